What follows belongs to an exercise in optimizing a design on an open flow for small area and a short achievable clock period; a production flow would make more cautious choices. At most, simulation tests tie the RTL to the original design; equivalence was not proved. The runs stand in the order in which they began. Some may have run side by side, so a run need not build on the results above it, and the first need not be the original design. Not every run is shown, and edits may drop behaviour that the tests do not exercise. Only the layout flow was run in runs 1 to 6, 8 and 14; the RTL was not checked for function there. No activity file was given, so power comes from the tool's default toggle rates.

## flow/config.mk

```make
export PLATFORM = sky130hd
export DESIGN_NAME = soc_top
export DESIGN_NICKNAME = soc_top
export VERILOG_FILES = /design/flow/design.v
export SDC_FILE = /design/flow/constraint.sdc
export NUM_CORES = 8
export LEC_CHECK = 0
export CAP_MARGIN = 20
export CORE_MARGIN = 2
export CORE_UTILIZATION = 30
export SLEW_MARGIN = 20
export SYNTH_HIERARCHICAL = 1
```

## flow/constraint.sdc

```tcl
create_clock -name core_clock -period 7.5 [get_ports {hclk}]
set_input_delay 1.5000 -clock core_clock [delete_from_list [all_inputs] [get_ports {hclk}]]
set_output_delay 1.5000 -clock core_clock [all_outputs]
set_load 0.01 [all_outputs]
```

## flow/design.v

```verilog
package ahb_pkg;
    localparam int HADDR_WIDTH = 32;
    localparam int HDATA_WIDTH = 32;
    typedef enum logic [1:0] {
        IDLE   = 2'b00,
        BUSY   = 2'b01,
        NONSEQ = 2'b10,
        SEQ    = 2'b11
    } htrans_t;
    typedef enum logic [2:0] {
        BYTE = 3'b000,
        HALF = 3'b001,
        WORD = 3'b010
    } hsize_t;
    typedef enum logic {
        OKAY  = 1'b0,
        ERROR = 1'b1
    } hresp_t;
    localparam logic [3:0] REGION_ITCM = 4'h0;
    localparam logic [3:0] REGION_DTCM = 4'h2;
    localparam logic [3:0] REGION_APB  = 4'h4;
    function automatic logic [HDATA_WIDTH/8-1:0] byte_strb(hsize_t size, logic [1:0] addr);
        logic [HDATA_WIDTH/8-1:0] strb;
        case (size)
            3'b000:  strb = {{(HDATA_WIDTH/8-1){1'b0}}, 1'b1} << addr;
            3'b001:  strb = {{(HDATA_WIDTH/8-2){1'b0}}, 2'b11} << {addr[1], 1'b0};
            default: strb = '1;
        endcase
        byte_strb = strb;
    endfunction
endpackage
package apb_pkg;
    localparam int PADDR_WIDTH = 16;
    typedef enum logic [1:0] {
        IDLE    = 2'b00,
        WAIT_EN = 2'b01,
        SETUP   = 2'b10,
        ACCESS  = 2'b11
    } apb_state_t;
endpackage
module soc_top #(
    parameter int ITCM_DEPTH    = 64,
    parameter int DTCM_DEPTH    = 64,
    parameter int APB_MEM_DEPTH = 64,
    parameter int DIV_WID       = 4
) (
    input  logic                            hclk,
    input  logic                            hresetn,
    input  logic [DIV_WID-1:0]              div_factor_i,
    input  logic [ahb_pkg::HADDR_WIDTH-1:0] haddr_i,
    input  ahb_pkg::htrans_t                htrans_i,
    input  logic                            hwrite_i,
    input  ahb_pkg::hsize_t                 hsize_i,
    input  logic [ahb_pkg::HDATA_WIDTH-1:0] hwdata_i,
    output logic [ahb_pkg::HDATA_WIDTH-1:0] hrdata_o,
    output logic                            hready_o,
    output ahb_pkg::hresp_t                 hresp_o
);
    localparam int DEPTH = 64;
    localparam int AW    = 6;
    localparam int NB    = 4;
    logic       trans;
    logic       rg_itcm, rg_dtcm, rg_apb, rg_none;
    logic [3:0] strb_ap;
    assign trans   = htrans_i[1];
    assign rg_itcm = (haddr_i[31:28] == ahb_pkg::REGION_ITCM);
    assign rg_dtcm = (haddr_i[31:28] == ahb_pkg::REGION_DTCM);
    assign rg_apb  = (haddr_i[31:28] == ahb_pkg::REGION_APB);
    assign rg_none = !(rg_itcm || rg_dtcm || rg_apb);
    assign strb_ap = ahb_pkg::byte_strb(hsize_i, haddr_i[1:0]);
    logic                rdy_q;     
    logic                resp_q;    
    logic                err1_q;    
    apb_pkg::apb_state_t st_q;      
    logic [DIV_WID-1:0]  cnt_q;     
    logic                wr_i_q;    
    logic                wr_d_q;    
    logic                pclken;
    logic                unmapped;
    logic                start;
    apb_pkg::apb_state_t st_n;
    logic                err1_n;
    assign pclken   = (cnt_q == '0);
    assign unmapped = rdy_q && trans && rg_none;
    assign start    = rdy_q && trans && rg_apb;
    always_comb begin
        st_n = st_q;
        case (st_q)
            apb_pkg::IDLE:    if (start)  st_n = apb_pkg::WAIT_EN;
            apb_pkg::WAIT_EN: if (pclken) st_n = apb_pkg::SETUP;
            apb_pkg::SETUP:   if (pclken) st_n = apb_pkg::ACCESS;
            default:          if (pclken) st_n = apb_pkg::IDLE;
        endcase
    end
    assign err1_n = !err1_q && unmapped;
    always_ff @(posedge hclk or negedge hresetn) begin
        if (!hresetn) begin
            rdy_q  <= 1'b1;
            resp_q <= ahb_pkg::OKAY;
            err1_q <= 1'b0;
            st_q   <= apb_pkg::IDLE;
            cnt_q  <= '0;
            wr_i_q <= 1'b0;
            wr_d_q <= 1'b0;
        end else begin
            rdy_q  <= !err1_n && (st_n == apb_pkg::IDLE);
            resp_q <= err1_q || unmapped;
            err1_q <= err1_n;
            st_q   <= st_n;
            cnt_q  <= pclken ? div_factor_i : cnt_q - 1'b1;
            wr_i_q <= rdy_q && trans && hwrite_i && rg_itcm;
            wr_d_q <= rdy_q && trans && hwrite_i && rg_dtcm;
        end
    end
    assign hready_o = rdy_q;
    assign hresp_o  = ahb_pkg::hresp_t'(resp_q);
    logic [AW-1:0] a_idx;
    logic [NB-1:0] a_strb;
    logic          a_write;
    always_ff @(posedge hclk) begin
        if (rdy_q) begin
            a_idx   <= haddr_i[AW+1:2];
            a_strb  <= strb_ap;
            a_write <= hwrite_i;
        end
    end
    logic [DEPTH-1:0] a_dec;      
    logic [DEPTH-1:0] r_dec;      
    logic             apb_acc;
    logic             apb_we;
    always_comb begin
        for (int w = 0; w < DEPTH; w++) begin
            a_dec[w] = (a_idx == AW'(w));
            r_dec[w] = (haddr_i[AW+1:2] == AW'(w));
        end
    end
    assign apb_acc = (st_q == apb_pkg::ACCESS);
    assign apb_we  = apb_acc && pclken && a_write;
    logic [DEPTH-1:0][31:0] itcm_q;
    logic [DEPTH-1:0][31:0] dtcm_q;
    logic [DEPTH-1:0][31:0] apbm_q;
    logic [2:0][DEPTH-1:0]      wsel_n;
    logic [2:0][DEPTH-1:0][3:0] we;
    logic [2:0]                 wr_m;
    assign wr_m = {apb_we, wr_d_q, wr_i_q};
    for (genvar m = 0; m < 3; m++) begin : g_we
        for (genvar w = 0; w < DEPTH; w++) begin : g_w
            assign wsel_n[m][w] = !(wr_m[m] && a_dec[w]);
            for (genvar b = 0; b < NB; b++) begin : g_b
                rd_nor2 u (.a(wsel_n[m][w]), .b(!a_strb[b]), .y(we[m][w][b]));
            end
        end
    end
    always_ff @(posedge hclk) begin
        for (int w = 0; w < DEPTH; w++) begin
            for (int b = 0; b < NB; b++) begin
                if (we[0][w][b]) itcm_q[w][8*b +: 8] <= hwdata_i[8*b +: 8];
                if (we[1][w][b]) dtcm_q[w][8*b +: 8] <= hwdata_i[8*b +: 8];
                if (we[2][w][b]) apbm_q[w][8*b +: 8] <= hwdata_i[8*b +: 8];
            end
        end
    end
    logic        tcm_rd;
    logic [DEPTH-1:0] sel_i, sel_d, sel_a;
    logic [31:0] rd;
    logic        fwd;
    logic [31:0] rd_n;
    logic [31:0] rdata_q;
    assign tcm_rd = rdy_q;
    always_comb begin
        for (int w = 0; w < DEPTH; w++) begin
            sel_i[w] = tcm_rd && rg_itcm && r_dec[w];
            sel_d[w] = tcm_rd && rg_dtcm && r_dec[w];
            sel_a[w] = apb_acc && a_dec[w];
        end
    end
    for (genvar k = 0; k < 32; k++) begin : g_rd
        logic [63:0] t1;    
        logic [15:0] t2;    
        logic [7:0]  t3;    
        logic [1:0]  t4;    
        for (genvar w = 0; w < 64; w++) begin : g_t1
            rd_aoi222 u (.a1(sel_i[w]), .a2(itcm_q[w][k]),
                         .b1(sel_d[w]), .b2(dtcm_q[w][k]),
                         .c1(sel_a[w]), .c2(apbm_q[w][k]), .y(t1[w]));
        end
        for (genvar j = 0; j < 16; j++) begin : g_t2
            rd_nand4 u (.a(t1[4*j]), .b(t1[4*j+1]), .c(t1[4*j+2]), .d(t1[4*j+3]), .y(t2[j]));
        end
        for (genvar j = 0; j < 8; j++) begin : g_t3
            rd_nor2 u (.a(t2[2*j]), .b(t2[2*j+1]), .y(t3[j]));
        end
        for (genvar j = 0; j < 2; j++) begin : g_t4
            rd_nand4 u (.a(t3[4*j]), .b(t3[4*j+1]), .c(t3[4*j+2]), .d(t3[4*j+3]), .y(t4[j]));
        end
        assign rd[k] = t4[0] | t4[1];
    end
    assign fwd = ((wr_i_q && rg_itcm) || (wr_d_q && rg_dtcm)) && (a_idx == haddr_i[AW+1:2]);
    always_comb begin
        for (int b = 0; b < NB; b++)
            rd_n[8*b +: 8] = (fwd && a_strb[b]) ? hwdata_i[8*b +: 8] : rd[8*b +: 8];
    end
    always_ff @(posedge hclk) begin
        rdata_q <= rd_n;
    end
    assign hrdata_o = rdata_q;
endmodule
module rd_aoi222 (
    input  logic a1, a2, b1, b2, c1, c2,
    output logic y
);
    assign y = !((a1 && a2) || (b1 && b2) || (c1 && c2));
endmodule
module rd_nand4 (
    input  logic a, b, c, d,
    output logic y
);
    assign y = !(a && b && c && d);
endmodule
module rd_nor2 (
    input  logic a, b,
    output logic y
);
    assign y = !(a || b);
endmodule
```

## flow/run.sh

```bash
#!/bin/bash
# synth_recipe.tcl (not shown) runs the flow's synth.tcl, then flattens the netlist and writes it again
# the make line also repeats each setting of config.mk as NAME=value (left out here)
make -C /OpenROAD-flow-scripts/flow DESIGN_CONFIG=/design/flow/config.mk WORK_HOME=/design/flow/orfs CLKGATE_MAP_FILE= SYNTH_SCRIPT=/design/flow/synth_recipe.tcl finish
```

==> results.sh, run 1 <==
export IMPL_power_leakage_nw=76.99
export IMPL_synthTopCellsByArea="edfxtp_1, a222oi_1, nor2_1, nand4_1, nand2_1"
export IMPL_cts_tree="built"
export IMPL_reg2reg_slack_ps=2100
export IMPL_initial_utilization=0.3008
export IMPL_asyncSetResetFlopFracSynth=0.001775
export IMPL_clock_sinks=6198
export IMPL_hold_buffers=0
export IMPL_syn2layout_area_growth_pct=16.50
export IMPL_overflow=0
export IMPL_synth_top_area_frac=0.8519
export IMPL_fp_dieH_um=854.4
export IMPL_cts_root_buffer="clkbuf_16"
export IMPL_setup_tns_ps=0
export IMPL_criticalPathCategory="in -> reg"
export IMPL_power_density_nw_per_um2=279.9
export IMPL_syn_area_um2=217000
export IMPL_syn_inst=10564
export IMPL_finalHoldViolations=0
export IMPL_route_met3_wl_um=82490
export IMPL_setup_viol=0
export IMPL_synth_cell_type_count=36
export IMPL_path_cells="clkdlybuf4s50_1 -> or3_1 -> nor3b_1 -> nand3_1 -> buf_4 -> nor2_2 -> buf_4 -> a222oi_1 -> nand4_1 -> nor2_1 -> nand4_1 -> nor2_1 -> mux2i_1 -> buf_4"
export IMPL_r2r_start="rdy_q"
export IMPL_antenna_found_initial=46
export IMPL_cpMostUsedCell="buf_4"
export IMPL_synth_most_common_cell="edfxtp_1"
export IMPL_worstSetupEndpointType="flop"
export IMPL_worst_setup_path_start_kind="input port"
export IMPL_clk_latency_ps=1110
export IMPL_crit_arrival_ps=7120
export IMPL_ir_drop_v=0.0002590
export IMPL_avgViaCountPerCell=5.690
export IMPL_boundaryPins=110
export IMPL_floorplan_die_area_um2=730000
export IMPL_yosys_area_top_type="edfxtp_1"
export IMPL_core_area_um2=721400
export IMPL_first_pass_iters=22
export IMPL_worstHoldEndpoint="err1_q"
export IMPL_drtIter0Drc=27830
export IMPL_timing_rr_end="rdata_q[25]"
export IMPL_cpMaxStageDelayCell="nand3_1"
export IMPL_synth_area_per_cell_um2=20.54
export IMPL_holdPathStages=1
export IMPL_yosysWarnings=7
export IMPL_grt_setup_unrepaired="no"
export IMPL_cp_startpoint="haddr_i[28]"
export IMPL_hold_path_class="reg -> reg"
export IMPL_ant_nets=0
export IMPL_h_tree_depth=6
export IMPL_cts_resized_gates=0
export IMPL_synth_commonest_cells="edfxtp_1, a222oi_1, nor2_1"
export IMPL_syn_num_nets=10641
export IMPL_min_from="err1_q"
export IMPL_drv_cap=0
export IMPL_die_w_um=854.4
export IMPL_fmax_mhz=164.6
export IMPL_grt_usage=0.1728
export IMPL_vias=123353
export IMPL_portBuffers=88
export IMPL_crit_required_ps=8550
export IMPL_routabilityCongestion=0.8638
export IMPL_grt_pass1_wl_um=905400
export IMPL_yosysSeqAreaShare=0.8561
export IMPL_fin_crit_sh=0.8098
export IMPL_cts_buffers=605
export IMPL_finalWirelength_um=663700
export IMPL_drive_above_1_share=0.1201
export IMPL_finalNetCount=11671
export IMPL_wl_met1_um=250400
export IMPL_cts_buffer_depth=4
export IMPL_status="complete, no violations"
export IMPL_wl_per_cell_um=30.61
export IMPL_final_setup_skew_ps=77.30
export IMPL_path_clk_slew_ps=60
export IMPL_wl_met2_um=298600
export IMPL_ys_flop_type="edfxtp_1"
export IMPL_reg2reg_depth=12
export IMPL_grt_max_degree=163
export IMPL_finish_utilization=0.3504
export IMPL_synth_edf_count=6155
export IMPL_grt_pass1_vias=115829
export IMPL_post_cts_buffers=0
export IMPL_hpwlAfterDp_um=420400
export IMPL_worstMarginPinSlew_ps=1198
export IMPL_rows=312
export IMPL_slew_headroom=0.1991
export IMPL_ys_seq_elements=6198
export IMPL_drv_slew=0
export IMPL_cpPeakStageDelay_ps=780
export IMPL_cp_max_fo=17
export IMPL_finalCriticalPeriod_ps=6074
export IMPL_route_detailed_drc=0
export IMPL_top_layer="met5"
## registers in the layout (all words and copies together) (netlist names), 2 cells and up
name     count
rdata_q     32
a_idx        6
dtcm_q    2048
apbm_q    2048
st_q         2
a_strb       4
cnt_q        4
itcm_q    2048
## per-layer routing
metal  vias up  GRT usage
met5         -          0
met4        12    0.07593
met3      1076    0.03798
li1      50224          -
met1     63644     0.2375
met2      8397     0.2641
## worst max path at each step
stage,end,slack (ps),depth (start not counted)
after floorplan,rdata_q[0],3020,11
after global placement,rdata_q[25],400,12
after detailed placement,rdata_q[25],430,14
after CTS,rdata_q[25],1620,14
after global routing,rdata_q[25],1400,14
final,rdata_q[25],1430,14
## Yosys stat by module, one instance, submodules excluded
| module | flip-flops and latches | area (µm²) | times used |
|---|---|---|---|
| rd_aoi222 | 0 | 10.01 | 2048 |
| rd_nand4 | 0 | 6.256 | 576 |
| rd_nor2 | 0 | 3.754 | 1024 |
| soc_top | 6198 | 189000 | 1 |
## cells in the final DEF, fill, tap and decap left out, drive strengths merged, types with 2 or more instances in the layout
cell type	count
o21ai	6
xor2	6
clkinvlp	9
nor3b	3
clkinv	263
nor2b	11
buf	393
nand2b	2
mux2i	34
a222oi	2048
nand2	221
nor4	2
nor2	1255
clkdlybuf4s50	56
nand4	578
inv	70
a21oi	2
o31ai	2
diode	26
bufinv	29
dfxtp	32
clkbuf	789
nor3	68
nand3	18
dfrtp	10
nor4bb	2
edfxtp	6155
## cell families (layout without fill, tap and decap cells)
| family | Yosys count | in the layout | synth area share |
|---|---|---|---|
| muxes | 34 | 34 | 0.001569 |
| buffers and inverters | 97 | 1609 | 0.001759 |
| AOI/OAI and AO/OA | 2062 | 2062 | 0.09488 |
| xor gates and xnor gates | 7 | 7 | 0.0002826 |
| and+or+nand+nor | 2165 | 2165 | 0.04536 |
| other | 0 | 26 | 0 |
| DFF | 6198 | 6198 | 0.8561 |
| adders and majority gates | 1 | 1 | 0.00005766 |
## per-stage QoR
| stage | std cells | setup slack, ps | power, mW | instance area (µm²) | hold slack (ps) |
|---|---|---|---|---|---|
| 6_report | 21679 | 1426 | 70.75 | 252800 | 457.4 |
| 5_1_grt | 21663 | 1405 | 72.48 | 252700 | 481.4 |
| 4_1_cts | 21652 | 1615 | 71.00 | 252700 | 461.9 |
| 3_5_place_dp | 20563 | 433.9 | 42.06 | 233600 | 447.5 |
| 3_3_place_gp | 20563 | 402.1 | 42.01 | 233600 | 439.9 |
| 2_1_floorplan | 10564 | 3023 | 39.68 | 217000 | 415.8 |
## power breakdown
part / internal, mW / switching [mW]
sequential: 38.2 / 0.329
clock: 16.1 / 13.2
combinational: 0.551 / 2.31
total: 54.9 / 15.8
## final cells by class
class	instances	area [µm²]
inverters	41	183.9
flip-flops and latches	6198	185800
diodes	26	65.06
fillers	66705	468700
repair buffers	479	4138
well taps	9577	11980
clock buffers	759	15790
clock inverters	330	3282
multi-input cells	4269	31570
## worst max-delay path, delay by kind of cell
kind,cells,cell delay [ps]
and+or+nand+nor,8,3410
buffers and inverters,4,1600
muxes,1,420
AOI/OAI and AO/OA,1,150
==> run 2, diff against run 1 <==
--- a/flow/config.mk
+++ b/flow/config.mk
@@ -10,2 +10,3 @@
 export CORE_UTILIZATION = 30
+export SETUP_SLACK_MARGIN = 4.3
 export SLEW_MARGIN = 20
==> run 2 against run 1 <==
Total power increased by 1.0%. Critical path type unchanged. Core utilization increased by 1.1 points. Global-route usage increased by 0.51 points. Critical endpoint is now rdata_q[3]. Still clean.
==> results.sh, run 2 <==
export IMPL_fp_dieH_um=854.4
export IMPL_finalWirelength_um=688300
export IMPL_yosysWarnings=7
export IMPL_syn_area_um2=217000
export IMPL_synth_top_area_frac=0.8519
export IMPL_finalCriticalPeriod_ps=4156
export IMPL_portBuffers=88
export IMPL_final_common_cell="edfxtp_1"
export IMPL_cpPeakStageDelay_ps=640
export IMPL_synth_cell_type_count=36
export IMPL_fillCellCount=66129
export IMPL_avgViaCountPerCell=5.727
export IMPL_yosys_area_top_type="edfxtp_1"
export IMPL_syn_num_nets=10641
export IMPL_reg2reg_slack_ps=3390
export IMPL_crit_arrival_ps=5150
export IMPL_reg2reg_depth=13
export IMPL_holdWs_ps=460.2
export IMPL_finish_utilization=0.3610
export IMPL_die_w_um=854.4
export IMPL_cts_root_buffer="clkbuf_16"
export IMPL_ir_drop_v=0.0002521
export IMPL_finalHoldViolations=0
export IMPL_asyncSetResetFlopFracSynth=0.001775
export IMPL_fin_area_um2=260500
export IMPL_drtIter0Drc=26869
export IMPL_synth_most_common_cell="edfxtp_1"
export IMPL_ant_nets=0
export IMPL_antenna_found_initial=50
export IMPL_setup_viol=0
export IMPL_boundaryPins=110
export IMPL_clock_sinks=6198
export IMPL_fmax_mhz=240.6
export IMPL_mostFrequentLayoutCells="edfxtp_1, a222oi_1, clkbuf_16"
export IMPL_h_tree_depth=6
export IMPL_synthTopCellsByArea="edfxtp_1, a222oi_1, nor2_1, nand4_1, nand2_1"
export IMPL_drv_slew=0
export IMPL_hold_path_class="reg -> reg"
export IMPL_worstSetupEndpointType="flop"
export IMPL_rows=312
export IMPL_routabilityCongestion=0.8699
export IMPL_syn_inst=10564
export IMPL_path_clk_slew_ps=60
export IMPL_cp_startpoint="haddr_i[28]"
export IMPL_crit_path_end="rdata_q[3]"
export IMPL_power_leakage_nw=79.98
export IMPL_cp_max_fo=6
export IMPL_grt_setup_unrepaired="yes"
export IMPL_overflow=0
export IMPL_synth_area_per_cell_um2=20.54
export IMPL_reg_top3="apbm_q x2048, dtcm_q x2048, itcm_q x2048"
export IMPL_finalNetCount=12017
export IMPL_path_cells="buf_8 -> or3_4 -> nor3b_4 -> buf_6 -> nand2_8 -> buf_6 -> nor2_4 -> buf_8 -> a222oi_1 -> nand4_1 -> nor2_4 -> nand4_1 -> nor2_2 -> mux2i_1 -> buf_4"
export IMPL_worst_setup_path_start_kind="input port"
export IMPL_cts_buffers=604
export IMPL_cts_buffer_depth=4
export IMPL_grt_max_degree=123
export IMPL_yosysSeqAreaShare=0.8561
export IMPL_cts_tree="built"
export IMPL_grt_pass1_wl_um=929600
export IMPL_syn2layout_area_growth_pct=20.04
export IMPL_ys_seq_elements=6198
export IMPL_hpwlAfterDp_um=433500
export IMPL_final_setup_skew_ps=65.41
export IMPL_initial_utilization=0.3008
export IMPL_first_pass_iters=12
export IMPL_setup_tns_ps=0
export IMPL_place_area_um2=234200
export IMPL_clk_latency_ps=1110
export IMPL_synth_edf_count=6155
export IMPL_wl_per_cell_um=31.21
export IMPL_r2r_start="a_idx[1]"
export IMPL_vias=126311
export IMPL_criticalPathCategory="in -> reg"
export IMPL_slew_headroom=0.1815
export IMPL_crit_required_ps=8490
export IMPL_core_area_um2=721400
export IMPL_synth_commonest_cells="edfxtp_1, a222oi_1, nor2_1"
export IMPL_status="complete, no violations"
export IMPL_ys_flop_type="edfxtp_1"
export IMPL_floorplan_die_area_um2=730000
export IMPL_route_detailed_drc=0
export IMPL_drv_cap=0
export IMPL_fin_crit_sh=0.5541
export IMPL_power_density_nw_per_um2=274.5
export IMPL_cpMaxStageDelayCell="nand4_1"
export IMPL_grt_usage=0.1779
export IMPL_drive_above_1_share=0.1973
export IMPL_grt_pass1_vias=118042
export IMPL_timing_rr_end="rdata_q[3]"
export IMPL_worstMarginPinSlew_ps=1228
[run 2: cell counts after synthesis]
Identical to the previous run, type by type.
[run 2: logic make-up after synthesis]
group / share of synthesized area
DFF: 0.8561
AOI/OAI and AO/OA: 0.09488
adders and majority gates: 0.00005766
xor gates and xnor gates: 0.0002826
buffers and inverters: 0.001759
and+or+nand+nor: 0.04536
muxes: 0.001569
[run 2: area by class of cell]
| class | instances | area [µm²] | share of cell area |
|---|---|---|---|
| timing repair buffer | 811 | 8327 | 0.03197 |
| timing repair inverter | 4 | 27.53 | 0.0001057 |
| clock inverter | 332 | 3153 | 0.01211 |
| sequential | 6198 | 185800 | 0.7136 |
| antenna | 47 | 117.6 | 0.0004516 |
| inverter | 41 | 168.9 | 0.0006485 |
| multi-input combinational | 4280 | 34880 | 0.1339 |
| tap | 9577 | 11980 | 0.04601 |
| clock buffer | 765 | 15950 | 0.06123 |
[run 2: report_power, final]
part / leakage [nW] / switching, mW / internal, mW
Combinational: 15.0 / 2.67 / 0.746
Sequential: 55.7 / 0.304 / 38.3
Clock: 9.30 / 13.2 / 16.3
[run 2: routing by layer]
layer	track usage	wire length [µm]	share of wire
met1	0.2398	254600	0.37
met2	0.2740	311500	0.45
met3	0.04533	90070	0.13
met4	0.07508	32070	0.047
met5	0	113	0.00016
[run 2: timing repair]
item | in CTS | in global routing
cloned | 14 | 13
resized for setup | 874 | 449
pin swaps | 179 | 308
setup buffers | 183 | 122
setup endpoints to repair | 4573 | 1339
hold buffers | 0 | 0
[run 2: worst min-delay path by stage]
stage / slack [ps] / cells past startpoint / from / end
after floorplan: 420 / 1 / err1_q / err1_q
after global placement: 450 / 1 / err1_q / err1_q
after detailed placement: 450 / 1 / err1_q / err1_q
after CTS: 460 / 1 / err1_q / err1_q
after global routing: 470 / 1 / err1_q / err1_q
final: 460 / 1 / err1_q / err1_q
[run 2: worst max-delay path: cells and delay by family]
family                 cells  cell delay (ps)
multiplexers               1              100
AO/OA/AOI/OAI              1              360
AND/OR/NAND/NOR            8             2410
buffers and inverters      5              730
[run 2: Yosys stat by module, one instance, submodules excluded]
module     cell area, µm²  copies in the design  flops+latches  cells
rd_nor2             3.754                  1024              0      1
rd_nand4            6.256                   576              0      1
soc_top            189000                     1           6198   6916
rd_aoi222           10.01                  2048              0      1
[run 2: stage by stage]
step           cells  total power, mW  setup slack, ps
2_1_floorplan  10564            39.70             3605
3_3_place_gp   20575            41.98            865.9
3_5_place_dp   20577            42.02            752.0
4_1_cts        21871            71.46             3543
5_1_grt        22031            73.12             3357
6_report       22055            71.49             3344
==> run 3, diff against run 2 <==
--- a/flow/design.v
+++ b/flow/design.v
@@ -127,3 +127,2 @@
     logic [DEPTH-1:0] a_dec;      
-    logic [DEPTH-1:0] r_dec;      
     logic             apb_acc;
@@ -133,3 +132,2 @@
             a_dec[w] = (a_idx == AW'(w));
-            r_dec[w] = (haddr_i[AW+1:2] == AW'(w));
         end
@@ -162,15 +160,22 @@
     end
-    logic        tcm_rd;
+    logic [7:0]       p_lo_n;     
+    logic [7:0]       p_hi_i_n;   
+    logic [7:0]       p_hi_d_n;   
     logic [DEPTH-1:0] sel_i, sel_d, sel_a;
-    logic [31:0] rd;
-    logic        fwd;
-    logic [31:0] rd_n;
-    logic [31:0] rdata_q;
-    assign tcm_rd = rdy_q;
-    always_comb begin
-        for (int w = 0; w < DEPTH; w++) begin
-            sel_i[w] = tcm_rd && rg_itcm && r_dec[w];
-            sel_d[w] = tcm_rd && rg_dtcm && r_dec[w];
+    logic [31:0]      rd;
+    logic             fwd;
+    logic [31:0]      rd_n;
+    logic [31:0]      rdata_q;
+    always_comb begin
+        for (int j = 0; j < 8; j++) begin
+            p_lo_n[j]   = !(!apb_acc && (haddr_i[4:2] == 3'(j)));
+            p_hi_i_n[j] = !(!haddr_i[29] && (haddr_i[7:5] == 3'(j)));
+            p_hi_d_n[j] = !( haddr_i[29] && (haddr_i[7:5] == 3'(j)));
+        end
+        for (int w = 0; w < DEPTH; w++)
             sel_a[w] = apb_acc && a_dec[w];
-        end
+    end
+    for (genvar w = 0; w < DEPTH; w++) begin : g_sel
+        rd_nor2 u_i (.a(p_hi_i_n[w/8]), .b(p_lo_n[w%8]), .y(sel_i[w]));
+        rd_nor2 u_d (.a(p_hi_d_n[w/8]), .b(p_lo_n[w%8]), .y(sel_d[w]));
     end
@@ -197,3 +202,3 @@
     end
-    assign fwd = ((wr_i_q && rg_itcm) || (wr_d_q && rg_dtcm)) && (a_idx == haddr_i[AW+1:2]);
+    assign fwd = ((wr_i_q && !haddr_i[29]) || (wr_d_q && haddr_i[29])) && (a_idx == haddr_i[AW+1:2]);
     always_comb begin
--- a/flow/config.mk
+++ b/flow/config.mk
@@ -10,2 +10,4 @@
 export CORE_UTILIZATION = 30
+export CTS_CLUSTER_DIAMETER = 100
+export CTS_CLUSTER_SIZE = 24
 export SETUP_SLACK_MARGIN = 4.3
==> run 3 against run 2 <==
Clock-buffer cell count down 351. Total power down 14%. Critical path depth down 2. Global-route usage down 0.075 points. Via count down 1.5%. Worst hold slack worse by 6.2 ps. Clock power down 38%. Register-to-register slack better by 110 ps. Critical path type unchanged.
==> results.sh, run 3 <==
export IMPL_initial_utilization=0.3007
export IMPL_fmax_mhz=247.8
export IMPL_grt_pass1_wl_um=923900
export IMPL_cts_buffer_depth=4
export IMPL_placedCellCount=20636
export IMPL_path_clk_slew_ps=100
export IMPL_synthXorXnorAreaFrac=0.0004383
export IMPL_synth_cell_type_count=41
export IMPL_worst_setup_path_start_kind="input port"
export IMPL_grt_met1_usage=0.2432
export IMPL_antenna_found_initial=49
export IMPL_syn2layout_area_growth_pct=15.12
export IMPL_portBuffers=88
export IMPL_synth_area_per_cell_um2=20.56
export IMPL_power_leakage_nw=74.81
export IMPL_crit_required_ps=8380
export IMPL_status="complete, no violations"
export IMPL_core_area_um2=721400
export IMPL_rows=312
export IMPL_setup_viol=0
export IMPL_hpwlAfterDp_um=435200
export IMPL_fin_crit_sh=0.5381
export IMPL_worstMarginPinSlew_ps=1334
export IMPL_path_cells="buf_6 -> nor2b_4 -> nand3_4 -> buf_12 -> buf_8 -> nor2_4 -> buf_12 -> a222oi_1 -> nand4_1 -> nor2_1 -> nand4_1 -> nor2_1 -> mux2i_1"
export IMPL_r2r_start="a_idx[0]"
export IMPL_grt_pass1_vias=115810
export IMPL_synth_mux_area_frac=0.001574
export IMPL_finalPower_mw=61.35
export IMPL_yosys_area_top_type="edfxtp_1"
export IMPL_synth_compound_area_frac=0.09490
export IMPL_drtIter0Drc=28299
export IMPL_slew_headroom=0.1107
export IMPL_grt_setup_unrepaired="yes"
export IMPL_drv_slew=0
export IMPL_asyncSetResetFlopFracSynth=0.001775
export IMPL_top_usage_layer="met2"
export IMPL_synth_comb_area_leader="compound AO/OA/AOI/OAI gates"
export IMPL_syn_area_um2=217000
export IMPL_grt_use_met2=0.2755
export IMPL_route_detailed_drc=0
export IMPL_clk_latency_ps=1050
export IMPL_synth_top_area_frac=0.8519
export IMPL_min_from="err1_q"
export IMPL_first_pass_iters=10
export IMPL_synth_simple_area_share=0.04523
export IMPL_die_w_um=854.4
export IMPL_final_setup_skew_ps=104.5
export IMPL_ys_flop_type="edfxtp_1"
export IMPL_clock_sinks=6198
export IMPL_setup_tns_ps=0
export IMPL_syn_num_nets=10632
export IMPL_ir_drop_v=0.0002417
export IMPL_synth_edf_count=6155
export IMPL_cp_startpoint="haddr_i[4]"
export IMPL_crit_family="simple AND/OR/NAND/NOR gates"
export IMPL_cts_root_buffer="clkbuf_16"
export IMPL_synth_commonest_cells="edfxtp_1, a222oi_1, nor2_1"
export IMPL_syn_inst=10555
export IMPL_finalNetCount=11719
export IMPL_mostFrequentLayoutCells="edfxtp_1, a222oi_1, nor2_1"
export IMPL_synth_adder_area_share=0.00005767
export IMPL_wl_per_cell_um=31.95
export IMPL_stdcell_count=21385
export IMPL_finalCriticalPeriod_ps=4036
export IMPL_power_density_nw_per_um2=245.6
export IMPL_finish_utilization=0.3462
export IMPL_yosysSeqAreaShare=0.8561
export IMPL_finalHoldViolations=0
export IMPL_routabilityCongestion=0.8590
export IMPL_h_tree_depth=5
export IMPL_drv_cap=0
export IMPL_hold_path_class="reg -> reg"
export IMPL_vias=124354
export IMPL_grt_usage=0.1772
export IMPL_avgViaCountPerCell=5.815
export IMPL_criticalPathCategory="in -> reg"
export IMPL_reg_top3="apbm_q x2048, dtcm_q x2048, itcm_q x2048"
export IMPL_finalWirelength_um=683200
export IMPL_drive_above_1_share=0.1602
export IMPL_crit_buf_inv=4
export IMPL_grt_max_degree=134
export IMPL_worstSetupEndpointType="flop"
export IMPL_ys_seq_elements=6198
export IMPL_floorplan_die_area_um2=730000
export IMPL_use_met3=0.03947
export IMPL_cpMaxStageDelayCell="a222oi_1"
export IMPL_overflow=0
export IMPL_crit_arrival_ps=4920
export IMPL_cts_buffers=301
export IMPL_cp_max_fo=7
export IMPL_cpPeakStageDelay_ps=640
export IMPL_ant_nets=0
export IMPL_boundaryPins=110
export IMPL_synthTopCellsByArea="edfxtp_1, a222oi_1, nor2_1, nand4_1, nand2_1"
export IMPL_yosysWarnings=7
export IMPL_fp_dieH_um=854.4
export IMPL_cts_tree="built"
export IMPL_final_common_cell="edfxtp_1"
export IMPL_synth_most_common_cell="edfxtp_1"
[run 3: cell count changes after synthesis, sizes merged, moves of 3 or more]
| cell | before | now |
|---|---|---|
| clkbuf | 35 | 26 |
| xnor2 | 1 | 7 |
| xor2 | 6 | 0 |
| nor3 | 68 | 71 |
| nand2 | 221 | 218 |
[run 3: repair_timing]
action / 4_1_cts / 5_1_grt
pin swaps: 421 / 181
endpoints found under the setup margin: 4256 / 1700
gates cloned: 15 / 6
gates resized for setup: 979 / 295
setup buffers: 202 / 54
hold buffers: 0 / 0
[run 3: cells by family after synthesis]
logic type,Yosys count
flops,6198
mux,34
compound gates,2062
simple gates,2163
xor+xnor,7
buf+inv,90
fa+ha+maj,1
[run 3: layout make-up]
cell class / instances / area (µm²)
clock buffer: 414 / 8127
fill: 67008 / 471600
tap: 9577 / 11980
inverter: 41 / 168.9
antenna: 27 / 67.56
timing repair inverter: 1 / 7.507
timing repair buffer: 831 / 8871
multi-input combinational: 4268 / 34250
sequential: 6198 / 185800
clock inverter: 28 / 450.4
[run 3: worst paths after layout]
| kind | end | slack (ps) | depth (start not counted) |
|---|---|---|---|
| max in group asynchronous | st_q[1] | 6280 | 1 |
| min in group asynchronous | cnt_q[2] | 820 | 1 |
| worst max-delay path | rdata_q[11] | 3460 | 13 |
| worst min register to register | err1_q | 450 | 1 |
| worst min-delay path | err1_q | 450 | 1 |
| worst max register to register | rdata_q[11] | 3500 | 12 |
[run 3: routing by layer]
| layer | wire length [µm] | share of wire | vias to the layer above |
|---|---|---|---|
| met5 | 107 | 0.00016 | - |
| met4 | 30440 | 0.045 | 16 |
| met3 | 88030 | 0.13 | 960 |
| met2 | 310700 | 0.45 | 8583 |
| met1 | 254000 | 0.37 | 64848 |
| li1 | - | - | 49947 |
[run 3: worst register-to-register path: cells and delay by family (launching register included)]
family	cells	cell delay, ps
simple gates	7	2120
compound gates	1	640
buf+inv	3	590
flops	1	420
mux	1	110
[run 3: through the flow]
stage | instance area [µm²] | hold slack (ps) | setup slack [ps]
floorplan | 217100 | 415.8 | 3591
global placement | 234100 | 449.0 | 544.2
detailed placement | 234200 | 452.7 | 517.5
CTS | 248200 | 464.1 | 3677
global route | 249700 | 486.2 | 3506
finish | 249800 | 454.0 | 3464
[run 3: power breakdown]
group	total [mW]	switching [mW]	internal (mW)
registers	38.5	0.271	38.2
logic	4.55	3.36	1.18
clock network	18.3	10.6	7.75
[run 3: modules after synthesis, one instance, submodules excluded]
| module | flops+latches | cells inside | area (µm²) | times used |
|---|---|---|---|---|
| rd_aoi222 | 0 | 1 | 10.01 | 2048 |
| soc_top | 6198 | 6779 | 188500 | 1 |
| rd_nand4 | 0 | 1 | 6.256 | 576 |
| rd_nor2 | 0 | 1 | 3.754 | 1152 |
==> run 4, diff against run 3 <==
--- a/flow/design.v
+++ b/flow/design.v
@@ -71,2 +71,3 @@
     logic                rdy_q;     
+    logic                nrdy_q;    
     logic                resp_q;    
@@ -82,2 +83,3 @@
     logic                err1_n;
+    assign rdy_q    = !nrdy_q;
     assign pclken   = (cnt_q == '0);
@@ -97,3 +99,3 @@
         if (!hresetn) begin
-            rdy_q  <= 1'b1;
+            nrdy_q <= 1'b0;
             resp_q <= ahb_pkg::OKAY;
@@ -105,3 +107,3 @@
         end else begin
-            rdy_q  <= !err1_n && (st_n == apb_pkg::IDLE);
+            nrdy_q <= err1_n || (st_n != apb_pkg::IDLE);
             resp_q <= err1_q || unmapped;
@@ -116,3 +118,4 @@
     assign hresp_o  = ahb_pkg::hresp_t'(resp_q);
-    logic [AW-1:0] a_idx;
+    logic [7:0]    a_lo_n;
+    logic [7:0]    a_hi;
     logic [NB-1:0] a_strb;
@@ -121,3 +124,6 @@
         if (rdy_q) begin
-            a_idx   <= haddr_i[AW+1:2];
+            for (int j = 0; j < 8; j++) begin
+                a_lo_n[j] <= (haddr_i[4:2] != 3'(j));
+                a_hi[j]   <= (haddr_i[7:5] == 3'(j));
+            end
             a_strb  <= strb_ap;
@@ -126,10 +132,4 @@
     end
-    logic [DEPTH-1:0] a_dec;      
-    logic             apb_acc;
-    logic             apb_we;
-    always_comb begin
-        for (int w = 0; w < DEPTH; w++) begin
-            a_dec[w] = (a_idx == AW'(w));
-        end
-    end
+    logic apb_acc;
+    logic apb_we;
     assign apb_acc = (st_q == apb_pkg::ACCESS);
@@ -139,11 +139,16 @@
     logic [DEPTH-1:0][31:0] apbm_q;
-    logic [2:0][DEPTH-1:0]      wsel_n;
+    logic [2:0]                 wr_m;
+    logic [2:0][7:0][NB-1:0]    row_n;
     logic [2:0][DEPTH-1:0][3:0] we;
-    logic [2:0]                 wr_m;
     assign wr_m = {apb_we, wr_d_q, wr_i_q};
+    always_comb begin
+        for (int m = 0; m < 3; m++)
+            for (int j = 0; j < 8; j++)
+                for (int b = 0; b < NB; b++)
+                    row_n[m][j][b] = !(wr_m[m] && a_hi[j] && a_strb[b]);
+    end
     for (genvar m = 0; m < 3; m++) begin : g_we
         for (genvar w = 0; w < DEPTH; w++) begin : g_w
-            assign wsel_n[m][w] = !(wr_m[m] && a_dec[w]);
             for (genvar b = 0; b < NB; b++) begin : g_b
-                rd_nor2 u (.a(wsel_n[m][w]), .b(!a_strb[b]), .y(we[m][w][b]));
+                rd_nor2 u (.a(row_n[m][w/8][b]), .b(a_lo_n[w%8]), .y(we[m][w][b]));
             end
@@ -163,7 +168,4 @@
     logic [7:0]       p_hi_d_n;   
+    logic [7:0]       p_hi_a_n;   
     logic [DEPTH-1:0] sel_i, sel_d, sel_a;
-    logic [31:0]      rd;
-    logic             fwd;
-    logic [31:0]      rd_n;
-    logic [31:0]      rdata_q;
     always_comb begin
@@ -173,5 +175,4 @@
             p_hi_d_n[j] = !( haddr_i[29] && (haddr_i[7:5] == 3'(j)));
-        end
-        for (int w = 0; w < DEPTH; w++)
-            sel_a[w] = apb_acc && a_dec[w];
+            p_hi_a_n[j] = !(apb_acc && a_hi[j]);
+        end
     end
@@ -180,3 +181,16 @@
         rd_nor2 u_d (.a(p_hi_d_n[w/8]), .b(p_lo_n[w%8]), .y(sel_d[w]));
-    end
+        rd_nor2 u_a (.a(p_hi_a_n[w/8]), .b(a_lo_n[w%8]), .y(sel_a[w]));
+    end
+    logic          fwd;
+    logic [NB-1:0] fwd_b, fwd_b_n;
+    assign fwd = ((wr_i_q && !haddr_i[29]) || (wr_d_q && haddr_i[29])) &&
+                 !a_lo_n[haddr_i[4:2]] && a_hi[haddr_i[7:5]];
+    always_comb begin
+        for (int b = 0; b < NB; b++) begin
+            fwd_b[b]   = fwd && a_strb[b];
+            fwd_b_n[b] = !fwd_b[b];
+        end
+    end
+    logic [31:0] rd_n;
+    logic [31:0] rdata_q;
     for (genvar k = 0; k < 32; k++) begin : g_rd
@@ -186,2 +200,3 @@
         logic [1:0]  t4;    
+        logic [2:0]  t5;    
         for (genvar w = 0; w < 64; w++) begin : g_t1
@@ -200,8 +215,6 @@
         end
-        assign rd[k] = t4[0] | t4[1];
-    end
-    assign fwd = ((wr_i_q && !haddr_i[29]) || (wr_d_q && haddr_i[29])) && (a_idx == haddr_i[AW+1:2]);
-    always_comb begin
-        for (int b = 0; b < NB; b++)
-            rd_n[8*b +: 8] = (fwd && a_strb[b]) ? hwdata_i[8*b +: 8] : rd[8*b +: 8];
+        rd_nand2 u_t50 (.a(fwd_b_n[k/8]), .b(t4[0]), .y(t5[0]));
+        rd_nand2 u_t51 (.a(fwd_b_n[k/8]), .b(t4[1]), .y(t5[1]));
+        rd_nand2 u_t52 (.a(fwd_b[k/8]), .b(hwdata_i[k]), .y(t5[2]));
+        rd_nand3 u_t6 (.a(t5[0]), .b(t5[1]), .c(t5[2]), .y(rd_n[k]));
     end
@@ -230 +243,13 @@
 endmodule
+module rd_nand2 (
+    input  logic a, b,
+    output logic y
+);
+    assign y = !(a && b);
+endmodule
+module rd_nand3 (
+    input  logic a, b, c,
+    output logic y
+);
+    assign y = !(a && b && c);
+endmodule
--- a/flow/config.mk
+++ b/flow/config.mk
@@ -9,3 +9,3 @@
 export CORE_MARGIN = 2
-export CORE_UTILIZATION = 30
+export CORE_UTILIZATION = 50
 export CTS_CLUSTER_DIAMETER = 100
==> run 4 against run 3 <==
Still clean on timing, DRC and antenna. Synthesized cell count shrank 1.1%. Maximum frequency rose by 0.80%. Sequential power barely moved. Critical endpoint is now rdata_q[12].
==> results.sh, run 4 <==
export IMPL_cts_buffer_depth=4
export IMPL_yosysSeqAreaShare=0.8589
export IMPL_mostFrequentLayoutCells="edfxtp_1, a222oi_1, nand4_1"
export IMPL_rows=241
export IMPL_worstSetupEndpointType="flop"
export IMPL_wl_per_cell_um=37.65
export IMPL_stdcell_count=17252
export IMPL_synthXorXnorAreaFrac=0.00004044
export IMPL_crit_family="simple AND/OR/NAND/NOR gates"
export IMPL_synth_top_area_frac=0.8547
export IMPL_grt_max_degree=143
export IMPL_criticalPathCategory="in -> reg"
export IMPL_antenna_found_initial=40
export IMPL_hold_path_class="reg -> reg"
export IMPL_synth_edf_count=6165
export IMPL_synth_cell_type_count=42
export IMPL_worstMarginPinSlew_ps=1222
export IMPL_power_density_nw_per_um2=256.6
export IMPL_cpMostUsedCell="nor2_4"
export IMPL_cp_max_fo=7
export IMPL_synth_simple_area_share=0.04417
export IMPL_ys_seq_elements=6208
export IMPL_power_leakage_nw=72.46
export IMPL_drtIter0Drc=27077
export IMPL_ir_drop_v=0.0001886
export IMPL_ant_nets=0
export IMPL_core_area_um2=431200
export IMPL_hpwlAfterDp_um=400200
export IMPL_cpPeakStageDelay_ps=640
export IMPL_reg_top3="apbm_q x2048, dtcm_q x2048, itcm_q x2048"
export IMPL_routabilityCongestion=0.9378
export IMPL_crit_buf_inv=3
export IMPL_path_cells="buf_16 -> nand2b_4 -> nor2_4 -> nand2_8 -> nor2_4 -> buf_6 -> buf_16 -> a222oi_1 -> nand4_1 -> nor2_4 -> nand4_1 -> nand2_2 -> nand3_2"
export IMPL_boundaryPins=110
export IMPL_dp_slack_ps=592.6
export IMPL_placedCellCount=16517
export IMPL_syn_num_nets=10517
export IMPL_slew_headroom=0.1854
export IMPL_status="complete, no violations"
export IMPL_grt_pass1_wl_um=888400
export IMPL_crit_arrival_ps=4870
export IMPL_synth_comb_area_leader="compound AO/OA/AOI/OAI gates"
export IMPL_finalCriticalPeriod_ps=4004
export IMPL_syn2layout_area_growth_pct=12.98
export IMPL_holdWs_ps=469.5
export IMPL_grt_usage=0.2891
export IMPL_fmax_mhz=249.8
export IMPL_yosys_area_top_type="edfxtp_1"
export IMPL_drv_cap=0
export IMPL_synth_adder_area_share=0.00005776
export IMPL_initial_utilization=0.5023
export IMPL_finalPower_mw=62.79
export IMPL_drv_slew=0
export IMPL_synth_compound_area_frac=0.09557
export IMPL_vias=122828
export IMPL_finalNetCount=11520
export IMPL_fp_dieH_um=662.2
export IMPL_grt_setup_unrepaired="yes"
export IMPL_asyncSetResetFlopFracSynth=0.001772
export IMPL_synth_area_per_cell_um2=20.75
export IMPL_final_common_cell="edfxtp_1"
export IMPL_setup_viol=0
export IMPL_synth_mux_area_frac=0.0003293
export IMPL_floorplan_die_area_um2=438500
export IMPL_fin_ws_ps=3496
export IMPL_cts_tree="built"
export IMPL_cts_buffers=298
export IMPL_cpMaxStageDelayCell="nand4_1"
export IMPL_portBuffers=88
export IMPL_place_area_um2=227900
export IMPL_crit_required_ps=8370
export IMPL_clk_latency_ps=1000
export IMPL_setup_tns_ps=0
export IMPL_final_setup_skew_ps=44.36
export IMPL_die_w_um=662.2
export IMPL_ys_flop_type="edfxtp_1"
export IMPL_overflow=0
export IMPL_route_detailed_drc=0
export IMPL_syn_inst=10440
export IMPL_syn_area_um2=216600
export IMPL_fin_area_um2=244700
export IMPL_finish_utilization=0.5675
export IMPL_path_clk_slew_ps=100
export IMPL_first_pass_iters=13
export IMPL_cts_root_buffer="clkbuf_16"
export IMPL_h_tree_depth=5
export IMPL_yosysWarnings=7
export IMPL_fin_crit_sh=0.5338
export IMPL_clock_sinks=6208
export IMPL_worst_setup_path_start_kind="input port"
export IMPL_synth_most_common_cell="edfxtp_1"
export IMPL_synth_commonest_cells="edfxtp_1, a222oi_1, nor2_1"
export IMPL_avgViaCountPerCell=7.120
export IMPL_grt_pass1_vias=116567
export IMPL_finalWirelength_um=649500
export IMPL_drive_above_1_share=0.1639
export IMPL_finalHoldViolations=0
export IMPL_synthTopCellsByArea="edfxtp_1, a222oi_1, nor2_1, nand4_1, nand3_1"
-- run 4: cell types whose count changed after synthesis, sizes merged, moves of 11 or more --
cell,before,now
nand3,17,133
nand2,218,134
nor3,71,5
inv,41,7
nor2,1257,1225
mux2i,33,6
buf,23,12
-- run 4: path summary, 6_finish.rpt --
kind | start | end | slack (ps) | cells after the start
worst min register to register | err1_q | err1_q | 470 | 1
worst max-delay path | haddr_i[6] | rdata_q[12] | 3500 | 13
worst min-delay path | err1_q | err1_q | 470 | 1
max in group asynchronous | hresetn | wr_i_q | 6260 | 1
worst max register to register | st_q[1] | rdata_q[31] | 3500 | 16
min in group asynchronous | hresetn | err1_q | 840 | 1
-- run 4: layout make-up --
class	count	area (µm²)
timing repair inverter	1	8.758
inverter	8	58.81
clock inverter	22	275.3
fill	31459	186500
clock buffer	351	7890
multi-input combinational	4202	34850
sequential	6208	186100
antenna	26	65.06
timing repair buffer	724	8308
tap	5710	7144
-- run 4: logic make-up (layout without fill, tap and decap cells) --
family	Yosys count	count (layout)
other cells	0	26
fa+ha+maj	1	1
buf+inv	47	1106
mux	7	7
xor+xnor	1	1
simple gates	2096	2113
flops	6208	6208
compound gates	2080	2080
-- run 4: report_power, final --
group	internal, mW	switching (mW)
Clock	7.59	10.2
Combinational	1.48	4.98
Sequential	38.3	0.221
Total	47.4	15.4
-- run 4: repair_timing --
item / in CTS / in global routing
gates cloned: 51 / 4
pin swaps: 431 / 206
hold buffers: 0 / 0
gates resized for setup: 1292 / 189
setup endpoints to repair: 3914 / 1750
endpoints found under the hold margin: 0 / 0
setup buffers: 221 / 60
-- run 4: worst reg2reg max path: cells and delay by family (launching register included) --
family	cells	cell delay (ps)
and+or+nand+nor	9	2080
buffers and inverters	6	910
AOI/OAI and AO/OA	1	500
DFF	1	400
-- run 4: per-module statistics from Yosys (local to each module, per instance) --
module | flip-flops and latches | cell area [µm²]
rd_nor2 | 0 | 3.754
rd_nand4 | 0 | 6.256
rd_aoi222 | 0 | 10.01
soc_top | 6208 | 187400
rd_nand3 | 0 | 5.005
rd_nand2 | 0 | 3.754
-- run 4: metal layers --
metal  wire (µm)  vias up  track usage
met3       81990      954      0.06029
met2      300500     8657       0.4511
li1            -    49547            -
met1      238700    63648       0.4047
met4       28100       22       0.1093
met5         137        -            0
==> run 5, diff against run 4 <==
--- a/flow/design.v
+++ b/flow/design.v
@@ -165,19 +165,33 @@
     end
-    logic [7:0]       p_lo_n;     
-    logic [7:0]       p_hi_i_n;   
-    logic [7:0]       p_hi_d_n;   
-    logic [7:0]       p_hi_a_n;   
-    logic [DEPTH-1:0] sel_i, sel_d, sel_a;
-    always_comb begin
-        for (int j = 0; j < 8; j++) begin
-            p_lo_n[j]   = !(!apb_acc && (haddr_i[4:2] == 3'(j)));
-            p_hi_i_n[j] = !(!haddr_i[29] && (haddr_i[7:5] == 3'(j)));
-            p_hi_d_n[j] = !( haddr_i[29] && (haddr_i[7:5] == 3'(j)));
-            p_hi_a_n[j] = !(apb_acc && a_hi[j]);
-        end
-    end
-    for (genvar w = 0; w < DEPTH; w++) begin : g_sel
-        rd_nor2 u_i (.a(p_hi_i_n[w/8]), .b(p_lo_n[w%8]), .y(sel_i[w]));
-        rd_nor2 u_d (.a(p_hi_d_n[w/8]), .b(p_lo_n[w%8]), .y(sel_d[w]));
-        rd_nor2 u_a (.a(p_hi_a_n[w/8]), .b(a_lo_n[w%8]), .y(sel_a[w]));
+    logic [2:0] ha_t, ha_f;     
+    logic [2:0] hb_t, hb_f;     
+    logic       hr_i, hr_d;     
+    logic       nacc;
+    assign ha_t = haddr_i[4:2];
+    assign ha_f = ~haddr_i[4:2];
+    assign hb_t = haddr_i[7:5];
+    assign hb_f = ~haddr_i[7:5];
+    assign hr_i = !haddr_i[29];
+    assign hr_d = haddr_i[29];
+    assign nacc = !apb_acc;
+    logic [NB-1:0][7:0]       p_lo_n;     
+    logic [NB-1:0][7:0]       p_hi_i_n;   
+    logic [NB-1:0][7:0]       p_hi_d_n;   
+    logic [NB-1:0][7:0]       p_hi_a_n;   
+    logic [NB-1:0][DEPTH-1:0] sel_i, sel_d, sel_a;
+    for (genvar b = 0; b < NB; b++) begin : g_dec
+        for (genvar j = 0; j < 8; j++) begin : g_p
+            rd_nand4 u_lo (.a(j[0] ? ha_t[0] : ha_f[0]), .b(j[1] ? ha_t[1] : ha_f[1]),
+                           .c(j[2] ? ha_t[2] : ha_f[2]), .d(nacc), .y(p_lo_n[b][j]));
+            rd_nand4 u_hi (.a(j[0] ? hb_t[0] : hb_f[0]), .b(j[1] ? hb_t[1] : hb_f[1]),
+                           .c(j[2] ? hb_t[2] : hb_f[2]), .d(hr_i), .y(p_hi_i_n[b][j]));
+            rd_nand4 u_hd (.a(j[0] ? hb_t[0] : hb_f[0]), .b(j[1] ? hb_t[1] : hb_f[1]),
+                           .c(j[2] ? hb_t[2] : hb_f[2]), .d(hr_d), .y(p_hi_d_n[b][j]));
+            rd_nand2 u_ha (.a(apb_acc), .b(a_hi[j]), .y(p_hi_a_n[b][j]));
+        end
+        for (genvar w = 0; w < DEPTH; w++) begin : g_sel
+            rd_nor2 u_i (.a(p_hi_i_n[b][w/8]), .b(p_lo_n[b][w%8]), .y(sel_i[b][w]));
+            rd_nor2 u_d (.a(p_hi_d_n[b][w/8]), .b(p_lo_n[b][w%8]), .y(sel_d[b][w]));
+            rd_nor2 u_a (.a(p_hi_a_n[b][w/8]), .b(a_lo_n[w%8]), .y(sel_a[b][w]));
+        end
     end
@@ -202,5 +216,5 @@
         for (genvar w = 0; w < 64; w++) begin : g_t1
-            rd_aoi222 u (.a1(sel_i[w]), .a2(itcm_q[w][k]),
-                         .b1(sel_d[w]), .b2(dtcm_q[w][k]),
-                         .c1(sel_a[w]), .c2(apbm_q[w][k]), .y(t1[w]));
+            rd_aoi222 u (.a1(sel_i[k/8][w]), .a2(itcm_q[w][k]),
+                         .b1(sel_d[k/8][w]), .b2(dtcm_q[w][k]),
+                         .c1(sel_a[k/8][w]), .c2(apbm_q[w][k]), .y(t1[w]));
         end
==> run 5 against run 4 <==
Non-clock buffer count fell by 170. Maximum frequency rose by 12%. Highest routed layer unchanged. Global-route usage fell by 2.5 points. Largest power group unchanged. Combinational power fell by 7.4%. Critical path depth rose by 3. Die area rose by 1.2%. Core utilization fell by 0.62 points. Final cell count rose by 3.0%. Sequential share of layout area fell by 0.27 points. Largest cell class unchanged. Area after synthesis rose by 1.3%.
==> results.sh, run 5 <==
export IMPL_synthTopCellsByArea="edfxtp_1, a222oi_1, nor2_1, nand4_1, nand3_1"
export IMPL_vias=124702
export IMPL_cp_max_fo=6
export IMPL_drv_cap=0
export IMPL_avgViaCountPerCell=7.020
export IMPL_final_setup_skew_ps=40.82
export IMPL_reg2reg_slack_ps=3960
export IMPL_cts_root_buffer="clkbuf_16"
export IMPL_first_pass_iters=14
export IMPL_asyncSetResetFlopFracSynth=0.001772
export IMPL_reg_top3="apbm_q x2048, dtcm_q x2048, itcm_q x2048"
export IMPL_clk_latency_ps=970
export IMPL_status="complete, no violations"
export IMPL_power_leakage_nw=71.84
export IMPL_cts_tree="built"
export IMPL_mostFrequentLayoutCells="edfxtp_1, a222oi_1, nor2_1"
export IMPL_path_clk_slew_ps=90
export IMPL_drive_above_1_share=0.1564
export IMPL_synth_most_common_cell="edfxtp_1"
export IMPL_finalNetCount=11998
export IMPL_antenna_found_initial=19
export IMPL_syn_num_nets=11180
export IMPL_portBuffers=88
export IMPL_worstSetupEndpointType="flop"
export IMPL_worst_setup_path_start_kind="input port"
export IMPL_hold_buffers=0
export IMPL_grt_usage=0.2640
export IMPL_syn2layout_area_growth_pct=11.98
export IMPL_ys_flop_type="edfxtp_1"
export IMPL_initial_utilization=0.5013
export IMPL_die_w_um=666.3
export IMPL_synth_cell_type_count=43
export IMPL_criticalPathCategory="in -> reg"
export IMPL_ir_drop_v=0.0001907
export IMPL_crit_required_ps=8330
export IMPL_finalCriticalPeriod_ps=3585
export IMPL_h_tree_depth=5
export IMPL_grt_setup_unrepaired="yes"
export IMPL_synth_commonest_cells="edfxtp_1, a222oi_1, nor2_1"
export IMPL_slew_headroom=0.2396
export IMPL_hold_path_class="reg -> reg"
export IMPL_grt_pass1_vias=119144
export IMPL_ys_seq_elements=6208
export IMPL_synth_top_area_frac=0.8441
export IMPL_clock_sinks=6208
export IMPL_fp_dieH_um=666.3
export IMPL_floorplan_die_area_um2=444000
export IMPL_crit_arrival_ps=4420
export IMPL_drtIter0Drc=25543
export IMPL_overflow=0
export IMPL_cts_buffer_depth=4
export IMPL_yosysWarnings=7
export IMPL_core_area_um2=437500
export IMPL_fmax_mhz=279.0
export IMPL_finalHoldViolations=0
export IMPL_fin_crit_sh=0.4780
export IMPL_setup_viol=0
export IMPL_drv_slew=0
export IMPL_synth_edf_count=6165
export IMPL_worstMarginPinSlew_ps=1141
export IMPL_synth_area_per_cell_um2=19.75
export IMPL_wl_per_cell_um=34.33
export IMPL_finalWirelength_um=609800
export IMPL_place_area_um2=228500
export IMPL_routabilityCongestion=0.8650
export IMPL_power_density_nw_per_um2=253.1
export IMPL_fin_area_um2=245600
export IMPL_setup_tns_ps=0
export IMPL_hpwlAfterDp_um=356800
export IMPL_syn_inst=11103
export IMPL_yosysSeqAreaShare=0.8483
export IMPL_yosys_area_top_type="edfxtp_1"
export IMPL_route_detailed_drc=0
export IMPL_cts_buffers=297
export IMPL_syn_area_um2=219300
export IMPL_grt_pass1_wl_um=849100
export IMPL_ant_nets=0
export IMPL_rows=243
export IMPL_final_common_cell="edfxtp_1"
export IMPL_boundaryPins=110
export IMPL_grt_max_degree=135
## run 5: changes by cell type after synthesis, sizes merged, moves of 3 or more
cell,delta
buf,+8
clkbuf,-10
inv,+7
nand2,+4
nand4,+95
nor2,+576
nor3b,-3
o21ai,-4
## run 5: final cells by class
| class | instances | area (µm²) |
|---|---|---|
| timing repair inverter | 2 | 15.01 |
| sequential | 6208 | 186100 |
| antenna | 9 | 22.52 |
| multi-input combinational | 4844 | 37590 |
| inverter | 14 | 102.6 |
| timing repair buffer | 554 | 6442 |
| tap | 5757 | 7203 |
| clock inverter | 18 | 209.0 |
| clock buffer | 359 | 7899 |
| fill | 32437 | 191900 |
## run 5: layer usage
metal / global-route usage / part of all wire
met3: 0.04412 / 0.11
met1: 0.3693 / 0.37
met5: 0 / 0.00015
met2: 0.4225 / 0.48
met4: 0.09507 / 0.036
## run 5: Yosys stat by module (local to each module, per instance)
module,flip-flops and latches,area [µm²]
rd_nand3,0,5.005
rd_nand2,0,3.754
rd_aoi222,0,10.01
rd_nand4,0,6.256
rd_nor2,0,3.754
soc_top,6208,187300
## run 5: per-stage QoR
step	std cells	utilization	total power [mW]	hold WS, ps	worst slack, ps
3_3_place_gp	17043	0.5221	43.96	428.4	1090
4_1_cts	17673	0.5558	62.06	454.3	4003
6_report	17765	0.5614	62.15	449.3	3915
2_1_floorplan	11103	-	40.90	412.6	3888
5_1_grt	17761	0.5613	63.68	483.3	3967
3_5_place_dp	17048	0.5223	44.04	439.2	1262
## run 5: worst max-delay path: stages
cell and delay (ps):
buf_12 80, buf_12 100, clkinvlp_4 90, buf_8 150, nand4_1 250, buf_6 230
buf_6 110, buf_6 100, nor2_4 50, buf_12 120, a222oi_1 510, nand4_1 310
nor2_4 210, nand4_1 330, nand2_1 160, nand3_1 80
## run 5: cell families after synthesis
family / count (synthesis) / synth area share
multiplexers: 6 / 0.0003879
AND/OR/NAND/NOR: 2762 / 0.05602
buffers and inverters: 51 / 0.0009870
AO/OA/AOI/OAI: 2074 / 0.09424
adder cells (fa/ha/maj): 1 / 0.00005704
XOR/XNOR: 1 / 0.00003994
flip-flops: 6208 / 0.8483
## run 5: worst paths after layout
path                                  from           to  depth (start not counted)
worst max-delay path            haddr_i[4]  rdata_q[14]                         16
worst min-delay path                err1_q       err1_q                          1
worst max register to register     st_q[0]  rdata_q[14]                         15
worst min register to register      err1_q       err1_q                          1
max in group asynchronous          hresetn       wr_i_q                          1
min in group asynchronous          hresetn       wr_d_q                          1
## run 5: repair_timing
action | 4_1_cts | 5_1_grt
resized for setup | 1312 | 389
pin swaps | 376 | 394
cloned | 10 | 6
endpoints found under the setup margin | 4673 | 2948
setup buffers | 238 | 72
## run 5: report_power, final
group | total [mW] | internal [mW] | switching (mW)
Clock | 17.7 | 7.56 | 10.1
Sequential | 38.5 | 38.3 | 0.203
Combinational | 5.98 | 1.57 | 4.40
==> run 6, diff against run 5 <==
--- a/flow/design.v
+++ b/flow/design.v
@@ -78,2 +78,5 @@
     logic                wr_d_q;    
+    logic                npclk_q;   
+    logic                acc_q;     
+    logic                apb_we_q;  
     logic                pclken;
@@ -82,5 +85,8 @@
     apb_pkg::apb_state_t st_n;
+    logic [DIV_WID-1:0]  cnt_n;
     logic                err1_n;
+    logic                a_write;
     assign rdy_q    = !nrdy_q;
-    assign pclken   = (cnt_q == '0);
+    assign pclken   = !npclk_q;
+    assign cnt_n    = pclken ? div_factor_i : cnt_q - 1'b1;
     assign unmapped = rdy_q && trans && rg_none;
@@ -106,2 +112,5 @@
             wr_d_q <= 1'b0;
+            npclk_q  <= 1'b0;
+            acc_q    <= 1'b0;
+            apb_we_q <= 1'b0;
         end else begin
@@ -111,3 +120,6 @@
             st_q   <= st_n;
-            cnt_q  <= pclken ? div_factor_i : cnt_q - 1'b1;
+            cnt_q  <= cnt_n;
+            npclk_q  <= (cnt_n != '0);
+            acc_q    <= (st_n == apb_pkg::ACCESS);
+            apb_we_q <= (st_n == apb_pkg::ACCESS) && (cnt_n == '0) && a_write;
             wr_i_q <= rdy_q && trans && hwrite_i && rg_itcm;
@@ -120,4 +132,4 @@
     logic [7:0]    a_hi;
+    logic [7:0]    a_lo_r_n;   
     logic [NB-1:0] a_strb;
-    logic          a_write;
     always_ff @(posedge hclk) begin
@@ -127,2 +139,3 @@
                 a_hi[j]   <= (haddr_i[7:5] == 3'(j));
+                a_lo_r_n[j] <= !((haddr_i[4:2] == 3'(j)) && rg_apb);
             end
@@ -134,4 +147,4 @@
     logic apb_we;
-    assign apb_acc = (st_q == apb_pkg::ACCESS);
-    assign apb_we  = apb_acc && pclken && a_write;
+    assign apb_acc = acc_q;
+    assign apb_we  = apb_we_q;
     logic [DEPTH-1:0][31:0] itcm_q;
@@ -194,3 +207,3 @@
             rd_nor2 u_d (.a(p_hi_d_n[b][w/8]), .b(p_lo_n[b][w%8]), .y(sel_d[b][w]));
-            rd_nor2 u_a (.a(p_hi_a_n[b][w/8]), .b(a_lo_n[w%8]), .y(sel_a[b][w]));
+            rd_nor2 u_a (.a(p_hi_a_n[b][w/8]), .b(a_lo_r_n[w%8]), .y(sel_a[b][w]));
         end
@@ -214,7 +227,9 @@
         logic [1:0]  t4;    
-        logic [2:0]  t5;    
+        logic [21:0] u1;    
+        logic [5:0]  u2;    
+        logic [1:0]  u3;    
+        logic        u4;    
+        logic [3:0]  t5;    
         for (genvar w = 0; w < 64; w++) begin : g_t1
-            rd_aoi222 u (.a1(sel_i[k/8][w]), .a2(itcm_q[w][k]),
-                         .b1(sel_d[k/8][w]), .b2(dtcm_q[w][k]),
-                         .c1(sel_a[k/8][w]), .c2(apbm_q[w][k]), .y(t1[w]));
+            assign t1[w] = !((sel_i[k/8][w] && itcm_q[w][k]) || (sel_d[k/8][w] && dtcm_q[w][k]));
         end
@@ -229,6 +244,20 @@
         end
+        for (genvar j = 0; j < 21; j++) begin : g_u1
+            rd_aoi222 u (.a1(sel_a[k/8][3*j]),   .a2(apbm_q[3*j][k]),
+                         .b1(sel_a[k/8][3*j+1]), .b2(apbm_q[3*j+1][k]),
+                         .c1(sel_a[k/8][3*j+2]), .c2(apbm_q[3*j+2][k]), .y(u1[j]));
+        end
+        rd_nand2 u_u1l (.a(sel_a[k/8][63]), .b(apbm_q[63][k]), .y(u1[21]));
+        for (genvar j = 0; j < 5; j++) begin : g_u2
+            rd_nand4 u (.a(u1[4*j]), .b(u1[4*j+1]), .c(u1[4*j+2]), .d(u1[4*j+3]), .y(u2[j]));
+        end
+        rd_nand2 u_u2l (.a(u1[20]), .b(u1[21]), .y(u2[5]));
+        rd_nor3 u_u30 (.a(u2[0]), .b(u2[1]), .c(u2[2]), .y(u3[0]));
+        rd_nor3 u_u31 (.a(u2[3]), .b(u2[4]), .c(u2[5]), .y(u3[1]));
+        rd_nand2 u_u4 (.a(u3[0]), .b(u3[1]), .y(u4));
         rd_nand2 u_t50 (.a(fwd_b_n[k/8]), .b(t4[0]), .y(t5[0]));
         rd_nand2 u_t51 (.a(fwd_b_n[k/8]), .b(t4[1]), .y(t5[1]));
-        rd_nand2 u_t52 (.a(fwd_b[k/8]), .b(hwdata_i[k]), .y(t5[2]));
-        rd_nand3 u_t6 (.a(t5[0]), .b(t5[1]), .c(t5[2]), .y(rd_n[k]));
+        rd_nand2 u_t52 (.a(fwd_b_n[k/8]), .b(u4), .y(t5[2]));
+        rd_nand2 u_t53 (.a(fwd_b[k/8]), .b(hwdata_i[k]), .y(t5[3]));
+        rd_nand4 u_t6 (.a(t5[0]), .b(t5[1]), .c(t5[2]), .d(t5[3]), .y(rd_n[k]));
     end
@@ -269 +298,13 @@
 endmodule
+module rd_aoi22 (
+    input  logic a1, a2, b1, b2,
+    output logic y
+);
+    assign y = !((a1 && a2) || (b1 && b2));
+endmodule
+module rd_nor3 (
+    input  logic a, b, c,
+    output logic y
+);
+    assign y = !(a || b || c);
+endmodule
==> run 6 against run 5 <==
Still clean on timing, DRC and antenna. Clock power hardly changed. Register-to-register slack better by 250 ps. Sequential share of layout area is 0.56 points higher. Highest routed layer unchanged.
==> results.sh, run 6 <==
export IMPL_power_density_nw_per_um2=244.1
export IMPL_crit_buf_inv=4
export IMPL_setup_tns_ps=0
export IMPL_mostFrequentLayoutCells="edfxtp_1, a22oi_1, nor2_1"
export IMPL_finalCriticalPeriod_ps=3326
export IMPL_grt_usage=0.2621
export IMPL_finalHoldViolations=0
export IMPL_floorplan_die_area_um2=456100
export IMPL_routabilityCongestion=0.8801
export IMPL_grt_setup_unrepaired="yes"
export IMPL_fmax_mhz=300.6
export IMPL_setup_viol=0
export IMPL_initial_utilization=0.5021
export IMPL_syn_area_um2=225300
export IMPL_crit_family="simple AND/OR/NAND/NOR gates"
export IMPL_syn_num_nets=12745
export IMPL_hold_buffers=0
export IMPL_grt_use_met2=0.4259
export IMPL_drv_cap=0
export IMPL_cts_buffers=300
export IMPL_fp_dieH_um=675.3
export IMPL_boundaryPins=110
export IMPL_worstSetupEndpointType="flop"
export IMPL_rows=246
export IMPL_drive_above_1_share=0.09586
export IMPL_final_common_cell="edfxtp_1"
export IMPL_synth_cell_type_count=40
export IMPL_synth_area_per_cell_um2=17.79
export IMPL_grt_pass1_wl_um=867700
export IMPL_portBuffers=88
export IMPL_yosys_area_top_type="edfxtp_1"
export IMPL_first_pass_iters=7
export IMPL_criticalPathCategory="in -> reg"
export IMPL_finalWirelength_um=612600
export IMPL_hpwlAfterDp_um=366500
export IMPL_status="complete, no violations"
export IMPL_cpMaxStageDelayCell="nor2_1"
export IMPL_slew_headroom=0.2061
export IMPL_fillCellCount=34383
export IMPL_fin_crit_sh=0.4435
export IMPL_cp_max_fo=22
export IMPL_path_cells="buf_12 -> clkinvlp_4 -> buf_6 -> nand4_1 -> buf_4 -> nor2_2 -> a22oi_1 -> nand4_1 -> nor2_1 -> nand4_1 -> nand2_1 -> nand4_1"
export IMPL_die_w_um=675.3
export IMPL_worst_setup_path_start_kind="input port"
export IMPL_core_area_um2=448800
export IMPL_synth_top_area_frac=0.8226
export IMPL_drtIter0Drc=20821
export IMPL_synth_most_common_cell="edfxtp_1"
export IMPL_grt_pass1_vias=123879
export IMPL_yosysSeqAreaShare=0.8270
export IMPL_finalNetCount=12884
export IMPL_clk_latency_ps=990
export IMPL_finalPower_mw=59.62
export IMPL_cts_buffer_depth=4
export IMPL_hold_path_class="reg -> reg"
export IMPL_asyncSetResetFlopFracSynth=0.002251
export IMPL_path_clk_slew_ps=90
export IMPL_syn2layout_area_growth_pct=8.379
export IMPL_vias=126734
export IMPL_synth_commonest_cells="edfxtp_1, a22oi_1, nor2_1"
export IMPL_wl_per_cell_um=32.47
export IMPL_antenna_found_initial=23
export IMPL_syn_inst=12668
export IMPL_power_leakage_nw=71.06
export IMPL_ys_flop_type="edfxtp_1"
export IMPL_yosysWarnings=7
export IMPL_avgViaCountPerCell=6.717
export IMPL_overflow=0
export IMPL_drv_slew=0
export IMPL_ir_drop_v=0.0001823
export IMPL_ys_seq_elements=6219
export IMPL_clock_sinks=6219
export IMPL_grt_met1_usage=0.3643
export IMPL_synth_edf_count=6173
export IMPL_worstMarginPinSlew_ps=1191
export IMPL_synthTopCellsByArea="edfxtp_1, a22oi_1, nor2_1, a222oi_1, nand4_1"
export IMPL_cpMostUsedCell="nand4_1"
export IMPL_route_detailed_drc=0
export IMPL_h_tree_depth=5
export IMPL_crit_arrival_ps=4200
export IMPL_cts_root_buffer="clkbuf_16"
export IMPL_cpPeakStageDelay_ps=340
export IMPL_grt_max_degree=134
export IMPL_cts_tree="built"
export IMPL_ant_nets=0
export IMPL_final_setup_skew_ps=43.37
export IMPL_use_met3=0.04719
export IMPL_top_usage_layer="met2"
export IMPL_reg_top3="apbm_q x2048, dtcm_q x2048, itcm_q x2048"
export IMPL_crit_required_ps=8370
[run 6: changes by cell type after synthesis, sizes merged, moves of 8 or more]
cell,change
a22oi,+2048
a222oi,-1376
clkbuf,+375
nand4,+192
nand2,+169
buf,+134
nand3,-66
nor3,+65
edfxtp,+8
nor2,+8
[run 6: cells by family after synthesis]
kind of cell | Yosys count | synth area share
AOI/OAI and AO/OA | 2742 | 0.09869
xor gates and xnor gates | 2 | 0.00007775
adders and majority gates | 1 | 0.00005552
and+or+nand+nor | 3139 | 0.06435
muxes | 6 | 0.0003776
DFF | 6219 | 0.8270
buffers and inverters | 559 | 0.009439
[run 6: final timing paths]
check                      startpoint     endpoint  slack, ps  cells past startpoint
max                        haddr_i[6]   rdata_q[6]       4170                     12
min                            err1_q       err1_q        430                      1
max reg2reg                     acc_q  rdata_q[16]       4210                      9
min reg2reg                    err1_q       err1_q        430                      1
max in group asynchronous     hresetn        acc_q       6100                      1
min in group asynchronous     hresetn       err1_q        910                      1
[run 6: worst reg2reg max path: cells and delay by family, from the launching register on]
kind / cells / cell delay [ps]
AO/OA/AOI/OAI: 1 / 590
AND/OR/NAND/NOR: 7 / 1730
buffers and inverters: 1 / 260
flip-flops: 1 / 580
[run 6: power by group]
part	leakage (nW)	internal [mW]	switching, mW
registers	55.9	38.4	0.187
clock network	4.04	7.61	10.3
logic	11.1	0.558	2.57
total	71.1	46.5	13.1
[run 6: metrics by stage]
| stage | utilization | cell area, µm² | worst slack (ps) | instances | hold WS, ps |
|---|---|---|---|---|---|
| final | 0.5442 | 244200 | 4174 | 18868 | 432.9 |
| after global placement | 0.5188 | 232800 | 1648 | 18308 | 420.2 |
| after CTS | 0.5425 | 243500 | 4246 | 18850 | 437.1 |
| after detailed placement | 0.5189 | 232900 | 1611 | 18309 | 423.7 |
| after global routing | 0.5441 | 244200 | 4281 | 18857 | 481.3 |
| after floorplan | - | 225600 | 4295 | 12668 | 401.4 |
[run 6: Yosys stat by module (local to each module, per instance)]
module / flops+latches / cell area (µm²) / cells inside / times used
soc_top: 6219 / 204900 / 9020 / 1
rd_aoi222: 0 / 10.01 / 1 / 672
rd_nor3: 0 / 10.01 / 1 / 64
rd_nand4: 0 / 6.256 / 1 / 864
rd_nand2: 0 / 3.754 / 1 / 256
rd_nor2: 0 / 3.754 / 1 / 1792
[run 6: repair_timing]
| action | CTS | global route |
|---|---|---|
| pin swaps | 117 | 65 |
| setup buffers | 141 | 6 |
| cloned | 1 | 0 |
| endpoints found under the setup margin | 74 | 42 |
| resized for setup | 490 | 214 |
[run 6: routing by layer]
layer  vias up  part of all wire
met1     65563              0.38
met4         8             0.034
met5         -          0.000090
li1      53152                 -
met2      7067              0.48
met3       944              0.10
[run 6: cell type report]
cell class | count | area [µm²] | share of cell area
antenna | 12 | 30.03 | 0.0001230
clock buffer | 374 | 7998 | 0.03275
clock inverter | 25 | 306.5 | 0.001255
inverter | 13 | 95.09 | 0.0003894
multi-input combinational | 5890 | 38190 | 0.1564
sequential | 6219 | 186400 | 0.7634
tap | 5952 | 7447 | 0.03049
timing repair buffer | 382 | 3700 | 0.01515
timing repair inverter | 1 | 8.758 | 0.00003586
==> run 7, diff against run 6 <==
--- a/flow/design.v
+++ b/flow/design.v
@@ -78,5 +78,2 @@
     logic                wr_d_q;    
-    logic                npclk_q;   
-    logic                acc_q;     
-    logic                apb_we_q;  
     logic                pclken;
@@ -85,8 +82,5 @@
     apb_pkg::apb_state_t st_n;
-    logic [DIV_WID-1:0]  cnt_n;
     logic                err1_n;
-    logic                a_write;
     assign rdy_q    = !nrdy_q;
-    assign pclken   = !npclk_q;
-    assign cnt_n    = pclken ? div_factor_i : cnt_q - 1'b1;
+    assign pclken   = (cnt_q == '0);
     assign unmapped = rdy_q && trans && rg_none;
@@ -112,5 +106,2 @@
             wr_d_q <= 1'b0;
-            npclk_q  <= 1'b0;
-            acc_q    <= 1'b0;
-            apb_we_q <= 1'b0;
         end else begin
@@ -120,6 +111,3 @@
             st_q   <= st_n;
-            cnt_q  <= cnt_n;
-            npclk_q  <= (cnt_n != '0);
-            acc_q    <= (st_n == apb_pkg::ACCESS);
-            apb_we_q <= (st_n == apb_pkg::ACCESS) && (cnt_n == '0) && a_write;
+            cnt_q  <= pclken ? div_factor_i : cnt_q - 1'b1;
             wr_i_q <= rdy_q && trans && hwrite_i && rg_itcm;
@@ -132,4 +120,4 @@
     logic [7:0]    a_hi;
-    logic [7:0]    a_lo_r_n;   
     logic [NB-1:0] a_strb;
+    logic          a_write;
     always_ff @(posedge hclk) begin
@@ -139,3 +127,2 @@
                 a_hi[j]   <= (haddr_i[7:5] == 3'(j));
-                a_lo_r_n[j] <= !((haddr_i[4:2] == 3'(j)) && rg_apb);
             end
@@ -147,4 +134,4 @@
     logic apb_we;
-    assign apb_acc = acc_q;
-    assign apb_we  = apb_we_q;
+    assign apb_acc = (st_q == apb_pkg::ACCESS);
+    assign apb_we  = apb_acc && pclken && a_write;
     logic [DEPTH-1:0][31:0] itcm_q;
@@ -207,3 +194,3 @@
             rd_nor2 u_d (.a(p_hi_d_n[b][w/8]), .b(p_lo_n[b][w%8]), .y(sel_d[b][w]));
-            rd_nor2 u_a (.a(p_hi_a_n[b][w/8]), .b(a_lo_r_n[w%8]), .y(sel_a[b][w]));
+            rd_nor2 u_a (.a(p_hi_a_n[b][w/8]), .b(a_lo_n[w%8]), .y(sel_a[b][w]));
         end
==> run 7 against run 6 <==
Via count about the same. Sequential share of layout area down 0.99 points. Synthesized cell count down 0.23%. Maximum frequency up 0.73%. Cell area up 1.1%. Clock power about the same. First-iteration DRC count down 2.4%. Routed wire length up 0.41%. Largest power group unchanged.
==> results.sh, run 7 <==
export IMPL_syn_inst=12639
export IMPL_p_int_mw=47.20
export IMPL_vias=126626
export IMPL_portBuffers=88
export IMPL_fp_dieH_um=674.8
export IMPL_finalWirelength_um=615100
export IMPL_final_seq_area_um2=186100
export IMPL_yosysSeqAreaShare=0.8268
export IMPL_power_density_nw_per_um2=251.0
export IMPL_timing_rr_end="rdata_q[18]"
export IMPL_dp_slack_ps=1280
export IMPL_floorplan_die_area_um2=455400
export IMPL_hold_buffers=0
export IMPL_seq_power_share=0.621
export IMPL_ir_drop_v=0.0002233
export IMPL_hold_path_class="reg -> reg"
export IMPL_die_w_um=674.8
export IMPL_switching_share=0.2388
export IMPL_yosys_area_top_type="edfxtp_1"
export IMPL_core_area_um2=448500
export IMPL_synth_most_common_cell="edfxtp_1"
export IMPL_synth_edf_count=6165
export IMPL_grt_max_degree=172
export IMPL_synth_commonest_cells="edfxtp_1, a22oi_1, nor2_1"
export IMPL_cts_buffer_depth=4
export IMPL_cpPeakStageDelay_ps=630
export IMPL_routabilityCongestion=0.8888
export IMPL_boundaryPins=110
export IMPL_hpwlAfterDp_um=366300
export IMPL_final_setup_skew_ps=60.64
export IMPL_first_pass_iters=10
export IMPL_cts_tree="built"
export IMPL_holdPathStages=1
export IMPL_syn_area_um2=225000
export IMPL_drtIter0Drc=20313
export IMPL_finalCriticalPeriod_ps=3302
export IMPL_route_detailed_drc=0
export IMPL_grt_setup_unrepaired="yes"
export IMPL_finalHoldViolations=0
export IMPL_ys_flop_type="edfxtp_1"
export IMPL_multi_input_area_um2=40330
export IMPL_synth_area_per_cell_um2=17.80
export IMPL_reg_top3="apbm_q x2048, dtcm_q x2048, itcm_q x2048"
export IMPL_criticalPathCategory="reg -> out"
export IMPL_worstSetupEndpointType="output pin"
export IMPL_fillCellCount=33995
export IMPL_reg2reg_depth=8
export IMPL_clkPwrFrac=0.286
export IMPL_cp_max_fo=1
export IMPL_crit_path_end="hresp_o"
export IMPL_placedCellCount=18293
export IMPL_synthTopCellsByArea="edfxtp_1, a22oi_1, nor2_1, a222oi_1, nand4_1"
export IMPL_syn2layout_area_growth_pct=9.773
export IMPL_clk_latency_ps=1010
export IMPL_synth_cell_type_count=45
export IMPL_fin_ws_ps=4198
export IMPL_yosysWarnings=7
export IMPL_cp_depth=1
export IMPL_cp_startpoint="resp_q"
export IMPL_worstMarginPinSlew_ps=1132
export IMPL_drv_slew=0
export IMPL_fmax_mhz=302.8
export IMPL_p_sw_mw=14.81
export IMPL_final_common_cell="edfxtp_1"
export IMPL_drive_above_1_share=0.1330
export IMPL_clock_sinks=6208
export IMPL_setup_viol=0
export IMPL_rows=246
export IMPL_p_comb_frac=0.093
export IMPL_fin_crit_sh=0.4403
export IMPL_initial_utilization=0.5017
export IMPL_syn_num_nets=12716
export IMPL_asyncSetResetFlopFracSynth=0.001772
export IMPL_ant_nets=0
export IMPL_stdcell_count=18869
export IMPL_mostFrequentLayoutCells="edfxtp_1, a22oi_1, nor2_1"
export IMPL_grt_pass1_wl_um=866200
export IMPL_crit_arrival_ps=1800
export IMPL_avgViaCountPerCell=6.711
export IMPL_crit_required_ps=6000
export IMPL_drv_cap=0
export IMPL_finish_utilization=0.5508
export IMPL_slew_headroom=0.2455
export IMPL_wl_per_cell_um=32.60
export IMPL_crit_buf_inv=1
export IMPL_crit_family="flip-flops"
export IMPL_grt_pass1_vias=122870
export IMPL_path_cells="buf_6"
export IMPL_antenna_found_initial=14
export IMPL_cts_buffers=298
export IMPL_path_clk_slew_ps=90
export IMPL_cpMaxStageDelayCell="dfrtp_4"
export IMPL_power_leakage_nw=71.65
export IMPL_synth_top_area_frac=0.8228
export IMPL_finalPower_mw=62.01
export IMPL_r2r_start="a_lo_n[6]"
export IMPL_h_tree_depth=5
export IMPL_status="complete, no violations"
export IMPL_setup_tns_ps=0
export IMPL_worst_setup_path_start_kind="flop"
export IMPL_overflow=0
export IMPL_ys_seq_elements=6208
export IMPL_cts_root_buffer="clkbuf_16"
export IMPL_reg2reg_slack_ps=4220
export IMPL_grt_usage=0.2624
export IMPL_finalNetCount=12885
run 7: timing repair:
action                      CTS  global route
cloned                       11             2
setup buffers               131            23
pin swaps                    87            68
setup endpoints to repair  2118          1568
gates resized for setup    1172           261
hold endpoints to repair      0             0
run 7: power groups by stage:
stage / Sequential [mW] / Combinational [mW] / Clock (mW)
after floorplan: 39.3 / 1.70 / 0
after global placement: 39.3 / 4.96 / 0
after detailed placement: 39.3 / 5.02 / 0
after CTS: 38.5 / 5.52 / 18.1
after global routing: 38.5 / 5.88 / 19.2
final: 38.5 / 5.74 / 17.7
run 7: worst min-delay path by stage:
stage / start / to / slack [ps]
5_1_grt: err1_q / err1_q / 480
4_1_cts: err1_q / err1_q / 460
3_5_place_dp: err1_q / err1_q / 440
2_1_floorplan: err1_q / err1_q / 410
6_report: err1_q / err1_q / 450
3_3_place_gp: err1_q / err1_q / 430
run 7: logic make-up after synthesis:
logic type	Yosys count	share of synthesized area
xor+xnor	1	0.00003893
mux	6	0.0003781
fa+ha+maj	1	0.00005560
simple gates	3114	0.06421
buf+inv	563	0.009503
flops	6208	0.8268
compound gates	2746	0.09898
run 7: area by class of cell:
| cell class | instances | share of cell area |
|---|---|---|
| flip-flops and latches | 6208 | 0.7535 |
| inverters | 14 | 0.0003343 |
| multi-input cells | 5868 | 0.1633 |
| clock inverters | 26 | 0.001312 |
| clock buffers | 366 | 0.03191 |
| repair buffers | 418 | 0.01932 |
| well taps | 5952 | 0.03015 |
| diodes | 17 | 0.0001722 |
run 7: through the flow:
stage | hold slack, ps | cell area, µm²
2_1_floorplan | 412.6 | 225000
3_3_place_gp | 427.6 | 232700
3_5_place_dp | 444.9 | 232700
4_1_cts | 458.4 | 245600
5_1_grt | 482.6 | 247000
6_report | 454.0 | 247000
run 7: layer usage:
layer | up-vias | track usage | part of all wire
li1 | 53198 | - | -
met1 | 65383 | 0.3690 | 0.39
met2 | 7128 | 0.4215 | 0.48
met3 | 909 | 0.04169 | 0.10
met4 | 8 | 0.08897 | 0.036
met5 | - | 0 | 0.000085
run 7: modules after synthesis, one instance, submodules excluded:
module	area [µm²]	copies in the design
soc_top	204500	1
rd_nand2	3.754	256
rd_aoi222	10.01	672
rd_nand4	6.256	864
rd_nor2	3.754	1792
rd_nor3	10.01	64
==> run 8, diff against run 7 <==
--- a/flow/design.v
+++ b/flow/design.v
@@ -76,4 +76,7 @@
     logic [DIV_WID-1:0]  cnt_q;     
-    logic                wr_i_q;    
-    logic                wr_d_q;    
+    logic [NB-1:0]       wr_i_q;    
+    logic [NB-1:0]       wr_d_q;    
+    logic                npclk_q;   
+    logic                acc_q;     
+    logic [NB-1:0]       apb_we_q;  
     logic                pclken;
@@ -82,5 +85,8 @@
     apb_pkg::apb_state_t st_n;
+    logic [DIV_WID-1:0]  cnt_n;
     logic                err1_n;
-    assign rdy_q    = !nrdy_q;
-    assign pclken   = (cnt_q == '0);
+    logic                a_write;
+    assign rdy_q    = !err1_q && (st_q == apb_pkg::IDLE);
+    assign pclken   = !npclk_q;
+    assign cnt_n    = pclken ? div_factor_i : cnt_q - 1'b1;
     assign unmapped = rdy_q && trans && rg_none;
@@ -104,4 +110,7 @@
             cnt_q  <= '0;
-            wr_i_q <= 1'b0;
-            wr_d_q <= 1'b0;
+            wr_i_q <= '0;
+            wr_d_q <= '0;
+            npclk_q  <= 1'b0;
+            acc_q    <= 1'b0;
+            apb_we_q <= '0;
         end else begin
@@ -111,8 +120,11 @@
             st_q   <= st_n;
-            cnt_q  <= pclken ? div_factor_i : cnt_q - 1'b1;
-            wr_i_q <= rdy_q && trans && hwrite_i && rg_itcm;
-            wr_d_q <= rdy_q && trans && hwrite_i && rg_dtcm;
+            cnt_q  <= cnt_n;
+            npclk_q  <= (cnt_n != '0);
+            acc_q    <= (st_n == apb_pkg::ACCESS);
+            apb_we_q <= {NB{(st_n == apb_pkg::ACCESS) && (cnt_n == '0) && a_write}} & a_strb;
+            wr_i_q <= {NB{rdy_q && trans && hwrite_i && rg_itcm}} & strb_ap;
+            wr_d_q <= {NB{rdy_q && trans && hwrite_i && rg_dtcm}} & strb_ap;
         end
     end
-    assign hready_o = rdy_q;
+    assign hready_o = !nrdy_q;
     assign hresp_o  = ahb_pkg::hresp_t'(resp_q);
@@ -120,4 +132,4 @@
     logic [7:0]    a_hi;
+    logic [7:0]    a_lo_r_n;   
     logic [NB-1:0] a_strb;
-    logic          a_write;
     always_ff @(posedge hclk) begin
@@ -127,2 +139,3 @@
                 a_hi[j]   <= (haddr_i[7:5] == 3'(j));
+                a_lo_r_n[j] <= !((haddr_i[4:2] == 3'(j)) && rg_apb);
             end
@@ -133,5 +146,5 @@
     logic apb_acc;
-    logic apb_we;
-    assign apb_acc = (st_q == apb_pkg::ACCESS);
-    assign apb_we  = apb_acc && pclken && a_write;
+    logic [NB-1:0] apb_we;
+    assign apb_acc = acc_q;
+    assign apb_we  = apb_we_q;
     logic [DEPTH-1:0][31:0] itcm_q;
@@ -139,3 +152,3 @@
     logic [DEPTH-1:0][31:0] apbm_q;
-    logic [2:0]                 wr_m;
+    logic [2:0][NB-1:0]         wr_m;
     logic [2:0][7:0][NB-1:0]    row_n;
@@ -147,3 +160,3 @@
                 for (int b = 0; b < NB; b++)
-                    row_n[m][j][b] = !(wr_m[m] && a_hi[j] && a_strb[b]);
+                    row_n[m][j][b] = !(wr_m[m][b] && a_hi[j]);
     end
@@ -183,4 +196,4 @@
         for (genvar j = 0; j < 8; j++) begin : g_p
-            rd_nand4 u_lo (.a(j[0] ? ha_t[0] : ha_f[0]), .b(j[1] ? ha_t[1] : ha_f[1]),
-                           .c(j[2] ? ha_t[2] : ha_f[2]), .d(nacc), .y(p_lo_n[b][j]));
+            rd_nand3 u_lo (.a(j[0] ? ha_t[0] : ha_f[0]), .b(j[1] ? ha_t[1] : ha_f[1]),
+                           .c(j[2] ? ha_t[2] : ha_f[2]), .y(p_lo_n[b][j]));
             rd_nand4 u_hi (.a(j[0] ? hb_t[0] : hb_f[0]), .b(j[1] ? hb_t[1] : hb_f[1]),
@@ -194,3 +207,3 @@
             rd_nor2 u_d (.a(p_hi_d_n[b][w/8]), .b(p_lo_n[b][w%8]), .y(sel_d[b][w]));
-            rd_nor2 u_a (.a(p_hi_a_n[b][w/8]), .b(a_lo_n[w%8]), .y(sel_a[b][w]));
+            rd_nor2 u_a (.a(p_hi_a_n[b][w/8]), .b(a_lo_r_n[w%8]), .y(sel_a[b][w]));
         end
@@ -199,8 +212,9 @@
     logic [NB-1:0] fwd_b, fwd_b_n;
-    assign fwd = ((wr_i_q && !haddr_i[29]) || (wr_d_q && haddr_i[29])) &&
-                 !a_lo_n[haddr_i[4:2]] && a_hi[haddr_i[7:5]];
+    logic [NB-1:0] tcm_en;     
+    assign fwd = !a_lo_n[haddr_i[4:2]] && a_hi[haddr_i[7:5]];    
     always_comb begin
         for (int b = 0; b < NB; b++) begin
-            fwd_b[b]   = fwd && a_strb[b];
+            fwd_b[b]   = fwd && ((wr_i_q[b] && !haddr_i[29]) || (wr_d_q[b] && haddr_i[29]));
             fwd_b_n[b] = !fwd_b[b];
+            tcm_en[b]  = !fwd_b[b] && nacc;
         end
@@ -244,4 +258,4 @@
         rd_nand2 u_u4 (.a(u3[0]), .b(u3[1]), .y(u4));
-        rd_nand2 u_t50 (.a(fwd_b_n[k/8]), .b(t4[0]), .y(t5[0]));
-        rd_nand2 u_t51 (.a(fwd_b_n[k/8]), .b(t4[1]), .y(t5[1]));
+        rd_nand2 u_t50 (.a(tcm_en[k/8]), .b(t4[0]), .y(t5[0]));
+        rd_nand2 u_t51 (.a(tcm_en[k/8]), .b(t4[1]), .y(t5[1]));
         rd_nand2 u_t52 (.a(fwd_b_n[k/8]), .b(u4), .y(t5[2]));
--- a/flow/config.mk
+++ b/flow/config.mk
@@ -9,5 +9,6 @@
 export CORE_MARGIN = 2
-export CORE_UTILIZATION = 50
+export CORE_UTILIZATION = 65
 export CTS_CLUSTER_DIAMETER = 100
 export CTS_CLUSTER_SIZE = 24
+export PLACE_DENSITY = 0.72
 export SETUP_SLACK_MARGIN = 4.3
==> run 8 against run 7 <==
Register-to-register slack hardly changed. Clock power about the same. Largest power group unchanged. First-iteration DRC count increased by 14%. Worst hold slack gained 55 ps. Total power is 4.0% lower. Critical path type unchanged. Via count rose by 1.6%. Die area down 23%. Still clean on timing, DRC and antenna. Area after synthesis up 0.23%.
==> results.sh, run 8 <==
export IMPL_status="complete, no violations"
export IMPL_h_tree_depth=5
export IMPL_first_pass_iters=9
export IMPL_cts_root_buffer="clkbuf_16"
export IMPL_portBuffers=88
export IMPL_synth_cell_type_count=41
export IMPL_finalNetCount=12926
export IMPL_criticalPathCategory="reg -> out"
export IMPL_power_density_nw_per_um2=244.5
export IMPL_path_clk_slew_ps=90
export IMPL_cpPeakStageDelay_ps=380
export IMPL_finalWirelength_um=588200
export IMPL_floorplan_die_area_um2=351700
export IMPL_syn_area_um2=225500
export IMPL_grt_pass1_vias=123055
export IMPL_crit_family="buffers and inverters"
export IMPL_cpMaxStageDelayCell="dfrtp_1"
export IMPL_power_leakage_nw=71.59
export IMPL_drtIter0Drc=23137
export IMPL_avgViaCountPerCell=7.335
export IMPL_yosys_area_top_type="edfxtp_1"
export IMPL_finalHoldViolations=0
export IMPL_wl_met1_um=208200
export IMPL_wl_per_cell_um=33.53
export IMPL_reg2reg_slack_ps=4220
export IMPL_reg_top3="apbm_q x2048, dtcm_q x2048, itcm_q x2048"
export IMPL_antenna_found_initial=28
export IMPL_rows=216
export IMPL_clock_sinks=6228
export IMPL_worstMarginPinSlew_ps=1187
export IMPL_syn_inst=12690
export IMPL_worst_setup_path_start_kind="flop"
export IMPL_cp_max_fo=1
export IMPL_crit_buf_inv=2
export IMPL_worstSetupEndpointType="output pin"
export IMPL_ys_flop_type="edfxtp_1"
export IMPL_boundaryPins=110
export IMPL_yosysWarnings=7
export IMPL_cts_tree="built"
export IMPL_route_met3_wl_um=76780
export IMPL_hpwlAfterDp_um=343400
export IMPL_synth_edf_count=6173
export IMPL_finish_utilization=0.7043
export IMPL_vias=128661
export IMPL_initial_utilization=0.6524
export IMPL_synth_area_per_cell_um2=17.77
export IMPL_core_area_um2=345700
export IMPL_hold_buffers=0
export IMPL_synth_most_common_cell="edfxtp_1"
export IMPL_grt_setup_unrepaired="yes"
export IMPL_drv_slew=0
export IMPL_yosysSeqAreaShare=0.8273
export IMPL_path_cells="clkinvlp_4 -> buf_6"
export IMPL_synth_top_area_frac=0.8219
export IMPL_ys_seq_elements=6228
export IMPL_cts_buffers=297
export IMPL_route_detailed_drc=0
export IMPL_crit_arrival_ps=1840
export IMPL_clk_latency_ps=970
export IMPL_top_layer="met5"
export IMPL_slew_headroom=0.2089
export IMPL_mostFrequentLayoutCells="edfxtp_1, a22oi_1, nor2_1"
export IMPL_fin_crit_sh=0.4458
export IMPL_final_common_cell="edfxtp_1"
export IMPL_fillCellCount=20938
export IMPL_cts_buffer_depth=4
export IMPL_asyncSetResetFlopFracSynth=0.003693
export IMPL_wl_met2_um=275500
export IMPL_final_setup_skew_ps=26.17
export IMPL_overflow=0
export IMPL_drv_cap=0
export IMPL_ant_nets=0
export IMPL_grt_usage=0.3280
export IMPL_fp_dieH_um=593.0
export IMPL_ir_drop_v=0.0002319
export IMPL_setup_tns_ps=0
export IMPL_grt_pass1_wl_um=833800
export IMPL_synth_commonest_cells="edfxtp_1, a22oi_1, nor2_1"
export IMPL_grt_max_degree=132
export IMPL_synthTopCellsByArea="edfxtp_1, a22oi_1, nor2_1, a222oi_1, nand4_1"
export IMPL_fmax_mhz=299.1
export IMPL_hold_path_class="reg -> reg"
export IMPL_syn_num_nets=12767
export IMPL_syn2layout_area_growth_pct=7.944
export IMPL_routabilityCongestion=0.9075
export IMPL_drive_above_1_share=0.1016
export IMPL_crit_required_ps=6000
export IMPL_setup_viol=0
export IMPL_die_w_um=593.0
export IMPL_finalCriticalPeriod_ps=3344
-- run 8: cell types whose count changed after synthesis, sizes merged, moves of 10 or more --
cell / delta
buf: -12
dfrtp: +12
nand2: +109
nand3: -66
nand4: -30
nor2: +10
-- run 8: logic make-up after synthesis --
| kind of cell | synth area share |
|---|---|
| DFF | 0.8273 |
| and+or+nand+nor | 0.06395 |
| AOI/OAI and AO/OA | 0.09860 |
| buffers and inverters | 0.009359 |
| muxes | 0.0006214 |
| xor gates and xnor gates | 0.00007769 |
| adders and majority gates | 0.00005547 |
-- run 8: metal layers --
layer,track usage,up-vias
met2,0.5123,9340
met1,0.4647,64779
li1,-,53207
met5,0,-
met4,0.1365,4
met3,0.06010,1331
-- run 8: timing repair --
action | CTS | global route
setup buffers | 146 | 27
gates cloned | 3 | 5
gates resized for setup | 580 | 179
pin swaps | 106 | 69
setup endpoints to repair | 283 | 194
-- run 8: power breakdown --
group / switching, mW / internal (mW) / total [mW]
logic: 2.75 / 0.583 / 3.33
clock network: 10.1 / 7.50 / 17.6
registers: 0.182 / 38.4 / 38.6
-- run 8: Yosys stat by module (local to each module, per instance) --
module     cells inside  flops+latches
rd_nand4              1              0
rd_nand2              1              0
rd_nand3              1              0
rd_nor2               1              0
soc_top            9042           6228
rd_aoi222             1              0
rd_nor3               1              0
-- run 8: worst min-delay path, cell delays in order, from the launching register on --
cell and delay (ps):
edfxtp_1 370, nand2_1 70, nor3_1 40
-- run 8: stage by stage --
stage               area [µm²]  setup WS [ps]  power, mW  hold WS [ps]  instances
floorplan               225700           4167      40.15         462.0      12690
global placement        231200           1937      42.36         497.1      16942
detailed placement      231200           2030      42.44         499.2      16943
CTS                     242200           4079      59.44         512.1      17490
global route            243400           4129      60.75         533.8      17532
finish                  243400           4156      59.51         509.0      17540
-- run 8: cell type report --
cell class / count / area (µm²) / area share
repair buffers: 401 / 4312 / 0.01771
clock inverters: 21 / 220.2 / 0.0009046
clock buffers: 377 / 7913 / 0.03250
flip-flops and latches: 6228 / 186600 / 0.7666
multi-input cells: 5905 / 38540 / 0.1583
well taps: 4578 / 5728 / 0.02353
diodes: 14 / 35.03 / 0.0001439
inverters: 16 / 78.83 / 0.0003238
-- run 8: path summary, 6_finish.rpt --
path	startpoint	end	cells past startpoint
worst max-delay path	nrdy_q	hready_o	2
max in group asynchronous	hresetn	acc_q	1
worst min register to register	a_strb[3]	apb_we_q[3]	2
worst max register to register	a_lo_r_n[2]	rdata_q[19]	8
min in group asynchronous	hresetn	resp_q	1
worst min-delay path	a_strb[3]	apb_we_q[3]	2
==> run 9, diff against run 8 <==
--- a/flow/design.v
+++ b/flow/design.v
@@ -76,7 +76,7 @@
     logic [DIV_WID-1:0]  cnt_q;     
-    logic [NB-1:0]       wr_i_q;    
-    logic [NB-1:0]       wr_d_q;    
+    logic                wr_i_q;    
+    logic                wr_d_q;    
     logic                npclk_q;   
     logic                acc_q;     
-    logic [NB-1:0]       apb_we_q;  
+    logic                apb_we_q;  
     logic                pclken;
@@ -88,3 +88,3 @@
     logic                a_write;
-    assign rdy_q    = !err1_q && (st_q == apb_pkg::IDLE);
+    assign rdy_q    = !nrdy_q;
     assign pclken   = !npclk_q;
@@ -110,7 +110,7 @@
             cnt_q  <= '0;
-            wr_i_q <= '0;
-            wr_d_q <= '0;
+            wr_i_q <= 1'b0;
+            wr_d_q <= 1'b0;
             npclk_q  <= 1'b0;
             acc_q    <= 1'b0;
-            apb_we_q <= '0;
+            apb_we_q <= 1'b0;
         end else begin
@@ -123,8 +123,8 @@
             acc_q    <= (st_n == apb_pkg::ACCESS);
-            apb_we_q <= {NB{(st_n == apb_pkg::ACCESS) && (cnt_n == '0) && a_write}} & a_strb;
-            wr_i_q <= {NB{rdy_q && trans && hwrite_i && rg_itcm}} & strb_ap;
-            wr_d_q <= {NB{rdy_q && trans && hwrite_i && rg_dtcm}} & strb_ap;
+            apb_we_q <= (st_n == apb_pkg::ACCESS) && (cnt_n == '0) && a_write;
+            wr_i_q <= rdy_q && trans && hwrite_i && rg_itcm;
+            wr_d_q <= rdy_q && trans && hwrite_i && rg_dtcm;
         end
     end
-    assign hready_o = !nrdy_q;
+    assign hready_o = rdy_q;
     assign hresp_o  = ahb_pkg::hresp_t'(resp_q);
@@ -146,3 +146,3 @@
     logic apb_acc;
-    logic [NB-1:0] apb_we;
+    logic apb_we;
     assign apb_acc = acc_q;
@@ -152,3 +152,3 @@
     logic [DEPTH-1:0][31:0] apbm_q;
-    logic [2:0][NB-1:0]         wr_m;
+    logic [2:0]                 wr_m;
     logic [2:0][7:0][NB-1:0]    row_n;
@@ -160,3 +160,3 @@
                 for (int b = 0; b < NB; b++)
-                    row_n[m][j][b] = !(wr_m[m][b] && a_hi[j]);
+                    row_n[m][j][b] = !(wr_m[m] && a_hi[j] && a_strb[b]);
     end
@@ -213,6 +213,7 @@
     logic [NB-1:0] tcm_en;     
-    assign fwd = !a_lo_n[haddr_i[4:2]] && a_hi[haddr_i[7:5]];    
+    assign fwd = ((wr_i_q && !haddr_i[29]) || (wr_d_q && haddr_i[29])) &&
+                 !a_lo_n[haddr_i[4:2]] && a_hi[haddr_i[7:5]];
     always_comb begin
         for (int b = 0; b < NB; b++) begin
-            fwd_b[b]   = fwd && ((wr_i_q[b] && !haddr_i[29]) || (wr_d_q[b] && haddr_i[29]));
+            fwd_b[b]   = fwd && a_strb[b];
             fwd_b_n[b] = !fwd_b[b];
--- a/flow/config.mk
+++ b/flow/config.mk
@@ -9,6 +9,6 @@
 export CORE_MARGIN = 2
-export CORE_UTILIZATION = 65
+export CORE_UTILIZATION = 72
 export CTS_CLUSTER_DIAMETER = 100
-export CTS_CLUSTER_SIZE = 24
-export PLACE_DENSITY = 0.72
+export CTS_CLUSTER_SIZE = 27
+export PLACE_DENSITY = 0.78
 export SETUP_SLACK_MARGIN = 4.3
==> run 9 against run 8 <==
Still clean. Synthesized cell count about the same. Clock-buffer cell count shrank 24. Clock power fell by 5%. Global-route usage up 3.1 points. Critical path type is now reg -> reg. Largest power group unchanged.
==> results.sh, run 9 <==
export IMPL_status="complete, no violations"
export IMPL_hpwlAfterDp_um=336200
export IMPL_grt_pass1_vias=124484
export IMPL_synth_top_area_frac=0.8222
export IMPL_route_detailed_drc=0
export IMPL_crit_arrival_ps=3990
export IMPL_grt_usage=0.3595
export IMPL_synth_commonest_cells="edfxtp_1, a22oi_1, nor2_1"
export IMPL_h_tree_depth=5
export IMPL_finalCriticalPeriod_ps=3394
export IMPL_drtIter0Drc=25834
export IMPL_boundaryPins=110
export IMPL_slew_headroom=0.2073
export IMPL_yosys_area_top_type="edfxtp_1"
export IMPL_synth_edf_count=6173
export IMPL_antenna_found_initial=13
export IMPL_criticalPathCategory="reg -> reg"
export IMPL_drv_cap=0
export IMPL_worst_setup_path_start_kind="flop"
export IMPL_final_common_cell="edfxtp_1"
export IMPL_finalNetCount=12863
export IMPL_setup_tns_ps=0
export IMPL_drv_slew=0
export IMPL_ir_drop_v=0.0002713
export IMPL_fmax_mhz=294.6
export IMPL_routabilityCongestion=0.9331
export IMPL_reg_top3="apbm_q x2048, dtcm_q x2048, itcm_q x2048"
export IMPL_final_setup_skew_ps=45.63
export IMPL_power_density_nw_per_um2=240.9
export IMPL_dp_slack_ps=1975
export IMPL_wl_per_cell_um=34.07
export IMPL_syn_inst=12681
export IMPL_initial_utilization=0.7234
export IMPL_fin_crit_sh=0.4526
export IMPL_hold_path_class="reg -> reg"
export IMPL_synth_area_per_cell_um2=17.78
export IMPL_rows=205
export IMPL_vias=130392
export IMPL_synth_most_common_cell="edfxtp_1"
export IMPL_yosysSeqAreaShare=0.8266
export IMPL_place_area_um2=230600
export IMPL_power_leakage_nw=70.84
export IMPL_hold_buffers=0
export IMPL_crit_required_ps=8090
export IMPL_core_area_um2=311600
export IMPL_ys_flop_type="edfxtp_1"
export IMPL_mostFrequentLayoutCells="edfxtp_1, a22oi_1, nor2_1"
export IMPL_floorplan_die_area_um2=317600
export IMPL_syn_area_um2=225500
export IMPL_cts_buffers=269
export IMPL_holdWs_ps=452.9
export IMPL_yosysWarnings=7
export IMPL_avgViaCountPerCell=7.657
export IMPL_cp_max_fo=18
export IMPL_die_w_um=563.6
export IMPL_cpPeakStageDelay_ps=910
export IMPL_ys_seq_elements=6219
export IMPL_syn2layout_area_growth_pct=7.249
export IMPL_path_cells="buf_4 -> nand3_1 -> nor2_1"
export IMPL_synthTopCellsByArea="edfxtp_1, a22oi_1, nor2_1, a222oi_1, nand4_1"
export IMPL_cpMaxStageDelayCell="dfrtp_4"
export IMPL_worstMarginPinSlew_ps=1189
export IMPL_asyncSetResetFlopFracSynth=0.002251
export IMPL_fillCellCount=16067
export IMPL_drive_above_1_share=0.1048
export IMPL_synth_cell_type_count=48
export IMPL_grt_pass1_wl_um=825500
export IMPL_clock_sinks=6219
export IMPL_setup_viol=0
export IMPL_grt_setup_unrepaired="yes"
export IMPL_grt_max_degree=134
export IMPL_path_clk_slew_ps=100
export IMPL_fp_dieH_um=563.6
export IMPL_finalWirelength_um=580200
export IMPL_syn_num_nets=12758
export IMPL_cts_tree="built"
export IMPL_fin_area_um2=241800
export IMPL_finish_utilization=0.7759
export IMPL_ant_nets=0
export IMPL_overflow=0
export IMPL_cts_root_buffer="clkbuf_16"
export IMPL_cts_buffer_depth=4
export IMPL_worstSetupEndpointType="flop"
export IMPL_portBuffers=88
export IMPL_fin_ws_ps=4106
export IMPL_first_pass_iters=17
export IMPL_clk_latency_ps=960
export IMPL_finalHoldViolations=0
-- run 9: cell types whose count changed in the layout (fill, tap and decap cells not counted), moves of 6 or more --
cell	before	now
clkbuf_16	310	284
nor2_1	1348	1259
nor2_2	435	542
nand3_1	23	90
nor2_4	28	7
diode_2	14	7
dfrtp_1	22	11
nand2_1	360	289
dfxtp_2	25	16
dfxtp_4	0	11
clkbuf_8	9	1
buf_12	51	45
-- run 9: layout make-up --
class,instances,area (µm²),area share
timing repair buffer,382,3905,0.01615
tap,4140,5180,0.02142
antenna,7,17.52,0.00007244
sequential,6219,186400,0.7710
multi-input combinational,5899,38740,0.1602
clock inverter,14,176.4,0.0007296
inverter,15,71.32,0.0002949
clock buffer,353,7281,0.03011
-- run 9: final timing paths --
path | startpoint | slack, ps | to | cells after the start
hold / removal | err1_q | 450 | err1_q | 1
setup / recovery | wr_d_q | 4110 | dtcm_q[1671] | 3
max in group asynchronous | hresetn | 6080 | wr_i_q | 1
hold reg to reg | err1_q | 450 | err1_q | 1
min in group asynchronous | hresetn | 940 | cnt_q[3] | 1
setup reg to reg | wr_d_q | 4110 | dtcm_q[1671] | 3
-- run 9: report_power, final --
group,switching [mW],leakage [nW],internal (mW),total (mW)
sequential,0.199,55.9,38.4,38.6
combinational,2.37,11.3,0.523,2.90
clock,9.84,3.62,6.95,16.8
total,12.4,70.8,45.8,58.2
-- run 9: through the flow --
step | power (mW) | cells
5_1_grt | 59.36 | 17023
4_1_cts | 58.02 | 16989
3_5_place_dp | 41.92 | 16489
3_3_place_gp | 41.83 | 16489
2_1_floorplan | 39.94 | 12681
6_report | 58.24 | 17029
-- run 9: per-module statistics from Yosys, one instance, submodules excluded --
module | cell area, µm² | flip-flops and latches
rd_nor3 | 10.01 | 0
soc_top | 205000 | 6219
rd_nand4 | 6.256 | 0
rd_nand3 | 5.005 | 0
rd_nand2 | 3.754 | 0
rd_nor2 | 3.754 | 0
rd_aoi222 | 10.01 | 0
-- run 9: logic make-up (layout without fill, tap and decap cells) --
kind of cell / Yosys count / count (layout) / synth area share
buffers and inverters: 563 / 764 / 0.009523
DFF: 6219 / 6219 / 0.8266
and+or+nand+nor: 3139 / 3139 / 0.06432
xor gates and xnor gates: 2 / 2 / 0.00007771
adders and majority gates: 1 / 1 / 0.00005549
muxes: 6 / 6 / 0.0002664
other: 0 / 7 / 0
AOI/OAI and AO/OA: 2751 / 2751 / 0.09918
-- run 9: per-layer routing --
| metal | share of wire | track usage | up-vias |
|---|---|---|---|
| met5 | 0.00034 | 0.002530 | - |
| met4 | 0.058 | 0.1711 | 14 |
| met3 | 0.14 | 0.07239 | 1771 |
| met2 | 0.47 | 0.5615 | 10652 |
| met1 | 0.33 | 0.4980 | 64849 |
| li1 | - | - | 53106 |
-- run 9: repair_timing --
action	in CTS	in global routing
pin swaps	71	45
endpoints found under the setup margin	68	750
gates cloned	0	4
setup buffers	133	27
resized for setup	603	224
-- run 9: worst max-delay path: cells and delay by family (launching register included) --
kind / cells / cell delay [ps]
buffers and inverters: 1 / 620
DFF: 1 / 910
and+or+nand+nor: 2 / 1430
==> run 10, diff against run 9 <==
--- a/flow/config.mk
+++ b/flow/config.mk
@@ -9,6 +9,6 @@
 export CORE_MARGIN = 2
-export CORE_UTILIZATION = 72
+export CORE_UTILIZATION = 65
 export CTS_CLUSTER_DIAMETER = 100
-export CTS_CLUSTER_SIZE = 27
-export PLACE_DENSITY = 0.78
+export CTS_CLUSTER_SIZE = 24
+export PLACE_DENSITY = 0.72
 export SETUP_SLACK_MARGIN = 4.3
==> run 10 against run 9 <==
Routed wire length up 0.73%. First-iteration DRC count shrank 13%. Register-to-register slack better by 130 ps. Sequential power hardly changed. Highest routed layer unchanged.
==> results.sh, run 10 <==
export IMPL_status="complete, no violations"
export IMPL_clock_sinks=6219
export IMPL_crit_arrival_ps=4150
export IMPL_rows=216
export IMPL_p_int_mw=46.51
export IMPL_setup_viol=0
export IMPL_yosysWarnings=7
export IMPL_synthTopCellsByArea="edfxtp_1, a22oi_1, nor2_1, a222oi_1, nand4_1"
export IMPL_cp_max_fo=17
export IMPL_initial_utilization=0.6522
export IMPL_worstSetupEndpointType="flop"
export IMPL_syn_area_um2=225500
export IMPL_syn_inst=12681
export IMPL_synth_simple_area_share=0.06432
export IMPL_power_leakage_nw=71.15
export IMPL_hold_path_class="reg -> reg"
export IMPL_routabilityCongestion=0.9120
export IMPL_avgViaCountPerCell=7.324
export IMPL_ys_seq_elements=6219
export IMPL_finalWirelength_um=584500
export IMPL_boundaryPins=110
export IMPL_seq_power_share=0.652
export IMPL_synth_compound_area_frac=0.09918
export IMPL_asyncSetResetFlopFracSynth=0.002251
export IMPL_drv_slew=0
export IMPL_timing_rr_end="rdata_q[16]"
export IMPL_floorplan_die_area_um2=351600
export IMPL_fin_crit_sh=0.4407
export IMPL_core_area_um2=345700
export IMPL_ys_flop_type="edfxtp_1"
export IMPL_worst_setup_path_start_kind="input port"
export IMPL_reg2reg_slack_ps=4240
export IMPL_crit_path_end="rdata_q[9]"
export IMPL_drive_above_1_share=0.09859
export IMPL_antenna_found_initial=15
export IMPL_reg_top3="apbm_q x2048, dtcm_q x2048, itcm_q x2048"
export IMPL_drv_cap=0
export IMPL_ant_nets=0
export IMPL_yosysSeqAreaShare=0.8266
export IMPL_cts_root_buffer="clkbuf_16"
export IMPL_final_common_cell="edfxtp_1"
export IMPL_grt_max_degree=131
export IMPL_syn2layout_area_growth_pct=7.693
export IMPL_finalNetCount=12878
export IMPL_finalCriticalPeriod_ps=3305
export IMPL_slew_headroom=0.2097
export IMPL_cp_startpoint="haddr_i[2]"
export IMPL_path_clk_slew_ps=90
export IMPL_final_setup_skew_ps=60.39
export IMPL_criticalPathCategory="in -> reg"
export IMPL_switching_share=0.2129
export IMPL_synth_mux_area_frac=0.0002664
export IMPL_portBuffers=88
export IMPL_first_pass_iters=9
export IMPL_synth_area_per_cell_um2=17.78
export IMPL_grt_usage=0.3274
export IMPL_fillCellCount=20914
export IMPL_synth_most_common_cell="edfxtp_1"
export IMPL_r2r_start="a_lo_r_n[0]"
export IMPL_fin_ws_ps=4195
export IMPL_p_comb_frac=0.050
export IMPL_overflow=0
export IMPL_vias=127973
export IMPL_fmax_mhz=302.5
export IMPL_p_sw_mw=12.58
export IMPL_wl_per_cell_um=33.45
export IMPL_dp_slack_ps=1501
export IMPL_grt_pass1_vias=123243
export IMPL_synthXorXnorAreaFrac=0.00007769
export IMPL_cts_buffers=298
export IMPL_reg2reg_depth=8
export IMPL_fp_dieH_um=592.9
export IMPL_ir_drop_v=0.0002583
export IMPL_yosys_area_top_type="edfxtp_1"
export IMPL_hpwlAfterDp_um=342100
export IMPL_power_density_nw_per_um2=243.3
export IMPL_synth_top_area_frac=0.8222
export IMPL_clkPwrFrac=0.298
export IMPL_clk_latency_ps=990
export IMPL_grt_pass1_wl_um=831100
export IMPL_synth_cell_type_count=48
export IMPL_synth_commonest_cells="edfxtp_1, a22oi_1, nor2_1"
export IMPL_route_detailed_drc=0
export IMPL_syn_num_nets=12758
export IMPL_cts_buffer_depth=4
export IMPL_setup_tns_ps=0
export IMPL_crit_required_ps=8340
export IMPL_synth_edf_count=6173
export IMPL_h_tree_depth=5
export IMPL_drtIter0Drc=22351
export IMPL_worstMarginPinSlew_ps=1186
export IMPL_mostFrequentLayoutCells="edfxtp_1, a22oi_1, nor2_1"
export IMPL_finish_utilization=0.7024
export IMPL_holdPathStages=1
export IMPL_grt_setup_unrepaired="yes"
export IMPL_synth_adder_area_share=0.00005550
export IMPL_synth_comb_area_leader="compound AO/OA/AOI/OAI gates"
export IMPL_finalHoldViolations=0
export IMPL_cts_tree="built"
export IMPL_die_w_um=592.9
[run 10: worst min path at each step]
stage	startpoint	end	slack (ps)
2_1_floorplan	err1_q	err1_q	400
3_3_place_gp	err1_q	err1_q	420
3_5_place_dp	err1_q	err1_q	430
4_1_cts	err1_q	err1_q	440
5_1_grt	err1_q	err1_q	460
6_report	err1_q	err1_q	440
[run 10: routing by layer]
metal / GRT usage / wire (µm) / vias to the layer above
met1: 0.4535 / 207200 / 64518
li1: - / - / 53140
met5: 0 / 13 / -
met2: 0.5144 / 275500 / 9037
met3: 0.07216 / 75330 / 1276
met4: 0.1325 / 26450 / 2
[run 10: modules after synthesis (local to each module, per instance)]
module / copies in the design / area, µm²
soc_top: 1 / 205000
rd_aoi222: 672 / 10.01
rd_nor3: 64 / 10.01
rd_nand4: 832 / 6.256
rd_nand3: 32 / 5.005
rd_nand2: 256 / 3.754
rd_nor2: 1792 / 3.754
[run 10: timing repair]
item | CTS | global route
resized for setup | 558 | 165
endpoints found under the setup margin | 67 | 41
setup buffers | 124 | 24
cloned | 1 | 2
hold buffers | 0 | 0
pin swaps | 68 | 45
hold endpoints to repair | 0 | 0
[run 10: layout make-up]
class,count,area (µm²),share of cell area
Clock inverter,14,138.9,0.0005720
Timing Repair inverter,1,7.507,0.00003092
Antenna cell,13,32.53,0.0001340
Timing Repair Buffer,367,3796,0.01563
Clock buffer,366,8053,0.03317
Sequential cell,6219,186400,0.7678
Inverter,15,78.83,0.0003246
Tap cell,4578,5728,0.02359
Multi-Input combinational cell,5899,38540,0.1587
[run 10: metrics by stage]
step | hold WS, ps | total power, mW | area (µm²) | cells
5_1_grt | 463.4 | 60.41 | 242800 | 17463
3_3_place_gp | 423.7 | 41.93 | 231200 | 16926
4_1_cts | 444.5 | 59.04 | 241900 | 17431
2_1_floorplan | 401.4 | 39.94 | 225500 | 12681
6_report | 438.5 | 59.08 | 242800 | 17472
3_5_place_dp | 430.1 | 42.00 | 231200 | 16926
[run 10: critical path, stage by stage]
cell     delay [ps]
buf_2           200
buf_12          180
inv_1            70
buf_6           220
nand3_1         180
buf_12          240
nor2_2          130
a22oi_1         200
nand4_1         220
nor2_1          350
nand4_1         340
nand2_1         160
nand4_1          80
[run 10: power groups by stage]
stage                     registers (mW)  logic, mW  clock network, mW
final                               38.5       2.93               17.6
after global routing                38.5       2.98               18.9
after CTS                           38.5       2.79               17.7
after detailed placement            39.3       2.66                  0
after global placement              39.3       2.60                  0
after floorplan                     39.3      0.602                  0
[run 10: cell families (layout without fill, tap and decap cells)]
kind of cell,Yosys count,in the layout
other,0,13
buffers and inverters,563,763
flip-flops,6219,6219
adder cells (fa/ha/maj),1,1
multiplexers,6,6
XOR/XNOR,2,2
AND/OR/NAND/NOR,3139,3139
AO/OA/AOI/OAI,2751,2751
==> run 11, diff against run 10 <==
==> flow/flow/run.sh (new file) <==
#!/bin/bash
set -euo pipefail
WORK="$(pwd)"
bash standard.sh PRE_DETAIL_PLACE_TCL="$WORK/flow/movef.tcl" finish > "$WORK/flow_make.log" 2>&1
grep -h "^move " "$WORK"/orfs/logs/*/soc_top/base/3_5_place_dp.log > "$WORK/flow_moves.log" || true
==> flow/flow/movef.tcl (new file) <==
# Move the flip-flop (and any inverter/buffer between) that drives each named
# output port next to that port's output buffer, before legalization.
set blk [ord::get_db_block]
proc drv_of {net} {
  foreach it [$net getITerms] { if {[$it isOutputSignal]} { return [$it getInst] } }
  return "NULL"
}
foreach pname {hready_o hresp_o} {
  set bt [$blk findBTerm $pname]
  if {$bt == "NULL"} continue
  set obuf [drv_of [$bt getNet]]
  if {$obuf == "NULL"} continue
  set loc [$obuf getLocation]
  set x [lindex $loc 0]; set y [lindex $loc 1]
  set cur $obuf
  for {set d 0} {$d < 4} {incr d} {
    set in "NULL"
    foreach it [$cur getITerms] { if {[$it isInputSignal] && [[$it getMTerm] getSigType] == "SIGNAL"} { set in [$it getNet]; break } }
    if {$in == "NULL"} break
    set drv [drv_of $in]
    if {$drv == "NULL"} break
    set dx [expr {$x + ($d + 1) * 6000}]
    puts "move [$drv getName] ([[$drv getMaster] getName]) to $dx $y"
    $drv setLocation $dx $y
    if {[string match "*DFF*" [$drv getName]]} break
    set cur $drv
  }
}
==> flow/standard.sh (new file) <==
#!/bin/bash
# synth_recipe.tcl (not shown) runs the flow's synth.tcl, then flattens the netlist and writes it again
# the make line also repeats each setting of config.mk as NAME=value (left out here)
make -C /OpenROAD-flow-scripts/flow DESIGN_CONFIG=/design/flow/config.mk WORK_HOME=/design/flow/orfs CLKGATE_MAP_FILE= SYNTH_SCRIPT=/design/flow/synth_recipe.tcl "${@:-finish}"
--- a/flow/config.mk
+++ b/flow/config.mk
@@ -11,5 +11,5 @@
 export CTS_CLUSTER_DIAMETER = 100
-export CTS_CLUSTER_SIZE = 24
+export CTS_CLUSTER_SIZE = 27
 export PLACE_DENSITY = 0.72
-export SETUP_SLACK_MARGIN = 4.3
+export SETUP_SLACK_MARGIN = 4.45
 export SLEW_MARGIN = 20
removed: flow/run.sh
==> run 11 against run 10 <==
Still clean. Non-clock buffer count grew 59. Total power fell by 1.1%. Via count rose by 0.40%. Largest power group unchanged.
==> results.sh, run 11 <==
export IMPL_antenna_found_initial=9
export IMPL_crit_buf_inv=3
export IMPL_grt_usage=0.3310
export IMPL_criticalPathCategory="in -> reg"
export IMPL_worst_setup_path_start_kind="input port"
export IMPL_crit_required_ps=8260
export IMPL_rows=216
export IMPL_crit_arrival_ps=3900
export IMPL_path_cells="buf_16 -> buf_4 -> buf_12 -> or4b_4 -> nor3_2 -> o31a_2 -> or3_1"
export IMPL_syn_num_nets=12758
export IMPL_synth_top_area_frac=0.8222
export IMPL_finalCriticalPeriod_ps=3145
export IMPL_syn_inst=12681
export IMPL_setup_tns_ps=0
export IMPL_cp_max_fo=25
export IMPL_avgViaCountPerCell=7.315
export IMPL_ys_flop_type="edfxtp_1"
export IMPL_portBuffers=88
export IMPL_stdcell_count=17564
export IMPL_grt_setup_unrepaired="yes"
export IMPL_fillCellCount=20767
export IMPL_drtIter0Drc=23114
export IMPL_syn2layout_area_growth_pct=8.015
export IMPL_clock_sinks=6219
export IMPL_ir_drop_v=0.0002295
export IMPL_final_common_cell="edfxtp_1"
export IMPL_reg2reg_depth=4
export IMPL_cts_tree="built"
export IMPL_status="complete, no violations"
export IMPL_finalWirelength_um=592600
export IMPL_first_pass_iters=13
export IMPL_cts_buffers=269
export IMPL_hold_buffers=0
export IMPL_ant_nets=0
export IMPL_power_density_nw_per_um2=239.9
export IMPL_crit_family="simple AND/OR/NAND/NOR gates"
export IMPL_placedCellCount=16926
export IMPL_holdPathStages=1
export IMPL_fp_dieH_um=592.9
export IMPL_grt_max_degree=131
export IMPL_finalNetCount=12908
export IMPL_ys_seq_elements=6219
export IMPL_yosys_area_top_type="edfxtp_1"
export IMPL_cpPeakStageDelay_ps=850
export IMPL_route_detailed_drc=0
export IMPL_cpMaxStageDelayCell="or3_1"
export IMPL_syn_area_um2=225500
export IMPL_cp_depth=7
export IMPL_worstSetupEndpointType="flop"
export IMPL_fin_ws_ps=4355
export IMPL_finalHoldViolations=0
export IMPL_die_w_um=592.9
export IMPL_synth_area_per_cell_um2=17.78
export IMPL_power_leakage_nw=71.29
export IMPL_worstMarginPinSlew_ps=1201
export IMPL_asyncSetResetFlopFracSynth=0.002251
export IMPL_drv_slew=0
export IMPL_hpwlAfterDp_um=343700
export IMPL_yosysSeqAreaShare=0.8266
export IMPL_hold_path_class="reg -> reg"
export IMPL_fmax_mhz=318.0
export IMPL_core_area_um2=345700
export IMPL_setup_viol=0
export IMPL_mostFrequentLayoutCells="edfxtp_1, a22oi_1, nor2_1"
export IMPL_overflow=0
export IMPL_routabilityCongestion=0.9120
export IMPL_reg_top3="apbm_q x2048, dtcm_q x2048, itcm_q x2048"
export IMPL_vias=128482
export IMPL_drv_cap=0
export IMPL_wl_per_cell_um=33.74
export IMPL_reg2reg_slack_ps=4360
export IMPL_path_clk_slew_ps=100
export IMPL_clk_latency_ps=970
export IMPL_grt_pass1_vias=122796
export IMPL_synth_edf_count=6173
export IMPL_h_tree_depth=5
export IMPL_fin_crit_sh=0.4193
export IMPL_boundaryPins=110
export IMPL_cts_buffer_depth=4
export IMPL_cts_root_buffer="clkbuf_16"
export IMPL_synth_most_common_cell="edfxtp_1"
export IMPL_synthTopCellsByArea="edfxtp_1, a22oi_1, nor2_1, a222oi_1, nand4_1"
export IMPL_synth_cell_type_count=48
export IMPL_synth_commonest_cells="edfxtp_1, a22oi_1, nor2_1"
export IMPL_dp_slack_ps=1449
export IMPL_grt_pass1_wl_um=837600
export IMPL_slew_headroom=0.1995
export IMPL_drive_above_1_share=0.1127
export IMPL_initial_utilization=0.6522
export IMPL_floorplan_die_area_um2=351600
export IMPL_final_setup_skew_ps=53.78
export IMPL_yosysWarnings=7
## run 11: cell counts after synthesis
Identical to the previous run, type by type.
## run 11: timing repair
item	CTS	global route
setup buffers	167	36
setup endpoints to repair	481	560
cloned	5	3
pin swaps	97	93
resized for setup	777	239
## run 11: area by class of cell
type                            instances  area (µm²)  share of cell area
Timing Repair inverter                  1       7.507          0.00003083
Clock inverter                         17       196.4           0.0008066
Multi-Input combinational cell       5899       39090              0.1605
Inverter                               15       88.84           0.0003648
Tap cell                             4578        5728             0.02352
Clock buffer                          347        7258             0.02980
Sequential cell                      6219      186400              0.7656
Antenna cell                           62       155.1           0.0006371
Timing Repair Buffer                  426        4562             0.01873
## run 11: final timing paths
check,from,endpoint
min,err1_q,err1_q
max reg2reg,a_strb[2],apbm_q[530]
min reg2reg,err1_q,err1_q
max,haddr_i[29],nrdy_q
max in group asynchronous,hresetn,nrdy_q
min in group asynchronous,hresetn,cnt_q[0]
## run 11: metal layers
metal / up-vias / share of wire / routed length, µm / global-route usage
met3: 1334 / 0.13 / 74140 / 0.06118
li1: 53249 / - / - / -
met2: 9132 / 0.47 / 279500 / 0.5203
met5: - / 0 / 0 / 0
met4: 0 / 0.053 / 31380 / 0.1494
met1: 64767 / 0.35 / 207500 / 0.4602
## run 11: modules after synthesis, one instance, submodules excluded
module,flops+latches,copies in the design,cells inside,cell area [µm²]
soc_top,6219,1,9033,205000
rd_aoi222,0,672,1,10.01
rd_nor3,0,64,1,10.01
rd_nand4,0,832,1,6.256
rd_nand3,0,32,1,5.005
rd_nand2,0,256,1,3.754
rd_nor2,0,1792,1,3.754
## run 11: power by group
| part | internal [mW] | total [mW] | leakage [nW] | switching, mW |
|---|---|---|---|---|
| Combinational | 0.583 | 3.09 | 11.8 | 2.50 |
| Sequential | 38.4 | 38.6 | 55.9 | 0.186 |
| Clock | 6.91 | 16.8 | 3.62 | 9.88 |
## run 11: stage by stage
step           instance area [µm²]  total power, mW  utilization  hold slack (ps)
3_3_place_gp                231200            41.93       0.6688            423.7
3_5_place_dp                231200            42.05       0.6688            427.2
4_1_cts                     242100            58.34       0.7004            442.2
6_report                    243500            58.43       0.7045            434.3
2_1_floorplan               225500            39.94            -            401.4
5_1_grt                     243500            59.69       0.7045            459.1
## run 11: cell families (layout without fill, tap and decap cells)
family,Yosys count,in the layout,synth area share
xor gates and xnor gates,2,2,0.00007771
adders and majority gates,1,1,0.00005549
DFF,6219,6219,0.8266
other,0,62,0
and+or+nand+nor,3139,3139,0.06432
buffers and inverters,563,806,0.009523
AOI/OAI and AO/OA,2751,2751,0.09918
muxes,6,6,0.0002664
==> run 12, diff against run 11 <==
--- a/flow/config.mk
+++ b/flow/config.mk
@@ -13,3 +13,3 @@
 export PLACE_DENSITY = 0.72
-export SETUP_SLACK_MARGIN = 4.45
+export SETUP_SLACK_MARGIN = 4.6
 export SLEW_MARGIN = 20
==> run 12 against run 11 <==
Final cell count rose by 0.49%. Routed wire length rose by 2.1%. Non-clock buffer count rose by 92. Critical endpoint unchanged. Largest cell class unchanged.
==> results.sh, run 12 <==
export IMPL_grt_setup_unrepaired="yes"
export IMPL_setup_tns_ps=0
export IMPL_hpwlAfterDp_um=343700
export IMPL_grt_pass1_wl_um=846500
export IMPL_initial_utilization=0.6522
export IMPL_cp_max_fo=25
export IMPL_ir_drop_v=0.0002308
export IMPL_hold_path_class="reg -> reg"
export IMPL_overflow=0
export IMPL_syn_inst=12681
export IMPL_floorplan_die_area_um2=351600
export IMPL_reg2reg_slack_ps=4480
export IMPL_final_setup_skew_ps=56.90
export IMPL_synth_area_per_cell_um2=17.78
export IMPL_finalWirelength_um=604800
export IMPL_worstSetupEndpointType="flop"
export IMPL_synthTopCellsByArea="edfxtp_1, a22oi_1, nor2_1, a222oi_1, nand4_1"
export IMPL_yosysWarnings=7
export IMPL_drv_slew=0
export IMPL_ant_nets=0
export IMPL_power_leakage_nw=72.53
export IMPL_cts_buffers=269
export IMPL_crit_path_end="nrdy_q"
export IMPL_slew_headroom=0.2081
export IMPL_asyncSetResetFlopFracSynth=0.002251
export IMPL_synth_most_common_cell="edfxtp_1"
export IMPL_routabilityCongestion=0.9120
export IMPL_cpPeakStageDelay_ps=880
export IMPL_die_w_um=592.9
export IMPL_finalCriticalPeriod_ps=3194
export IMPL_first_pass_iters=13
export IMPL_vias=129711
export IMPL_synth_cell_type_count=48
export IMPL_drive_above_1_share=0.1584
export IMPL_syn2layout_area_growth_pct=10.01
export IMPL_worstMarginPinSlew_ps=1188
export IMPL_cp_depth=7
export IMPL_fin_crit_sh=0.4258
export IMPL_antenna_found_initial=14
export IMPL_avgViaCountPerCell=7.349
export IMPL_synth_commonest_cells="edfxtp_1, a22oi_1, nor2_1"
export IMPL_finalNetCount=13000
export IMPL_syn_num_nets=12758
export IMPL_grt_usage=0.3352
export IMPL_reg_top3="apbm_q x2048, dtcm_q x2048, itcm_q x2048"
export IMPL_criticalPathCategory="in -> reg"
export IMPL_finalHoldViolations=0
export IMPL_synth_edf_count=6173
export IMPL_crit_family="simple AND/OR/NAND/NOR gates"
export IMPL_cpMaxStageDelayCell="or3_1"
export IMPL_yosysSeqAreaShare=0.8266
export IMPL_r2r_start="acc_q"
export IMPL_syn_area_um2=225500
export IMPL_boundaryPins=110
export IMPL_crit_buf_inv=3
export IMPL_ys_seq_elements=6219
export IMPL_path_clk_slew_ps=100
export IMPL_holdWs_ps=433.4
export IMPL_mostFrequentLayoutCells="edfxtp_1, a22oi_1, nor2_1"
export IMPL_hold_buffers=0
export IMPL_drtIter0Drc=22898
export IMPL_ys_flop_type="edfxtp_1"
export IMPL_clock_sinks=6219
export IMPL_path_cells="buf_16 -> buf_4 -> buf_12 -> or4b_4 -> nor3_2 -> o31a_2 -> or3_1"
export IMPL_drv_cap=0
export IMPL_worst_setup_path_start_kind="input port"
export IMPL_cts_tree="built"
export IMPL_route_detailed_drc=0
export IMPL_status="complete, no violations"
export IMPL_cp_startpoint="haddr_i[29]"
export IMPL_setup_viol=0
export IMPL_fp_dieH_um=592.9
export IMPL_crit_arrival_ps=3940
export IMPL_reg2reg_depth=10
export IMPL_synth_top_area_frac=0.8222
export IMPL_final_common_cell="edfxtp_1"
export IMPL_fmax_mhz=313.1
export IMPL_cts_root_buffer="clkbuf_16"
export IMPL_portBuffers=88
export IMPL_h_tree_depth=5
export IMPL_cts_buffer_depth=4
export IMPL_yosys_area_top_type="edfxtp_1"
export IMPL_grt_pass1_vias=123418
export IMPL_clk_latency_ps=970
export IMPL_wl_per_cell_um=34.27
export IMPL_rows=216
export IMPL_fillCellCount=20183
export IMPL_grt_max_degree=131
export IMPL_core_area_um2=345700
export IMPL_timing_rr_end="rdata_q[15]"
export IMPL_crit_required_ps=8250
export IMPL_power_density_nw_per_um2=237.3
[run 12: timing repair]
| item | 4_1_cts | 5_1_grt |
|---|---|---|
| setup endpoints to repair | 3572 | 322 |
| gates cloned | 14 | 12 |
| pin swaps | 202 | 444 |
| setup buffers | 202 | 75 |
| gates resized for setup | 1033 | 736 |
[run 12: where the power goes]
| part | internal, mW | total, mW | switching, mW |
|---|---|---|---|
| clock network | 6.91 | 16.8 | 9.92 |
| registers | 38.4 | 38.6 | 0.204 |
| logic | 0.771 | 3.44 | 2.67 |
[run 12: Yosys stat by module (local to each module, per instance), excerpt]
| module | cells | times used | cell area (µm²) | flip-flops and latches |
|---|---|---|---|---|
| soc_top | 9033 | 1 | 205000 | 6219 |
| rd_nor3 | 1 | 64 | 10.01 | 0 |
| rd_nand4 | 1 | 832 | 6.256 | 0 |
| rd_nand3 | 1 | 32 | 5.005 | 0 |
| rd_nor2 | 1 | 1792 | 3.754 | 0 |
| rd_nand2 | 1 | 256 | 3.754 | 0 |
[run 12: cell type report]
cell class | instances | area, µm² | share of cell area
diodes | 56 | 140.1 | 0.0005650
clock inverters | 17 | 196.4 | 0.0007920
multi-input cells | 5899 | 41860 | 0.1687
repair inverters | 1 | 7.507 | 0.00003027
clock buffers | 347 | 7258 | 0.02926
inverters | 15 | 101.3 | 0.0004086
well taps | 4578 | 5728 | 0.02309
repair buffers | 518 | 6267 | 0.02527
flip-flops and latches | 6219 | 186500 | 0.7518
[run 12: routing by layer]
| metal | part of all wire | vias up | track usage |
|---|---|---|---|
| li1 | - | 53426 | - |
| met1 | 0.35 | 65402 | 0.4638 |
| met2 | 0.47 | 9423 | 0.5228 |
| met3 | 0.13 | 1458 | 0.06452 |
| met4 | 0.057 | 2 | 0.1611 |
| met5 | 0.000021 | - | 0 |
[run 12: how the worst min path moves through the flow]
stage | startpoint | end | slack, ps | cells past startpoint
final | err1_q | err1_q | 430 | 1
after global routing | err1_q | err1_q | 460 | 1
after CTS | err1_q | err1_q | 440 | 1
after detailed placement | err1_q | err1_q | 430 | 1
after global placement | err1_q | err1_q | 420 | 1
after floorplan | err1_q | err1_q | 400 | 1
[run 12: stage by stage]
stage	util	cells	setup WS (ps)	total power [mW]	cell area, µm²
2_1_floorplan	-	12681	4149	39.94	225500
3_3_place_gp	0.6688	16926	1536	41.93	231200
3_5_place_dp	0.6688	16926	1449	42.05	231200
4_1_cts	0.7052	17506	4369	58.55	243800
5_1_grt	0.7175	17647	4329	60.07	248000
6_report	0.7176	17650	4306	58.85	248000
[run 12: kinds of logic after synthesis]
| family | count (synthesis) | share of synthesized area |
|---|---|---|
| DFF | 6219 | 0.8266 |
| AOI/OAI and AO/OA | 2751 | 0.09918 |
| xor gates and xnor gates | 2 | 0.00007771 |
| muxes | 6 | 0.0002664 |
| buffers and inverters | 563 | 0.009523 |
| adders and majority gates | 1 | 0.00005549 |
| and+or+nand+nor | 3139 | 0.06432 |
==> run 13, diff against run 12 <==
--- a/flow/config.mk
+++ b/flow/config.mk
@@ -9,7 +9,7 @@
 export CORE_MARGIN = 2
-export CORE_UTILIZATION = 65
+export CORE_UTILIZATION = 72
 export CTS_CLUSTER_DIAMETER = 100
 export CTS_CLUSTER_SIZE = 27
-export PLACE_DENSITY = 0.72
-export SETUP_SLACK_MARGIN = 4.6
+export PLACE_DENSITY = 0.78
+export SETUP_SLACK_MARGIN = 4.45
 export SLEW_MARGIN = 20
==> run 13 against run 12 <==
Largest power group unchanged. Global-route usage grew 2.6 points. Non-clock buffer count shrank 117. Register-to-register slack lost 170 ps. Still clean on timing, DRC and antenna. Largest cell class unchanged. Critical endpoint is now rdata_q[7].
==> results.sh, run 13 <==
export IMPL_drv_slew=0
export IMPL_path_clk_slew_ps=90
export IMPL_grt_pass1_wl_um=827900
export IMPL_core_area_um2=311600
export IMPL_cts_buffer_depth=4
export IMPL_final_seq_area_um2=186500
export IMPL_synth_commonest_cells="edfxtp_1, a22oi_1, nor2_1"
export IMPL_reg2reg_depth=3
export IMPL_final_setup_skew_ps=37.62
export IMPL_wl_per_cell_um=34.33
export IMPL_boundaryPins=110
export IMPL_avgViaCountPerCell=7.653
export IMPL_synth_cell_type_count=48
export IMPL_h_tree_depth=5
export IMPL_fin_crit_sh=0.4286
export IMPL_drv_cap=0
export IMPL_synth_edf_count=6173
export IMPL_finish_utilization=0.7800
export IMPL_final_common_cell="edfxtp_1"
export IMPL_overflow=0
export IMPL_grt_pass1_vias=124765
export IMPL_fmax_mhz=311.1
export IMPL_slew_headroom=0.1997
export IMPL_finalWirelength_um=586600
export IMPL_mostFrequentLayoutCells="edfxtp_1, a22oi_1, nor2_1"
export IMPL_cpPeakStageDelay_ps=340
export IMPL_finalPower_mw=58.25
export IMPL_syn2layout_area_growth_pct=7.810
export IMPL_portBuffers=88
export IMPL_ir_drop_v=0.0002474
export IMPL_crit_arrival_ps=4020
export IMPL_grt_setup_unrepaired="yes"
export IMPL_syn_inst=12681
export IMPL_synth_top_area_frac=0.8222
export IMPL_cpMostUsedCell="nand4_1"
export IMPL_power_leakage_nw=71.13
export IMPL_worstHoldEndpoint="err1_q"
export IMPL_cts_tree="built"
export IMPL_fillCellCount=15934
export IMPL_drive_above_1_share=0.1216
export IMPL_setup_tns_ps=0
export IMPL_path_cells="buf_4 -> buf_12 -> buf_4 -> nand3_1 -> buf_6 -> nor2_2 -> a22oi_1 -> nand4_1 -> nor2_2 -> nand4_1 -> nand2_1 -> nand4_1"
export IMPL_min_from="err1_q"
export IMPL_die_w_um=563.6
export IMPL_rows=205
export IMPL_routabilityCongestion=0.9331
export IMPL_dp_slack_ps=1990
export IMPL_cts_root_buffer="clkbuf_16"
export IMPL_asyncSetResetFlopFracSynth=0.002251
export IMPL_fp_dieH_um=563.6
export IMPL_finalCriticalPeriod_ps=3214
export IMPL_power_density_nw_per_um2=239.7
export IMPL_worst_setup_path_start_kind="input port"
export IMPL_route_detailed_drc=0
export IMPL_synth_area_per_cell_um2=17.78
export IMPL_finalHoldViolations=0
export IMPL_ys_seq_elements=6219
export IMPL_fin_ws_ps=4286
export IMPL_cpMaxStageDelayCell="buf_6"
export IMPL_syn_area_um2=225500
export IMPL_ant_nets=0
export IMPL_yosysWarnings=7
export IMPL_syn_num_nets=12758
export IMPL_clock_sinks=6219
export IMPL_grt_max_degree=134
export IMPL_vias=130787
export IMPL_reg2reg_slack_ps=4310
export IMPL_setup_viol=0
export IMPL_first_pass_iters=13
export IMPL_finalNetCount=12881
export IMPL_reg_top3="apbm_q x2048, dtcm_q x2048, itcm_q x2048"
export IMPL_status="complete, no violations"
export IMPL_initial_utilization=0.7234
export IMPL_worstSetupEndpointType="flop"
export IMPL_drtIter0Drc=25707
export IMPL_crit_required_ps=8300
export IMPL_r2r_start="wr_d_q"
export IMPL_clk_latency_ps=950
export IMPL_holdPathStages=1
export IMPL_multi_input_area_um2=39490
export IMPL_antenna_found_initial=18
export IMPL_floorplan_die_area_um2=317600
export IMPL_hold_path_class="reg -> reg"
export IMPL_synth_most_common_cell="edfxtp_1"
export IMPL_synthTopCellsByArea="edfxtp_1, a22oi_1, nor2_1, a222oi_1, nand4_1"
export IMPL_yosysSeqAreaShare=0.8266
export IMPL_yosys_area_top_type="edfxtp_1"
export IMPL_grt_usage=0.3611
export IMPL_worstMarginPinSlew_ps=1201
export IMPL_hpwlAfterDp_um=337600
export IMPL_cts_buffers=268
export IMPL_cp_max_fo=16
export IMPL_ys_flop_type="edfxtp_1"
export IMPL_criticalPathCategory="in -> reg"
export IMPL_timing_rr_end="dtcm_q[1638]"
==> run 13: Yosys stat by module, one instance, submodules excluded <==
module,cells,flops+latches,times used,area (µm²)
rd_aoi222,1,0,672,10.01
rd_nand2,1,0,256,3.754
rd_nand3,1,0,32,5.005
rd_nand4,1,0,832,6.256
rd_nor2,1,0,1792,3.754
rd_nor3,1,0,64,10.01
soc_top,9033,6219,1,205000
==> run 13: metrics by stage <==
step / cell area, µm² / std cells / hold slack (ps)
final: 243100 / 17089 / 444.8
after global routing: 243000 / 17080 / 480.9
after CTS: 241400 / 16996 / 435.8
after detailed placement: 230600 / 16489 / 421.7
after global placement: 230600 / 16489 / 427.7
after floorplan: 225500 / 12681 / 401.4
==> run 13: how the worst max path moves through the flow <==
stage	from	end	cells after the start
final	haddr_i[3]	rdata_q[7]	12
after CTS	nrdy_q	hready_o	3
after floorplan	haddr_i[4]	rdata_q[10]	11
after global routing	nrdy_q	hready_o	3
after detailed placement	haddr_i[6]	rdata_q[10]	11
after global placement	haddr_i[6]	rdata_q[8]	11
==> run 13: area by class of cell <==
cell class	count	area share
antenna	53	0.0005456
inverter	15	0.0003191
timing repair buffer	401	0.01805
clock inverter	12	0.0005405
clock buffer	350	0.02964
multi-input combinational	5899	0.1625
sequential	6219	0.7671
tap	4140	0.02131
==> run 13: logic make-up after synthesis <==
| family | share of synthesized area |
|---|---|
| fa+ha+maj | 0.00005549 |
| flops | 0.8266 |
| buf+inv | 0.009523 |
| xor+xnor | 0.00007771 |
| mux | 0.0002664 |
| simple gates | 0.06432 |
| compound gates | 0.09918 |
==> run 13: timing repair <==
action	4_1_cts	5_1_grt
gates resized for setup	912	267
pin swaps	115	77
gates cloned	2	8
setup buffers	143	30
hold buffers	0	0
setup endpoints to repair	2048	1005
==> run 13: report_power, final <==
part / total [mW] / leakage [nW] / internal (mW) / switching, mW
combinational: 3.03 / 11.7 / 0.554 / 2.48
clock: 16.7 / 3.56 / 6.84 / 9.81
sequential: 38.6 / 55.9 / 38.4 / 0.201
==> run 13: routing by layer <==
metal	track usage	vias up	part of all wire
met5	0	-	0.00012
met4	0.1775	10	0.057
met3	0.07862	1715	0.14
met2	0.5588	11010	0.47
met1	0.4986	64913	0.33
li1	-	53139	-
==> run 13: critical path: cells and delay by family <==
| kind | cells | cell delay (ps) |
|---|---|---|
| and+or+nand+nor | 7 | 1320 |
| buffers and inverters | 4 | 830 |
| AOI/OAI and AO/OA | 1 | 310 |
==> run 14, diff against run 13 <==
==> flow/design.v: back to that of run 8 <==
--- a/flow/config.mk
+++ b/flow/config.mk
@@ -9,6 +9,6 @@
 export CORE_MARGIN = 2
-export CORE_UTILIZATION = 72
+export CORE_UTILIZATION = 65
 export CTS_CLUSTER_DIAMETER = 100
 export CTS_CLUSTER_SIZE = 27
-export PLACE_DENSITY = 0.78
+export PLACE_DENSITY = 0.72
 export SETUP_SLACK_MARGIN = 4.45
==> run 14 against run 13 <==
Via count is 1.5% lower. Total power grew 1.0%. Clock skew grew 6.3 ps. Setup slack gained 34 ps. Register-to-register slack improved by 70 ps. Die area rose by 11%. Flip-flop and latch count increased by 9. Synthesized cell count hardly changed. Clock power barely moved. Cell area is 0.40% higher. Critical path type unchanged. Largest cell class unchanged.
==> results.sh, run 14 <==
export IMPL_status="complete, no violations"
export IMPL_drtIter0Drc=22958
export IMPL_finalNetCount=12918
export IMPL_overflow=0
export IMPL_multi_input_area_um2=39310
export IMPL_vias=128861
export IMPL_yosysSeqAreaShare=0.8273
export IMPL_drv_cap=0
export IMPL_synth_top_area_frac=0.8219
export IMPL_crit_required_ps=8350
export IMPL_syn2layout_area_growth_pct=8.207
export IMPL_cpMostUsedCell="nand4_1"
export IMPL_ys_flop_type="edfxtp_1"
export IMPL_yosysWarnings=7
export IMPL_worstSetupEndpointType="flop"
export IMPL_power_leakage_nw=71.56
export IMPL_grt_max_degree=130
export IMPL_final_setup_skew_ps=43.96
export IMPL_hold_path_class="reg -> reg"
export IMPL_final_common_cell="edfxtp_1"
export IMPL_cp_max_fo=17
export IMPL_yosys_area_top_type="edfxtp_1"
export IMPL_first_pass_iters=13
export IMPL_core_area_um2=345700
export IMPL_cts_buffer_depth=4
export IMPL_setup_viol=0
export IMPL_cpMaxStageDelayCell="nand4_1"
export IMPL_syn_num_nets=12767
export IMPL_cts_root_buffer="clkbuf_16"
export IMPL_h_tree_depth=5
export IMPL_fin_crit_sh=0.4240
export IMPL_mostFrequentLayoutCells="edfxtp_1, a22oi_1, nor2_1"
export IMPL_clkPwrFrac=0.286
export IMPL_synth_most_common_cell="edfxtp_1"
export IMPL_clk_latency_ps=970
export IMPL_p_int_mw=46.00
export IMPL_cpPeakStageDelay_ps=270
export IMPL_antenna_found_initial=16
export IMPL_fmax_mhz=314.5
export IMPL_hpwlAfterDp_um=339000
export IMPL_grt_usage=0.3268
export IMPL_stdcell_count=17525
export IMPL_asyncSetResetFlopFracSynth=0.003693
export IMPL_grt_pass1_vias=123130
export IMPL_power_density_nw_per_um2=241.2
export IMPL_fp_dieH_um=593.0
export IMPL_criticalPathCategory="in -> reg"
export IMPL_synth_commonest_cells="edfxtp_1, a22oi_1, nor2_1"
export IMPL_wl_per_cell_um=33.72
export IMPL_worst_setup_path_start_kind="input port"
export IMPL_grt_setup_unrepaired="yes"
export IMPL_final_seq_area_um2=186700
export IMPL_die_w_um=593.0
export IMPL_path_cells="buf_16 -> clkinvlp_4 -> buf_4 -> buf_16 -> nand4_1 -> buf_6 -> buf_4 -> nor2_2 -> a22oi_1 -> nand4_1 -> nor2_2 -> nand4_1 -> nand2_1 -> nand4_1"
export IMPL_cts_tree="built"
export IMPL_syn_inst=12690
export IMPL_finalWirelength_um=590900
export IMPL_route_detailed_drc=0
export IMPL_synth_area_per_cell_um2=17.77
export IMPL_worstMarginPinSlew_ps=1275
export IMPL_placedCellCount=16933
export IMPL_ir_drop_v=0.0002153
export IMPL_reg2reg_depth=9
export IMPL_rows=216
export IMPL_drv_slew=0
export IMPL_syn_area_um2=225500
export IMPL_holdPathStages=2
export IMPL_routabilityCongestion=0.9123
export IMPL_path_clk_slew_ps=100
export IMPL_finalHoldViolations=0
export IMPL_reg_top3="apbm_q x2048, dtcm_q x2048, itcm_q x2048"
export IMPL_portBuffers=88
export IMPL_boundaryPins=110
export IMPL_fillCellCount=20831
export IMPL_synthTopCellsByArea="edfxtp_1, a22oi_1, nor2_1, a222oi_1, nand4_1"
export IMPL_synth_edf_count=6173
export IMPL_p_comb_frac=0.057
export IMPL_switching_share=0.2185
export IMPL_p_sw_mw=12.86
export IMPL_hold_buffers=0
export IMPL_ys_seq_elements=6228
export IMPL_drive_above_1_share=0.1172
export IMPL_synth_cell_type_count=41
export IMPL_ant_nets=0
export IMPL_grt_pass1_wl_um=831500
export IMPL_avgViaCountPerCell=7.353
export IMPL_seq_power_share=0.657
export IMPL_slew_headroom=0.1471
export IMPL_clock_sinks=6228
export IMPL_initial_utilization=0.6524
export IMPL_cts_buffers=269
export IMPL_finalCriticalPeriod_ps=3180
export IMPL_crit_arrival_ps=4030
export IMPL_floorplan_die_area_um2=351700
export IMPL_setup_tns_ps=0
-- run 14: through the flow --
step | hold WS, ps | total power, mW | utilization | worst slack (ps) | cell area, µm²
3_3_place_gp | 496.8 | 42.34 | 0.6687 | 1622 | 231200
4_1_cts | 519.1 | 58.76 | 0.6995 | 4411 | 241800
5_1_grt | 546.2 | 60.15 | 0.7059 | 4306 | 244000
2_1_floorplan | 462.0 | 40.15 | - | 4167 | 225700
3_5_place_dp | 507.9 | 42.42 | 0.6688 | 1506 | 231200
6_report | 525.3 | 58.86 | 0.7060 | 4320 | 244000
-- run 14: final cells by class --
type | count | share of cell area
Clock buffer | 349 | 0.02995
Multi-Input combinational cell | 5905 | 0.1611
Sequential cell | 6228 | 0.7650
Clock inverter | 13 | 0.0005486
Antenna cell | 15 | 0.0001538
Timing Repair Buffer | 420 | 0.01944
Inverter | 16 | 0.0003538
Tap cell | 4578 | 0.02347
Timing Repair inverter | 1 | 0.00003076
-- run 14: timing repair --
action / CTS / global route
setup buffers: 161 / 37
cloned: 3 / 10
pin swaps: 116 / 102
endpoints found under the setup margin: 80 / 34
resized for setup: 700 / 393
-- run 14: final timing paths --
kind | from | to | slack [ps]
max | haddr_i[5] | rdata_q[2] | 4320
min | a_strb[1] | apb_we_q[1] | 530
max reg2reg | acc_q | rdata_q[31] | 4380
min reg2reg | a_strb[1] | apb_we_q[1] | 530
max in group asynchronous | hresetn | acc_q | 6420
min in group asynchronous | hresetn | resp_q | 560
-- run 14: routing by layer --
metal / share of wire / GRT usage / vias to the layer above
li1: - / - / 53132
met1: 0.35 / 0.4583 / 65223
met2: 0.48 / 0.5160 / 9212
met3: 0.13 / 0.06339 / 1294
met4: 0.045 / 0.1285 / 0
met5: 0 / 0 / -
-- run 14: cell families (layout without fill, tap and decap cells) --
family          Yosys count  in the layout  synth area share
buf+inv                 557            799          0.009359
mux                      11             11         0.0006214
other cells               0             15                 0
simple gates           3150           3150           0.06395
fa+ha+maj                 1              1        0.00005547
xor+xnor                  2              2        0.00007769
flops                  6228           6228            0.8273
compound gates         2741           2741           0.09860
-- run 14: power by group through the flow --
| stage | clock network (mW) | logic (mW) | registers [mW] |
|---|---|---|---|
| detailed placement | 0 | 2.89 | 39.5 |
| global route | 18.1 | 3.37 | 38.7 |
| CTS | 17.0 | 3.14 | 38.7 |
| global placement | 0 | 2.82 | 39.5 |
| finish | 16.8 | 3.34 | 38.7 |
| floorplan | 0 | 0.667 | 39.5 |
-- run 14: modules after synthesis, one instance, submodules excluded --
module	cell area (µm²)	cells inside	copies in the design
rd_aoi222	10.01	1	672
rd_nand2	3.754	1	256
rd_nand3	5.005	1	32
rd_nand4	6.256	1	832
rd_nor2	3.754	1	1792
rd_nor3	10.01	1	64
soc_top	205100	9042	1
-- run 14: worst max-delay path, delay by kind of cell --
kind,cells,cell delay (ps)
AO/OA/AOI/OAI,1,250
AND/OR/NAND/NOR,7,1230
buffers and inverters,6,970

separate check: timing with driven ports:
Ports are ideal in the flow. The routed layouts listed here were re-timed in OpenROAD. Step 1: set_driving_cell puts a clkbuf_16 on hclk and a buf_2 on each other input, an assumption about the parent block. Step 2 also shifts input and output timing later by t, the mid clock arrival at the registers, as if the neighbouring blocks saw the same clock. Slacks: ideal / step 1 / step 2; pairs: ideal / step 1.
run	t (ns)	slack for setup (ns)	latest minus earliest clock arrival (ns)	worst slew at a driven data input, ns
run 1	1.208	1.426 / 1.528 / 0.321	0.088 / 0.087	0.35
run 2	1.210	3.344 / 3.151 / 1.941	0.078 / 0.077	0.47
run 3	1.125	3.464 / 3.332 / 2.207	0.120 / 0.120	0.38
run 4	1.102	3.496 / 3.376 / 2.274	0.051 / 0.050	0.36
run 5	1.058	3.915 / 3.803 / 2.745	0.057 / 0.056	0.23
run 6	1.082	4.174 / 4.126 / 3.044	0.059 / 0.059	0.24
run 7	1.087	4.198 / 4.088 / 3.190	0.065 / 0.065	0.55
run 8	1.082	4.156 / 4.036 / 3.098	0.039 / 0.039	0.21
run 9	1.044	4.106 / 4.106 / 3.170	0.054 / 0.054	0.12
run 10	1.070	4.195 / 4.048 / 2.978	0.061 / 0.060	0.37
run 11	1.065	4.355 / 4.175 / 3.110	0.071 / 0.071	0.42
run 12	1.060	4.306 / 4.143 / 3.083	0.066 / 0.066	0.43
run 13	1.054	4.286 / 4.186 / 3.185	0.047 / 0.047	0.33
run 14	1.049	4.320 / 4.221 / 3.172	0.054 / 0.054	0.35
After both steps setup and hold are still met in every run listed. The setup slack of run 2, which loses most, moves by -0.193 ns with the drivers and by -1.403 ns with both steps.
